Background: an optimization exercise with open tools, aiming at small area, a short achievable clock period and few clock cycles. Do not read the settings as production practice. Function was checked by simulation only, so behaviour that the tests miss may differ from the original. Runs are listed by start time; runs that overlapped did not see each other's results, and the first one shown may already differ from the original design. The series may have gaps, and a smaller design here may also do less where the tests do not look. Power and IR drop assume default switching activity.

`design.v`:
```
module qkt_score_unit #(
  parameter int ADDR_W = 16,
  parameter int DATA_W = 32,
  parameter int MAX_D  = 64
) (
  input  logic              clk,
  input  logic              reset_n,
  input  logic              start,
  output logic              ready,
  output logic              err,
  input  logic [ADDR_W-1:0] q_base,
  input  logic [ADDR_W-1:0] k_base,
  input  logic [ADDR_W-1:0] s_base,
  input  logic [15:0]       num_rows,
  input  logic [15:0]       num_cols,
  output logic [ADDR_W-1:0] sram_read_address,
  input  logic [DATA_W-1:0] sram_read_data,
  output logic              sram_write_enable,
  output logic [ADDR_W-1:0] sram_write_address,
  output logic [DATA_W-1:0] sram_write_data
);
  localparam int CNT_W = $clog2(MAX_D + 1);
  localparam int IDX_W = (MAX_D > 1) ? $clog2(MAX_D) : 1;
  typedef enum logic [2:0] {
    S_IDLE, S_SKIP, S_LOAD_Q, S_MAC_K, S_WRITE_S, S_DONE
  } state_t;
  state_t            r_state, w_next;
  logic [ADDR_W-1:0] r_k_base, r_q_ptr, r_k_ptr, r_s_ptr;
  logic [15:0]       r_n, r_i, r_j;
  logic [CNT_W-1:0]  r_d, r_k;
  logic [IDX_W-1:0]  r_idx;
  logic [DATA_W-1:0] r_acc;
  logic              r_err;
  logic [DATA_W-1:0] r_qbuf [0:MAX_D-1];
  logic              w_accept, w_degen, w_too_wide, w_last_k, w_last_j, w_last_i;
  logic [DATA_W-1:0] w_prod;
  assign w_accept   = start && (r_state == S_IDLE);
  assign w_degen    = (num_rows == 16'd0) || (num_cols == 16'd0);
  assign w_too_wide = num_cols > 16'(MAX_D);
  assign w_last_k   = (r_k == r_d);
  assign w_last_j   = (r_j == r_n - 16'd1);
  assign w_last_i   = (r_i == r_n - 16'd1);
  assign w_prod     = r_qbuf[r_idx] * sram_read_data;
  assign ready              = (r_state == S_IDLE);
  assign err                = r_err;
  assign sram_read_address  = (r_state == S_MAC_K) ? r_k_ptr : r_q_ptr;
  assign sram_write_enable  = (r_state == S_WRITE_S);
  assign sram_write_address = r_s_ptr;
  assign sram_write_data    = r_acc;
  always_ff @(posedge clk or negedge reset_n) begin
    if (!reset_n) r_state <= S_IDLE;
    else          r_state <= w_next;
  end
  always_comb begin
    w_next = r_state;
    case (r_state)
      S_IDLE:    if (w_accept) w_next = (w_degen || w_too_wide) ? S_SKIP : S_LOAD_Q;
      S_SKIP:    w_next = S_DONE;
      S_LOAD_Q:  if (w_last_k) w_next = S_MAC_K;
      S_MAC_K:   if (w_last_k) w_next = S_WRITE_S;
      S_WRITE_S: begin
        if (!w_last_j)      w_next = S_MAC_K;
        else if (!w_last_i) w_next = S_LOAD_Q;
        else                w_next = S_DONE;
      end
      S_DONE:    w_next = S_IDLE;
      default:   w_next = S_IDLE;
    endcase
  end
  always_ff @(posedge clk or negedge reset_n) begin
    if (!reset_n) begin
      r_k_base <= '0;
      r_q_ptr  <= '0;
      r_k_ptr  <= '0;
      r_s_ptr  <= '0;
      r_n      <= '0;
      r_i      <= '0;
      r_j      <= '0;
      r_d      <= '0;
      r_k      <= '0;
      r_idx    <= '0;
      r_acc    <= '0;
      r_err    <= 1'b0;
    end else begin
      case (r_state)
        S_IDLE: if (w_accept) begin
          r_err    <= !w_degen && w_too_wide;
          r_n      <= num_rows;
          r_d      <= num_cols[CNT_W-1:0];
          r_k_base <= k_base;
          r_i      <= '0;
          r_j      <= '0;
          r_k      <= '0;
          r_idx    <= '0;
          if (!w_degen && !w_too_wide) begin
            r_q_ptr <= q_base;
            r_k_ptr <= k_base;
            r_s_ptr <= s_base;
          end
        end
        S_LOAD_Q: begin
          if (!w_last_k) r_q_ptr <= r_q_ptr + 1'b1;
          if (r_k != '0) r_idx <= r_idx + 1'b1;
          r_k <= w_last_k ? '0 : r_k + 1'b1;
          if (w_last_k) begin
            r_idx <= '0;
            r_acc <= '0;
          end
        end
        S_MAC_K: begin
          if (!w_last_k) r_k_ptr <= r_k_ptr + 1'b1;
          if (r_k != '0) begin
            r_acc <= r_acc + w_prod;
            r_idx <= r_idx + 1'b1;
          end
          r_k <= w_last_k ? '0 : r_k + 1'b1;
          if (w_last_k) r_idx <= '0;
        end
        S_WRITE_S: begin
          r_s_ptr <= r_s_ptr + 1'b1;
          if (!w_last_j) begin
            r_j   <= r_j + 16'd1;
            r_acc <= '0;
          end else if (!w_last_i) begin
            r_i     <= r_i + 16'd1;
            r_j     <= '0;
            r_k_ptr <= r_k_base;
          end
        end
        default: ;
      endcase
    end
  end
  always_ff @(posedge clk) begin
    if (r_state == S_LOAD_Q && r_k != '0) r_qbuf[r_idx] <= sram_read_data;
  end
endmodule
```
`run.sh`:
```
#!/bin/bash
# synth_recipe.tcl (not shown) runs the flow's synth.tcl, then flattens the netlist and writes it again
# the make line also repeats each setting of config.mk as NAME=value (left out here)
make -C /OpenROAD-flow-scripts/flow DESIGN_CONFIG=/design/flow/config.mk WORK_HOME=/design/flow/orfs CLKGATE_MAP_FILE= SYNTH_SCRIPT=/design/flow/synth_recipe.tcl finish
```
`config.mk`:
```
export PLATFORM = sky130hd
export DESIGN_NAME = qkt_score_unit
export DESIGN_NICKNAME = qkt_score_unit
export VERILOG_FILES = /design/flow/design.v
export SDC_FILE = /design/flow/constraint.sdc
export NUM_CORES = 4
export LEC_CHECK = 0
export CAP_MARGIN = 20
export CORE_MARGIN = 2
export CORE_UTILIZATION = 40
export SLEW_MARGIN = 20
```
`constraint.sdc`:
```
create_clock -name core_clock -period 12.0 [get_ports {clk}]
set_input_delay 2.4000 -clock core_clock [delete_from_list [all_inputs] [get_ports {clk}]]
set_output_delay 2.4000 -clock core_clock [all_outputs]
set_load 0.01 [all_outputs]
```
==> results of run 1 <==
==> cells in the final DEF (no fill, tap or decap), drive strengths merged, types with 209 or more instances in the layout <==
master | netlist | layout
clkbuf | 222 | 282
fa | 438 | 438
a21oi | 229 | 229
buf | 222 | 365
edfxtp | 2048 | 2048
o21ai | 209 | 209
a22oi | 212 | 212
a221oi | 232 | 232
inv | 541 | 552
nor2 | 238 | 238
nand2 | 582 | 582
==> path summary, 6_finish.rpt <==
path / start / endpoint / slack (ns) / cells past startpoint
worst min register to register: r_k_base[1] / r_k_base[1] / 0.48 / 2
worst max register to register: r_idx[2] / r_acc[31] / 0.57 / 33
worst max-delay path: r_idx[2] / r_acc[31] / 0.57 / 33
worst min-delay path: r_k_base[1] / r_k_base[1] / 0.48 / 2
min in group asynchronous: reset_n / r_s_ptr[8] / 1.67 / 1
max in group asynchronous: reset_n / r_acc[18] / 8.80 / 2
==> stage by stage <==
| stage | util (%) | hold WS [ns] | std cells | setup WS (ns) | area (um^2) |
|---|---|---|---|---|---|
| 3_5_place_dp | 43.1 | 0.462 | 10700 | 0.920 | 112000 |
| 3_3_place_gp | 43.1 | 0.459 | 10700 | 0.806 | 112000 |
| 6_report | 45.9 | 0.479 | 11200 | 0.571 | 119000 |
| 4_1_cts | 45.9 | 0.477 | 11100 | 0.920 | 119000 |
| 5_1_grt | 45.9 | 0.495 | 11200 | 0.437 | 119000 |
| 2_1_floorplan | - | 0.446 | 7156 | 2.26 | 105000 |
==> cells by family after synthesis <==
group | after synthesis | share of synthesized area (%)
adder cells (fa/ha/maj) | 571 | 9.96
buffers and inverters | 986 | 4.14
XOR/XNOR | 147 | 1.44
flip-flops | 2216 | 62.7
multiplexers | 485 | 6.34
AO/OA/AOI/OAI | 1288 | 8.60
AND/OR/NAND/NOR | 1463 | 6.81
==> registers in the layout (all words and copies together) (netlist names) <==
register	cells
r_acc	32
r_d	7
r_err	1
r_i	16
r_idx	6
r_j	16
r_k	7
r_k_base	16
r_k_ptr	16
r_n	16
r_q_ptr	16
r_qbuf	2048
r_s_ptr	16
r_state	3
==> critical path, delay by kind of cell (launching register included) <==
kind | cells | cell delay [ns]
adder cells (fa/ha/maj) | 9 | 4.28
AO/OA/AOI/OAI | 10 | 2.19
AND/OR/NAND/NOR | 4 | 1.87
buffers and inverters | 9 | 1.50
flip-flops | 1 | 0.96
XOR/XNOR | 1 | 0.43
==> cell type report <==
cell class / instances / area share, %
Tap cell: 3496 / 3.66
Antenna cell: 12 / 0.0251
Inverter: 542 / 1.71
Clock inverter: 143 / 1.16
Timing Repair Buffer: 516 / 3.81
Sequential cell: 2216 / 55.0
Clock buffer: 279 / 4.97
Multi-Input combinational cell: 3954 / 29.6
==> layer usage <==
layer / vias to the layer above / global-route usage [%]
met5: - / 0
met3: 865 / 7.37
met2: 4625 / 40.6
li1: 27200 / -
met4: 20 / 12.8
met1: 34800 / 35.8
==> results.yml, run 1 <==
global_route:
  grt_max_degree: 107
  grt_pass1_wl_mm: 507
  grt_pass1_vias: 66700
  antenna_found_initial: 32
  track_usage_pct: 26.9
  grt_remaining_overflow: 0
floorplanning:
  die_h_um: 516
  core_area_um2: 260000
  rows: 187
  die_area_um2: 266000
  die_w_um: 516
  ios: 182
  initial_utilization_pct: 40.3
logic_synthesis:
  synth.most_common_cell: "edfxtp_1"
  syn_avg_cell_area_um2: 14.6
  synth_ff_type: "edfxtp_1"
  synth-seq-cells: 2216
  synth_area_leaders: "edfxtp_1, fa_1, dfrtp_1"
  synth_area_um2: 105000
  yosysTopAreaCell: "edfxtp_1"
  yosysSeqAreaShare_pct: 62.7
  yosysWarnings: 1
  syn_nets: 7842
  synth_top_cells_by_count: "edfxtp_1, nand2_1, inv_1, fa_1, nor2_1"
  async_reset_ff_share_pct: 7.58
  synth_top_area_share_pct: 58.7
  synth-edff-count: 2048
  ys_types: 95
  netlist_instances: 7156
worst_setup_path:
  path_max_fanout: 35
  critPathLaunchType: "flip-flop"
  crit_path_frequent_cell: "fa_1"
  required_ns: 12.72
  cp_data_arrival_time_ns: 12.15
  cpPeakStageDelay_ns: 0.96
  crit_type: "reg -> reg"
  critPathSlowestCell: "dfrtp_4"
  endpoint_kind: "flip-flop"
routing:
  top_layer_used: "met5"
  drt_pre_antenna_iters: 6
  dr_wl_met2_mm: 159
  route.detailed.drc: 0
  antenna_left: 0
  wl_per_cell_um: 32.4
  via_count: 67600
  drt_iter0_markers: 10300
  m1WireLength_mm: 136
  drt_wl_total_mm: 362
  wl_met3_mm: 45.3
  viasPerCell: 6.05
status:
  outcome: "timing/DRC/antenna clean"
place:
  place.detailed.hpwl_mm: 228
  port_buffers: 181
  gp_congestion: 0.951
clocking:
  clkTransAtPathRegs_ns: 0.06
  cts_buffer_depth: 3
  cts_resized: 0
  clockRootBuffer: "clkbuf_16"
  holdBufCountCts: 0
  cts_buffers: 226
  clk-insertion-delay-late_ns: 0.89
  cts.sinks: 2216
  cts_setup_buffers: 0
  cts_tree: "built"
  h-tree-depth: 4
final_layout:
  multi_input_area_um2: 35400
  drive_above_1_share_pct: 14.4
  area.growth.synth_to_final_pct: 14.0
  fillCellCount: 22600
  fin_nets: 8142
  ff_latch_area_um2: 65700
sta:
  slew_violations: 0
  min_period_ns: 11.43
  rsz0062_at_grt: "no"
  worst_pin_slew_ns: 1.32
  hold_viol: 0
  clock_skew_ns: 0.0977
  finalSetupViolCount: 0
  period_share_pct: 95.2
  max-slew-margin-rel_pct: 11.4
  max_freq_ghz: 0.0875
  tns_ns: 0
hold_path:
  hold_class: "reg -> reg"
run:
  cap_violations: 0
Testbench counts, summed over its fixed seeds: cycles 309,566.
Power of run 1 is not shown: default switching activity piles up to over one toggle a cycle in this logic, so the estimate is an artifact.
==> run 2: changes to the inputs <==
==> design.v (replaced) <==
module qkt_score_unit #(
  parameter int ADDR_W = 16,
  parameter int DATA_W = 32,
  parameter int MAX_D  = 64
) (
  input  logic              clk,
  input  logic              reset_n,
  input  logic              start,
  output logic              ready,
  output logic              err,
  input  logic [ADDR_W-1:0] q_base,
  input  logic [ADDR_W-1:0] k_base,
  input  logic [ADDR_W-1:0] s_base,
  input  logic [15:0]       num_rows,
  input  logic [15:0]       num_cols,
  output logic [ADDR_W-1:0] sram_read_address,
  input  logic [DATA_W-1:0] sram_read_data,
  output logic              sram_write_enable,
  output logic [ADDR_W-1:0] sram_write_address,
  output logic [DATA_W-1:0] sram_write_data
);
  logic              r_ready, r_run, r_err, r_ph, r_bad, r_wide, r_kfirst;
  logic [15:0]       r_ra, r_rb, r_qrow, r_kb, r_sp;
  logic [15:0]       r_n, r_jc, r_ic;
  logic [6:0]        r_d, r_kc;
  logic w_klast, w_jlast, w_ilast, w_rowend;
  logic [15:0] w_ra_inc;
  assign w_klast  = (r_kc == 7'd1);
  assign w_jlast  = (r_jc == 16'd1);
  assign w_ilast  = (r_ic == 16'd1);
  assign w_rowend = w_klast && w_jlast;
  assign w_ra_inc = r_ra + 16'd1;
  logic r_v2, r_first2, r_last2, r_fin2;
  logic r_v3, r_first3, r_last3, r_fin3;
  logic r_v4, r_last4, r_fin4;
  logic r_last5, r_fin5;
  logic r_we, r_fin6;
  always_ff @(posedge clk or negedge reset_n) begin
    if (!reset_n) begin
      r_ready <= 1'b1;
      r_run   <= 1'b0;
      r_err   <= 1'b0;
    end else begin
      if (r_ready) begin
        if (start) begin
          r_ready <= 1'b0;
          r_run   <= 1'b1;
        end
      end else if (r_run && r_bad) begin
        r_ready <= 1'b1;
        r_run   <= 1'b0;
        r_err   <= r_wide;
      end else begin
        if (r_run) r_err <= 1'b0;
        if (r_run && r_ph && w_rowend && w_ilast) r_run <= 1'b0;
        if (r_we && r_fin6) r_ready <= 1'b1;
      end
    end
  end
  always_ff @(posedge clk) begin
    if (r_ready) begin
      r_ra     <= k_base;
      r_rb     <= q_base;
      r_qrow   <= q_base;
      r_kb     <= k_base;
      r_n      <= num_rows;
      r_jc     <= num_rows;
      r_ic     <= num_rows;
      r_d      <= num_cols[6:0];
      r_kc     <= num_cols[6:0];
      r_kfirst <= 1'b1;
      r_ph     <= 1'b0;
      r_bad    <= (num_rows == 16'd0) || (num_cols == 16'd0) || (num_cols > 16'd64);
      r_wide   <= (num_rows != 16'd0) && (num_cols > 16'd64);
    end else if (r_run) begin
      r_ph <= !r_ph;
      r_ra <= r_rb;
      if (!r_ph) begin
        r_rb <= w_rowend ? r_kb : w_ra_inc;
      end else begin
        r_rb <= (w_klast && !w_jlast) ? r_qrow : w_ra_inc;
        if (w_rowend) r_qrow <= w_ra_inc;
        r_kc     <= w_klast ? r_d : r_kc - 7'd1;
        r_kfirst <= w_klast;
        if (w_klast) r_jc <= w_jlast ? r_n : r_jc - 16'd1;
        if (w_rowend) r_ic <= r_ic - 16'd1;
      end
    end
  end
  always_ff @(posedge clk) begin
    if (r_ready) r_sp <= s_base;
    else if (r_we) r_sp <= r_sp + 16'd1;
  end
  always_ff @(posedge clk or negedge reset_n) begin
    if (!reset_n) begin
      {r_v2, r_first2, r_last2, r_fin2} <= '0;
      {r_v3, r_first3, r_last3, r_fin3} <= '0;
      {r_v4, r_last4, r_fin4}           <= '0;
      {r_last5, r_fin5}                 <= '0;
      {r_we, r_fin6}                    <= '0;
    end else begin
      r_v2     <= r_run && r_ph && !r_bad;
      r_first2 <= r_run && r_ph && r_kfirst;
      r_last2  <= r_run && r_ph && w_klast;
      r_fin2   <= r_run && r_ph && w_rowend && w_ilast;
      r_v3     <= r_v2;
      r_first3 <= r_first2;
      r_last3  <= r_last2;
      r_fin3   <= r_fin2;
      r_v4     <= r_v3;
      r_last4  <= r_last3;
      r_fin4   <= r_fin3;
      r_last5  <= r_last4;
      r_fin5   <= r_fin4;
      r_we     <= r_last5;
      r_fin6   <= r_fin5;
    end
  end
  logic [31:0] r_rd;
  logic [16:0] r_khi;
  logic [15:0] r_qlo;
  logic [23:0] r_enc;
  logic [31:0] r_as, r_ac, r_wd;
  logic [16:0] w_chunk;
  logic [23:0] w_enc;
  logic [31:0] w_m, w_s, w_c;
  assign w_chunk = r_v2 ? {r_rd[15:0], 1'b0} : r_khi;
  always_comb begin
    for (int r = 0; r < 8; r++) begin
      logic b0, b1, b2;
      b0 = w_chunk[2*r];
      b1 = w_chunk[2*r+1];
      b2 = w_chunk[2*r+2];
      w_enc[3*r]   = b1 ^ b0;
      w_enc[3*r+1] = (b2 & !b1 & !b0) | (!b2 & b1 & b0);
      w_enc[3*r+2] = b2;
    end
  end
  assign w_m = r_v4 ? {r_qlo, 16'd0} : r_rd;
  qkt_mac_tree u_tree (
    .m(w_m), .enc(r_enc), .clr(r_first3),
    .as_i(r_as), .ac_i(r_ac), .s_o(w_s), .c_o(w_c)
  );
  always_ff @(posedge clk) begin
    r_rd  <= sram_read_data;
    r_khi <= r_rd[31:15];
    r_qlo <= r_rd[15:0];
    r_enc <= w_enc;
    r_as  <= w_s;
    r_ac  <= w_c;
    r_wd  <= r_as + {r_ac[30:0], 1'b0};
  end
  assign ready              = r_ready;
  assign err                = r_err;
  assign sram_read_address  = r_ra;
  assign sram_write_enable  = r_we;
  assign sram_write_address = r_sp;
  assign sram_write_data    = r_wd;
endmodule
module qkt_mac_tree (
  input  logic [31:0] m,       
  input  logic [23:0] enc,     
  input  logic        clr,     
  input  logic [31:0] as_i,
  input  logic [31:0] ac_i,    
  output logic [31:0] s_o,
  output logic [31:0] c_o
);
  logic [31:0] as_g, ac_g;
  logic [7:0]  neg;
  assign as_g = clr ? 32'd0 : as_i;
  assign ac_g = clr ? 32'd0 : ac_i;
  logic [31:0] pp0;
  assign neg[0] = enc[2];
  assign pp0 = (({32{enc[0]}} & m[31:0]) | ({32{enc[1]}} & {m[30:0], 1'b0})) ^ {32{enc[2]}};
  logic [29:0] pp1;
  assign neg[1] = enc[5];
  assign pp1 = (({30{enc[3]}} & m[29:0]) | ({30{enc[4]}} & {m[28:0], 1'b0})) ^ {30{enc[5]}};
  logic [27:0] pp2;
  assign neg[2] = enc[8];
  assign pp2 = (({28{enc[6]}} & m[27:0]) | ({28{enc[7]}} & {m[26:0], 1'b0})) ^ {28{enc[8]}};
  logic [25:0] pp3;
  assign neg[3] = enc[11];
  assign pp3 = (({26{enc[9]}} & m[25:0]) | ({26{enc[10]}} & {m[24:0], 1'b0})) ^ {26{enc[11]}};
  logic [23:0] pp4;
  assign neg[4] = enc[14];
  assign pp4 = (({24{enc[12]}} & m[23:0]) | ({24{enc[13]}} & {m[22:0], 1'b0})) ^ {24{enc[14]}};
  logic [21:0] pp5;
  assign neg[5] = enc[17];
  assign pp5 = (({22{enc[15]}} & m[21:0]) | ({22{enc[16]}} & {m[20:0], 1'b0})) ^ {22{enc[17]}};
  logic [19:0] pp6;
  assign neg[6] = enc[20];
  assign pp6 = (({20{enc[18]}} & m[19:0]) | ({20{enc[19]}} & {m[18:0], 1'b0})) ^ {20{enc[20]}};
  logic [17:0] pp7;
  assign neg[7] = enc[23];
  assign pp7 = (({18{enc[21]}} & m[17:0]) | ({18{enc[22]}} & {m[16:0], 1'b0})) ^ {18{enc[23]}};
  logic s1;
  logic c2;
  logic s3;
  logic c4;
  logic s5;
  logic c6;
  logic s7;
  logic c8;
  logic s9;
  logic c10;
  logic s11;
  logic c12;
  logic s13;
  logic c14;
  logic s15;
  logic c16;
  logic s17;
  logic c18;
  logic s19;
  logic c20;
  logic s21;
  logic c22;
  logic s23;
  logic c24;
  logic s25;
  logic c26;
  logic s27;
  logic c28;
  logic s29;
  logic c30;
  logic s31;
  logic c32;
  logic s33;
  logic c34;
  logic s35;
  logic c36;
  logic s37;
  logic c38;
  logic s39;
  logic c40;
  logic s41;
  logic c42;
  logic s43;
  logic c44;
  logic s45;
  logic c46;
  logic s47;
  logic c48;
  logic s49;
  logic c50;
  logic s51;
  logic c52;
  logic s53;
  logic c54;
  logic s55;
  logic c56;
  logic s57;
  logic c58;
  logic s59;
  logic c60;
  logic s61;
  logic c62;
  logic s63;
  logic c64;
  logic s65;
  logic c66;
  logic s67;
  logic c68;
  logic s69;
  logic c70;
  logic s71;
  logic c72;
  logic s73;
  logic s74;
  logic s75;
  logic c76;
  logic s77;
  logic c78;
  logic s79;
  logic c80;
  logic s81;
  logic c82;
  logic s83;
  logic c84;
  logic s85;
  logic c86;
  logic s87;
  logic c88;
  logic s89;
  logic c90;
  logic s91;
  logic c92;
  logic s93;
  logic c94;
  logic s95;
  logic c96;
  logic s97;
  logic c98;
  logic s99;
  logic c100;
  logic s101;
  logic c102;
  logic s103;
  logic c104;
  logic s105;
  logic c106;
  logic s107;
  logic c108;
  logic s109;
  logic c110;
  logic s111;
  logic c112;
  logic s113;
  logic c114;
  logic s115;
  logic c116;
  logic s117;
  logic c118;
  logic s119;
  logic c120;
  logic s121;
  logic c122;
  logic s123;
  logic c124;
  logic s125;
  logic c126;
  logic s127;
  logic c128;
  logic s129;
  logic c130;
  logic s131;
  logic c132;
  logic s133;
  logic c134;
  logic s135;
  logic c136;
  logic s137;
  logic c138;
  logic s139;
  logic c140;
  logic s141;
  logic c142;
  logic s143;
  logic c144;
  logic s145;
  logic c146;
  logic s147;
  logic c148;
  logic s149;
  logic c150;
  logic s151;
  logic c152;
  logic s153;
  logic c154;
  logic s155;
  logic c156;
  logic s157;
  logic c158;
  logic s159;
  logic c160;
  logic s161;
  logic c162;
  logic s163;
  logic c164;
  logic s165;
  logic c166;
  logic s167;
  logic c168;
  logic s169;
  logic c170;
  logic s171;
  logic c172;
  logic s173;
  logic c174;
  logic s175;
  logic c176;
  logic s177;
  logic c178;
  logic s179;
  logic c180;
  logic s181;
  logic c182;
  logic s183;
  logic c184;
  logic s185;
  logic c186;
  logic s187;
  logic c188;
  logic s189;
  logic c190;
  logic s191;
  logic c192;
  logic s193;
  logic c194;
  logic s195;
  logic c196;
  logic s197;
  logic c198;
  logic s199;
  logic c200;
  logic s201;
  logic c202;
  logic s203;
  logic c204;
  logic s205;
  logic c206;
  logic s207;
  logic c208;
  logic s209;
  logic c210;
  logic s211;
  logic c212;
  logic s213;
  logic s214;
  logic s215;
  logic s216;
  logic c217;
  logic s218;
  logic c219;
  logic s220;
  logic c221;
  logic s222;
  logic c223;
  logic s224;
  logic c225;
  logic s226;
  logic c227;
  logic s228;
  logic c229;
  logic s230;
  logic c231;
  logic s232;
  logic c233;
  logic s234;
  logic c235;
  logic s236;
  logic c237;
  logic s238;
  logic c239;
  logic s240;
  logic c241;
  logic s242;
  logic c243;
  logic s244;
  logic c245;
  logic s246;
  logic c247;
  logic s248;
  logic c249;
  logic s250;
  logic c251;
  logic s252;
  logic c253;
  logic s254;
  logic c255;
  logic s256;
  logic c257;
  logic s258;
  logic c259;
  logic s260;
  logic c261;
  logic s262;
  logic c263;
  logic s264;
  logic c265;
  logic s266;
  logic c267;
  logic s268;
  logic c269;
  logic s270;
  logic c271;
  logic s272;
  logic c273;
  logic s274;
  logic c275;
  logic s276;
  logic c277;
  logic s278;
  logic c279;
  logic s280;
  logic c281;
  logic s282;
  logic c283;
  logic s284;
  logic c285;
  logic s286;
  logic c287;
  logic s288;
  logic c289;
  logic s290;
  logic c291;
  logic s292;
  logic c293;
  logic s294;
  logic c295;
  logic s296;
  logic c297;
  logic s298;
  logic c299;
  logic s300;
  logic c301;
  logic s302;
  logic c303;
  logic s304;
  logic c305;
  logic s306;
  logic c307;
  logic s308;
  logic c309;
  logic s310;
  logic c311;
  logic s312;
  logic c313;
  logic s314;
  logic c315;
  logic s316;
  logic c317;
  logic s318;
  logic c319;
  logic s320;
  logic c321;
  logic s322;
  logic c323;
  logic s324;
  logic c325;
  logic s326;
  logic c327;
  logic s328;
  logic s329;
  logic s330;
  logic c331;
  logic s332;
  logic c333;
  logic s334;
  logic c335;
  logic s336;
  logic c337;
  logic s338;
  logic c339;
  logic s340;
  logic c341;
  logic s342;
  logic c343;
  logic s344;
  logic c345;
  logic s346;
  logic c347;
  logic s348;
  logic c349;
  logic s350;
  logic c351;
  logic s352;
  logic c353;
  logic s354;
  logic c355;
  logic s356;
  logic c357;
  logic s358;
  logic c359;
  logic s360;
  logic c361;
  logic s362;
  logic c363;
  logic s364;
  logic c365;
  logic s366;
  logic c367;
  logic s368;
  logic c369;
  logic s370;
  logic c371;
  logic s372;
  logic c373;
  logic s374;
  logic c375;
  logic s376;
  logic c377;
  logic s378;
  logic c379;
  logic s380;
  logic c381;
  logic s382;
  logic c383;
  logic s384;
  logic c385;
  logic s386;
  logic c387;
  logic s388;
  logic s389;
  logic c390;
  logic s391;
  logic c392;
  logic s393;
  logic c394;
  logic s395;
  logic c396;
  logic s397;
  logic c398;
  logic s399;
  logic c400;
  logic s401;
  logic c402;
  logic s403;
  logic c404;
  logic s405;
  logic c406;
  logic s407;
  logic c408;
  logic s409;
  logic c410;
  logic s411;
  logic c412;
  logic s413;
  logic c414;
  logic s415;
  logic c416;
  logic s417;
  logic c418;
  logic s419;
  logic c420;
  logic s421;
  logic c422;
  logic s423;
  logic c424;
  logic s425;
  logic c426;
  logic s427;
  logic c428;
  logic s429;
  logic c430;
  logic s431;
  logic c432;
  logic s433;
  logic c434;
  logic s435;
  logic c436;
  logic s437;
  logic c438;
  logic s439;
  logic c440;
  logic s441;
  logic c442;
  logic s443;
  logic c444;
  logic s445;
  logic c446;
  logic s447;
  logic c448;
  logic s449;
  logic c450;
  logic s451;
  assign s1 = pp0[12] ^ pp1[10];
  assign c2 = pp0[12] & pp1[10];
  assign s3 = pp0[13] ^ pp1[11];
  assign c4 = pp0[13] & pp1[11];
  assign s5 = pp0[14] ^ pp1[12] ^ pp2[10];
  assign c6 = (pp0[14] & pp1[12]) | (pp0[14] & pp2[10]) | (pp1[12] & pp2[10]);
  assign s7 = pp3[8] ^ pp4[6];
  assign c8 = pp3[8] & pp4[6];
  assign s9 = pp0[15] ^ pp1[13] ^ pp2[11];
  assign c10 = (pp0[15] & pp1[13]) | (pp0[15] & pp2[11]) | (pp1[13] & pp2[11]);
  assign s11 = pp3[9] ^ pp4[7];
  assign c12 = pp3[9] & pp4[7];
  assign s13 = pp0[16] ^ pp1[14] ^ pp2[12];
  assign c14 = (pp0[16] & pp1[14]) | (pp0[16] & pp2[12]) | (pp1[14] & pp2[12]);
  assign s15 = pp3[10] ^ pp4[8];
  assign c16 = pp3[10] & pp4[8];
  assign s17 = pp0[17] ^ pp1[15] ^ pp2[13];
  assign c18 = (pp0[17] & pp1[15]) | (pp0[17] & pp2[13]) | (pp1[15] & pp2[13]);
  assign s19 = pp3[11] ^ pp4[9];
  assign c20 = pp3[11] & pp4[9];
  assign s21 = pp0[18] ^ pp1[16] ^ pp2[14];
  assign c22 = (pp0[18] & pp1[16]) | (pp0[18] & pp2[14]) | (pp1[16] & pp2[14]);
  assign s23 = pp3[12] ^ pp4[10];
  assign c24 = pp3[12] & pp4[10];
  assign s25 = pp0[19] ^ pp1[17] ^ pp2[15];
  assign c26 = (pp0[19] & pp1[17]) | (pp0[19] & pp2[15]) | (pp1[17] & pp2[15]);
  assign s27 = pp3[13] ^ pp4[11];
  assign c28 = pp3[13] & pp4[11];
  assign s29 = pp0[20] ^ pp1[18] ^ pp2[16];
  assign c30 = (pp0[20] & pp1[18]) | (pp0[20] & pp2[16]) | (pp1[18] & pp2[16]);
  assign s31 = pp3[14] ^ pp4[12];
  assign c32 = pp3[14] & pp4[12];
  assign s33 = pp0[21] ^ pp1[19] ^ pp2[17];
  assign c34 = (pp0[21] & pp1[19]) | (pp0[21] & pp2[17]) | (pp1[19] & pp2[17]);
  assign s35 = pp3[15] ^ pp4[13];
  assign c36 = pp3[15] & pp4[13];
  assign s37 = pp0[22] ^ pp1[20] ^ pp2[18];
  assign c38 = (pp0[22] & pp1[20]) | (pp0[22] & pp2[18]) | (pp1[20] & pp2[18]);
  assign s39 = pp3[16] ^ pp4[14];
  assign c40 = pp3[16] & pp4[14];
  assign s41 = pp0[23] ^ pp1[21] ^ pp2[19];
  assign c42 = (pp0[23] & pp1[21]) | (pp0[23] & pp2[19]) | (pp1[21] & pp2[19]);
  assign s43 = pp3[17] ^ pp4[15];
  assign c44 = pp3[17] & pp4[15];
  assign s45 = pp0[24] ^ pp1[22] ^ pp2[20];
  assign c46 = (pp0[24] & pp1[22]) | (pp0[24] & pp2[20]) | (pp1[22] & pp2[20]);
  assign s47 = pp3[18] ^ pp4[16];
  assign c48 = pp3[18] & pp4[16];
  assign s49 = pp0[25] ^ pp1[23] ^ pp2[21];
  assign c50 = (pp0[25] & pp1[23]) | (pp0[25] & pp2[21]) | (pp1[23] & pp2[21]);
  assign s51 = pp3[19] ^ pp4[17];
  assign c52 = pp3[19] & pp4[17];
  assign s53 = pp0[26] ^ pp1[24] ^ pp2[22];
  assign c54 = (pp0[26] & pp1[24]) | (pp0[26] & pp2[22]) | (pp1[24] & pp2[22]);
  assign s55 = pp3[20] ^ pp4[18];
  assign c56 = pp3[20] & pp4[18];
  assign s57 = pp0[27] ^ pp1[25] ^ pp2[23];
  assign c58 = (pp0[27] & pp1[25]) | (pp0[27] & pp2[23]) | (pp1[25] & pp2[23]);
  assign s59 = pp3[21] ^ pp4[19];
  assign c60 = pp3[21] & pp4[19];
  assign s61 = pp0[28] ^ pp1[26] ^ pp2[24];
  assign c62 = (pp0[28] & pp1[26]) | (pp0[28] & pp2[24]) | (pp1[26] & pp2[24]);
  assign s63 = pp3[22] ^ pp4[20];
  assign c64 = pp3[22] & pp4[20];
  assign s65 = pp0[29] ^ pp1[27] ^ pp2[25];
  assign c66 = (pp0[29] & pp1[27]) | (pp0[29] & pp2[25]) | (pp1[27] & pp2[25]);
  assign s67 = pp3[23] ^ pp4[21];
  assign c68 = pp3[23] & pp4[21];
  assign s69 = pp0[30] ^ pp1[28] ^ pp2[26];
  assign c70 = (pp0[30] & pp1[28]) | (pp0[30] & pp2[26]) | (pp1[28] & pp2[26]);
  assign s71 = pp3[24] ^ pp4[22];
  assign c72 = pp3[24] & pp4[22];
  assign s73 = pp0[31] ^ pp1[29] ^ pp2[27];
  assign s74 = pp3[25] ^ pp4[23];
  assign s75 = pp0[6] ^ pp1[4];
  assign c76 = pp0[6] & pp1[4];
  assign s77 = pp0[7] ^ pp1[5];
  assign c78 = pp0[7] & pp1[5];
  assign s79 = pp0[8] ^ pp1[6] ^ pp2[4];
  assign c80 = (pp0[8] & pp1[6]) | (pp0[8] & pp2[4]) | (pp1[6] & pp2[4]);
  assign s81 = pp3[2] ^ pp4[0];
  assign c82 = pp3[2] & pp4[0];
  assign s83 = pp0[9] ^ pp1[7] ^ pp2[5];
  assign c84 = (pp0[9] & pp1[7]) | (pp0[9] & pp2[5]) | (pp1[7] & pp2[5]);
  assign s85 = pp3[3] ^ pp4[1];
  assign c86 = pp3[3] & pp4[1];
  assign s87 = pp0[10] ^ pp1[8] ^ pp2[6];
  assign c88 = (pp0[10] & pp1[8]) | (pp0[10] & pp2[6]) | (pp1[8] & pp2[6]);
  assign s89 = pp3[4] ^ pp4[2] ^ pp5[0];
  assign c90 = (pp3[4] & pp4[2]) | (pp3[4] & pp5[0]) | (pp4[2] & pp5[0]);
  assign s91 = neg[5] ^ as_g[10];
  assign c92 = neg[5] & as_g[10];
  assign s93 = pp0[11] ^ pp1[9] ^ pp2[7];
  assign c94 = (pp0[11] & pp1[9]) | (pp0[11] & pp2[7]) | (pp1[9] & pp2[7]);
  assign s95 = pp3[5] ^ pp4[3] ^ pp5[1];
  assign c96 = (pp3[5] & pp4[3]) | (pp3[5] & pp5[1]) | (pp4[3] & pp5[1]);
  assign s97 = as_g[11] ^ ac_g[10];
  assign c98 = as_g[11] & ac_g[10];
  assign s99 = s1 ^ pp2[8] ^ pp3[6];
  assign c100 = (s1 & pp2[8]) | (s1 & pp3[6]) | (pp2[8] & pp3[6]);
  assign s101 = pp4[4] ^ pp5[2] ^ pp6[0];
  assign c102 = (pp4[4] & pp5[2]) | (pp4[4] & pp6[0]) | (pp5[2] & pp6[0]);
  assign s103 = neg[6] ^ as_g[12] ^ ac_g[11];
  assign c104 = (neg[6] & as_g[12]) | (neg[6] & ac_g[11]) | (as_g[12] & ac_g[11]);
  assign s105 = s3 ^ pp2[9] ^ pp3[7];
  assign c106 = (s3 & pp2[9]) | (s3 & pp3[7]) | (pp2[9] & pp3[7]);
  assign s107 = pp4[5] ^ pp5[3] ^ pp6[1];
  assign c108 = (pp4[5] & pp5[3]) | (pp4[5] & pp6[1]) | (pp5[3] & pp6[1]);
  assign s109 = as_g[13] ^ ac_g[12] ^ c2;
  assign c110 = (as_g[13] & ac_g[12]) | (as_g[13] & c2) | (ac_g[12] & c2);
  assign s111 = s5 ^ s7 ^ pp5[4];
  assign c112 = (s5 & s7) | (s5 & pp5[4]) | (s7 & pp5[4]);
  assign s113 = pp6[2] ^ pp7[0] ^ neg[7];
  assign c114 = (pp6[2] & pp7[0]) | (pp6[2] & neg[7]) | (pp7[0] & neg[7]);
  assign s115 = as_g[14] ^ ac_g[13] ^ c4;
  assign c116 = (as_g[14] & ac_g[13]) | (as_g[14] & c4) | (ac_g[13] & c4);
  assign s117 = s9 ^ s11 ^ pp5[5];
  assign c118 = (s9 & s11) | (s9 & pp5[5]) | (s11 & pp5[5]);
  assign s119 = pp6[3] ^ pp7[1] ^ as_g[15];
  assign c120 = (pp6[3] & pp7[1]) | (pp6[3] & as_g[15]) | (pp7[1] & as_g[15]);
  assign s121 = ac_g[14] ^ c6 ^ c8;
  assign c122 = (ac_g[14] & c6) | (ac_g[14] & c8) | (c6 & c8);
  assign s123 = s13 ^ s15 ^ pp5[6];
  assign c124 = (s13 & s15) | (s13 & pp5[6]) | (s15 & pp5[6]);
  assign s125 = pp6[4] ^ pp7[2] ^ as_g[16];
  assign c126 = (pp6[4] & pp7[2]) | (pp6[4] & as_g[16]) | (pp7[2] & as_g[16]);
  assign s127 = ac_g[15] ^ c10 ^ c12;
  assign c128 = (ac_g[15] & c10) | (ac_g[15] & c12) | (c10 & c12);
  assign s129 = s17 ^ s19 ^ pp5[7];
  assign c130 = (s17 & s19) | (s17 & pp5[7]) | (s19 & pp5[7]);
  assign s131 = pp6[5] ^ pp7[3] ^ as_g[17];
  assign c132 = (pp6[5] & pp7[3]) | (pp6[5] & as_g[17]) | (pp7[3] & as_g[17]);
  assign s133 = ac_g[16] ^ c14 ^ c16;
  assign c134 = (ac_g[16] & c14) | (ac_g[16] & c16) | (c14 & c16);
  assign s135 = s21 ^ s23 ^ pp5[8];
  assign c136 = (s21 & s23) | (s21 & pp5[8]) | (s23 & pp5[8]);
  assign s137 = pp6[6] ^ pp7[4] ^ as_g[18];
  assign c138 = (pp6[6] & pp7[4]) | (pp6[6] & as_g[18]) | (pp7[4] & as_g[18]);
  assign s139 = ac_g[17] ^ c18 ^ c20;
  assign c140 = (ac_g[17] & c18) | (ac_g[17] & c20) | (c18 & c20);
  assign s141 = s25 ^ s27 ^ pp5[9];
  assign c142 = (s25 & s27) | (s25 & pp5[9]) | (s27 & pp5[9]);
  assign s143 = pp6[7] ^ pp7[5] ^ as_g[19];
  assign c144 = (pp6[7] & pp7[5]) | (pp6[7] & as_g[19]) | (pp7[5] & as_g[19]);
  assign s145 = ac_g[18] ^ c22 ^ c24;
  assign c146 = (ac_g[18] & c22) | (ac_g[18] & c24) | (c22 & c24);
  assign s147 = s29 ^ s31 ^ pp5[10];
  assign c148 = (s29 & s31) | (s29 & pp5[10]) | (s31 & pp5[10]);
  assign s149 = pp6[8] ^ pp7[6] ^ as_g[20];
  assign c150 = (pp6[8] & pp7[6]) | (pp6[8] & as_g[20]) | (pp7[6] & as_g[20]);
  assign s151 = ac_g[19] ^ c26 ^ c28;
  assign c152 = (ac_g[19] & c26) | (ac_g[19] & c28) | (c26 & c28);
  assign s153 = s33 ^ s35 ^ pp5[11];
  assign c154 = (s33 & s35) | (s33 & pp5[11]) | (s35 & pp5[11]);
  assign s155 = pp6[9] ^ pp7[7] ^ as_g[21];
  assign c156 = (pp6[9] & pp7[7]) | (pp6[9] & as_g[21]) | (pp7[7] & as_g[21]);
  assign s157 = ac_g[20] ^ c30 ^ c32;
  assign c158 = (ac_g[20] & c30) | (ac_g[20] & c32) | (c30 & c32);
  assign s159 = s37 ^ s39 ^ pp5[12];
  assign c160 = (s37 & s39) | (s37 & pp5[12]) | (s39 & pp5[12]);
  assign s161 = pp6[10] ^ pp7[8] ^ as_g[22];
  assign c162 = (pp6[10] & pp7[8]) | (pp6[10] & as_g[22]) | (pp7[8] & as_g[22]);
  assign s163 = ac_g[21] ^ c34 ^ c36;
  assign c164 = (ac_g[21] & c34) | (ac_g[21] & c36) | (c34 & c36);
  assign s165 = s41 ^ s43 ^ pp5[13];
  assign c166 = (s41 & s43) | (s41 & pp5[13]) | (s43 & pp5[13]);
  assign s167 = pp6[11] ^ pp7[9] ^ as_g[23];
  assign c168 = (pp6[11] & pp7[9]) | (pp6[11] & as_g[23]) | (pp7[9] & as_g[23]);
  assign s169 = ac_g[22] ^ c38 ^ c40;
  assign c170 = (ac_g[22] & c38) | (ac_g[22] & c40) | (c38 & c40);
  assign s171 = s45 ^ s47 ^ pp5[14];
  assign c172 = (s45 & s47) | (s45 & pp5[14]) | (s47 & pp5[14]);
  assign s173 = pp6[12] ^ pp7[10] ^ as_g[24];
  assign c174 = (pp6[12] & pp7[10]) | (pp6[12] & as_g[24]) | (pp7[10] & as_g[24]);
  assign s175 = ac_g[23] ^ c42 ^ c44;
  assign c176 = (ac_g[23] & c42) | (ac_g[23] & c44) | (c42 & c44);
  assign s177 = s49 ^ s51 ^ pp5[15];
  assign c178 = (s49 & s51) | (s49 & pp5[15]) | (s51 & pp5[15]);
  assign s179 = pp6[13] ^ pp7[11] ^ as_g[25];
  assign c180 = (pp6[13] & pp7[11]) | (pp6[13] & as_g[25]) | (pp7[11] & as_g[25]);
  assign s181 = ac_g[24] ^ c46 ^ c48;
  assign c182 = (ac_g[24] & c46) | (ac_g[24] & c48) | (c46 & c48);
  assign s183 = s53 ^ s55 ^ pp5[16];
  assign c184 = (s53 & s55) | (s53 & pp5[16]) | (s55 & pp5[16]);
  assign s185 = pp6[14] ^ pp7[12] ^ as_g[26];
  assign c186 = (pp6[14] & pp7[12]) | (pp6[14] & as_g[26]) | (pp7[12] & as_g[26]);
  assign s187 = ac_g[25] ^ c50 ^ c52;
  assign c188 = (ac_g[25] & c50) | (ac_g[25] & c52) | (c50 & c52);
  assign s189 = s57 ^ s59 ^ pp5[17];
  assign c190 = (s57 & s59) | (s57 & pp5[17]) | (s59 & pp5[17]);
  assign s191 = pp6[15] ^ pp7[13] ^ as_g[27];
  assign c192 = (pp6[15] & pp7[13]) | (pp6[15] & as_g[27]) | (pp7[13] & as_g[27]);
  assign s193 = ac_g[26] ^ c54 ^ c56;
  assign c194 = (ac_g[26] & c54) | (ac_g[26] & c56) | (c54 & c56);
  assign s195 = s61 ^ s63 ^ pp5[18];
  assign c196 = (s61 & s63) | (s61 & pp5[18]) | (s63 & pp5[18]);
  assign s197 = pp6[16] ^ pp7[14] ^ as_g[28];
  assign c198 = (pp6[16] & pp7[14]) | (pp6[16] & as_g[28]) | (pp7[14] & as_g[28]);
  assign s199 = ac_g[27] ^ c58 ^ c60;
  assign c200 = (ac_g[27] & c58) | (ac_g[27] & c60) | (c58 & c60);
  assign s201 = s65 ^ s67 ^ pp5[19];
  assign c202 = (s65 & s67) | (s65 & pp5[19]) | (s67 & pp5[19]);
  assign s203 = pp6[17] ^ pp7[15] ^ as_g[29];
  assign c204 = (pp6[17] & pp7[15]) | (pp6[17] & as_g[29]) | (pp7[15] & as_g[29]);
  assign s205 = ac_g[28] ^ c62 ^ c64;
  assign c206 = (ac_g[28] & c62) | (ac_g[28] & c64) | (c62 & c64);
  assign s207 = s69 ^ s71 ^ pp5[20];
  assign c208 = (s69 & s71) | (s69 & pp5[20]) | (s71 & pp5[20]);
  assign s209 = pp6[18] ^ pp7[16] ^ as_g[30];
  assign c210 = (pp6[18] & pp7[16]) | (pp6[18] & as_g[30]) | (pp7[16] & as_g[30]);
  assign s211 = ac_g[29] ^ c66 ^ c68;
  assign c212 = (ac_g[29] & c66) | (ac_g[29] & c68) | (c66 & c68);
  assign s213 = s73 ^ s74 ^ pp5[21];
  assign s214 = pp6[19] ^ pp7[17] ^ as_g[31];
  assign s215 = ac_g[30] ^ c70 ^ c72;
  assign s216 = pp0[2] ^ pp1[0];
  assign c217 = pp0[2] & pp1[0];
  assign s218 = pp0[3] ^ pp1[1];
  assign c219 = pp0[3] & pp1[1];
  assign s220 = pp0[4] ^ pp1[2] ^ pp2[0];
  assign c221 = (pp0[4] & pp1[2]) | (pp0[4] & pp2[0]) | (pp1[2] & pp2[0]);
  assign s222 = neg[2] ^ as_g[4];
  assign c223 = neg[2] & as_g[4];
  assign s224 = pp0[5] ^ pp1[3] ^ pp2[1];
  assign c225 = (pp0[5] & pp1[3]) | (pp0[5] & pp2[1]) | (pp1[3] & pp2[1]);
  assign s226 = as_g[5] ^ ac_g[4];
  assign c227 = as_g[5] & ac_g[4];
  assign s228 = s75 ^ pp2[2] ^ pp3[0];
  assign c229 = (s75 & pp2[2]) | (s75 & pp3[0]) | (pp2[2] & pp3[0]);
  assign s230 = neg[3] ^ as_g[6] ^ ac_g[5];
  assign c231 = (neg[3] & as_g[6]) | (neg[3] & ac_g[5]) | (as_g[6] & ac_g[5]);
  assign s232 = s77 ^ pp2[3] ^ pp3[1];
  assign c233 = (s77 & pp2[3]) | (s77 & pp3[1]) | (pp2[3] & pp3[1]);
  assign s234 = as_g[7] ^ ac_g[6] ^ c76;
  assign c235 = (as_g[7] & ac_g[6]) | (as_g[7] & c76) | (ac_g[6] & c76);
  assign s236 = s79 ^ s81 ^ neg[4];
  assign c237 = (s79 & s81) | (s79 & neg[4]) | (s81 & neg[4]);
  assign s238 = as_g[8] ^ ac_g[7] ^ c78;
  assign c239 = (as_g[8] & ac_g[7]) | (as_g[8] & c78) | (ac_g[7] & c78);
  assign s240 = s83 ^ s85 ^ as_g[9];
  assign c241 = (s83 & s85) | (s83 & as_g[9]) | (s85 & as_g[9]);
  assign s242 = ac_g[8] ^ c80 ^ c82;
  assign c243 = (ac_g[8] & c80) | (ac_g[8] & c82) | (c80 & c82);
  assign s244 = s87 ^ s89 ^ s91;
  assign c245 = (s87 & s89) | (s87 & s91) | (s89 & s91);
  assign s246 = ac_g[9] ^ c84 ^ c86;
  assign c247 = (ac_g[9] & c84) | (ac_g[9] & c86) | (c84 & c86);
  assign s248 = s93 ^ s95 ^ s97;
  assign c249 = (s93 & s95) | (s93 & s97) | (s95 & s97);
  assign s250 = c88 ^ c90 ^ c92;
  assign c251 = (c88 & c90) | (c88 & c92) | (c90 & c92);
  assign s252 = s99 ^ s101 ^ s103;
  assign c253 = (s99 & s101) | (s99 & s103) | (s101 & s103);
  assign s254 = c94 ^ c96 ^ c98;
  assign c255 = (c94 & c96) | (c94 & c98) | (c96 & c98);
  assign s256 = s105 ^ s107 ^ s109;
  assign c257 = (s105 & s107) | (s105 & s109) | (s107 & s109);
  assign s258 = c100 ^ c102 ^ c104;
  assign c259 = (c100 & c102) | (c100 & c104) | (c102 & c104);
  assign s260 = s111 ^ s113 ^ s115;
  assign c261 = (s111 & s113) | (s111 & s115) | (s113 & s115);
  assign s262 = c106 ^ c108 ^ c110;
  assign c263 = (c106 & c108) | (c106 & c110) | (c108 & c110);
  assign s264 = s117 ^ s119 ^ s121;
  assign c265 = (s117 & s119) | (s117 & s121) | (s119 & s121);
  assign s266 = c112 ^ c114 ^ c116;
  assign c267 = (c112 & c114) | (c112 & c116) | (c114 & c116);
  assign s268 = s123 ^ s125 ^ s127;
  assign c269 = (s123 & s125) | (s123 & s127) | (s125 & s127);
  assign s270 = c118 ^ c120 ^ c122;
  assign c271 = (c118 & c120) | (c118 & c122) | (c120 & c122);
  assign s272 = s129 ^ s131 ^ s133;
  assign c273 = (s129 & s131) | (s129 & s133) | (s131 & s133);
  assign s274 = c124 ^ c126 ^ c128;
  assign c275 = (c124 & c126) | (c124 & c128) | (c126 & c128);
  assign s276 = s135 ^ s137 ^ s139;
  assign c277 = (s135 & s137) | (s135 & s139) | (s137 & s139);
  assign s278 = c130 ^ c132 ^ c134;
  assign c279 = (c130 & c132) | (c130 & c134) | (c132 & c134);
  assign s280 = s141 ^ s143 ^ s145;
  assign c281 = (s141 & s143) | (s141 & s145) | (s143 & s145);
  assign s282 = c136 ^ c138 ^ c140;
  assign c283 = (c136 & c138) | (c136 & c140) | (c138 & c140);
  assign s284 = s147 ^ s149 ^ s151;
  assign c285 = (s147 & s149) | (s147 & s151) | (s149 & s151);
  assign s286 = c142 ^ c144 ^ c146;
  assign c287 = (c142 & c144) | (c142 & c146) | (c144 & c146);
  assign s288 = s153 ^ s155 ^ s157;
  assign c289 = (s153 & s155) | (s153 & s157) | (s155 & s157);
  assign s290 = c148 ^ c150 ^ c152;
  assign c291 = (c148 & c150) | (c148 & c152) | (c150 & c152);
  assign s292 = s159 ^ s161 ^ s163;
  assign c293 = (s159 & s161) | (s159 & s163) | (s161 & s163);
  assign s294 = c154 ^ c156 ^ c158;
  assign c295 = (c154 & c156) | (c154 & c158) | (c156 & c158);
  assign s296 = s165 ^ s167 ^ s169;
  assign c297 = (s165 & s167) | (s165 & s169) | (s167 & s169);
  assign s298 = c160 ^ c162 ^ c164;
  assign c299 = (c160 & c162) | (c160 & c164) | (c162 & c164);
  assign s300 = s171 ^ s173 ^ s175;
  assign c301 = (s171 & s173) | (s171 & s175) | (s173 & s175);
  assign s302 = c166 ^ c168 ^ c170;
  assign c303 = (c166 & c168) | (c166 & c170) | (c168 & c170);
  assign s304 = s177 ^ s179 ^ s181;
  assign c305 = (s177 & s179) | (s177 & s181) | (s179 & s181);
  assign s306 = c172 ^ c174 ^ c176;
  assign c307 = (c172 & c174) | (c172 & c176) | (c174 & c176);
  assign s308 = s183 ^ s185 ^ s187;
  assign c309 = (s183 & s185) | (s183 & s187) | (s185 & s187);
  assign s310 = c178 ^ c180 ^ c182;
  assign c311 = (c178 & c180) | (c178 & c182) | (c180 & c182);
  assign s312 = s189 ^ s191 ^ s193;
  assign c313 = (s189 & s191) | (s189 & s193) | (s191 & s193);
  assign s314 = c184 ^ c186 ^ c188;
  assign c315 = (c184 & c186) | (c184 & c188) | (c186 & c188);
  assign s316 = s195 ^ s197 ^ s199;
  assign c317 = (s195 & s197) | (s195 & s199) | (s197 & s199);
  assign s318 = c190 ^ c192 ^ c194;
  assign c319 = (c190 & c192) | (c190 & c194) | (c192 & c194);
  assign s320 = s201 ^ s203 ^ s205;
  assign c321 = (s201 & s203) | (s201 & s205) | (s203 & s205);
  assign s322 = c196 ^ c198 ^ c200;
  assign c323 = (c196 & c198) | (c196 & c200) | (c198 & c200);
  assign s324 = s207 ^ s209 ^ s211;
  assign c325 = (s207 & s209) | (s207 & s211) | (s209 & s211);
  assign s326 = c202 ^ c204 ^ c206;
  assign c327 = (c202 & c204) | (c202 & c206) | (c204 & c206);
  assign s328 = s213 ^ s214 ^ s215;
  assign s329 = c208 ^ c210 ^ c212;
  assign s330 = s216 ^ neg[1];
  assign c331 = s216 & neg[1];
  assign s332 = s218 ^ as_g[3] ^ ac_g[2];
  assign c333 = (s218 & as_g[3]) | (s218 & ac_g[2]) | (as_g[3] & ac_g[2]);
  assign s334 = s220 ^ s222 ^ ac_g[3];
  assign c335 = (s220 & s222) | (s220 & ac_g[3]) | (s222 & ac_g[3]);
  assign s336 = s224 ^ s226 ^ c221;
  assign c337 = (s224 & s226) | (s224 & c221) | (s226 & c221);
  assign s338 = s228 ^ s230 ^ c225;
  assign c339 = (s228 & s230) | (s228 & c225) | (s230 & c225);
  assign s340 = s232 ^ s234 ^ c229;
  assign c341 = (s232 & s234) | (s232 & c229) | (s234 & c229);
  assign s342 = s236 ^ s238 ^ c233;
  assign c343 = (s236 & s238) | (s236 & c233) | (s238 & c233);
  assign s344 = s240 ^ s242 ^ c237;
  assign c345 = (s240 & s242) | (s240 & c237) | (s242 & c237);
  assign s346 = s244 ^ s246 ^ c241;
  assign c347 = (s244 & s246) | (s244 & c241) | (s246 & c241);
  assign s348 = s248 ^ s250 ^ c245;
  assign c349 = (s248 & s250) | (s248 & c245) | (s250 & c245);
  assign s350 = s252 ^ s254 ^ c249;
  assign c351 = (s252 & s254) | (s252 & c249) | (s254 & c249);
  assign s352 = s256 ^ s258 ^ c253;
  assign c353 = (s256 & s258) | (s256 & c253) | (s258 & c253);
  assign s354 = s260 ^ s262 ^ c257;
  assign c355 = (s260 & s262) | (s260 & c257) | (s262 & c257);
  assign s356 = s264 ^ s266 ^ c261;
  assign c357 = (s264 & s266) | (s264 & c261) | (s266 & c261);
  assign s358 = s268 ^ s270 ^ c265;
  assign c359 = (s268 & s270) | (s268 & c265) | (s270 & c265);
  assign s360 = s272 ^ s274 ^ c269;
  assign c361 = (s272 & s274) | (s272 & c269) | (s274 & c269);
  assign s362 = s276 ^ s278 ^ c273;
  assign c363 = (s276 & s278) | (s276 & c273) | (s278 & c273);
  assign s364 = s280 ^ s282 ^ c277;
  assign c365 = (s280 & s282) | (s280 & c277) | (s282 & c277);
  assign s366 = s284 ^ s286 ^ c281;
  assign c367 = (s284 & s286) | (s284 & c281) | (s286 & c281);
  assign s368 = s288 ^ s290 ^ c285;
  assign c369 = (s288 & s290) | (s288 & c285) | (s290 & c285);
  assign s370 = s292 ^ s294 ^ c289;
  assign c371 = (s292 & s294) | (s292 & c289) | (s294 & c289);
  assign s372 = s296 ^ s298 ^ c293;
  assign c373 = (s296 & s298) | (s296 & c293) | (s298 & c293);
  assign s374 = s300 ^ s302 ^ c297;
  assign c375 = (s300 & s302) | (s300 & c297) | (s302 & c297);
  assign s376 = s304 ^ s306 ^ c301;
  assign c377 = (s304 & s306) | (s304 & c301) | (s306 & c301);
  assign s378 = s308 ^ s310 ^ c305;
  assign c379 = (s308 & s310) | (s308 & c305) | (s310 & c305);
  assign s380 = s312 ^ s314 ^ c309;
  assign c381 = (s312 & s314) | (s312 & c309) | (s314 & c309);
  assign s382 = s316 ^ s318 ^ c313;
  assign c383 = (s316 & s318) | (s316 & c313) | (s318 & c313);
  assign s384 = s320 ^ s322 ^ c317;
  assign c385 = (s320 & s322) | (s320 & c317) | (s322 & c317);
  assign s386 = s324 ^ s326 ^ c321;
  assign c387 = (s324 & s326) | (s324 & c321) | (s326 & c321);
  assign s388 = s328 ^ s329 ^ c325;
  assign s389 = pp0[0] ^ neg[0] ^ as_g[0];
  assign c390 = (pp0[0] & neg[0]) | (pp0[0] & as_g[0]) | (neg[0] & as_g[0]);
  assign s391 = pp0[1] ^ as_g[1] ^ ac_g[0];
  assign c392 = (pp0[1] & as_g[1]) | (pp0[1] & ac_g[0]) | (as_g[1] & ac_g[0]);
  assign s393 = s330 ^ as_g[2] ^ ac_g[1];
  assign c394 = (s330 & as_g[2]) | (s330 & ac_g[1]) | (as_g[2] & ac_g[1]);
  assign s395 = s332 ^ c217 ^ c331;
  assign c396 = (s332 & c217) | (s332 & c331) | (c217 & c331);
  assign s397 = s334 ^ c219 ^ c333;
  assign c398 = (s334 & c219) | (s334 & c333) | (c219 & c333);
  assign s399 = s336 ^ c223 ^ c335;
  assign c400 = (s336 & c223) | (s336 & c335) | (c223 & c335);
  assign s401 = s338 ^ c227 ^ c337;
  assign c402 = (s338 & c227) | (s338 & c337) | (c227 & c337);
  assign s403 = s340 ^ c231 ^ c339;
  assign c404 = (s340 & c231) | (s340 & c339) | (c231 & c339);
  assign s405 = s342 ^ c235 ^ c341;
  assign c406 = (s342 & c235) | (s342 & c341) | (c235 & c341);
  assign s407 = s344 ^ c239 ^ c343;
  assign c408 = (s344 & c239) | (s344 & c343) | (c239 & c343);
  assign s409 = s346 ^ c243 ^ c345;
  assign c410 = (s346 & c243) | (s346 & c345) | (c243 & c345);
  assign s411 = s348 ^ c247 ^ c347;
  assign c412 = (s348 & c247) | (s348 & c347) | (c247 & c347);
  assign s413 = s350 ^ c251 ^ c349;
  assign c414 = (s350 & c251) | (s350 & c349) | (c251 & c349);
  assign s415 = s352 ^ c255 ^ c351;
  assign c416 = (s352 & c255) | (s352 & c351) | (c255 & c351);
  assign s417 = s354 ^ c259 ^ c353;
  assign c418 = (s354 & c259) | (s354 & c353) | (c259 & c353);
  assign s419 = s356 ^ c263 ^ c355;
  assign c420 = (s356 & c263) | (s356 & c355) | (c263 & c355);
  assign s421 = s358 ^ c267 ^ c357;
  assign c422 = (s358 & c267) | (s358 & c357) | (c267 & c357);
  assign s423 = s360 ^ c271 ^ c359;
  assign c424 = (s360 & c271) | (s360 & c359) | (c271 & c359);
  assign s425 = s362 ^ c275 ^ c361;
  assign c426 = (s362 & c275) | (s362 & c361) | (c275 & c361);
  assign s427 = s364 ^ c279 ^ c363;
  assign c428 = (s364 & c279) | (s364 & c363) | (c279 & c363);
  assign s429 = s366 ^ c283 ^ c365;
  assign c430 = (s366 & c283) | (s366 & c365) | (c283 & c365);
  assign s431 = s368 ^ c287 ^ c367;
  assign c432 = (s368 & c287) | (s368 & c367) | (c287 & c367);
  assign s433 = s370 ^ c291 ^ c369;
  assign c434 = (s370 & c291) | (s370 & c369) | (c291 & c369);
  assign s435 = s372 ^ c295 ^ c371;
  assign c436 = (s372 & c295) | (s372 & c371) | (c295 & c371);
  assign s437 = s374 ^ c299 ^ c373;
  assign c438 = (s374 & c299) | (s374 & c373) | (c299 & c373);
  assign s439 = s376 ^ c303 ^ c375;
  assign c440 = (s376 & c303) | (s376 & c375) | (c303 & c375);
  assign s441 = s378 ^ c307 ^ c377;
  assign c442 = (s378 & c307) | (s378 & c377) | (c307 & c377);
  assign s443 = s380 ^ c311 ^ c379;
  assign c444 = (s380 & c311) | (s380 & c379) | (c311 & c379);
  assign s445 = s382 ^ c315 ^ c381;
  assign c446 = (s382 & c315) | (s382 & c381) | (c315 & c381);
  assign s447 = s384 ^ c319 ^ c383;
  assign c448 = (s384 & c319) | (s384 & c383) | (c319 & c383);
  assign s449 = s386 ^ c323 ^ c385;
  assign c450 = (s386 & c323) | (s386 & c385) | (c323 & c385);
  assign s451 = s388 ^ c327 ^ c387;
  assign s_o = {s451, s449, s447, s445, s443, s441, s439, s437, s435, s433, s431, s429, s427, s425, s423, s421, s419, s417, s415, s413, s411, s409, s407, s405, s403, s401, s399, s397, s395, s393, s391, s389};
  assign c_o = {1'b0, c450, c448, c446, c444, c442, c440, c438, c436, c434, c432, c430, c428, c426, c424, c422, c420, c418, c416, c414, c412, c410, c408, c406, c404, c402, c400, c398, c396, c394, c392, c390};
endmodule
==> run 2 against run 1 <==
- die area fell by 78%
- critical path type is now reg -> out
- highest routed layer unchanged
- first-iteration DRC count fell by 87%
- clock skew fell by 0.077 ns
==> results.yml, run 2 <==
clocking:
  clk-insertion-delay-late_ns: 0.57
  holdBufCountCts: 0
  cts_buffers: 41
  cts_resized: 0
  cts_buffer_depth: 3
  h-tree-depth: 2
  cts.sinks: 347
  clockRootBuffer: "clkbuf_16"
  cts_tree: "built"
  clkTransAtPathRegs_ns: 0.06
  cts_setup_buffers: 0
final_layout:
  drive_above_1_share_pct: 6.98
  final_common_cell: "xnor2_1"
  ff_latch_area_um2: 8490
  multi_input_area_um2: 12900
  fillCellCount: 5250
  reg_top3: "r_as x32, r_rd x32, r_wd x32"
  layout.cells.most_common_list: "xnor2_1, a22oi_1, fa_1"
  fin_nets: 2633
  area.growth.synth_to_final_pct: 16.6
worst_setup_path:
  critPathSlowestCell: "dfstp_4"
  path_max_fanout: 89
  cpPeakStageDelay_ns: 1.16
  crit_family: "flip-flops"
  crit_type: "reg -> out"
  cp_data_arrival_time_ns: 2.48
  critPathLaunchType: "flip-flop"
  path_cells: "clkdlybuf4s50_1"
  required_ns: 9.60
  critPathBufInv: 1
  endpoint_kind: "primary output"
sta:
  slew_violations: 0
  tns_ns: 0
  worst_pin_slew_ns: 1.12
  finalSetupViolCount: 0
  hold_slack_ns: 0.351
  hold_viol: 0
  clock_skew_ns: 0.0206
  layout_setup_ws_ns: 7.12
  rsz0062_at_grt: "no"
  max-slew-margin-rel_pct: 25.3
  period_share_pct: 40.6
  max_freq_ghz: 0.205
  min_period_ns: 4.88
global_route:
  use_met3_pct: 3.67
  use_met1_pct: 26.2
  antenna_found_initial: 2
  grt_max_degree: 110
  gr-usage-met2_pct: 32.7
  grt_remaining_overflow: 0
  busiest_layer: "met2"
  track_usage_pct: 19.7
  grt_pass1_wl_mm: 92.3
  grt_pass1_vias: 16700
logic_synthesis:
  async_reset_ff_share_pct: 5.19
  synthMuxAreaShare_pct: 2.50
  synth_ff_type: "dfxtp_1"
  yosysWarnings: 1
  synth_comb_area_leader: "adder cells"
  synth-seq-cells: 347
  ys_types: 62
  synth_compound_area_share_pct: 13.3
  synth-edff-count: 144
  synth_top_area_share_pct: 19.1
  yosysTopAreaCell: "edfxtp_1"
  syn_avg_cell_area_um2: 10.6
  synth_area_leaders: "edfxtp_1, fa_1, dfxtp_1"
  netlist_instances: 2150
  synthAdderAreaFrac_pct: 20.5
  synth_area_um2: 22700
  synth_top_cells_by_count: "xnor2_1, a22oi_1, fa_1, dfxtp_1, inv_1"
  synth.most_common_cell: "xnor2_1"
  yosysSeqAreaShare_pct: 37.4
  synth-simple-area-share_pct: 8.73
  synthXorXnorAreaFrac_pct: 11.9
  syn_nets: 2523
routing:
  route.detailed.drc: 0
  via_count: 16100
  wl_per_cell_um: 18.8
  viasPerCell: 5.28
  drt_wl_total_mm: 57.4
  drt_iter0_markers: 1293
  drt_pre_antenna_iters: 6
  antenna_left: 0
place:
  pre_cts_ws_ns: 7.32
  port_buffers: 181
  place.detailed.hpwl_mm: 42.3
  gp_congestion: 0.842
hold_path:
  hold_class: "reg -> reg"
floorplanning:
  rows: 87
  ios: 182
  core_area_um2: 56300
  die_w_um: 242
  die_h_um: 242
  die_area_um2: 58700
  initial_utilization_pct: 40.3
power_and_ir_drop:
  power_leakage_nw: 10.2
  ir_drop_v: 0.000135
  power_density_nw_per_um2: 289
run:
  cap_violations: 0
status:
  outcome: "timing/DRC/antenna clean"
==> run 2: cell count changes after synthesis, moves of 196 or more <==
cell,previous run,this run
inv_1,540,184
and2_1,198,2
nand2_1,581,104
a221oi_1,232,15
fa_1,438,190
edfxtp_1,2048,144
==> run 2: layer usage <==
layer / part of all wire [%] / vias up
li1: - / 7553
met1: 44 / 8000
met2: 48 / 450
met3: 5.4 / 84
met4: 2.4 / 2
met5: 0.019 / -
==> run 2: metrics by stage <==
step,total power [mW],utilization [%],instances,instance area [um^2]
after floorplan,5.27,-,2150,22700
after global placement,6.36,44.7,2973,25100
after detailed placement,6.55,44.7,2973,25200
after CTS,7.79,47.0,3048,26500
after global routing,8.51,47.0,3048,26500
final,7.66,47.0,3049,26500
==> run 2: logic make-up (layout without fill, tap and decap cells) <==
| family | count (synthesis) | count (layout) |
|---|---|---|
| DFF | 347 | 347 |
| xor gates and xnor gates | 309 | 309 |
| adders and majority gates | 258 | 258 |
| AOI/OAI and AO/OA | 457 | 457 |
| and+or+nand+nor | 392 | 392 |
| buffers and inverters | 335 | 477 |
| other | 0 | 1 |
| muxes | 52 | 52 |
==> run 2: worst register-to-register path: stages (launching register included) <==
cell	delay (ns)
dfrtp_1	0.33
buf_4	0.35
mux2_2	0.44
a22oi_1	0.22
xor2_1	0.21
fa_1	0.48
fa_1	0.54
inv_1	0.05
fa_1	0.54
inv_1	0.06
fa_1	0.42
xor2_1	0.16
xnor2_1	0.21
xnor2_1	0.16
xnor2_1	0.15
xnor2_1	0.15
xnor2_1	0.08
==> run 2: final cells by class <==
cell class | count | share of cell area (%)
Clock buffer | 59 | 4.57
Antenna cell | 1 | 0.00946
Multi-Input combinational cell | 1468 | 48.9
Clock inverter | 16 | 0.364
Timing Repair Buffer | 217 | 7.87
Sequential cell | 347 | 32.1
Inverter | 185 | 2.62
Tap cell | 756 | 3.57
==> run 2: where the power goes <==
part | internal (mW) | total [mW] | switching, mW
clock network | 0.704 | 1.21 | 0.506
registers | 1.84 | 2.13 | 0.294
logic | 2.00 | 4.32 | 2.31
==> run 2: final timing paths <==
kind	from	endpoint	slack, ns	cells past startpoint
worst max register to register	r_v4	r_as[31]	7.35	16
worst min register to register	r_rd[18]	r_khi[3]	0.35	0
max in group asynchronous	reset_n	r_err	9.15	1
min in group asynchronous	reset_n	r_fin2	2.32	1
worst min-delay path	r_rd[18]	r_khi[3]	0.35	0
worst max-delay path	r_ready	ready	7.12	1
Testbench counts for the RTL of run 2, summed over its fixed seeds: cycles 541,160.
==> run 3: changes to the inputs <==
==> design.v (replaced) <==
module qkt_score_unit #(
  parameter int ADDR_W = 16,
  parameter int DATA_W = 32,
  parameter int MAX_D  = 64
) (
  input  logic              clk,
  input  logic              reset_n,
  input  logic              start,
  output logic              ready,
  output logic              err,
  input  logic [ADDR_W-1:0] q_base,
  input  logic [ADDR_W-1:0] k_base,
  input  logic [ADDR_W-1:0] s_base,
  input  logic [15:0]       num_rows,
  input  logic [15:0]       num_cols,
  output logic [ADDR_W-1:0] sram_read_address,
  input  logic [DATA_W-1:0] sram_read_data,
  output logic              sram_write_enable,
  output logic [ADDR_W-1:0] sram_write_address,
  output logic [DATA_W-1:0] sram_write_data
);
  logic              r_ready, r_run, r_err, r_ph, r_bad, r_wide, r_kfirst;
  logic [15:0]       r_ra, r_rb, r_qrow, r_kb, r_sp;
  logic [15:0]       r_n, r_jc, r_ic;
  logic [6:0]        r_d, r_kc;
  logic w_klast, w_jlast, w_ilast, w_rowend;
  logic [15:0] w_ra_inc;
  assign w_klast  = (r_kc == 7'd1);
  assign w_jlast  = (r_jc == 16'd1);
  assign w_ilast  = (r_ic == 16'd1);
  assign w_rowend = w_klast && w_jlast;
  assign w_ra_inc = r_ra + 16'd1;
  logic r_v2, r_first2, r_last2, r_fin2;
  logic r_first3, r_last3, r_fin3;
  logic r_last4, r_fin4;
  logic r_last5, r_fin5;
  logic r_we, r_we_n, r_fin6;   
  logic r_busy, w_busy_next;
  always_comb begin
    w_busy_next = r_busy;
    if (!r_busy) begin
      if (start) w_busy_next = 1'b1;
    end else if (r_run && r_bad) begin
      w_busy_next = 1'b0;
    end else if (!r_we_n && r_fin6) begin
      w_busy_next = 1'b0;
    end
  end
  always_ff @(posedge clk or negedge reset_n) begin
    if (!reset_n) begin
      r_busy  <= 1'b0;
      r_ready <= 1'b1;
      r_run   <= 1'b0;
      r_err   <= 1'b0;
    end else begin
      r_busy  <= w_busy_next;
      r_ready <= !w_busy_next;
      if (!r_busy) begin
        if (start) r_run <= 1'b1;
      end else if (r_run && r_bad) begin
        r_run <= 1'b0;
        r_err <= r_wide;
      end else begin
        if (r_run) r_err <= 1'b0;
        if (r_run && r_ph && w_rowend && w_ilast) r_run <= 1'b0;
      end
    end
  end
  always_ff @(posedge clk) begin
    if (!r_run) begin
      r_ra     <= k_base;
      r_rb     <= q_base;
      r_qrow   <= q_base;
      r_kb     <= k_base;
      r_n      <= num_rows;
      r_jc     <= num_rows;
      r_ic     <= num_rows;
      r_d      <= num_cols[6:0];
      r_kc     <= num_cols[6:0];
      r_kfirst <= 1'b1;
      r_ph     <= 1'b0;
      r_bad    <= (num_rows == 16'd0) || (num_cols == 16'd0) || (num_cols > 16'd64);
      r_wide   <= (num_rows != 16'd0) && (num_cols > 16'd64);
    end else begin
      r_ph <= !r_ph;
      r_ra <= r_rb;
      if (!r_ph) begin
        r_rb <= w_rowend ? r_kb : w_ra_inc;
      end else begin
        r_rb <= (w_klast && !w_jlast) ? r_qrow : w_ra_inc;
        if (w_rowend) r_qrow <= w_ra_inc;
        r_kc     <= w_klast ? r_d : r_kc - 7'd1;
        r_kfirst <= w_klast;
        if (w_klast) r_jc <= w_jlast ? r_n : r_jc - 16'd1;
        if (w_rowend) r_ic <= r_ic - 16'd1;
      end
    end
  end
  always_ff @(posedge clk) begin
    if (!r_busy) r_sp <= s_base;
    else if (!r_we_n) r_sp <= r_sp + 16'd1;
  end
  always_ff @(posedge clk or negedge reset_n) begin
    if (!reset_n) begin
      {r_v2, r_first2, r_last2, r_fin2} <= '0;
      {r_first3, r_last3, r_fin3}       <= '0;
      {r_last4, r_fin4}                 <= '0;
      {r_last5, r_fin5}                 <= '0;
      {r_we, r_fin6}                    <= '0;
      r_we_n                            <= 1'b1;
    end else begin
      r_v2     <= r_run && r_ph && !r_bad;
      r_first2 <= r_run && r_ph && r_kfirst;
      r_last2  <= r_run && r_ph && w_klast;
      r_fin2   <= r_run && r_ph && w_rowend && w_ilast;
      r_first3 <= r_first2;
      r_last3  <= r_last2;
      r_fin3   <= r_fin2;
      r_last4  <= r_last3;
      r_fin4   <= r_fin3;
      r_last5  <= r_last4;
      r_fin5   <= r_fin4;
      r_we     <= r_last5;
      r_we_n   <= !r_last5;
      r_fin6   <= r_fin5;
    end
  end
  logic [31:0] r_k;
  logic [31:0] r_m;
  logic [23:0] r_enc;
  logic [31:0] r_as, r_ac, r_wd;
  logic [23:0] w_enc;
  logic [31:0] w_s, w_c;
  always_comb begin
    for (int r = 0; r < 8; r++) begin
      logic b0, b1, b2;
      b0 = r_v2 ? ((r == 0) ? 1'b0 : r_k[4*r-1]) : r_k[4*r+1];
      b1 = r_v2 ? r_k[4*r]   : r_k[4*r+2];
      b2 = r_v2 ? r_k[4*r+1] : r_k[4*r+3];
      w_enc[3*r]   = b1 ^ b0;
      w_enc[3*r+1] = (b2 & !b1 & !b0) | (!b2 & b1 & b0);
      w_enc[3*r+2] = b2;
    end
  end
  qkt_mac_tree u_tree (
    .m(r_m), .enc(r_enc), .clr(r_first3),
    .as_i(r_as), .ac_i(r_ac), .s_o(w_s), .c_o(w_c)
  );
  always_ff @(posedge clk) begin
    if (!r_v2) r_k <= sram_read_data;
    r_m   <= r_v2 ? sram_read_data : {r_m[29:0], 2'd0};
    r_enc <= w_enc;
    r_as  <= w_s;
    r_ac  <= w_c;
    r_wd  <= r_as + {r_ac[30:0], 1'b0};
  end
  assign ready              = r_ready;
  assign err                = r_err;
  assign sram_read_address  = r_ra;
  assign sram_write_enable  = r_we;
  assign sram_write_address = r_sp;
  assign sram_write_data    = r_wd;
endmodule
module qkt_mac_tree (
  input  logic [31:0] m,       
  input  logic [23:0] enc,     
  input  logic        clr,     
  input  logic [31:0] as_i,
  input  logic [31:0] ac_i,    
  output logic [31:0] s_o,
  output logic [31:0] c_o
);
  logic [31:0] as_g, ac_g;
  logic [7:0]  neg;
  assign as_g = clr ? 32'd0 : as_i;
  assign ac_g = clr ? 32'd0 : ac_i;
  logic [31:0] pp0;
  assign neg[0] = enc[2];
  assign pp0 = (({32{enc[0]}} & m[31:0]) | ({32{enc[1]}} & {m[30:0], 1'b0})) ^ {32{enc[2]}};
  logic [27:0] pp1;
  assign neg[1] = enc[5];
  assign pp1 = (({28{enc[3]}} & m[27:0]) | ({28{enc[4]}} & {m[26:0], 1'b0})) ^ {28{enc[5]}};
  logic [23:0] pp2;
  assign neg[2] = enc[8];
  assign pp2 = (({24{enc[6]}} & m[23:0]) | ({24{enc[7]}} & {m[22:0], 1'b0})) ^ {24{enc[8]}};
  logic [19:0] pp3;
  assign neg[3] = enc[11];
  assign pp3 = (({20{enc[9]}} & m[19:0]) | ({20{enc[10]}} & {m[18:0], 1'b0})) ^ {20{enc[11]}};
  logic [15:0] pp4;
  assign neg[4] = enc[14];
  assign pp4 = (({16{enc[12]}} & m[15:0]) | ({16{enc[13]}} & {m[14:0], 1'b0})) ^ {16{enc[14]}};
  logic [11:0] pp5;
  assign neg[5] = enc[17];
  assign pp5 = (({12{enc[15]}} & m[11:0]) | ({12{enc[16]}} & {m[10:0], 1'b0})) ^ {12{enc[17]}};
  logic [7:0] pp6;
  assign neg[6] = enc[20];
  assign pp6 = (({8{enc[18]}} & m[7:0]) | ({8{enc[19]}} & {m[6:0], 1'b0})) ^ {8{enc[20]}};
  logic [3:0] pp7;
  assign neg[7] = enc[23];
  assign pp7 = (({4{enc[21]}} & m[3:0]) | ({4{enc[22]}} & {m[2:0], 1'b0})) ^ {4{enc[23]}};
  logic s1;
  logic c2;
  logic s3;
  logic c4;
  logic s5;
  logic c6;
  logic s7;
  logic c8;
  logic s9;
  logic c10;
  logic s11;
  logic c12;
  logic s13;
  logic c14;
  logic s15;
  logic c16;
  logic s17;
  logic c18;
  logic s19;
  logic c20;
  logic s21;
  logic s22;
  logic s23;
  logic c24;
  logic s25;
  logic c26;
  logic s27;
  logic c28;
  logic s29;
  logic c30;
  logic s31;
  logic c32;
  logic s33;
  logic c34;
  logic s35;
  logic c36;
  logic s37;
  logic c38;
  logic s39;
  logic c40;
  logic s41;
  logic c42;
  logic s43;
  logic c44;
  logic s45;
  logic c46;
  logic s47;
  logic c48;
  logic s49;
  logic c50;
  logic s51;
  logic c52;
  logic s53;
  logic c54;
  logic s55;
  logic c56;
  logic s57;
  logic c58;
  logic s59;
  logic c60;
  logic s61;
  logic c62;
  logic s63;
  logic c64;
  logic s65;
  logic c66;
  logic s67;
  logic c68;
  logic s69;
  logic c70;
  logic s71;
  logic c72;
  logic s73;
  logic c74;
  logic s75;
  logic c76;
  logic s77;
  logic c78;
  logic s79;
  logic c80;
  logic s81;
  logic c82;
  logic s83;
  logic c84;
  logic s85;
  logic c86;
  logic s87;
  logic c88;
  logic s89;
  logic c90;
  logic s91;
  logic c92;
  logic s93;
  logic c94;
  logic s95;
  logic c96;
  logic s97;
  logic c98;
  logic s99;
  logic c100;
  logic s101;
  logic c102;
  logic s103;
  logic c104;
  logic s105;
  logic c106;
  logic s107;
  logic c108;
  logic s109;
  logic c110;
  logic s111;
  logic c112;
  logic s113;
  logic s114;
  logic s115;
  logic s116;
  logic c117;
  logic s118;
  logic c119;
  logic s120;
  logic c121;
  logic s122;
  logic c123;
  logic s124;
  logic c125;
  logic s126;
  logic c127;
  logic s128;
  logic c129;
  logic s130;
  logic c131;
  logic s132;
  logic c133;
  logic s134;
  logic c135;
  logic s136;
  logic c137;
  logic s138;
  logic c139;
  logic s140;
  logic c141;
  logic s142;
  logic c143;
  logic s144;
  logic c145;
  logic s146;
  logic c147;
  logic s148;
  logic c149;
  logic s150;
  logic c151;
  logic s152;
  logic c153;
  logic s154;
  logic c155;
  logic s156;
  logic c157;
  logic s158;
  logic c159;
  logic s160;
  logic c161;
  logic s162;
  logic c163;
  logic s164;
  logic c165;
  logic s166;
  logic c167;
  logic s168;
  logic c169;
  logic s170;
  logic c171;
  logic s172;
  logic c173;
  logic s174;
  logic c175;
  logic s176;
  logic c177;
  logic s178;
  logic c179;
  logic s180;
  logic c181;
  logic s182;
  logic c183;
  logic s184;
  logic c185;
  logic s186;
  logic c187;
  logic s188;
  logic c189;
  logic s190;
  logic c191;
  logic s192;
  logic c193;
  logic s194;
  logic c195;
  logic s196;
  logic c197;
  logic s198;
  logic c199;
  logic s200;
  logic c201;
  logic s202;
  logic c203;
  logic s204;
  logic c205;
  logic s206;
  logic c207;
  logic s208;
  logic c209;
  logic s210;
  logic c211;
  logic s212;
  logic c213;
  logic s214;
  logic c215;
  logic s216;
  logic s217;
  logic s218;
  logic c219;
  logic s220;
  logic c221;
  logic s222;
  logic c223;
  logic s224;
  logic c225;
  logic s226;
  logic c227;
  logic s228;
  logic c229;
  logic s230;
  logic c231;
  logic s232;
  logic c233;
  logic s234;
  logic c235;
  logic s236;
  logic c237;
  logic s238;
  logic c239;
  logic s240;
  logic c241;
  logic s242;
  logic c243;
  logic s244;
  logic c245;
  logic s246;
  logic c247;
  logic s248;
  logic c249;
  logic s250;
  logic c251;
  logic s252;
  logic c253;
  logic s254;
  logic c255;
  logic s256;
  logic c257;
  logic s258;
  logic c259;
  logic s260;
  logic c261;
  logic s262;
  logic c263;
  logic s264;
  logic c265;
  logic s266;
  logic c267;
  logic s268;
  logic c269;
  logic s270;
  logic c271;
  logic s272;
  logic s273;
  logic c274;
  logic s275;
  logic c276;
  logic s277;
  logic c278;
  logic s279;
  logic c280;
  logic s281;
  logic c282;
  logic s283;
  logic c284;
  logic s285;
  logic c286;
  logic s287;
  logic c288;
  logic s289;
  logic c290;
  logic s291;
  logic c292;
  logic s293;
  logic c294;
  logic s295;
  logic c296;
  logic s297;
  logic c298;
  logic s299;
  logic c300;
  logic s301;
  logic c302;
  logic s303;
  logic c304;
  logic s305;
  logic c306;
  logic s307;
  logic c308;
  logic s309;
  logic c310;
  logic s311;
  logic c312;
  logic s313;
  logic c314;
  logic s315;
  logic c316;
  logic s317;
  logic c318;
  logic s319;
  logic c320;
  logic s321;
  logic c322;
  logic s323;
  logic c324;
  logic s325;
  logic c326;
  logic s327;
  logic c328;
  logic s329;
  logic c330;
  logic s331;
  logic c332;
  logic s333;
  logic c334;
  logic s335;
  assign s1 = pp0[24] ^ pp1[20];
  assign c2 = pp0[24] & pp1[20];
  assign s3 = pp0[25] ^ pp1[21];
  assign c4 = pp0[25] & pp1[21];
  assign s5 = pp0[26] ^ pp1[22];
  assign c6 = pp0[26] & pp1[22];
  assign s7 = pp0[27] ^ pp1[23];
  assign c8 = pp0[27] & pp1[23];
  assign s9 = pp0[28] ^ pp1[24] ^ pp2[20];
  assign c10 = (pp0[28] & pp1[24]) | (pp0[28] & pp2[20]) | (pp1[24] & pp2[20]);
  assign s11 = pp3[16] ^ pp4[12];
  assign c12 = pp3[16] & pp4[12];
  assign s13 = pp0[29] ^ pp1[25] ^ pp2[21];
  assign c14 = (pp0[29] & pp1[25]) | (pp0[29] & pp2[21]) | (pp1[25] & pp2[21]);
  assign s15 = pp3[17] ^ pp4[13];
  assign c16 = pp3[17] & pp4[13];
  assign s17 = pp0[30] ^ pp1[26] ^ pp2[22];
  assign c18 = (pp0[30] & pp1[26]) | (pp0[30] & pp2[22]) | (pp1[26] & pp2[22]);
  assign s19 = pp3[18] ^ pp4[14];
  assign c20 = pp3[18] & pp4[14];
  assign s21 = pp0[31] ^ pp1[27] ^ pp2[23];
  assign s22 = pp3[19] ^ pp4[15];
  assign s23 = pp0[12] ^ pp1[8];
  assign c24 = pp0[12] & pp1[8];
  assign s25 = pp0[13] ^ pp1[9];
  assign c26 = pp0[13] & pp1[9];
  assign s27 = pp0[14] ^ pp1[10];
  assign c28 = pp0[14] & pp1[10];
  assign s29 = pp0[15] ^ pp1[11];
  assign c30 = pp0[15] & pp1[11];
  assign s31 = pp0[16] ^ pp1[12] ^ pp2[8];
  assign c32 = (pp0[16] & pp1[12]) | (pp0[16] & pp2[8]) | (pp1[12] & pp2[8]);
  assign s33 = pp3[4] ^ pp4[0];
  assign c34 = pp3[4] & pp4[0];
  assign s35 = pp0[17] ^ pp1[13] ^ pp2[9];
  assign c36 = (pp0[17] & pp1[13]) | (pp0[17] & pp2[9]) | (pp1[13] & pp2[9]);
  assign s37 = pp3[5] ^ pp4[1];
  assign c38 = pp3[5] & pp4[1];
  assign s39 = pp0[18] ^ pp1[14] ^ pp2[10];
  assign c40 = (pp0[18] & pp1[14]) | (pp0[18] & pp2[10]) | (pp1[14] & pp2[10]);
  assign s41 = pp3[6] ^ pp4[2];
  assign c42 = pp3[6] & pp4[2];
  assign s43 = pp0[19] ^ pp1[15] ^ pp2[11];
  assign c44 = (pp0[19] & pp1[15]) | (pp0[19] & pp2[11]) | (pp1[15] & pp2[11]);
  assign s45 = pp3[7] ^ pp4[3];
  assign c46 = pp3[7] & pp4[3];
  assign s47 = pp0[20] ^ pp1[16] ^ pp2[12];
  assign c48 = (pp0[20] & pp1[16]) | (pp0[20] & pp2[12]) | (pp1[16] & pp2[12]);
  assign s49 = pp3[8] ^ pp4[4] ^ pp5[0];
  assign c50 = (pp3[8] & pp4[4]) | (pp3[8] & pp5[0]) | (pp4[4] & pp5[0]);
  assign s51 = neg[5] ^ as_g[20];
  assign c52 = neg[5] & as_g[20];
  assign s53 = pp0[21] ^ pp1[17] ^ pp2[13];
  assign c54 = (pp0[21] & pp1[17]) | (pp0[21] & pp2[13]) | (pp1[17] & pp2[13]);
  assign s55 = pp3[9] ^ pp4[5] ^ pp5[1];
  assign c56 = (pp3[9] & pp4[5]) | (pp3[9] & pp5[1]) | (pp4[5] & pp5[1]);
  assign s57 = as_g[21] ^ ac_g[20];
  assign c58 = as_g[21] & ac_g[20];
  assign s59 = pp0[22] ^ pp1[18] ^ pp2[14];
  assign c60 = (pp0[22] & pp1[18]) | (pp0[22] & pp2[14]) | (pp1[18] & pp2[14]);
  assign s61 = pp3[10] ^ pp4[6] ^ pp5[2];
  assign c62 = (pp3[10] & pp4[6]) | (pp3[10] & pp5[2]) | (pp4[6] & pp5[2]);
  assign s63 = as_g[22] ^ ac_g[21];
  assign c64 = as_g[22] & ac_g[21];
  assign s65 = pp0[23] ^ pp1[19] ^ pp2[15];
  assign c66 = (pp0[23] & pp1[19]) | (pp0[23] & pp2[15]) | (pp1[19] & pp2[15]);
  assign s67 = pp3[11] ^ pp4[7] ^ pp5[3];
  assign c68 = (pp3[11] & pp4[7]) | (pp3[11] & pp5[3]) | (pp4[7] & pp5[3]);
  assign s69 = as_g[23] ^ ac_g[22];
  assign c70 = as_g[23] & ac_g[22];
  assign s71 = s1 ^ pp2[16] ^ pp3[12];
  assign c72 = (s1 & pp2[16]) | (s1 & pp3[12]) | (pp2[16] & pp3[12]);
  assign s73 = pp4[8] ^ pp5[4] ^ pp6[0];
  assign c74 = (pp4[8] & pp5[4]) | (pp4[8] & pp6[0]) | (pp5[4] & pp6[0]);
  assign s75 = neg[6] ^ as_g[24] ^ ac_g[23];
  assign c76 = (neg[6] & as_g[24]) | (neg[6] & ac_g[23]) | (as_g[24] & ac_g[23]);
  assign s77 = s3 ^ pp2[17] ^ pp3[13];
  assign c78 = (s3 & pp2[17]) | (s3 & pp3[13]) | (pp2[17] & pp3[13]);
  assign s79 = pp4[9] ^ pp5[5] ^ pp6[1];
  assign c80 = (pp4[9] & pp5[5]) | (pp4[9] & pp6[1]) | (pp5[5] & pp6[1]);
  assign s81 = as_g[25] ^ ac_g[24] ^ c2;
  assign c82 = (as_g[25] & ac_g[24]) | (as_g[25] & c2) | (ac_g[24] & c2);
  assign s83 = s5 ^ pp2[18] ^ pp3[14];
  assign c84 = (s5 & pp2[18]) | (s5 & pp3[14]) | (pp2[18] & pp3[14]);
  assign s85 = pp4[10] ^ pp5[6] ^ pp6[2];
  assign c86 = (pp4[10] & pp5[6]) | (pp4[10] & pp6[2]) | (pp5[6] & pp6[2]);
  assign s87 = as_g[26] ^ ac_g[25] ^ c4;
  assign c88 = (as_g[26] & ac_g[25]) | (as_g[26] & c4) | (ac_g[25] & c4);
  assign s89 = s7 ^ pp2[19] ^ pp3[15];
  assign c90 = (s7 & pp2[19]) | (s7 & pp3[15]) | (pp2[19] & pp3[15]);
  assign s91 = pp4[11] ^ pp5[7] ^ pp6[3];
  assign c92 = (pp4[11] & pp5[7]) | (pp4[11] & pp6[3]) | (pp5[7] & pp6[3]);
  assign s93 = as_g[27] ^ ac_g[26] ^ c6;
  assign c94 = (as_g[27] & ac_g[26]) | (as_g[27] & c6) | (ac_g[26] & c6);
  assign s95 = s9 ^ s11 ^ pp5[8];
  assign c96 = (s9 & s11) | (s9 & pp5[8]) | (s11 & pp5[8]);
  assign s97 = pp6[4] ^ pp7[0] ^ neg[7];
  assign c98 = (pp6[4] & pp7[0]) | (pp6[4] & neg[7]) | (pp7[0] & neg[7]);
  assign s99 = as_g[28] ^ ac_g[27] ^ c8;
  assign c100 = (as_g[28] & ac_g[27]) | (as_g[28] & c8) | (ac_g[27] & c8);
  assign s101 = s13 ^ s15 ^ pp5[9];
  assign c102 = (s13 & s15) | (s13 & pp5[9]) | (s15 & pp5[9]);
  assign s103 = pp6[5] ^ pp7[1] ^ as_g[29];
  assign c104 = (pp6[5] & pp7[1]) | (pp6[5] & as_g[29]) | (pp7[1] & as_g[29]);
  assign s105 = ac_g[28] ^ c10 ^ c12;
  assign c106 = (ac_g[28] & c10) | (ac_g[28] & c12) | (c10 & c12);
  assign s107 = s17 ^ s19 ^ pp5[10];
  assign c108 = (s17 & s19) | (s17 & pp5[10]) | (s19 & pp5[10]);
  assign s109 = pp6[6] ^ pp7[2] ^ as_g[30];
  assign c110 = (pp6[6] & pp7[2]) | (pp6[6] & as_g[30]) | (pp7[2] & as_g[30]);
  assign s111 = ac_g[29] ^ c14 ^ c16;
  assign c112 = (ac_g[29] & c14) | (ac_g[29] & c16) | (c14 & c16);
  assign s113 = s21 ^ s22 ^ pp5[11];
  assign s114 = pp6[7] ^ pp7[3] ^ as_g[31];
  assign s115 = ac_g[30] ^ c18 ^ c20;
  assign s116 = pp0[4] ^ pp1[0];
  assign c117 = pp0[4] & pp1[0];
  assign s118 = pp0[5] ^ pp1[1];
  assign c119 = pp0[5] & pp1[1];
  assign s120 = pp0[6] ^ pp1[2];
  assign c121 = pp0[6] & pp1[2];
  assign s122 = pp0[7] ^ pp1[3];
  assign c123 = pp0[7] & pp1[3];
  assign s124 = pp0[8] ^ pp1[4] ^ pp2[0];
  assign c125 = (pp0[8] & pp1[4]) | (pp0[8] & pp2[0]) | (pp1[4] & pp2[0]);
  assign s126 = neg[2] ^ as_g[8];
  assign c127 = neg[2] & as_g[8];
  assign s128 = pp0[9] ^ pp1[5] ^ pp2[1];
  assign c129 = (pp0[9] & pp1[5]) | (pp0[9] & pp2[1]) | (pp1[5] & pp2[1]);
  assign s130 = as_g[9] ^ ac_g[8];
  assign c131 = as_g[9] & ac_g[8];
  assign s132 = pp0[10] ^ pp1[6] ^ pp2[2];
  assign c133 = (pp0[10] & pp1[6]) | (pp0[10] & pp2[2]) | (pp1[6] & pp2[2]);
  assign s134 = as_g[10] ^ ac_g[9];
  assign c135 = as_g[10] & ac_g[9];
  assign s136 = pp0[11] ^ pp1[7] ^ pp2[3];
  assign c137 = (pp0[11] & pp1[7]) | (pp0[11] & pp2[3]) | (pp1[7] & pp2[3]);
  assign s138 = as_g[11] ^ ac_g[10];
  assign c139 = as_g[11] & ac_g[10];
  assign s140 = s23 ^ pp2[4] ^ pp3[0];
  assign c141 = (s23 & pp2[4]) | (s23 & pp3[0]) | (pp2[4] & pp3[0]);
  assign s142 = neg[3] ^ as_g[12] ^ ac_g[11];
  assign c143 = (neg[3] & as_g[12]) | (neg[3] & ac_g[11]) | (as_g[12] & ac_g[11]);
  assign s144 = s25 ^ pp2[5] ^ pp3[1];
  assign c145 = (s25 & pp2[5]) | (s25 & pp3[1]) | (pp2[5] & pp3[1]);
  assign s146 = as_g[13] ^ ac_g[12] ^ c24;
  assign c147 = (as_g[13] & ac_g[12]) | (as_g[13] & c24) | (ac_g[12] & c24);
  assign s148 = s27 ^ pp2[6] ^ pp3[2];
  assign c149 = (s27 & pp2[6]) | (s27 & pp3[2]) | (pp2[6] & pp3[2]);
  assign s150 = as_g[14] ^ ac_g[13] ^ c26;
  assign c151 = (as_g[14] & ac_g[13]) | (as_g[14] & c26) | (ac_g[13] & c26);
  assign s152 = s29 ^ pp2[7] ^ pp3[3];
  assign c153 = (s29 & pp2[7]) | (s29 & pp3[3]) | (pp2[7] & pp3[3]);
  assign s154 = as_g[15] ^ ac_g[14] ^ c28;
  assign c155 = (as_g[15] & ac_g[14]) | (as_g[15] & c28) | (ac_g[14] & c28);
  assign s156 = s31 ^ s33 ^ neg[4];
  assign c157 = (s31 & s33) | (s31 & neg[4]) | (s33 & neg[4]);
  assign s158 = as_g[16] ^ ac_g[15] ^ c30;
  assign c159 = (as_g[16] & ac_g[15]) | (as_g[16] & c30) | (ac_g[15] & c30);
  assign s160 = s35 ^ s37 ^ as_g[17];
  assign c161 = (s35 & s37) | (s35 & as_g[17]) | (s37 & as_g[17]);
  assign s162 = ac_g[16] ^ c32 ^ c34;
  assign c163 = (ac_g[16] & c32) | (ac_g[16] & c34) | (c32 & c34);
  assign s164 = s39 ^ s41 ^ as_g[18];
  assign c165 = (s39 & s41) | (s39 & as_g[18]) | (s41 & as_g[18]);
  assign s166 = ac_g[17] ^ c36 ^ c38;
  assign c167 = (ac_g[17] & c36) | (ac_g[17] & c38) | (c36 & c38);
  assign s168 = s43 ^ s45 ^ as_g[19];
  assign c169 = (s43 & s45) | (s43 & as_g[19]) | (s45 & as_g[19]);
  assign s170 = ac_g[18] ^ c40 ^ c42;
  assign c171 = (ac_g[18] & c40) | (ac_g[18] & c42) | (c40 & c42);
  assign s172 = s47 ^ s49 ^ s51;
  assign c173 = (s47 & s49) | (s47 & s51) | (s49 & s51);
  assign s174 = ac_g[19] ^ c44 ^ c46;
  assign c175 = (ac_g[19] & c44) | (ac_g[19] & c46) | (c44 & c46);
  assign s176 = s53 ^ s55 ^ s57;
  assign c177 = (s53 & s55) | (s53 & s57) | (s55 & s57);
  assign s178 = c48 ^ c50 ^ c52;
  assign c179 = (c48 & c50) | (c48 & c52) | (c50 & c52);
  assign s180 = s59 ^ s61 ^ s63;
  assign c181 = (s59 & s61) | (s59 & s63) | (s61 & s63);
  assign s182 = c54 ^ c56 ^ c58;
  assign c183 = (c54 & c56) | (c54 & c58) | (c56 & c58);
  assign s184 = s65 ^ s67 ^ s69;
  assign c185 = (s65 & s67) | (s65 & s69) | (s67 & s69);
  assign s186 = c60 ^ c62 ^ c64;
  assign c187 = (c60 & c62) | (c60 & c64) | (c62 & c64);
  assign s188 = s71 ^ s73 ^ s75;
  assign c189 = (s71 & s73) | (s71 & s75) | (s73 & s75);
  assign s190 = c66 ^ c68 ^ c70;
  assign c191 = (c66 & c68) | (c66 & c70) | (c68 & c70);
  assign s192 = s77 ^ s79 ^ s81;
  assign c193 = (s77 & s79) | (s77 & s81) | (s79 & s81);
  assign s194 = c72 ^ c74 ^ c76;
  assign c195 = (c72 & c74) | (c72 & c76) | (c74 & c76);
  assign s196 = s83 ^ s85 ^ s87;
  assign c197 = (s83 & s85) | (s83 & s87) | (s85 & s87);
  assign s198 = c78 ^ c80 ^ c82;
  assign c199 = (c78 & c80) | (c78 & c82) | (c80 & c82);
  assign s200 = s89 ^ s91 ^ s93;
  assign c201 = (s89 & s91) | (s89 & s93) | (s91 & s93);
  assign s202 = c84 ^ c86 ^ c88;
  assign c203 = (c84 & c86) | (c84 & c88) | (c86 & c88);
  assign s204 = s95 ^ s97 ^ s99;
  assign c205 = (s95 & s97) | (s95 & s99) | (s97 & s99);
  assign s206 = c90 ^ c92 ^ c94;
  assign c207 = (c90 & c92) | (c90 & c94) | (c92 & c94);
  assign s208 = s101 ^ s103 ^ s105;
  assign c209 = (s101 & s103) | (s101 & s105) | (s103 & s105);
  assign s210 = c96 ^ c98 ^ c100;
  assign c211 = (c96 & c98) | (c96 & c100) | (c98 & c100);
  assign s212 = s107 ^ s109 ^ s111;
  assign c213 = (s107 & s109) | (s107 & s111) | (s109 & s111);
  assign s214 = c102 ^ c104 ^ c106;
  assign c215 = (c102 & c104) | (c102 & c106) | (c104 & c106);
  assign s216 = s113 ^ s114 ^ s115;
  assign s217 = c108 ^ c110 ^ c112;
  assign s218 = s116 ^ neg[1];
  assign c219 = s116 & neg[1];
  assign s220 = s118 ^ as_g[5] ^ ac_g[4];
  assign c221 = (s118 & as_g[5]) | (s118 & ac_g[4]) | (as_g[5] & ac_g[4]);
  assign s222 = s120 ^ as_g[6] ^ ac_g[5];
  assign c223 = (s120 & as_g[6]) | (s120 & ac_g[5]) | (as_g[6] & ac_g[5]);
  assign s224 = s122 ^ as_g[7] ^ ac_g[6];
  assign c225 = (s122 & as_g[7]) | (s122 & ac_g[6]) | (as_g[7] & ac_g[6]);
  assign s226 = s124 ^ s126 ^ ac_g[7];
  assign c227 = (s124 & s126) | (s124 & ac_g[7]) | (s126 & ac_g[7]);
  assign s228 = s128 ^ s130 ^ c125;
  assign c229 = (s128 & s130) | (s128 & c125) | (s130 & c125);
  assign s230 = s132 ^ s134 ^ c129;
  assign c231 = (s132 & s134) | (s132 & c129) | (s134 & c129);
  assign s232 = s136 ^ s138 ^ c133;
  assign c233 = (s136 & s138) | (s136 & c133) | (s138 & c133);
  assign s234 = s140 ^ s142 ^ c137;
  assign c235 = (s140 & s142) | (s140 & c137) | (s142 & c137);
  assign s236 = s144 ^ s146 ^ c141;
  assign c237 = (s144 & s146) | (s144 & c141) | (s146 & c141);
  assign s238 = s148 ^ s150 ^ c145;
  assign c239 = (s148 & s150) | (s148 & c145) | (s150 & c145);
  assign s240 = s152 ^ s154 ^ c149;
  assign c241 = (s152 & s154) | (s152 & c149) | (s154 & c149);
  assign s242 = s156 ^ s158 ^ c153;
  assign c243 = (s156 & s158) | (s156 & c153) | (s158 & c153);
  assign s244 = s160 ^ s162 ^ c157;
  assign c245 = (s160 & s162) | (s160 & c157) | (s162 & c157);
  assign s246 = s164 ^ s166 ^ c161;
  assign c247 = (s164 & s166) | (s164 & c161) | (s166 & c161);
  assign s248 = s168 ^ s170 ^ c165;
  assign c249 = (s168 & s170) | (s168 & c165) | (s170 & c165);
  assign s250 = s172 ^ s174 ^ c169;
  assign c251 = (s172 & s174) | (s172 & c169) | (s174 & c169);
  assign s252 = s176 ^ s178 ^ c173;
  assign c253 = (s176 & s178) | (s176 & c173) | (s178 & c173);
  assign s254 = s180 ^ s182 ^ c177;
  assign c255 = (s180 & s182) | (s180 & c177) | (s182 & c177);
  assign s256 = s184 ^ s186 ^ c181;
  assign c257 = (s184 & s186) | (s184 & c181) | (s186 & c181);
  assign s258 = s188 ^ s190 ^ c185;
  assign c259 = (s188 & s190) | (s188 & c185) | (s190 & c185);
  assign s260 = s192 ^ s194 ^ c189;
  assign c261 = (s192 & s194) | (s192 & c189) | (s194 & c189);
  assign s262 = s196 ^ s198 ^ c193;
  assign c263 = (s196 & s198) | (s196 & c193) | (s198 & c193);
  assign s264 = s200 ^ s202 ^ c197;
  assign c265 = (s200 & s202) | (s200 & c197) | (s202 & c197);
  assign s266 = s204 ^ s206 ^ c201;
  assign c267 = (s204 & s206) | (s204 & c201) | (s206 & c201);
  assign s268 = s208 ^ s210 ^ c205;
  assign c269 = (s208 & s210) | (s208 & c205) | (s210 & c205);
  assign s270 = s212 ^ s214 ^ c209;
  assign c271 = (s212 & s214) | (s212 & c209) | (s214 & c209);
  assign s272 = s216 ^ s217 ^ c213;
  assign s273 = pp0[0] ^ neg[0] ^ as_g[0];
  assign c274 = (pp0[0] & neg[0]) | (pp0[0] & as_g[0]) | (neg[0] & as_g[0]);
  assign s275 = pp0[1] ^ as_g[1] ^ ac_g[0];
  assign c276 = (pp0[1] & as_g[1]) | (pp0[1] & ac_g[0]) | (as_g[1] & ac_g[0]);
  assign s277 = pp0[2] ^ as_g[2] ^ ac_g[1];
  assign c278 = (pp0[2] & as_g[2]) | (pp0[2] & ac_g[1]) | (as_g[2] & ac_g[1]);
  assign s279 = pp0[3] ^ as_g[3] ^ ac_g[2];
  assign c280 = (pp0[3] & as_g[3]) | (pp0[3] & ac_g[2]) | (as_g[3] & ac_g[2]);
  assign s281 = s218 ^ as_g[4] ^ ac_g[3];
  assign c282 = (s218 & as_g[4]) | (s218 & ac_g[3]) | (as_g[4] & ac_g[3]);
  assign s283 = s220 ^ c117 ^ c219;
  assign c284 = (s220 & c117) | (s220 & c219) | (c117 & c219);
  assign s285 = s222 ^ c119 ^ c221;
  assign c286 = (s222 & c119) | (s222 & c221) | (c119 & c221);
  assign s287 = s224 ^ c121 ^ c223;
  assign c288 = (s224 & c121) | (s224 & c223) | (c121 & c223);
  assign s289 = s226 ^ c123 ^ c225;
  assign c290 = (s226 & c123) | (s226 & c225) | (c123 & c225);
  assign s291 = s228 ^ c127 ^ c227;
  assign c292 = (s228 & c127) | (s228 & c227) | (c127 & c227);
  assign s293 = s230 ^ c131 ^ c229;
  assign c294 = (s230 & c131) | (s230 & c229) | (c131 & c229);
  assign s295 = s232 ^ c135 ^ c231;
  assign c296 = (s232 & c135) | (s232 & c231) | (c135 & c231);
  assign s297 = s234 ^ c139 ^ c233;
  assign c298 = (s234 & c139) | (s234 & c233) | (c139 & c233);
  assign s299 = s236 ^ c143 ^ c235;
  assign c300 = (s236 & c143) | (s236 & c235) | (c143 & c235);
  assign s301 = s238 ^ c147 ^ c237;
  assign c302 = (s238 & c147) | (s238 & c237) | (c147 & c237);
  assign s303 = s240 ^ c151 ^ c239;
  assign c304 = (s240 & c151) | (s240 & c239) | (c151 & c239);
  assign s305 = s242 ^ c155 ^ c241;
  assign c306 = (s242 & c155) | (s242 & c241) | (c155 & c241);
  assign s307 = s244 ^ c159 ^ c243;
  assign c308 = (s244 & c159) | (s244 & c243) | (c159 & c243);
  assign s309 = s246 ^ c163 ^ c245;
  assign c310 = (s246 & c163) | (s246 & c245) | (c163 & c245);
  assign s311 = s248 ^ c167 ^ c247;
  assign c312 = (s248 & c167) | (s248 & c247) | (c167 & c247);
  assign s313 = s250 ^ c171 ^ c249;
  assign c314 = (s250 & c171) | (s250 & c249) | (c171 & c249);
  assign s315 = s252 ^ c175 ^ c251;
  assign c316 = (s252 & c175) | (s252 & c251) | (c175 & c251);
  assign s317 = s254 ^ c179 ^ c253;
  assign c318 = (s254 & c179) | (s254 & c253) | (c179 & c253);
  assign s319 = s256 ^ c183 ^ c255;
  assign c320 = (s256 & c183) | (s256 & c255) | (c183 & c255);
  assign s321 = s258 ^ c187 ^ c257;
  assign c322 = (s258 & c187) | (s258 & c257) | (c187 & c257);
  assign s323 = s260 ^ c191 ^ c259;
  assign c324 = (s260 & c191) | (s260 & c259) | (c191 & c259);
  assign s325 = s262 ^ c195 ^ c261;
  assign c326 = (s262 & c195) | (s262 & c261) | (c195 & c261);
  assign s327 = s264 ^ c199 ^ c263;
  assign c328 = (s264 & c199) | (s264 & c263) | (c199 & c263);
  assign s329 = s266 ^ c203 ^ c265;
  assign c330 = (s266 & c203) | (s266 & c265) | (c203 & c265);
  assign s331 = s268 ^ c207 ^ c267;
  assign c332 = (s268 & c207) | (s268 & c267) | (c207 & c267);
  assign s333 = s270 ^ c211 ^ c269;
  assign c334 = (s270 & c211) | (s270 & c269) | (c211 & c269);
  assign s335 = s272 ^ c215 ^ c271;
  assign s_o = {s335, s333, s331, s329, s327, s325, s323, s321, s319, s317, s315, s313, s311, s309, s307, s305, s303, s301, s299, s297, s295, s293, s291, s289, s287, s285, s283, s281, s279, s277, s275, s273};
  assign c_o = {1'b0, c334, c332, c330, c328, c326, c324, c322, c320, c318, c316, c314, c312, c310, c308, c306, c304, c302, c300, c298, c296, c294, c292, c290, c288, c286, c284, c282, c280, c278, c276, c274};
endmodule
==> flow/run.sh (new file) <==
#!/bin/bash
set -euo pipefail
bash standard.sh ABC_CLOCK_PERIOD_IN_PS=3000 SETUP_SLACK_MARGIN=8.8 \
  "BUFFER_PORTS_ARGS=-buffer_cell sky130_fd_sc_hd__buf_1" finish > standard.log 2>&1
==> standard.sh (new file) <==
#!/bin/bash
# synth_recipe.tcl (not shown) runs the flow's synth.tcl, then flattens the netlist and writes it again
# the make line also repeats each setting of config.mk as NAME=value (left out here)
make -C /OpenROAD-flow-scripts/flow DESIGN_CONFIG=/design/flow/config.mk WORK_HOME=/design/flow/orfs CLKGATE_MAP_FILE= SYNTH_SCRIPT=/design/flow/synth_recipe.tcl "${@:-finish}"
removed: run.sh
==> run 3 against run 2 <==
- maximum frequency is 34% higher
- wire length is 12% lower
- synthesized area fell by 8.3%
- largest cell class unchanged
==> results.yml, run 3 <==
worst_setup_path:
  crit_path_frequent_cell: "fa_1"
  cpPeakStageDelay_ns: 0.54
  required_ns: 12.49
  crit_type: "reg -> reg"
  critPathSlowestCell: "fa_1"
  critPathLaunchType: "flip-flop"
  cp_data_arrival_time_ns: 4.13
  endpoint_kind: "flip-flop"
  path_max_fanout: 3
  path_cells: "buf_12 -> a22oi_2 -> xor2_1 -> fa_1 -> fa_1 -> inv_1 -> fa_1 -> inv_2 -> fa_2 -> inv_2 -> fa_2"
final_layout:
  area.growth.synth_to_final_pct: 18.8
  layout.cells.most_common_list: "xnor2_1, nor2_1, inv_1"
  drive_above_1_share_pct: 20.3
  final_common_cell: "xnor2_1"
  fin_nets: 2480
place:
  gp_congestion: 0.864
  port_buffers: 181
  place.detailed.hpwl_mm: 35.7
logic_synthesis:
  synthMuxAreaShare_pct: 4.19
  synth-seq-cells: 347
  synth_ff_type: "dfxtp_1"
  yosysSeqAreaShare_pct: 40.7
  synth_comb_area_leader: "adder cells"
  synth_area_um2: 20800
  netlist_instances: 1983
  synth-edff-count: 144
  synthXorXnorAreaFrac_pct: 10.8
  ys_types: 60
  yosysTopAreaCell: "edfxtp_1"
  synth-simple-area-share_pct: 9.59
  syn_avg_cell_area_um2: 10.5
  synth_area_leaders: "edfxtp_1, dfxtp_1, fa_1"
  synthAdderAreaFrac_pct: 16.8
  synth_top_area_share_pct: 20.8
  synth_compound_area_share_pct: 12.6
  yosysWarnings: 1
  synth_top_cells_by_count: "xnor2_1, dfxtp_1, inv_1, nor2_1, edfxtp_1"
  synth.most_common_cell: "xnor2_1"
  async_reset_ff_share_pct: 5.19
  syn_nets: 2298
routing:
  antenna_left: 0
  route.detailed.drc: 0
  drt_wl_total_mm: 50.3
  drt_iter0_markers: 815
  wl_per_cell_um: 17.5
  via_count: 14800
  drt_pre_antenna_iters: 5
  viasPerCell: 5.12
clocking:
  clk-insertion-delay-late_ns: 0.59
  clockRootBuffer: "clkbuf_16"
  cts_buffer_depth: 3
  h-tree-depth: 2
  cts_tree: "built"
  cts.sinks: 347
  clkTransAtPathRegs_ns: 0.06
  holdBufCountCts: 0
  cts_buffers: 41
sta:
  hold_viol: 0
  rsz0062_at_grt: "yes"
  tns_ns: 0
  clock_skew_ns: 0.0434
  min_period_ns: 3.63
  finalSetupViolCount: 0
  slew_violations: 0
  worst_pin_slew_ns: 1.05
  max_freq_ghz: 0.275
  max-slew-margin-rel_pct: 29.9
  period_share_pct: 30.3
  hold_slack_ns: 0.339
hold_path:
  hold_class: "reg -> reg"
floorplanning:
  die_area_um2: 53900
  ios: 182
  rows: 83
  core_area_um2: 51400
  die_w_um: 232
  die_h_um: 232
  initial_utilization_pct: 40.5
global_route:
  grt_pass1_wl_mm: 80.0
  grt_max_degree: 97
  antenna_found_initial: 13
  track_usage_pct: 18.7
  grt_pass1_vias: 14900
  grt_remaining_overflow: 0
power_and_ir_drop:
  ir_drop_v: 0.000142
  power_density_nw_per_um2: 265
  power_leakage_nw: 9.65
status:
  outcome: "timing/DRC/antenna clean"
run:
  cap_violations: 0
-- run 3: cell count changes in the layout (fill, tap and decap cells not counted), moves of 25 or more --
cell             previous run  this run
clkdlybuf4s50_1           181         0
buf_1                       0       113
a22oi_1                   206       117
fa_1                      190       109
nor2_1                     86       161
dfxtp_1                   180       121
o21ai_0                    95        41
buf_6                       0        47
dfxtp_2                     5        51
xnor2_1                   221       180
mux2_2                     37        73
inv_1                     184       149
a21oi_1                    78       110
fa_2                        0        25
-- run 3: path summary, 6_finish.rpt --
kind                          start        to  slack, ns  cells after the start
max in group asynchronous   reset_n    r_we_n       9.89                      1
min in group asynchronous   reset_n     r_run       1.74                      1
setup reg to reg           r_enc[3]  r_as[30]       8.37                     11
hold reg to reg              r_fin2    r_fin3       0.34                      0
setup / recovery           r_enc[3]  r_as[30]       8.37                     11
hold / removal               r_fin2    r_fin3       0.34                      0
-- run 3: report_power, final --
part | internal [mW] | leakage [nW] | switching, mW
clock network | 0.740 | 0.675 | 0.505
logic | 1.49 | 5.75 | 1.71
registers | 1.83 | 3.23 | 0.295
total | 4.05 | 9.65 | 2.51
-- run 3: area by class of cell --
type	count	area, um^2
inverter	168	631
clock buffer	60	1230
sequential	347	8600
fill	4657	26700
tap	680	851
timing repair buffer	255	1700
clock inverter	16	158
multi-input combinational	1352	11600
antenna	5	12.5
-- run 3: cell families (layout without fill, tap and decap cells) --
group,after synthesis,in the layout
buf+inv,285,499
flops,347,347
other cells,0,5
xor+xnor,256,256
compound gates,398,398
fa+ha+maj,200,200
simple gates,420,421
mux,77,77
-- run 3: per-layer routing --
metal  wire length [um]  part of all wire, %  vias up  global-route usage (%)
met4               1430                  2.8       16                    6.49
met3               3030                  6.0       89                    4.32
met5                103                 0.20        -                       0
met2              23700                   47      369                    30.2
met1              22100                   44     7144                    24.7
li1                   -                    -     7157                       -
-- run 3: worst max-delay path, delay by kind of cell, from the launching register on --
family / cells / cell delay [ns]
fa+ha+maj: 5 / 2.55
compound gates: 1 / 0.18
xor+xnor: 1 / 0.23
buf+inv: 4 / 0.26
flops: 1 / 0.35
-- run 3: through the flow --
| step | setup slack [ns] | instance area [um^2] | power (mW) | utilization, % | std cells |
|---|---|---|---|---|---|
| after floorplan | 8.51 | 21100 | 4.28 | - | 1983 |
| after global placement | 7.97 | 22100 | 4.91 | 43.1 | 2746 |
| after detailed placement | 7.91 | 22100 | 5.01 | 43.1 | 2746 |
| after CTS | 8.33 | 24300 | 6.51 | 47.3 | 2860 |
| after global routing | 8.24 | 24700 | 7.17 | 48.1 | 2880 |
| final | 8.37 | 24700 | 6.56 | 48.1 | 2883 |
-- run 3: repair_timing --
item,CTS,global route
setup buffers,37,17
pin swaps,42,58
endpoints found under the setup margin,113,104
resized for setup,177,95
cloned,1,1
Testbench counts for the RTL of run 3, summed over its fixed seeds: cycles 541,160.
==> run 4: changes to the inputs <==
--- a/design.v
+++ b/design.v
@@ -19,7 +19,7 @@
   output logic [ADDR_W-1:0] sram_write_address,
   output logic [DATA_W-1:0] sram_write_data
 );
-  logic              r_ready, r_run, r_err, r_ph, r_bad, r_wide, r_kfirst;
+  logic              r_run, r_err, r_ph, r_bad, r_wide, r_kfirst;
   logic [15:0]       r_ra, r_rb, r_qrow, r_kb, r_sp;
   logic [15:0]       r_n, r_jc, r_ic;
   logic [6:0]        r_d, r_kc;
@@ -30,11 +30,9 @@
   assign w_ilast  = (r_ic == 16'd1);
   assign w_rowend = w_klast && w_jlast;
   assign w_ra_inc = r_ra + 16'd1;
-  logic r_v2, r_first2, r_last2, r_fin2;
-  logic r_first3, r_last3, r_fin3;
-  logic r_last4, r_fin4;
-  logic r_last5, r_fin5;
-  logic r_we, r_we_n, r_fin6;   
+  logic r_v2, r_first2, r_last2;
+  logic r_first3, r_last3;
+  logic r_last4, r_last5, r_we;
   logic r_busy, w_busy_next;
   always_comb begin
     w_busy_next = r_busy;
@@ -42,19 +40,17 @@
       if (start) w_busy_next = 1'b1;
     end else if (r_run && r_bad) begin
       w_busy_next = 1'b0;
-    end else if (!r_we_n && r_fin6) begin
+    end else if (r_we && !r_run && !r_last2 && !r_last3 && !r_last4 && !r_last5) begin
       w_busy_next = 1'b0;
     end
   end
   always_ff @(posedge clk or negedge reset_n) begin
     if (!reset_n) begin
-      r_busy  <= 1'b0;
-      r_ready <= 1'b1;
-      r_run   <= 1'b0;
-      r_err   <= 1'b0;
+      r_busy <= 1'b0;
+      r_run  <= 1'b0;
+      r_err  <= 1'b0;
     end else begin
-      r_busy  <= w_busy_next;
-      r_ready <= !w_busy_next;
+      r_busy <= w_busy_next;
       if (!r_busy) begin
         if (start) r_run <= 1'b1;
       end else if (r_run && r_bad) begin
@@ -97,32 +93,22 @@
     end
   end
   always_ff @(posedge clk) begin
-    if (!r_busy) r_sp <= s_base;
-    else if (!r_we_n) r_sp <= r_sp + 16'd1;
+    r_sp <= r_busy ? r_sp + {15'd0, r_we} : s_base;
   end
   always_ff @(posedge clk or negedge reset_n) begin
     if (!reset_n) begin
-      {r_v2, r_first2, r_last2, r_fin2} <= '0;
-      {r_first3, r_last3, r_fin3}       <= '0;
-      {r_last4, r_fin4}                 <= '0;
-      {r_last5, r_fin5}                 <= '0;
-      {r_we, r_fin6}                    <= '0;
-      r_we_n                            <= 1'b1;
+      {r_v2, r_first2, r_last2} <= '0;
+      {r_first3, r_last3}       <= '0;
+      {r_last4, r_last5, r_we}  <= '0;
     end else begin
-      r_v2     <= r_run && r_ph && !r_bad;
+      r_v2     <= r_run && r_ph;
       r_first2 <= r_run && r_ph && r_kfirst;
       r_last2  <= r_run && r_ph && w_klast;
-      r_fin2   <= r_run && r_ph && w_rowend && w_ilast;
       r_first3 <= r_first2;
       r_last3  <= r_last2;
-      r_fin3   <= r_fin2;
       r_last4  <= r_last3;
-      r_fin4   <= r_fin3;
       r_last5  <= r_last4;
-      r_fin5   <= r_fin4;
       r_we     <= r_last5;
-      r_we_n   <= !r_last5;
-      r_fin6   <= r_fin5;
     end
   end
   logic [31:0] r_k;
@@ -154,7 +140,7 @@
     r_ac  <= w_c;
     r_wd  <= r_as + {r_ac[30:0], 1'b0};
   end
-  assign ready              = r_ready;
+  assign ready              = !r_busy;
   assign err                = r_err;
   assign sram_read_address  = r_ra;
   assign sram_write_enable  = r_we;
==> flow/run.sh (replaced) <==
#!/bin/bash
set -euo pipefail
bash standard.sh SYNTH_ARGS=-noabc SETUP_SLACK_MARGIN=8.6 \
  "BUFFER_PORTS_ARGS=-buffer_cell sky130_fd_sc_hd__buf_1" finish > standard.log 2>&1
--- a/config.mk
+++ b/config.mk
@@ -5,7 +5,10 @@
 export SDC_FILE = /design/flow/constraint.sdc
 export NUM_CORES = 4
 export LEC_CHECK = 0
+export ABC_CLOCK_PERIOD_IN_PS = 3000
 export CAP_MARGIN = 20
 export CORE_MARGIN = 2
 export CORE_UTILIZATION = 40
+export CTS_CLUSTER_DIAMETER = 100
+export CTS_CLUSTER_SIZE = 25
 export SLEW_MARGIN = 20
==> run 4 against run 3 <==
- still clean on timing, DRC and antenna
- synthesized area shrank 4.0%
- maximum frequency is 1.7% higher
- synthesized cell count decreased by 8.5%
- setup slack better by 0.060 ns
- global-route usage up 0.41 points
- critical path type is now reg -> out
- largest power group unchanged
- highest routed layer unchanged
==> results.yml, run 4 <==
worst_setup_path:
  crit_type: "reg -> out"
  endpoint_kind: "primary output"
  required_ns: 9.60
  critPathSlowestCell: "dfrtp_2"
  cpPeakStageDelay_ns: 0.46
  path_max_fanout: 2
  cp_data_arrival_time_ns: 1.17
  critPathLaunchType: "flip-flop"
  path_cells: "inv_2 -> buf_6"
floorplanning:
  ios: 182
  die_h_um: 227
  rows: 81
  die_w_um: 227
  core_area_um2: 49200
  initial_utilization_pct: 40.6
  die_area_um2: 51800
routing:
  via_count: 14100
  antenna_left: 0
  drt_pre_antenna_iters: 5
  viasPerCell: 5.36
  route.detailed.drc: 0
  drt_iter0_markers: 1056
  wl_per_cell_um: 18.7
  drt_wl_total_mm: 49.5
logic_synthesis:
  yosysSeqAreaShare_pct: 40.8
  yosysWarnings: 1
  yosysTopAreaCell: "dfxtp_1"
  synth-edff-count: 128
  synth_ff_type: "dfxtp_1"
  synth_compound_area_share_pct: 13.2
  synthAdderAreaFrac_pct: 17.9
  synth_area_leaders: "dfxtp_1, edfxtp_1, fa_1"
  synthMuxAreaShare_pct: 4.11
  synth_area_um2: 20000
  async_reset_ff_share_pct: 3.24
  netlist_instances: 1815
  ys_types: 68
  syn_avg_cell_area_um2: 11.0
  synth_comb_area_leader: "adder cells"
  synth-seq-cells: 340
  synth.most_common_cell: "xnor2_1"
  synth-simple-area-share_pct: 9.89
  synth_top_cells_by_count: "xnor2_1, dfxtp_1, a22oi_1, fa_1, edfxtp_1"
  synth_top_area_share_pct: 20.1
  synthXorXnorAreaFrac_pct: 11.2
  syn_nets: 2135
sta:
  max-slew-margin-rel_pct: 32.6
  max_freq_ghz: 0.280
  min_period_ns: 3.57
  tns_ns: 0
  clock_skew_ns: 0.0257
  rsz0062_at_grt: "yes"
  hold_viol: 0
  worst_pin_slew_ns: 1.01
  layout_setup_ws_ns: 8.43
  period_share_pct: 29.8
  slew_violations: 0
  finalSetupViolCount: 0
global_route:
  grt_remaining_overflow: 0
  grt_pass1_wl_mm: 77.9
  track_usage_pct: 19.1
  antenna_found_initial: 3
  grt_pass1_vias: 14300
  grt_max_degree: 97
place:
  place.detailed.hpwl_mm: 34.8
  dpl.cell_count: 2561
  gp_congestion: 0.848
  port_buffers: 181
  pre_cts_ws_ns: 7.77
power_and_ir_drop:
  ir_drop_v: 0.000123
  p_int_mw: 3.29
  power_frac_clock_pct: 14.5
  combPwrFrac_pct: 51.6
  total_power_mw: 5.29
  power_frac_seq_pct: 34.0
  power_leakage_nw: 8.55
  power_density_nw_per_um2: 230
  swShare_pct: 37.8
  p_sw_mw: 2.00
final_layout:
  fin_cells: 2641
  final_common_cell: "xnor2_1"
  fin_nets: 2283
  area.growth.synth_to_final_pct: 15.3
  layout.cells.most_common_list: "xnor2_1, fa_1, a22oi_1, edfxtp_1, dfxtp_1"
  drive_above_1_share_pct: 18.2
  fin_util_pct: 46.9
clocking:
  h-tree-depth: 1
  cts_buffer_depth: 3
  cts.sinks: 340
  clk-insertion-delay-late_ns: 0.55
  clockRootBuffer: "clkbuf_16"
  clkTransAtPathRegs_ns: 0.10
  cts_tree: "built"
  holdBufCountCts: 0
  cts_buffers: 19
run:
  cap_violations: 0
hold_path:
  hold_class: "reg -> reg"
status:
  outcome: "timing/DRC/antenna clean"
run 4: cell count changes in the layout (fill, tap and decap cells not counted), sizes merged, moves of 12 or more:
| cell | before | now |
|---|---|---|
| xor2 | 70 | 41 |
| o21ai | 43 | 61 |
| inv | 168 | 38 |
| edfxtp | 144 | 128 |
| clkbuf | 77 | 30 |
| xnor2 | 186 | 214 |
| dfxtp | 185 | 201 |
| a21oi | 112 | 93 |
| a211oi | 33 | 13 |
| clkinv | 13 | 1 |
| nor2b | 56 | 68 |
| nor2 | 166 | 110 |
run 4: what timing repair did:
action / CTS / global route
setup buffers: 35 / 6
endpoints found under the hold margin: 0 / 0
pin swaps: 13 / 6
gates resized for setup: 221 / 48
cloned: 3 / 1
setup endpoints to repair: 132 / 109
run 4: per-layer routing:
layer / track usage (%) / vias up / wire length, um
li1: - / 6705 / -
met1: 27.8 / 6887 / 23000
met5: 0 / - / 28
met2: 30.3 / 490 / 22400
met4: 4.11 / 4 / 817
met3: 2.87 / 58 / 3270
run 4: worst paths after layout:
path / startpoint / end / slack [ns] / depth (start not counted)
min reg2reg: r_as[0] / r_wd[0] / 0.35 / 0
min: r_as[0] / r_wd[0] / 0.35 / 0
max in group asynchronous: reset_n / r_run / 9.68 / 1
min in group asynchronous: reset_n / r_err / 1.84 / 1
max: r_busy / ready / 8.43 / 2
max reg2reg: r_enc[3] / r_as[30] / 8.59 / 8
run 4: final cells by class:
cell class / count / area [um^2]
inverter: 33 / 124
antenna: 1 / 2.50
sequential: 340 / 8290
clock buffer: 26 / 502
timing repair buffer: 243 / 1740
fill: 4508 / 26100
clock inverter: 8 / 134
tap: 664 / 831
multi-input combinational: 1326 / 11400
run 4: power groups by stage:
stage                     logic [mW]  registers, mW  clock network (mW)
after floorplan                 1.92           1.77                   0
after global placement          2.44           1.80                   0
after detailed placement        2.52           1.81                   0
after CTS                       2.71           1.79               0.791
after global routing            3.13           1.83               0.822
final                           2.73           1.80               0.765
run 4: through the flow:
step                instance area (um^2)  hold WS (ns)
floorplan                          20100         0.324
global placement                   21200         0.333
detailed placement                 21200         0.334
CTS                                22800         0.351
global route                       23000         0.363
finish                             23000         0.350
run 4: cell families (layout without fill, tap and decap cells):
logic type / count (synthesis) / in the layout
AO/OA/AOI/OAI: 394 / 394
XOR/XNOR: 255 / 255
adder cells (fa/ha/maj): 205 / 205
buffers and inverters: 149 / 310
flip-flops: 340 / 340
multiplexers: 73 / 73
other: 0 / 1
AND/OR/NAND/NOR: 399 / 399
run 4: critical path, delay by kind of cell (launching register included):
kind / cells / cell delay [ns]
flip-flops: 1 / 0.46
buffers and inverters: 2 / 0.16
Testbench counts for the RTL of run 4, summed over its fixed seeds: cycles 541,160.
==> run 5: changes to the inputs <==
--- a/design.v
+++ b/design.v
@@ -33,24 +33,27 @@
   logic r_v2, r_first2, r_last2;
   logic r_first3, r_last3;
   logic r_last4, r_last5, r_we;
-  logic r_busy, w_busy_next;
+  logic r_we_n;   
+  logic r_busy, r_ready, w_busy_next;
   always_comb begin
     w_busy_next = r_busy;
     if (!r_busy) begin
       if (start) w_busy_next = 1'b1;
     end else if (r_run && r_bad) begin
       w_busy_next = 1'b0;
-    end else if (r_we && !r_run && !r_last2 && !r_last3 && !r_last4 && !r_last5) begin
+    end else if (!r_run && !r_last2 && !r_last3 && !r_last4 && !r_last5) begin
       w_busy_next = 1'b0;
     end
   end
   always_ff @(posedge clk or negedge reset_n) begin
     if (!reset_n) begin
-      r_busy <= 1'b0;
-      r_run  <= 1'b0;
-      r_err  <= 1'b0;
+      r_busy  <= 1'b1;
+      r_ready <= 1'b0;
+      r_run   <= 1'b0;
+      r_err   <= 1'b0;
     end else begin
-      r_busy <= w_busy_next;
+      r_busy  <= w_busy_next;
+      r_ready <= !w_busy_next;
       if (!r_busy) begin
         if (start) r_run <= 1'b1;
       end else if (r_run && r_bad) begin
@@ -93,13 +96,14 @@
     end
   end
   always_ff @(posedge clk) begin
-    r_sp <= r_busy ? r_sp + {15'd0, r_we} : s_base;
+    r_sp <= r_busy ? r_sp + {15'd0, !r_we_n} : s_base;
   end
   always_ff @(posedge clk or negedge reset_n) begin
     if (!reset_n) begin
       {r_v2, r_first2, r_last2} <= '0;
       {r_first3, r_last3}       <= '0;
       {r_last4, r_last5, r_we}  <= '0;
+      r_we_n                    <= 1'b1;
     end else begin
       r_v2     <= r_run && r_ph;
       r_first2 <= r_run && r_ph && r_kfirst;
@@ -109,6 +113,7 @@
       r_last4  <= r_last3;
       r_last5  <= r_last4;
       r_we     <= r_last5;
+      r_we_n   <= !r_last5;
     end
   end
   logic [31:0] r_k;
@@ -140,7 +145,7 @@
     r_ac  <= w_c;
     r_wd  <= r_as + {r_ac[30:0], 1'b0};
   end
-  assign ready              = !r_busy;
+  assign ready              = r_ready;
   assign err                = r_err;
   assign sram_read_address  = r_ra;
   assign sram_write_enable  = r_we;
==> flow/run.sh (replaced) <==
#!/bin/bash
set -euo pipefail
bash standard.sh SYNTH_ARGS=-noabc SETUP_SLACK_MARGIN=8.4 \
  "BUFFER_PORTS_ARGS=-buffer_cell sky130_fd_sc_hd__buf_1" finish > standard.log 2>&1
==> run 5 against run 4 <==
- still clean on timing, DRC and antenna
- global-route usage shrank 0.78 points
- first-iteration DRC count shrank 18%
- via count shrank 0.89%
- count of clock-buffer cells in the layout grew 3
- cell area shrank 4.4%
- critical endpoint is now sram_read_address[1]
==> results.yml, run 5 <==
worst_setup_path:
  crit_type: "reg -> out"
  cp.depth: 1
  critPathLaunch: "r_ra[1]"
  reg2reg_from: "r_enc[1]"
  path_max_fanout: 4
  endpoint_kind: "primary output"
  cpPeakStageDelay_ns: 0.42
  required_ns: 9.60
  critPathSlowestCell: "dfxtp_1"
  crit_family: "flip-flops"
  worstRegToRegCells: 8
  path_cells: "buf_2"
  cp_data_arrival_time_ns: 1.14
  critPathLaunchType: "flip-flop"
  critPathBufInv: 1
routing:
  drt_wl_total_mm: 48.6
  viasPerCell: 5.33
  wl_per_cell_um: 18.5
  antenna_left: 0
  drt_iter0_markers: 869
  drt_pre_antenna_iters: 6
  route.detailed.drc: 0
  via_count: 14000
global_route:
  grt_remaining_overflow: 0
  track_usage_pct: 18.3
  grt_pass1_vias: 13900
  grt_pass1_wl_mm: 76.6
  antenna_found_initial: 6
  grt_max_degree: 90
clocking:
  cts.sinks: 342
  cts_setup_buffers: 0
  h-tree-depth: 1
  clockRootBuffer: "clkbuf_16"
  cts_tree: "built"
  clkTransAtPathRegs_ns: 0.10
  clk-insertion-delay-late_ns: 0.54
  cts_buffer_depth: 3
  cts_buffers: 18
  holdBufCountCts: 0
sta:
  tns_ns: 0
  worst_pin_slew_ns: 0.996
  clock_skew_ns: 0.0240
  hold_viol: 0
  finalSetupViolCount: 0
  slew_violations: 0
  max_freq_ghz: 0.283
  max-slew-margin-rel_pct: 33.6
  period_share_pct: 29.5
  rsz0062_at_grt: "yes"
  min_period_ns: 3.54
status:
  outcome: "timing/DRC/antenna clean"
floorplanning:
  rows: 82
  die_w_um: 228
  initial_utilization_pct: 40.3
  core_area_um2: 50000
  die_h_um: 228
  ios: 182
  die_area_um2: 52100
logic_synthesis:
  syn_avg_cell_area_um2: 10.9
  async_reset_ff_share_pct: 3.80
  synth_top_area_share_pct: 20.0
  yosysTopAreaCell: "dfxtp_1"
  yosysSeqAreaShare_pct: 40.7
  synth_ff_type: "dfxtp_1"
  synth.most_common_cell: "xnor2_1"
  ys_types: 67
  netlist_instances: 1841
  synth_area_leaders: "dfxtp_1, edfxtp_1, fa_1"
  synth-seq-cells: 342
  syn_nets: 2161
  synth-edff-count: 128
  yosysWarnings: 1
  synth_area_um2: 20100
  synth_top_cells_by_count: "xnor2_1, dfxtp_1, a22oi_1, fa_1, edfxtp_1"
final_layout:
  area.growth.synth_to_final_pct: 9.47
  drive_above_1_share_pct: 8.28
  final_common_cell: "xnor2_1"
  fillCellCount: 4800
  layout.cells.most_common_list: "xnor2_1, dfxtp_1, buf_1"
  fin_nets: 2265
  fin_cells: 2629
  n_antenna_cell: 0
run:
  cap_violations: 0
hold_path:
  whs_path_depth: 0
  hold_class: "reg -> reg"
  min-delay-start: "r_first2"
place:
  gp_congestion: 0.859
  place.detailed.hpwl_mm: 35.2
  port_buffers: 181
  dpl.cell_count: 2596
[run 5: through the flow]
stage	instance area (um^2)	utilization, %	hold WS, ns	setup slack, ns
6_report	22000	44.1	0.357	8.46
5_1_grt	22000	44.1	0.369	8.33
4_1_cts	21900	43.9	0.358	8.37
3_5_place_dp	21300	42.7	0.336	8.15
3_3_place_gp	21300	42.7	0.333	8.13
2_1_floorplan	20100	-	0.324	8.40
[run 5: area by class of cell]
type / instances / area (um^2) / share of cell area, %
flip-flops and latches: 342 / 8230 / 37.4
multi-input cells: 1355 / 11400 / 51.6
clock inverters: 3 / 36.3 / 0.165
repair buffers: 201 / 925 / 4.20
inverters: 27 / 101 / 0.460
well taps: 672 / 841 / 3.82
clock buffers: 29 / 523 / 2.37
[run 5: routing by layer]
| layer | track usage (%) | wire length [um] | up-vias |
|---|---|---|---|
| met3 | 3.95 | 2920 | 76 |
| li1 | - | - | 6684 |
| met5 | 0 | 77 | - |
| met4 | 5.04 | 1160 | 12 |
| met2 | 30.7 | 23300 | 356 |
| met1 | 24.0 | 21200 | 6890 |
[run 5: path summary, 6_finish.rpt]
check / to / slack [ns]
max in group asynchronous: r_first3 / 9.47
min in group asynchronous: r_err / 1.92
min reg2reg: r_first3 / 0.36
max reg2reg: r_as[29] / 8.47
min: r_first3 / 0.36
max: sram_read_address[1] / 8.46
[run 5: timing repair]
action	CTS	global route
endpoints found under the setup margin	14	48
gates resized for setup	10	33
cloned	0	1
pin swaps	0	7
[run 5: logic make-up after synthesis]
family	count (synthesis)	share of synthesized area (%)
DFF	342	40.7
muxes	72	4.02
AOI/OAI and AO/OA	399	13.0
xor gates and xnor gates	255	11.1
adders and majority gates	205	17.8
buffers and inverters	144	2.82
and+or+nand+nor	424	10.5
Testbench counts for the RTL of run 5, summed over its fixed seeds: cycles 541,160.
Power of run 5 is left out: the tool's default activity adds up to more than one toggle a clock period on the data nets, which glitch-free logic cannot reach.
==> run 6: changes to the inputs <==
==> design.v (replaced) <==
module qkt_score_unit #(
  parameter int ADDR_W = 16,
  parameter int DATA_W = 32,
  parameter int MAX_D  = 64
) (
  input  logic              clk,
  input  logic              reset_n,
  input  logic              start,
  output logic              ready,
  output logic              err,
  input  logic [ADDR_W-1:0] q_base,
  input  logic [ADDR_W-1:0] k_base,
  input  logic [ADDR_W-1:0] s_base,
  input  logic [15:0]       num_rows,
  input  logic [15:0]       num_cols,
  output logic [ADDR_W-1:0] sram_read_address,
  input  logic [DATA_W-1:0] sram_read_data,
  output logic              sram_write_enable,
  output logic [ADDR_W-1:0] sram_write_address,
  output logic [DATA_W-1:0] sram_write_data
);
  logic              r_run, r_err, r_ph, r_bad, r_wide, r_kfirst;
  logic [15:0]       r_ra, r_rb, r_qrow, r_kb, r_sp;
  logic [15:0]       r_n, r_jc, r_ic;
  logic [6:0]        r_d, r_kc;
  logic w_klast, w_jlast, w_ilast, w_rowend;
  logic [15:0] w_ra_inc;
  assign w_klast  = (r_kc == 7'd1);
  assign w_jlast  = (r_jc == 16'd1);
  assign w_ilast  = (r_ic == 16'd1);
  assign w_rowend = w_klast && w_jlast;
  assign w_ra_inc = r_ra + 16'd1;
  logic r_v2, r_first2, r_last2;
  logic r_first3, r_last3;
  logic r_last4, r_last5, r_we;
  logic r_we_n;   
  logic r_busy, r_ready, w_busy_next;
  always_comb begin
    w_busy_next = r_busy;
    if (!r_busy) begin
      if (start) w_busy_next = 1'b1;
    end else if (r_run && r_bad) begin
      w_busy_next = 1'b0;
    end else if (!r_run && !r_last2 && !r_last3 && !r_last4 && !r_last5) begin
      w_busy_next = 1'b0;
    end
  end
  always_ff @(posedge clk or negedge reset_n) begin
    if (!reset_n) begin
      r_busy  <= 1'b1;
      r_ready <= 1'b0;
      r_run   <= 1'b0;
      r_err   <= 1'b0;
    end else begin
      r_busy  <= w_busy_next;
      r_ready <= !w_busy_next;
      if (!r_busy) begin
        if (start) r_run <= 1'b1;
      end else if (r_run && r_bad) begin
        r_run <= 1'b0;
        r_err <= r_wide;
      end else begin
        if (r_run) r_err <= 1'b0;
        if (r_run && r_ph && w_rowend && w_ilast) r_run <= 1'b0;
      end
    end
  end
  always_ff @(posedge clk) begin
    if (!r_run) begin
      r_ra     <= k_base;
      r_rb     <= q_base;
      r_qrow   <= q_base;
      r_kb     <= k_base;
      r_n      <= num_rows;
      r_jc     <= num_rows;
      r_ic     <= num_rows;
      r_d      <= num_cols[6:0];
      r_kc     <= num_cols[6:0];
      r_kfirst <= 1'b1;
      r_ph     <= 1'b0;
      r_bad    <= (num_rows == 16'd0) || (num_cols == 16'd0) || (num_cols > 16'd64);
      r_wide   <= (num_rows != 16'd0) && (num_cols > 16'd64);
    end else begin
      r_ph <= !r_ph;
      r_ra <= r_rb;
      if (!r_ph) begin
        r_rb <= w_rowend ? r_kb : w_ra_inc;
      end else begin
        r_rb <= (w_klast && !w_jlast) ? r_qrow : w_ra_inc;
        if (w_rowend) r_qrow <= w_ra_inc;
        r_kc     <= w_klast ? r_d : r_kc - 7'd1;
        r_kfirst <= w_klast;
        if (w_klast) r_jc <= w_jlast ? r_n : r_jc - 16'd1;
        if (w_rowend) r_ic <= r_ic - 16'd1;
      end
    end
  end
  always_ff @(posedge clk) begin
    r_sp <= r_busy ? r_sp + {15'd0, !r_we_n} : s_base;
  end
  always_ff @(posedge clk or negedge reset_n) begin
    if (!reset_n) begin
      {r_v2, r_first2, r_last2} <= '0;
      {r_first3, r_last3}       <= '0;
      {r_last4, r_last5, r_we}  <= '0;
      r_we_n                    <= 1'b1;
    end else begin
      r_v2     <= r_run && r_ph;
      r_first2 <= r_run && r_ph && r_kfirst;
      r_last2  <= r_run && r_ph && w_klast;
      r_first3 <= r_first2;
      r_last3  <= r_last2;
      r_last4  <= r_last3;
      r_last5  <= r_last4;
      r_we     <= r_last5;
      r_we_n   <= !r_last5;
    end
  end
  logic [31:0] r_k;
  logic [31:0] r_m;
  logic [23:0] r_enc;
  logic [31:0] r_as, r_ac, r_wd;
  logic [23:0] w_enc;
  logic [31:0] w_s, w_c;
  always_comb begin
    for (int r = 0; r < 8; r++) begin
      logic b0, b1, b2;
      b0 = r_v2 ? ((r == 0) ? 1'b0 : r_k[4*r-1]) : r_k[4*r+1];
      b1 = r_v2 ? r_k[4*r]   : r_k[4*r+2];
      b2 = r_v2 ? r_k[4*r+1] : r_k[4*r+3];
      w_enc[3*r]   = b1 ^ b0;
      w_enc[3*r+1] = (b2 & !b1 & !b0) | (!b2 & b1 & b0);
      w_enc[3*r+2] = b2;
    end
  end
  qkt_mac_tree u_tree (
    .m(r_m), .enc(r_enc), .clr(r_first3),
    .as_i(r_as), .ac_i(r_ac), .s_o(w_s), .c_o(w_c)
  );
  always_ff @(posedge clk) begin
    if (!r_v2) r_k <= sram_read_data;
    r_m   <= r_v2 ? sram_read_data : {r_m[29:0], 2'd0};
    r_enc <= w_enc;
    r_as  <= w_s;
    r_ac  <= w_c;
    r_wd  <= r_as + {r_ac[30:0], 1'b0};
  end
  assign ready              = r_ready;
  assign err                = r_err;
  assign sram_read_address  = r_ra;
  assign sram_write_enable  = r_we;
  assign sram_write_address = r_sp;
  assign sram_write_data    = r_wd;
endmodule
module qkt_mac_tree (
  input  logic [31:0] m,       
  input  logic [23:0] enc,     
  input  logic        clr,     
  input  logic [31:0] as_i,
  input  logic [31:0] ac_i,    
  output logic [31:0] s_o,
  output logic [31:0] c_o
);
  logic [31:0] as_g, ac_g;
  logic [7:0]  neg;
  assign as_g = clr ? 32'd0 : as_i;
  assign ac_g = clr ? 32'd0 : ac_i;
  logic [31:0] pp0;
  assign neg[0] = enc[2];
  assign pp0 = (({32{enc[0]}} & m[31:0]) | ({32{enc[1]}} & {m[30:0], 1'b0})) ^ {32{enc[2]}};
  logic [27:0] pp1;
  assign neg[1] = enc[5];
  assign pp1 = (({28{enc[3]}} & m[27:0]) | ({28{enc[4]}} & {m[26:0], 1'b0})) ^ {28{enc[5]}};
  logic [23:0] pp2;
  assign neg[2] = enc[8];
  assign pp2 = (({24{enc[6]}} & m[23:0]) | ({24{enc[7]}} & {m[22:0], 1'b0})) ^ {24{enc[8]}};
  logic [19:0] pp3;
  assign neg[3] = enc[11];
  assign pp3 = (({20{enc[9]}} & m[19:0]) | ({20{enc[10]}} & {m[18:0], 1'b0})) ^ {20{enc[11]}};
  logic [15:0] pp4;
  assign neg[4] = enc[14];
  assign pp4 = (({16{enc[12]}} & m[15:0]) | ({16{enc[13]}} & {m[14:0], 1'b0})) ^ {16{enc[14]}};
  logic [11:0] pp5;
  assign neg[5] = enc[17];
  assign pp5 = (({12{enc[15]}} & m[11:0]) | ({12{enc[16]}} & {m[10:0], 1'b0})) ^ {12{enc[17]}};
  logic [7:0] pp6;
  assign neg[6] = enc[20];
  assign pp6 = (({8{enc[18]}} & m[7:0]) | ({8{enc[19]}} & {m[6:0], 1'b0})) ^ {8{enc[20]}};
  logic [3:0] pp7;
  assign neg[7] = enc[23];
  assign pp7 = (({4{enc[21]}} & m[3:0]) | ({4{enc[22]}} & {m[2:0], 1'b0})) ^ {4{enc[23]}};
  logic s1;
  logic c2;
  logic s3;
  logic c4;
  logic s5;
  logic c6;
  logic s7;
  logic c8;
  logic s9;
  logic c10;
  logic s11;
  logic c12;
  logic s13;
  logic c14;
  logic s15;
  logic c16;
  logic s17;
  logic c18;
  logic s19;
  logic c20;
  logic s21;
  logic c22;
  logic s23;
  logic c24;
  logic s25;
  logic c26;
  logic s27;
  logic c28;
  logic s29;
  logic c30;
  logic s31;
  logic c32;
  logic s33;
  logic c34;
  logic s35;
  logic c36;
  logic s37;
  logic c38;
  logic s39;
  logic c40;
  logic s41;
  logic c42;
  logic s43;
  logic c44;
  logic s45;
  logic c46;
  logic s47;
  logic c48;
  logic s49;
  logic c50;
  logic s51;
  logic c52;
  logic s53;
  logic c54;
  logic s55;
  logic c56;
  logic s57;
  logic c58;
  logic s59;
  logic c60;
  logic s61;
  logic c62;
  logic s63;
  logic c64;
  logic s65;
  logic c66;
  logic s67;
  logic c68;
  logic s69;
  logic c70;
  logic s71;
  logic c72;
  logic s73;
  logic c74;
  logic s75;
  logic c76;
  logic s77;
  logic c78;
  logic s79;
  logic c80;
  logic s81;
  logic c82;
  logic s83;
  logic c84;
  logic s85;
  logic c86;
  logic s87;
  logic c88;
  logic s89;
  logic c90;
  logic s91;
  logic c92;
  logic s93;
  logic c94;
  logic s95;
  logic c96;
  logic s97;
  logic c98;
  logic s99;
  logic c100;
  logic s101;
  logic c102;
  logic s103;
  logic c104;
  logic s105;
  logic c106;
  logic s107;
  logic c108;
  logic s109;
  logic c110;
  logic s111;
  logic c112;
  logic s113;
  logic c114;
  logic s115;
  logic c116;
  logic s117;
  logic c118;
  logic s119;
  logic c120;
  logic s121;
  logic c122;
  logic s123;
  logic c124;
  logic s125;
  logic c126;
  logic s127;
  logic c128;
  logic s129;
  logic c130;
  logic s131;
  logic c132;
  logic s133;
  logic c134;
  logic s135;
  logic c136;
  logic s137;
  logic c138;
  logic s139;
  logic c140;
  logic s141;
  logic c142;
  logic s143;
  logic c144;
  logic s145;
  logic c146;
  logic s147;
  logic c148;
  logic s149;
  logic c150;
  logic s151;
  logic c152;
  logic s153;
  logic c154;
  logic s155;
  logic c156;
  logic s157;
  logic c158;
  logic s159;
  logic c160;
  logic s161;
  logic c162;
  logic s163;
  logic c164;
  logic s165;
  logic c166;
  logic s167;
  logic c168;
  logic s169;
  logic c170;
  logic s171;
  logic c172;
  logic s173;
  logic c174;
  logic s175;
  logic c176;
  logic s177;
  logic c178;
  logic s179;
  logic c180;
  logic s181;
  logic c182;
  logic s183;
  logic c184;
  logic s185;
  logic c186;
  logic s187;
  logic c188;
  logic s189;
  logic c190;
  logic s191;
  logic c192;
  logic s193;
  logic c194;
  logic s195;
  logic c196;
  logic s197;
  logic c198;
  logic s199;
  logic c200;
  logic s201;
  logic c202;
  logic s203;
  logic c204;
  logic s205;
  logic c206;
  logic s207;
  logic c208;
  logic s209;
  logic c210;
  logic s211;
  logic c212;
  logic s213;
  logic c214;
  logic s215;
  logic c216;
  logic s217;
  logic c218;
  logic s219;
  logic c220;
  logic s221;
  logic c222;
  logic s223;
  logic c224;
  logic s225;
  logic c226;
  logic s227;
  logic c228;
  logic s229;
  logic c230;
  logic s231;
  logic c232;
  logic s233;
  logic c234;
  logic s235;
  logic c236;
  logic s237;
  logic c238;
  logic s239;
  logic c240;
  logic s241;
  logic c242;
  logic s243;
  logic c244;
  logic s245;
  logic c246;
  logic s247;
  logic c248;
  logic s249;
  logic c250;
  logic s251;
  logic c252;
  logic s253;
  logic c254;
  logic s255;
  logic c256;
  logic s257;
  logic c258;
  logic s259;
  logic c260;
  logic s261;
  logic c262;
  logic s263;
  logic c264;
  logic s265;
  logic c266;
  logic s267;
  logic c268;
  logic s269;
  logic c270;
  logic s271;
  logic c272;
  logic s273;
  logic s274;
  logic s275;
  logic s276;
  logic s277;
  logic s278;
  logic s279;
  logic s280;
  assign s1 = as_g[0] ^ neg[0] ^ pp0[0];
  assign c2 = (as_g[0] & neg[0]) | (as_g[0] & pp0[0]) | (neg[0] & pp0[0]);
  assign s3 = as_g[1] ^ ac_g[0] ^ pp0[1];
  assign c4 = (as_g[1] & ac_g[0]) | (as_g[1] & pp0[1]) | (ac_g[0] & pp0[1]);
  assign s5 = as_g[2] ^ ac_g[1] ^ pp0[2];
  assign c6 = (as_g[2] & ac_g[1]) | (as_g[2] & pp0[2]) | (ac_g[1] & pp0[2]);
  assign s7 = as_g[3] ^ ac_g[2] ^ pp0[3];
  assign c8 = (as_g[3] & ac_g[2]) | (as_g[3] & pp0[3]) | (ac_g[2] & pp0[3]);
  assign s9 = as_g[4] ^ ac_g[3] ^ neg[1];
  assign c10 = (as_g[4] & ac_g[3]) | (as_g[4] & neg[1]) | (ac_g[3] & neg[1]);
  assign s11 = pp0[4] ^ pp1[0] ^ s9;
  assign c12 = (pp0[4] & pp1[0]) | (pp0[4] & s9) | (pp1[0] & s9);
  assign s13 = as_g[5] ^ ac_g[4] ^ pp0[5];
  assign c14 = (as_g[5] & ac_g[4]) | (as_g[5] & pp0[5]) | (ac_g[4] & pp0[5]);
  assign s15 = pp1[1] ^ c10 ^ s13;
  assign c16 = (pp1[1] & c10) | (pp1[1] & s13) | (c10 & s13);
  assign s17 = as_g[6] ^ ac_g[5] ^ pp0[6];
  assign c18 = (as_g[6] & ac_g[5]) | (as_g[6] & pp0[6]) | (ac_g[5] & pp0[6]);
  assign s19 = pp1[2] ^ c14 ^ s17;
  assign c20 = (pp1[2] & c14) | (pp1[2] & s17) | (c14 & s17);
  assign s21 = as_g[7] ^ ac_g[6] ^ pp0[7];
  assign c22 = (as_g[7] & ac_g[6]) | (as_g[7] & pp0[7]) | (ac_g[6] & pp0[7]);
  assign s23 = pp1[3] ^ c18 ^ s21;
  assign c24 = (pp1[3] & c18) | (pp1[3] & s21) | (c18 & s21);
  assign s25 = as_g[8] ^ ac_g[7] ^ neg[2];
  assign c26 = (as_g[8] & ac_g[7]) | (as_g[8] & neg[2]) | (ac_g[7] & neg[2]);
  assign s27 = pp0[8] ^ pp1[4] ^ pp2[0];
  assign c28 = (pp0[8] & pp1[4]) | (pp0[8] & pp2[0]) | (pp1[4] & pp2[0]);
  assign s29 = s25 ^ c22 ^ s27;
  assign c30 = (s25 & c22) | (s25 & s27) | (c22 & s27);
  assign s31 = as_g[9] ^ ac_g[8] ^ pp0[9];
  assign c32 = (as_g[9] & ac_g[8]) | (as_g[9] & pp0[9]) | (ac_g[8] & pp0[9]);
  assign s33 = pp1[5] ^ pp2[1] ^ c26;
  assign c34 = (pp1[5] & pp2[1]) | (pp1[5] & c26) | (pp2[1] & c26);
  assign s35 = c28 ^ s31 ^ s33;
  assign c36 = (c28 & s31) | (c28 & s33) | (s31 & s33);
  assign s37 = as_g[10] ^ ac_g[9] ^ pp0[10];
  assign c38 = (as_g[10] & ac_g[9]) | (as_g[10] & pp0[10]) | (ac_g[9] & pp0[10]);
  assign s39 = pp1[6] ^ pp2[2] ^ c32;
  assign c40 = (pp1[6] & pp2[2]) | (pp1[6] & c32) | (pp2[2] & c32);
  assign s41 = s37 ^ c34 ^ s39;
  assign c42 = (s37 & c34) | (s37 & s39) | (c34 & s39);
  assign s43 = as_g[11] ^ ac_g[10] ^ pp0[11];
  assign c44 = (as_g[11] & ac_g[10]) | (as_g[11] & pp0[11]) | (ac_g[10] & pp0[11]);
  assign s45 = pp1[7] ^ pp2[3] ^ c38;
  assign c46 = (pp1[7] & pp2[3]) | (pp1[7] & c38) | (pp2[3] & c38);
  assign s47 = s43 ^ c40 ^ s45;
  assign c48 = (s43 & c40) | (s43 & s45) | (c40 & s45);
  assign s49 = as_g[12] ^ ac_g[11] ^ neg[3];
  assign c50 = (as_g[12] & ac_g[11]) | (as_g[12] & neg[3]) | (ac_g[11] & neg[3]);
  assign s51 = pp0[12] ^ pp1[8] ^ pp2[4];
  assign c52 = (pp0[12] & pp1[8]) | (pp0[12] & pp2[4]) | (pp1[8] & pp2[4]);
  assign s53 = pp3[0] ^ s49 ^ c44;
  assign c54 = (pp3[0] & s49) | (pp3[0] & c44) | (s49 & c44);
  assign s55 = s51 ^ c46 ^ s53;
  assign c56 = (s51 & c46) | (s51 & s53) | (c46 & s53);
  assign s57 = as_g[13] ^ ac_g[12] ^ pp0[13];
  assign c58 = (as_g[13] & ac_g[12]) | (as_g[13] & pp0[13]) | (ac_g[12] & pp0[13]);
  assign s59 = pp1[9] ^ pp2[5] ^ pp3[1];
  assign c60 = (pp1[9] & pp2[5]) | (pp1[9] & pp3[1]) | (pp2[5] & pp3[1]);
  assign s61 = c50 ^ c52 ^ s57;
  assign c62 = (c50 & c52) | (c50 & s57) | (c52 & s57);
  assign s63 = s59 ^ c54 ^ s61;
  assign c64 = (s59 & c54) | (s59 & s61) | (c54 & s61);
  assign s65 = as_g[14] ^ ac_g[13] ^ pp0[14];
  assign c66 = (as_g[14] & ac_g[13]) | (as_g[14] & pp0[14]) | (ac_g[13] & pp0[14]);
  assign s67 = pp1[10] ^ pp2[6] ^ pp3[2];
  assign c68 = (pp1[10] & pp2[6]) | (pp1[10] & pp3[2]) | (pp2[6] & pp3[2]);
  assign s69 = c58 ^ c60 ^ s65;
  assign c70 = (c58 & c60) | (c58 & s65) | (c60 & s65);
  assign s71 = s67 ^ c62 ^ s69;
  assign c72 = (s67 & c62) | (s67 & s69) | (c62 & s69);
  assign s73 = as_g[15] ^ ac_g[14] ^ pp0[15];
  assign c74 = (as_g[15] & ac_g[14]) | (as_g[15] & pp0[15]) | (ac_g[14] & pp0[15]);
  assign s75 = pp1[11] ^ pp2[7] ^ pp3[3];
  assign c76 = (pp1[11] & pp2[7]) | (pp1[11] & pp3[3]) | (pp2[7] & pp3[3]);
  assign s77 = c66 ^ c68 ^ s73;
  assign c78 = (c66 & c68) | (c66 & s73) | (c68 & s73);
  assign s79 = s75 ^ c70 ^ s77;
  assign c80 = (s75 & c70) | (s75 & s77) | (c70 & s77);
  assign s81 = as_g[16] ^ ac_g[15] ^ neg[4];
  assign c82 = (as_g[16] & ac_g[15]) | (as_g[16] & neg[4]) | (ac_g[15] & neg[4]);
  assign s83 = pp0[16] ^ pp1[12] ^ pp2[8];
  assign c84 = (pp0[16] & pp1[12]) | (pp0[16] & pp2[8]) | (pp1[12] & pp2[8]);
  assign s85 = pp3[4] ^ pp4[0] ^ s81;
  assign c86 = (pp3[4] & pp4[0]) | (pp3[4] & s81) | (pp4[0] & s81);
  assign s87 = c74 ^ c76 ^ s83;
  assign c88 = (c74 & c76) | (c74 & s83) | (c76 & s83);
  assign s89 = s85 ^ c78 ^ s87;
  assign c90 = (s85 & c78) | (s85 & s87) | (c78 & s87);
  assign s91 = as_g[17] ^ ac_g[16] ^ pp0[17];
  assign c92 = (as_g[17] & ac_g[16]) | (as_g[17] & pp0[17]) | (ac_g[16] & pp0[17]);
  assign s93 = pp1[13] ^ pp2[9] ^ pp3[5];
  assign c94 = (pp1[13] & pp2[9]) | (pp1[13] & pp3[5]) | (pp2[9] & pp3[5]);
  assign s95 = pp4[1] ^ c82 ^ c84;
  assign c96 = (pp4[1] & c82) | (pp4[1] & c84) | (c82 & c84);
  assign s97 = s91 ^ s93 ^ c86;
  assign c98 = (s91 & s93) | (s91 & c86) | (s93 & c86);
  assign s99 = c88 ^ s95 ^ s97;
  assign c100 = (c88 & s95) | (c88 & s97) | (s95 & s97);
  assign s101 = as_g[18] ^ ac_g[17] ^ pp0[18];
  assign c102 = (as_g[18] & ac_g[17]) | (as_g[18] & pp0[18]) | (ac_g[17] & pp0[18]);
  assign s103 = pp1[14] ^ pp2[10] ^ pp3[6];
  assign c104 = (pp1[14] & pp2[10]) | (pp1[14] & pp3[6]) | (pp2[10] & pp3[6]);
  assign s105 = pp4[2] ^ c92 ^ c94;
  assign c106 = (pp4[2] & c92) | (pp4[2] & c94) | (c92 & c94);
  assign s107 = s101 ^ s103 ^ c96;
  assign c108 = (s101 & s103) | (s101 & c96) | (s103 & c96);
  assign s109 = s105 ^ c98 ^ s107;
  assign c110 = (s105 & c98) | (s105 & s107) | (c98 & s107);
  assign s111 = as_g[19] ^ ac_g[18] ^ pp0[19];
  assign c112 = (as_g[19] & ac_g[18]) | (as_g[19] & pp0[19]) | (ac_g[18] & pp0[19]);
  assign s113 = pp1[15] ^ pp2[11] ^ pp3[7];
  assign c114 = (pp1[15] & pp2[11]) | (pp1[15] & pp3[7]) | (pp2[11] & pp3[7]);
  assign s115 = pp4[3] ^ c102 ^ c104;
  assign c116 = (pp4[3] & c102) | (pp4[3] & c104) | (c102 & c104);
  assign s117 = s111 ^ s113 ^ c106;
  assign c118 = (s111 & s113) | (s111 & c106) | (s113 & c106);
  assign s119 = s115 ^ c108 ^ s117;
  assign c120 = (s115 & c108) | (s115 & s117) | (c108 & s117);
  assign s121 = as_g[20] ^ ac_g[19] ^ neg[5];
  assign c122 = (as_g[20] & ac_g[19]) | (as_g[20] & neg[5]) | (ac_g[19] & neg[5]);
  assign s123 = pp0[20] ^ pp1[16] ^ pp2[12];
  assign c124 = (pp0[20] & pp1[16]) | (pp0[20] & pp2[12]) | (pp1[16] & pp2[12]);
  assign s125 = pp3[8] ^ pp4[4] ^ pp5[0];
  assign c126 = (pp3[8] & pp4[4]) | (pp3[8] & pp5[0]) | (pp4[4] & pp5[0]);
  assign s127 = s121 ^ c112 ^ c114;
  assign c128 = (s121 & c112) | (s121 & c114) | (c112 & c114);
  assign s129 = s123 ^ s125 ^ c116;
  assign c130 = (s123 & s125) | (s123 & c116) | (s125 & c116);
  assign s131 = s127 ^ c118 ^ s129;
  assign c132 = (s127 & c118) | (s127 & s129) | (c118 & s129);
  assign s133 = as_g[21] ^ ac_g[20] ^ pp0[21];
  assign c134 = (as_g[21] & ac_g[20]) | (as_g[21] & pp0[21]) | (ac_g[20] & pp0[21]);
  assign s135 = pp1[17] ^ pp2[13] ^ pp3[9];
  assign c136 = (pp1[17] & pp2[13]) | (pp1[17] & pp3[9]) | (pp2[13] & pp3[9]);
  assign s137 = pp4[5] ^ pp5[1] ^ c122;
  assign c138 = (pp4[5] & pp5[1]) | (pp4[5] & c122) | (pp5[1] & c122);
  assign s139 = c124 ^ c126 ^ s133;
  assign c140 = (c124 & c126) | (c124 & s133) | (c126 & s133);
  assign s141 = s135 ^ s137 ^ c128;
  assign c142 = (s135 & s137) | (s135 & c128) | (s137 & c128);
  assign s143 = s139 ^ c130 ^ s141;
  assign c144 = (s139 & c130) | (s139 & s141) | (c130 & s141);
  assign s145 = as_g[22] ^ ac_g[21] ^ pp0[22];
  assign c146 = (as_g[22] & ac_g[21]) | (as_g[22] & pp0[22]) | (ac_g[21] & pp0[22]);
  assign s147 = pp1[18] ^ pp2[14] ^ pp3[10];
  assign c148 = (pp1[18] & pp2[14]) | (pp1[18] & pp3[10]) | (pp2[14] & pp3[10]);
  assign s149 = pp4[6] ^ pp5[2] ^ c134;
  assign c150 = (pp4[6] & pp5[2]) | (pp4[6] & c134) | (pp5[2] & c134);
  assign s151 = c136 ^ s145 ^ s147;
  assign c152 = (c136 & s145) | (c136 & s147) | (s145 & s147);
  assign s153 = c138 ^ c140 ^ s149;
  assign c154 = (c138 & c140) | (c138 & s149) | (c140 & s149);
  assign s155 = s151 ^ c142 ^ s153;
  assign c156 = (s151 & c142) | (s151 & s153) | (c142 & s153);
  assign s157 = as_g[23] ^ ac_g[22] ^ pp0[23];
  assign c158 = (as_g[23] & ac_g[22]) | (as_g[23] & pp0[23]) | (ac_g[22] & pp0[23]);
  assign s159 = pp1[19] ^ pp2[15] ^ pp3[11];
  assign c160 = (pp1[19] & pp2[15]) | (pp1[19] & pp3[11]) | (pp2[15] & pp3[11]);
  assign s161 = pp4[7] ^ pp5[3] ^ c146;
  assign c162 = (pp4[7] & pp5[3]) | (pp4[7] & c146) | (pp5[3] & c146);
  assign s163 = c148 ^ s157 ^ s159;
  assign c164 = (c148 & s157) | (c148 & s159) | (s157 & s159);
  assign s165 = c150 ^ c152 ^ s161;
  assign c166 = (c150 & c152) | (c150 & s161) | (c152 & s161);
  assign s167 = s163 ^ c154 ^ s165;
  assign c168 = (s163 & c154) | (s163 & s165) | (c154 & s165);
  assign s169 = as_g[24] ^ ac_g[23] ^ neg[6];
  assign c170 = (as_g[24] & ac_g[23]) | (as_g[24] & neg[6]) | (ac_g[23] & neg[6]);
  assign s171 = pp0[24] ^ pp1[20] ^ pp2[16];
  assign c172 = (pp0[24] & pp1[20]) | (pp0[24] & pp2[16]) | (pp1[20] & pp2[16]);
  assign s173 = pp3[12] ^ pp4[8] ^ pp5[4];
  assign c174 = (pp3[12] & pp4[8]) | (pp3[12] & pp5[4]) | (pp4[8] & pp5[4]);
  assign s175 = pp6[0] ^ s169 ^ c158;
  assign c176 = (pp6[0] & s169) | (pp6[0] & c158) | (s169 & c158);
  assign s177 = c160 ^ s171 ^ s173;
  assign c178 = (c160 & s171) | (c160 & s173) | (s171 & s173);
  assign s179 = c162 ^ c164 ^ s175;
  assign c180 = (c162 & c164) | (c162 & s175) | (c164 & s175);
  assign s181 = s177 ^ c166 ^ s179;
  assign c182 = (s177 & c166) | (s177 & s179) | (c166 & s179);
  assign s183 = as_g[25] ^ ac_g[24] ^ pp0[25];
  assign c184 = (as_g[25] & ac_g[24]) | (as_g[25] & pp0[25]) | (ac_g[24] & pp0[25]);
  assign s185 = pp1[21] ^ pp2[17] ^ pp3[13];
  assign c186 = (pp1[21] & pp2[17]) | (pp1[21] & pp3[13]) | (pp2[17] & pp3[13]);
  assign s187 = pp4[9] ^ pp5[5] ^ pp6[1];
  assign c188 = (pp4[9] & pp5[5]) | (pp4[9] & pp6[1]) | (pp5[5] & pp6[1]);
  assign s189 = c170 ^ c172 ^ c174;
  assign c190 = (c170 & c172) | (c170 & c174) | (c172 & c174);
  assign s191 = s183 ^ s185 ^ s187;
  assign c192 = (s183 & s185) | (s183 & s187) | (s185 & s187);
  assign s193 = c176 ^ c178 ^ s189;
  assign c194 = (c176 & c178) | (c176 & s189) | (c178 & s189);
  assign s195 = s191 ^ c180 ^ s193;
  assign c196 = (s191 & c180) | (s191 & s193) | (c180 & s193);
  assign s197 = as_g[26] ^ ac_g[25] ^ pp0[26];
  assign c198 = (as_g[26] & ac_g[25]) | (as_g[26] & pp0[26]) | (ac_g[25] & pp0[26]);
  assign s199 = pp1[22] ^ pp2[18] ^ pp3[14];
  assign c200 = (pp1[22] & pp2[18]) | (pp1[22] & pp3[14]) | (pp2[18] & pp3[14]);
  assign s201 = pp4[10] ^ pp5[6] ^ pp6[2];
  assign c202 = (pp4[10] & pp5[6]) | (pp4[10] & pp6[2]) | (pp5[6] & pp6[2]);
  assign s203 = c184 ^ c186 ^ c188;
  assign c204 = (c184 & c186) | (c184 & c188) | (c186 & c188);
  assign s205 = s197 ^ s199 ^ s201;
  assign c206 = (s197 & s199) | (s197 & s201) | (s199 & s201);
  assign s207 = c190 ^ c192 ^ s203;
  assign c208 = (c190 & c192) | (c190 & s203) | (c192 & s203);
  assign s209 = s205 ^ c194 ^ s207;
  assign c210 = (s205 & c194) | (s205 & s207) | (c194 & s207);
  assign s211 = as_g[27] ^ ac_g[26] ^ pp0[27];
  assign c212 = (as_g[27] & ac_g[26]) | (as_g[27] & pp0[27]) | (ac_g[26] & pp0[27]);
  assign s213 = pp1[23] ^ pp2[19] ^ pp3[15];
  assign c214 = (pp1[23] & pp2[19]) | (pp1[23] & pp3[15]) | (pp2[19] & pp3[15]);
  assign s215 = pp4[11] ^ pp5[7] ^ pp6[3];
  assign c216 = (pp4[11] & pp5[7]) | (pp4[11] & pp6[3]) | (pp5[7] & pp6[3]);
  assign s217 = c198 ^ c200 ^ c202;
  assign c218 = (c198 & c200) | (c198 & c202) | (c200 & c202);
  assign s219 = s211 ^ s213 ^ s215;
  assign c220 = (s211 & s213) | (s211 & s215) | (s213 & s215);
  assign s221 = c204 ^ c206 ^ s217;
  assign c222 = (c204 & c206) | (c204 & s217) | (c206 & s217);
  assign s223 = s219 ^ c208 ^ s221;
  assign c224 = (s219 & c208) | (s219 & s221) | (c208 & s221);
  assign s225 = as_g[28] ^ ac_g[27] ^ neg[7];
  assign c226 = (as_g[28] & ac_g[27]) | (as_g[28] & neg[7]) | (ac_g[27] & neg[7]);
  assign s227 = pp0[28] ^ pp1[24] ^ pp2[20];
  assign c228 = (pp0[28] & pp1[24]) | (pp0[28] & pp2[20]) | (pp1[24] & pp2[20]);
  assign s229 = pp3[16] ^ pp4[12] ^ pp5[8];
  assign c230 = (pp3[16] & pp4[12]) | (pp3[16] & pp5[8]) | (pp4[12] & pp5[8]);
  assign s231 = pp6[4] ^ pp7[0] ^ s225;
  assign c232 = (pp6[4] & pp7[0]) | (pp6[4] & s225) | (pp7[0] & s225);
  assign s233 = c212 ^ c214 ^ c216;
  assign c234 = (c212 & c214) | (c212 & c216) | (c214 & c216);
  assign s235 = s227 ^ s229 ^ s231;
  assign c236 = (s227 & s229) | (s227 & s231) | (s229 & s231);
  assign s237 = c218 ^ c220 ^ s233;
  assign c238 = (c218 & c220) | (c218 & s233) | (c220 & s233);
  assign s239 = s235 ^ c222 ^ s237;
  assign c240 = (s235 & c222) | (s235 & s237) | (c222 & s237);
  assign s241 = as_g[29] ^ ac_g[28] ^ pp0[29];
  assign c242 = (as_g[29] & ac_g[28]) | (as_g[29] & pp0[29]) | (ac_g[28] & pp0[29]);
  assign s243 = pp1[25] ^ pp2[21] ^ pp3[17];
  assign c244 = (pp1[25] & pp2[21]) | (pp1[25] & pp3[17]) | (pp2[21] & pp3[17]);
  assign s245 = pp4[13] ^ pp5[9] ^ pp6[5];
  assign c246 = (pp4[13] & pp5[9]) | (pp4[13] & pp6[5]) | (pp5[9] & pp6[5]);
  assign s247 = pp7[1] ^ c226 ^ c228;
  assign c248 = (pp7[1] & c226) | (pp7[1] & c228) | (c226 & c228);
  assign s249 = c230 ^ s241 ^ s243;
  assign c250 = (c230 & s241) | (c230 & s243) | (s241 & s243);
  assign s251 = s245 ^ c232 ^ c234;
  assign c252 = (s245 & c232) | (s245 & c234) | (c232 & c234);
  assign s253 = s247 ^ s249 ^ c236;
  assign c254 = (s247 & s249) | (s247 & c236) | (s249 & c236);
  assign s255 = c238 ^ s251 ^ s253;
  assign c256 = (c238 & s251) | (c238 & s253) | (s251 & s253);
  assign s257 = as_g[30] ^ ac_g[29] ^ pp0[30];
  assign c258 = (as_g[30] & ac_g[29]) | (as_g[30] & pp0[30]) | (ac_g[29] & pp0[30]);
  assign s259 = pp1[26] ^ pp2[22] ^ pp3[18];
  assign c260 = (pp1[26] & pp2[22]) | (pp1[26] & pp3[18]) | (pp2[22] & pp3[18]);
  assign s261 = pp4[14] ^ pp5[10] ^ pp6[6];
  assign c262 = (pp4[14] & pp5[10]) | (pp4[14] & pp6[6]) | (pp5[10] & pp6[6]);
  assign s263 = pp7[2] ^ c242 ^ c244;
  assign c264 = (pp7[2] & c242) | (pp7[2] & c244) | (c242 & c244);
  assign s265 = c246 ^ s257 ^ s259;
  assign c266 = (c246 & s257) | (c246 & s259) | (s257 & s259);
  assign s267 = s261 ^ c248 ^ c250;
  assign c268 = (s261 & c248) | (s261 & c250) | (c248 & c250);
  assign s269 = s263 ^ s265 ^ c252;
  assign c270 = (s263 & s265) | (s263 & c252) | (s265 & c252);
  assign s271 = s267 ^ c254 ^ s269;
  assign c272 = (s267 & c254) | (s267 & s269) | (c254 & s269);
  assign s273 = as_g[31] ^ ac_g[30] ^ pp0[31];
  assign s274 = pp1[27] ^ pp2[23] ^ pp3[19];
  assign s275 = pp4[15] ^ pp5[11] ^ pp6[7];
  assign s276 = pp7[3] ^ c258 ^ c260;
  assign s277 = c262 ^ s273 ^ s274;
  assign s278 = s275 ^ c264 ^ c266;
  assign s279 = s276 ^ s277 ^ c268;
  assign s280 = s278 ^ c270 ^ s279;
  assign s_o = {c272, c256, c240, c224, c210, c196, c182, c168, c156, c144, c132, c120, c110, c100, c90, c80, c72, c64, c56, c48, c42, c36, c30, c24, c20, c16, c12, c8, c6, c4, c2, s1};
  assign c_o = {1'b0, s280, s271, s255, s239, s223, s209, s195, s181, s167, s155, s143, s131, s119, s109, s99, s89, s79, s71, s63, s55, s47, s41, s35, s29, s23, s19, s15, s11, s7, s5, s3};
endmodule
==> flow/run.sh (replaced) <==
#!/bin/bash
set -euo pipefail
bash standard.sh SYNTH_ARGS=-noabc SETUP_SLACK_MARGIN=8.4 \
  "CTS_ARGS=-sink_clustering_enable -repair_clock_nets -sink_clustering_size 25 -sink_clustering_max_diameter 100 -dont_use_dummy_load" \
  "BUFFER_PORTS_ARGS=-buffer_cell sky130_fd_sc_hd__buf_1" finish > standard.log 2>&1
--- a/config.mk
+++ b/config.mk
@@ -9,6 +9,4 @@
 export CAP_MARGIN = 20
 export CORE_MARGIN = 2
 export CORE_UTILIZATION = 40
-export CTS_CLUSTER_DIAMETER = 100
-export CTS_CLUSTER_SIZE = 25
 export SLEW_MARGIN = 20
==> run 6 against run 5 <==
- non-clock buffer count unchanged
- synthesized cell count down 1.2%
- global-route usage up 1.0 points
- critical endpoint is now sram_read_address[0]
- highest routed layer unchanged
- critical path depth unchanged
==> results.yml, run 6 <==
status:
  outcome: "timing/DRC/antenna clean"
floorplanning:
  initial_utilization_pct: 40.6
  ios: 182
  die_h_um: 227
  die_area_um2: 51600
  rows: 81
  core_area_um2: 49100
  die_w_um: 227
sta:
  tns_ns: 0
  finalSetupViolCount: 0
  min_period_ns: 3.54
  worst_pin_slew_ns: 1.03
  slew_violations: 0
  max-slew-margin-rel_pct: 30.4
  period_share_pct: 29.5
  max_freq_ghz: 0.283
  rsz0062_at_grt: "yes"
  clock_skew_ns: 0.0377
  hold_viol: 0
logic_synthesis:
  yosysTopAreaCell: "dfxtp_1"
  syn_avg_cell_area_um2: 11.0
  yosysWarnings: 1
  ys_types: 70
  syn_nets: 2111
  synth_top_area_share_pct: 20.2
  async_reset_ff_share_pct: 3.80
  synth-seq-cells: 342
  synth.most_common_cell: "xnor2_1"
  synth-edff-count: 128
  synth_area_leaders: "dfxtp_1, edfxtp_1, fa_1"
  synth_ff_type: "dfxtp_1"
  netlist_instances: 1819
  synth_area_um2: 19900
  yosysSeqAreaShare_pct: 41.1
  synth_top_cells_by_count: "xnor2_1, dfxtp_1, fa_1, a22oi_1, edfxtp_1"
clocking:
  holdBufCountCts: 0
  cts_buffers: 19
  cts_buffer_depth: 3
  clockRootBuffer: "clkbuf_16"
  cts_tree: "built"
  clk-insertion-delay-late_ns: 0.53
  h-tree-depth: 1
  cts.sinks: 342
  clkTransAtPathRegs_ns: 0.09
final_layout:
  drive_above_1_share_pct: 8.35
  area.growth.synth_to_final_pct: 8.70
  layout.cells.most_common_list: "xnor2_1, buf_1, dfxtp_1"
  final_common_cell: "xnor2_1"
  fin_nets: 2210
worst_setup_path:
  cp_data_arrival_time_ns: 1.14
  crit_type: "reg -> out"
  critPathLaunchType: "flip-flop"
  path_max_fanout: 10
  endpoint_kind: "primary output"
  path_cells: "buf_1"
  cpPeakStageDelay_ns: 0.44
  crit_family: "flip-flops"
  critPathSlowestCell: "dfxtp_4"
  critPathBufInv: 1
  required_ns: 9.60
routing:
  wl_per_cell_um: 19.4
  via_count: 14100
  drt_pre_antenna_iters: 5
  route.detailed.drc: 0
  drt_wl_total_mm: 50.0
  drt_iter0_markers: 1120
  antenna_left: 0
  viasPerCell: 5.46
global_route:
  grt_pass1_wl_mm: 78.9
  antenna_found_initial: 3
  grt_pass1_vias: 14200
  grt_remaining_overflow: 0
  track_usage_pct: 19.4
  grt_max_degree: 74
place:
  place.detailed.hpwl_mm: 35.8
  gp_congestion: 0.850
  port_buffers: 181
hold_path:
  hold_class: "reg -> reg"
run:
  cap_violations: 0
run 6: final cells by class:
class	count	area, um^2
Fill cell	4726	27400
Multi-Input combinational cell	1329	11200
Sequential cell	342	8240
Timing Repair Buffer	201	842
Tap cell	664	831
Clock buffer	19	475
Inverter	25	93.8
Antenna cell	1	2.50
run 6: cells by family after synthesis:
logic type	after synthesis	synth area share (%)
AOI/OAI and AO/OA	419	13.9
buffers and inverters	148	2.86
xor gates and xnor gates	261	11.5
adders and majority gates	177	16.3
muxes	74	4.18
DFF	342	41.1
and+or+nand+nor	398	10.1
run 6: metal layers:
layer / vias to the layer above / track usage, % / part of all wire, %
met3: 69 / 3.14 / 5.6
met4: 4 / 4.64 / 2.3
met1: 7011 / 27.3 / 45
met2: 390 / 31.3 / 47
met5: - / 0 / 0.054
li1: 6606 / - / -
run 6: per-stage QoR:
step,util (%),instance area [um^2],hold slack (ns),setup slack [ns],instances
floorplan,-,19900,0.324,8.40,1819
global placement,43.0,21100,0.342,8.20,2560
detailed placement,43.0,21100,0.337,8.11,2560
finish,44.2,21700,0.359,8.46,2581
global route,44.2,21700,0.376,8.32,2580
CTS,44.1,21600,0.362,8.40,2579
run 6: repair_timing:
| action | 4_1_cts | 5_1_grt |
|---|---|---|
| gates resized for setup | 16 | 13 |
| hold endpoints to repair | 0 | 0 |
| setup buffers | 0 | 1 |
| setup endpoints to repair | 58 | 11 |
run 6: worst paths after layout:
path / slack [ns] / depth (start not counted) / from / to
setup / recovery: 8.46 / 1 / r_ra[0] / sram_read_address[0]
hold / removal: 0.36 / 0 / r_as[0] / r_wd[0]
setup reg to reg: 8.52 / 6 / r_m[4] / r_ac[24]
hold reg to reg: 0.36 / 0 / r_as[0] / r_wd[0]
max in group asynchronous: 9.53 / 1 / reset_n / r_first3
min in group asynchronous: 1.90 / 1 / reset_n / r_err
Testbench counts for the RTL of run 6, summed over its fixed seeds: cycles 541,160.
Power of run 6 is left out for the same reason.
==> run 7: changes to the inputs <==
==> flow/run.sh (replaced) <==
#!/bin/bash
set -euo pipefail
bash standard.sh SYNTH_ARGS=-noabc SYNTH_OPERATIONS_ARGS=-nofsm SETUP_SLACK_MARGIN=8.5 \
  "CTS_ARGS=-sink_clustering_enable -repair_clock_nets -sink_clustering_size 25 -sink_clustering_max_diameter 100 -dont_use_dummy_load" \
  "BUFFER_PORTS_ARGS=-buffer_cell sky130_fd_sc_hd__buf_1" finish > standard.log 2>&1
==> run 7 against run 6 <==
- still clean on timing, DRC and antenna
- clock skew fell by 0.0064 ns
- utilization fell by 0.21 points
- hold slack got worse by 0.0018 ns
- maximum frequency is 2.2% higher
- largest cell class unchanged
- highest routed layer unchanged
==> results.yml, run 7 <==
sta:
  tns_ns: 0
  hold_slack_ns: 0.358
  rsz0062_at_grt: "yes"
  period_share_pct: 28.8
  hold_viol: 0
  worst_pin_slew_ns: 0.866
  clock_skew_ns: 0.0312
  slew_violations: 0
  min_period_ns: 3.46
  finalSetupViolCount: 0
  max-slew-margin-rel_pct: 42.1
  max_freq_ghz: 0.289
logic_synthesis:
  synth_top_area_share_pct: 20.5
  synth-seq-cells: 342
  syn_nets: 2009
  ys_types: 66
  async_reset_ff_share_pct: 3.80
  syn_avg_cell_area_um2: 11.7
  synth_top_cells_by_count: "dfxtp_1, xnor2_1, fa_1, a22oi_1, edfxtp_1"
  synth_area_um2: 19600
  synth_area_leaders: "dfxtp_1, edfxtp_1, fa_1"
  synth.most_common_cell: "dfxtp_1"
  synth-edff-count: 128
  yosysTopAreaCell: "dfxtp_1"
  yosysSeqAreaShare_pct: 41.8
  yosysWarnings: 1
  synth_ff_type: "dfxtp_1"
  netlist_instances: 1674
clocking:
  holdBufCountCts: 0
  clockRootBuffer: "clkbuf_16"
  h-tree-depth: 1
  cts.sinks: 342
  cts_tree: "built"
  cts_buffers: 18
  clk-insertion-delay-late_ns: 0.53
  cts_buffer_depth: 3
  clkTransAtPathRegs_ns: 0.10
worst_setup_path:
  path_cells: "buf_1"
  crit_family: "flip-flops"
  worstRegToRegCells: 6
  critPathBufInv: 1
  endpoint_kind: "primary output"
  critPathSlowestCell: "dfxtp_2"
  critPathLaunchType: "flip-flop"
  cpPeakStageDelay_ns: 0.37
  crit_type: "reg -> out"
  required_ns: 9.60
  cp_data_arrival_time_ns: 1.06
  cp.depth: 1
  path_max_fanout: 3
global_route:
  grt_pass1_wl_mm: 73.5
  grt_max_degree: 74
  track_usage_pct: 18.4
  antenna_found_initial: 3
  grt_remaining_overflow: 0
  grt_pass1_vias: 13000
final_layout:
  fin_nets: 2125
  fin_util_pct: 44.0
  final_common_cell: "xnor2_1"
  area.growth.synth_to_final_pct: 9.11
  drive_above_1_share_pct: 12.8
  layout.cells.most_common_list: "xnor2_1, dfxtp_1, fa_1"
  n_antenna_cell: 0
hold_path:
  hold_class: "reg -> reg"
  whs_path_depth: 0
routing:
  drt_wl_total_mm: 46.7
  via_count: 12900
  drt_pre_antenna_iters: 6
  antenna_left: 0
  route.detailed.drc: 0
  wl_per_cell_um: 19.4
  viasPerCell: 5.34
  drt_iter0_markers: 945
floorplanning:
  rows: 81
  initial_utilization_pct: 40.3
  die_area_um2: 50800
  die_w_um: 225
  core_area_um2: 48600
  ios: 182
  die_h_um: 225
run:
  cap_violations: 0
place:
  gp_congestion: 0.887
  place.detailed.hpwl_mm: 33.3
  port_buffers: 181
status:
  outcome: "timing/DRC/antenna clean"
-- run 7: routing by layer --
layer / track usage [%] / wire length [um]
met3: 3.25 / 2690
met4: 4.72 / 954
met5: 0 / 39
met2: 29.3 / 21600
met1: 26.0 / 21400
-- run 7: worst paths after layout --
check	from	end	slack [ns]
setup / recovery	r_ra[6]	sram_read_address[6]	8.54
hold / removal	r_first2	r_first3	0.36
setup reg to reg	r_first3	r_ac[28]	8.62
hold reg to reg	r_first2	r_first3	0.36
max in group asynchronous	reset_n	r_first3	9.57
min in group asynchronous	reset_n	r_err	1.89
-- run 7: worst reg2reg max path: stages (launching register included) --
cell and delay, ns:
dfrtp_4 0.65, nor2b_1 0.22, fa_1 0.47, fa_1 0.53, fa_1 0.45, fa_1 0.47, fa_1 0.49
-- run 7: cell type report --
type | count | area, um^2
Inverter | 38 | 143
Multi-Input combinational cell | 1182 | 10800
Timing Repair Buffer | 208 | 950
Fill cell | 4576 | 27300
Clock buffer | 18 | 450
Sequential cell | 342 | 8260
Tap cell | 622 | 778
-- run 7: kinds of logic (layout without fill, tap and decap cells) --
kind of cell | after synthesis | count (layout) | synth area share, %
AOI/OAI and AO/OA | 326 | 326 | 11.0
adders and majority gates | 220 | 220 | 19.8
muxes | 102 | 102 | 5.81
DFF | 342 | 342 | 41.8
buffers and inverters | 150 | 264 | 3.19
and+or+nand+nor | 309 | 309 | 8.31
xor gates and xnor gates | 225 | 225 | 10.1
-- run 7: timing repair --
action	in CTS	in global routing
cloned	0	0
setup buffers	2	3
resized for setup	43	33
endpoints found under the setup margin	32	27
-- run 7: stage by stage --
stage	worst slack, ns	cell area (um^2)	instances
6_report	8.54	21400	2410
5_1_grt	8.49	21400	2410
4_1_cts	8.50	21300	2407
3_5_place_dp	8.11	20800	2387
3_3_place_gp	8.17	20800	2387
2_1_floorplan	8.37	19600	1674
Power of run 7 is left out for the same reason.

-- static timing again, ports no longer ideal --
The flow's constraints put no driver on any port. The routed layouts listed below were extracted and timed again, unchanged, in two steps.
Step 1: set_driving_cell puts a clkbuf_16 on clk and a buf_2 on each other input, an assumption about the parent block.
Step 2 moves the port delays by t, midway between the first and last clock arrival at a register: inputs arrive t later, outputs are due t later. That takes back most of the time a late clock gives input paths.
a / b / c = no drivers / after step 1 / after step 2; a / b = the first two.
| run | t, ns | slack for setup (ns) | worst hold slack (ns) | slew at the worst register clock pin (ns) |
|---|---|---|---|---|
| run 1 | 0.956 | 0.571 / 0.571 / 0.571 | 0.479 / 0.479 / 0.479 | 0.07 / 0.07 |
| run 2 | 0.613 | 7.122 / 7.064 / 7.346 | 0.351 / 0.351 / 0.351 | 0.06 / 0.06 |
| run 3 | 0.621 | 8.367 / 8.367 / 8.246 | 0.339 / 0.339 / 0.339 | 0.06 / 0.06 |
| run 4 | 0.601 | 8.428 / 8.368 / 8.289 | 0.350 / 0.350 / 0.350 | 0.11 / 0.11 |
| run 5 | 0.590 | 8.461 / 8.401 / 8.190 | 0.357 / 0.357 / 0.357 | 0.11 / 0.11 |
| run 6 | 0.576 | 8.462 / 8.406 / 8.215 | 0.359 / 0.359 / 0.359 | 0.10 / 0.10 |
| run 7 | 0.585 | 8.538 / 8.475 / 8.162 | 0.358 / 0.358 / 0.358 | 0.10 / 0.10 |
After both steps setup and hold are still met in every run listed. The setup slack of run 7, which loses most, moves by -0.063 ns with the drivers and by -0.376 ns with both steps.
